This design comes from an exercise in tuning for a short achievable clock period and few clock cycles per item on the open sky130 flow, not from production work. RTL that was checked went through simulation tests only; none was proved equivalent to the original. Runs are listed by start time; runs that overlapped did not see each other's results, and the first one shown may already differ from the original design. The series may have gaps, and a smaller design here may also do less where the tests do not look. No functional check of the RTL was part of run 1. Power figures rest on the tool's default switching activity, not on a simulated workload.

$ cat flow/constraint.sdc
create_clock -name core_clock -period 6.0 [get_ports {clk_i}]
set_input_delay 1.2000 -clock core_clock [delete_from_list [all_inputs] [get_ports {clk_i}]]
set_output_delay 1.2000 -clock core_clock [all_outputs]
set_load 0.01 [all_outputs]
$ cat flow/config.mk
export PLATFORM = sky130hd
export DESIGN_NAME = tile_top
export DESIGN_NICKNAME = tile_top
export VERILOG_FILES = /design/flow/design.v
export SDC_FILE = /design/flow/constraint.sdc
export NUM_CORES = 4
export LEC_CHECK = 0
export ABC_CLOCK_PERIOD_IN_PS = 1000
export CAP_MARGIN = 20
export CORE_MARGIN = 2
export CORE_UTILIZATION = 30
export PLACE_DENSITY = 0.4
export SETUP_SLACK_MARGIN = 3.0
export SLEW_MARGIN = 20
export SYNTH_MEMORY_MAX_BITS = 16384
$ cat flow/design.v
`timescale 1ns/1ps
module wb_bus_arbiter (
  input  logic              clk_i,
  input  logic              rst_n_i,
  input  logic [1:0]        want_i,
  input  logic [71-1:0] req0_i,
  input  logic [71-1:0] req1_i,
  input  logic [34-1:0] ext_rsp_i,
  output logic              busy0_o,
  output logic [71-1:0] ext_req_o
);
  logic        busy0_q;
  logic        grant0;
  logic        busy0_d;
  logic [68:0] xreq0_q;
  logic [68:0] xreq0_d;
  logic [68:0] pass1_q;
  logic        stb;
  assign grant0  = ~busy0_q & want_i[0] & ~want_i[1];
  assign busy0_d = grant0 | (busy0_q & ~(ext_rsp_i[33] | ext_rsp_i[32]));
  assign xreq0_d = grant0 ? req0_i[68:0] : (busy0_d ? xreq0_q : '0);
  always_ff @(posedge clk_i or negedge rst_n_i) begin
    if (!rst_n_i) begin
      busy0_q <= 1'b0;
      xreq0_q <= '0;
      pass1_q <= '1;
    end else begin
      busy0_q <= busy0_d;
      xreq0_q <= xreq0_d;
      pass1_q <= ~{69{busy0_d}} | xreq0_d;
    end
  end
  assign stb       = (want_i[1] & ~busy0_q) | busy0_q;
  assign busy0_o   = busy0_q;
  assign ext_req_o = {stb, stb, (req1_i[68:0] & pass1_q) | xreq0_q};
endmodule
`timescale 1ns/1ps
module wb_sram_sp (
  input  logic        clk_i,
  input  logic [1:0]  we_i,
  input  logic [5:0]  widx0_i,
  input  logic [5:0]  widx1_i,
  input  logic [3:0]  sel0_i,
  input  logic [3:0]  sel1_i,
  input  logic [31:0] wdat0_i,
  input  logic [31:0] wdat1_i,
  output logic [31:0] rdat0_o,
  output logic [31:0] rdat1_o
);
  logic [31:0] word [64];
  for (genvar w = 0; w < 64; w++) begin : g_word
    logic [31:0] word_q;
    logic        hit0;
    logic        hit1;
    assign hit0 = (widx0_i == w);
    assign hit1 = (widx1_i == w);
    for (genvar b = 0; b < 4; b++) begin : g_byte
      always_ff @(posedge clk_i) begin
        if (we_i[1] & hit1 & sel1_i[b]) begin
          word_q[8*b +: 8] <= wdat1_i[8*b +: 8];
        end else if (we_i[0] & hit0 & sel0_i[b]) begin
          word_q[8*b +: 8] <= wdat0_i[8*b +: 8];
        end
      end
    end
    assign word[w] = word_q;
  end
  logic [31:0] l1_0 [16];
  logic [31:0] l1_1 [16];
  logic [31:0] l2_0 [4];
  logic [31:0] l2_1 [4];
  always_comb begin
    for (int g = 0; g < 16; g++) begin
      l1_0[g] = word[4*g + widx0_i[1:0]];
      l1_1[g] = word[4*g + widx1_i[1:0]];
    end
    for (int g = 0; g < 4; g++) begin
      l2_0[g] = l1_0[4*g + widx0_i[3:2]];
      l2_1[g] = l1_1[4*g + widx1_i[3:2]];
    end
    rdat0_o = l2_0[widx0_i[5:4]];
    rdat1_o = l2_1[widx1_i[5:4]];
  end
endmodule
`timescale 1ns/1ps
module wb_bootrom (
  input  logic [3:0]  idx_i,
  output logic [31:0] word_o
);
  always_comb begin
    case (idx_i)
      4'h0: word_o = 32'h1800_0000;
      4'h1: word_o = 32'ha840_0000;
      4'h2: word_o = 32'h1860_e000;
      4'h3: word_o = 32'ha863_0100;
      4'h4: word_o = 32'hd403_1000;
      4'h5: word_o = 32'h8480_0000;
      4'h6: word_o = 32'he084_2000;
      4'h7: word_o = 32'hbc04_0000;
      4'h8: word_o = 32'h0fff_fffd;
      4'h9: word_o = 32'h1500_0000;
      4'ha: word_o = 32'h4400_4800;
      4'hb: word_o = 32'h1500_0000;
      4'hc: word_o = 32'h9c21_fff8;
      4'hd: word_o = 32'hd401_4800;
      4'he: word_o = 32'h8521_0000;
      default: word_o = 32'h0000_0000;
    endcase
  end
endmodule
`timescale 1ns/1ps
module tile_top (
  input  logic         clk_i,
  input  logic         rst_n_i,
  input  logic [141:0] m_req_i,
  output logic [67:0]  m_rsp_o,
  output logic [70:0]  ext_req_o,
  input  logic [33:0]  ext_rsp_i
);
  logic [71-1:0] req    [2];
  logic [1:0]        loc_we;
  logic [31:0]       mem_rdata [2];
  logic [31:0]       rom_rdata [2];
  logic [1:0]        ext_want;
  logic [1:0]        ext_own;
  logic              busy0;
  assign req[0] = m_req_i[71-1:0];
  assign req[1] = m_req_i[2*71-1:71];
  assign ext_own = {~busy0, busy0};
  for (genvar m = 0; m < 2; m++) begin : g_port
    logic        rd_q;
    logic        rd_d;
    logic [31:0] rdat;
    logic [31:0] one_q;
    logic [31:0] zero_q;
    logic        stb;
    logic [3:0]  region;
    logic        reg_mem;
    logic        reg_ext;
    logic        reg_boot;
    logic        bad;
    assign stb      = req[m][70] & req[m][69];
    assign region   = req[m][63:60];
    assign reg_mem  = (region == 4'h0);
    assign reg_ext  = (region == 4'he);
    assign reg_boot = (region == 4'hf);
    assign bad      = ~(reg_mem | reg_ext | reg_boot) | (reg_boot & req[m][68]);
    assign loc_we[m]   = stb & reg_mem & req[m][68];
    assign ext_want[m] = stb & reg_ext;
    assign rd_d        = stb & (reg_mem | reg_boot) & ~req[m][68] & ~rd_q;
    assign rdat        = req[m][60] ? rom_rdata[m] : mem_rdata[m];
    always_ff @(posedge clk_i or negedge rst_n_i) begin
      if (!rst_n_i) begin
        rd_q <= 1'b0;
      end else begin
        rd_q <= rd_d;
      end
    end
    always_ff @(posedge clk_i) begin
      one_q  <= rd_d ? rdat : '1;
      zero_q <= rd_d ? rdat : '0;
    end
    assign m_rsp_o[34*m + 33] = rd_q | loc_we[m] | (ext_own[m] & ext_rsp_i[33]);
    assign m_rsp_o[34*m + 32] = (stb & bad) | (ext_own[m] & ext_rsp_i[32]);
    for (genvar i = 0; i < 32; i++) begin : g_dat
      assign m_rsp_o[34*m + i] = ext_rsp_i[i] ? one_q[i] : zero_q[i];
    end
    wb_bootrom u_rom (
      .idx_i   (req[m][37:34]),
      .word_o  (rom_rdata[m])
    );
  end
  wb_sram_sp u_ram (
    .clk_i    (clk_i),
    .we_i     (loc_we),
    .widx0_i  (req[0][39:34]),
    .widx1_i  (req[1][39:34]),
    .sel0_i   (req[0][67:64]),
    .sel1_i   (req[1][67:64]),
    .wdat0_i  (req[0][31:0]),
    .wdat1_i  (req[1][31:0]),
    .rdat0_o  (mem_rdata[0]),
    .rdat1_o  (mem_rdata[1])
  );
  wb_bus_arbiter u_ext (
    .clk_i       (clk_i),
    .rst_n_i     (rst_n_i),
    .want_i      (ext_want),
    .req0_i      (req[0]),
    .req1_i      (req[1]),
    .ext_rsp_i   (ext_rsp_i),
    .busy0_o     (busy0),
    .ext_req_o   (ext_req_o)
  );
endmodule
$ cat flow/run.sh
#!/bin/bash
# synth_recipe.tcl (not shown) runs the flow's synth.tcl, then flattens the netlist and writes it again
# the make line also repeats each setting of config.mk as NAME=value (left out here)
make -C /OpenROAD-flow-scripts/flow DESIGN_CONFIG=/design/flow/config.mk WORK_HOME=/design/flow/orfs CLKGATE_MAP_FILE= SYNTH_SCRIPT=/design/flow/synth_recipe.tcl finish
==> run summary, run 1 <==
vias=116,275; Placed Cells=16,060; final setup fails=0; sequential cell area=67,700 sq um; number of core rows=241; register area share after synthesis=52.1%; R2R Path End=g_port[0].one_q[29]$_SDFF_PN1_; Required @ worst endpoint=4.80 ns; r2r setup slk=3.41 ns; worst setup path startpoint=m_req_i[62]; Synth Flop Type=edfxtp_1; Setup Skew=0.0594 ns; number of H-tree levels=5; Worst-Margin Slew=1.30 ns; CTS Hold Bufs=0; ranking of synthesized cells by area=edfxtp_1 (47%), mux2_2 (18%), a22oi_1 (8.4%); Fmax=297 MHz; met3 Track Usage GR=10.2%; Core Region=431,000 sq um; cell taking the most area after synthesis=edfxtp_1; Post-synth EDFFs=2,048; fillers=39,210; RSZ-0062 raised after global routing=true; final hold slack=0.142 ns; ys async rst share=6.09%; final instance area=183,000 sq um; worst r2r path cells=4; Mapped Nets=10,869; vias in the first global route=108,599; met1 usage=46.2%; CTS tree=done; busiest grt layer=met2; Die W=662 um; CTS clk-pin slew, worst paths=0.05 ns; gr usage total=35.5%; static leakage=0.0607 uW; Final nets=11,656; clock root buffer=clkbuf_16; syn_area_per_cell=12.2 sq um; Layout Area Growth over Synthesis=40.7%; clock sinks=2,317; critical path class=input port to output pin; GR Layer Usage met2=52.6%; Max Slew Vio Count=0; overall die height=662 um; fin crit share=56.1%; Starting Density=30.1%; max_cap viols=0; Layout Cells excl Fill=17,443; initial antenna violation count=53; Area after DPL=152,000 sq um; worst relative slew slack=13.2%; Crit Path Max Fanout=3; HPWL after detailed placement=511,000 um; overall routed net length=828,000 um; Initial DRT Pass Iterations=11; RR Startpoint=g_port[0].rd_q$_DFF_PN0_; Via density=6.67; Power Density=241 nW/um^2; IO buf count=316; synth warn=13; per-cell routed wire length=47.4 um; register bit total from synthesis=2,317; CTS Buf Count=306; Post-Synthesis Cells=10,677; area of the multi-input gates=76,100 sq um; share of cells above drive strength 1=51.9%; Peak supply drop=225 uV; Die ar.=438,000 sq um; Critical Path Sink Type=output pin; largest net degree at the start of global routing=110; startpoint types=input port; DRT antenna net count=0; Initial DRC Count=18,763; clock latency reported for the late side of the worst-skew pair=1.01 ns; Ports=317; CTS max path bufs=4; post-synthesis cell type count=79; Arr. time, crit path=2.17 ns; total grt overflow=0; Final min period=3.37 ns; global-route wire length before repair=1,060,000 um; mapped cell area=130,000 sq um; final hold violations=0; outcome=timing/DRC/antenna clean; post-layout util=42.4%; # DRC=0; Final GP Congestion=0.989; HP Class=input port to asynchronous set/reset pin; area share of the largest cell type after synthesis=47.3%; final setup TNS=0 ns
-- worst max-delay path, stage by stage --
cell and delay, ns:
buf_8 0.10, nor4_4 0.28, and4_4 0.27, buf_12 0.10, a211o_1 0.09, buf_2 0.13
-- layout make-up --
| type | count | share of cell area (%) |
|---|---|---|
| well taps | 5710 | 3.91 |
| flip-flops and latches | 2317 | 37.0 |
| clock buffers | 408 | 4.56 |
| diodes | 19 | 0.0260 |
| multi-input cells | 7080 | 41.6 |
| repair buffers | 1737 | 12.1 |
| clock inverters | 150 | 0.703 |
| inverters | 22 | 0.0678 |
-- cells by family (layout without fill, tap and decap cells) --
| logic type | Yosys count | in the layout | share of synthesized area [%] |
|---|---|---|---|
| adders and majority gates | 14 | 14 | 0.135 |
| other | 0 | 19 | 0 |
| DFF | 2317 | 2317 | 52.1 |
| muxes | 2132 | 2132 | 18.5 |
| buffers and inverters | 1289 | 2317 | 4.03 |
| and+or+nand+nor | 1616 | 1625 | 6.47 |
| AOI/OAI and AO/OA | 3309 | 3309 | 18.7 |
-- cell usage after synthesis (9+ instances only) --
cell type	n
a32oi_1	37
nor4_1	16
a21o_1	72
nand4_1	62
and2_1	23
nor2_2	233
o211ai_1	33
o31ai_1	14
a22o_1	226
nand2_1	279
nand2b_1	96
a2111oi_0	16
or4_1	13
inv_1	16
a22oi_1	1448
mux2_2	2114
a211oi_1	32
a32o_1	14
o2111ai_1	17
and3_1	47
a21oi_1	356
ha_1	14
dfrtp_1	72
clkbuf_1	764
o21bai_1	19
o221ai_1	9
nor2_1	161
a221o_1	57
buf_1	209
a222oi_1	61
o21ai_0	152
nand3_1	605
a221oi_1	317
edfxtp_1	2048
dfstp_2	69
o22ai_1	298
dfxtp_1	128
mux2i_1	10
nor3_1	28
a31oi_1	63
buf_2	284
-- placed cells by master, fill, tap and decap left out, drive strengths merged, types with 23 or more instances in the layout --
| cell type | count |
|---|---|
| buf | 1588 |
| a222oi | 61 |
| nand3 | 605 |
| dfxtp | 128 |
| dfstp | 69 |
| a32oi | 37 |
| nand2 | 287 |
| a21o | 72 |
| mux2 | 2114 |
| nand4 | 62 |
| nor3 | 44 |
| a21oi | 356 |
| dlygate4sd2 | 25 |
| a22o | 226 |
| o21ai | 152 |
| inv | 27 |
| o22ai | 298 |
| clkdlybuf4s50 | 24 |
| dfrtp | 72 |
| a221o | 57 |
| clkbuf | 466 |
| nand2b | 96 |
| bufbuf | 39 |
| o211ai | 33 |
| a22oi | 1448 |
| and2 | 23 |
| clkinv | 119 |
| a221oi | 317 |
| and3 | 47 |
| edfxtp | 2048 |
| nor2 | 394 |
| a211oi | 32 |
| a31oi | 63 |
-- metal layers --
metal	wire length [um]	up-vias	part of all wire, %
met3	92500	1995	11
li1	-	44992	-
met4	58900	40	7.1
met2	353000	8322	43
met5	285	-	0.034
met1	323000	60926	39
-- worst max path at each step --
| stage | to | slack [ns] | depth (start not counted) |
|---|---|---|---|
| 2_1_floorplan | u_ram.g_word[35].word_q[16]$_DFFE_PP_ | 2.56 | 9 |
| 3_3_place_gp | g_port[0].one_q[22]$_SDFF_PN1_ | -1.44 | 11 |
| 3_5_place_dp | g_port[1].zero_q[28]$_SDFF_PN0_ | -0.23 | 13 |
| 4_1_cts | m_rsp_o[67] | 2.63 | 6 |
| 5_1_grt | m_rsp_o[67] | 2.59 | 6 |
| 6_report | m_rsp_o[33] | 2.63 | 6 |
-- registers in the layout, summed over array words and instances (netlist names) --
name and flops:
g_port.one_q 64, g_port.rd_q 2, g_port.zero_q 64, u_ext.busy0_q 1
u_ext.pass1_q 69, u_ext.xreq0_q 69, u_ram.g_word.word_q 2048
-- metrics by stage --
stage          power (uW)  setup slack [ns]
3_5_place_dp        24100            -0.231
2_1_floorplan       21100              2.56
6_report            44200              2.63
5_1_grt             44800              2.59
4_1_cts             43300              2.63
3_3_place_gp        24000             -1.44
-- power by group --
| group | leakage [uW] | total [uW] | internal (uW) | switching (uW) |
|---|---|---|---|---|
| Clock | 0.00470 | 18300 | 10400 | 7910 |
| Combinational | 0.0349 | 8250 | 3090 | 5170 |
| Sequential | 0.0212 | 17600 | 17600 | 10.7 |
-- what timing repair did --
action,CTS,global route
setup endpoints to repair,4363,1714
setup buffers,366,296
cloned,90,54
resized for setup,2152,848
pin swaps,344,455
==> run 2: changes to the inputs <==
==> flow/design.v (replaced) <==
`timescale 1ns/1ps
module wb_bus_arbiter (
  input  logic              clk_i,
  input  logic              rst_n_i,
  input  logic [1:0]        want_i,
  input  logic [71-1:0] req0_i,
  input  logic [71-1:0] req1_i,
  input  logic [34-1:0] ext_rsp_i,
  output logic              busy0_o,
  output logic [71-1:0] ext_req_o
);
  logic        busy0_q;
  logic        grant0;
  logic        busy0_d;
  logic [68:0] xreq0_q;
  logic [68:0] xreq0_d;
  logic [68:0] pass1_q;
  logic        stb;
  assign grant0  = ~busy0_q & want_i[0] & ~want_i[1];
  assign busy0_d = grant0 | (busy0_q & ~(ext_rsp_i[33] | ext_rsp_i[32]));
  assign xreq0_d = grant0 ? req0_i[68:0] : (busy0_d ? xreq0_q : '0);
  always_ff @(posedge clk_i or negedge rst_n_i) begin
    if (!rst_n_i) begin
      busy0_q <= 1'b0;
      xreq0_q <= '0;
      pass1_q <= '1;
    end else begin
      busy0_q <= busy0_d;
      xreq0_q <= xreq0_d;
      pass1_q <= ~{69{busy0_d}} | xreq0_d;
    end
  end
  assign stb       = (want_i[1] & ~busy0_q) | busy0_q;
  assign busy0_o   = busy0_q;
  assign ext_req_o = {stb, stb, (req1_i[68:0] & pass1_q) | xreq0_q};
endmodule
`timescale 1ns/1ps
module wb_sram_sp (
  input  logic        clk_i,
  input  logic        we_i,
  input  logic [5:0]  widx_i,
  input  logic [3:0]  sel_i,
  input  logic [31:0] wdat_i,
  input  logic [5:0]  ridx0_i,
  input  logic [5:0]  ridx1_i,
  output logic [31:0] rdat0_o,
  output logic [31:0] rdat1_o
);
  logic [31:0] word [64];
  for (genvar w = 0; w < 64; w++) begin : g_word
    logic [31:0] word_q;
    for (genvar b = 0; b < 4; b++) begin : g_byte
      always_ff @(posedge clk_i) begin
        if (we_i && widx_i == w && sel_i[b]) begin
          word_q[8*b +: 8] <= wdat_i[8*b +: 8];
        end
      end
    end
    assign word[w] = word_q;
  end
  logic [31:0] l1_0 [16];
  logic [31:0] l1_1 [16];
  logic [31:0] l2_0 [4];
  logic [31:0] l2_1 [4];
  always_comb begin
    for (int g = 0; g < 16; g++) begin
      l1_0[g] = word[4*g + ridx0_i[1:0]];
      l1_1[g] = word[4*g + ridx1_i[1:0]];
    end
    for (int g = 0; g < 4; g++) begin
      l2_0[g] = l1_0[4*g + ridx0_i[3:2]];
      l2_1[g] = l1_1[4*g + ridx1_i[3:2]];
    end
    rdat0_o = l2_0[ridx0_i[5:4]];
    rdat1_o = l2_1[ridx1_i[5:4]];
  end
endmodule
`timescale 1ns/1ps
module wb_bootrom (
  input  logic [3:0]  idx_i,
  output logic [31:0] word_o
);
  always_comb begin
    case (idx_i)
      4'h0: word_o = 32'h1800_0000;
      4'h1: word_o = 32'ha840_0000;
      4'h2: word_o = 32'h1860_e000;
      4'h3: word_o = 32'ha863_0100;
      4'h4: word_o = 32'hd403_1000;
      4'h5: word_o = 32'h8480_0000;
      4'h6: word_o = 32'he084_2000;
      4'h7: word_o = 32'hbc04_0000;
      4'h8: word_o = 32'h0fff_fffd;
      4'h9: word_o = 32'h1500_0000;
      4'ha: word_o = 32'h4400_4800;
      4'hb: word_o = 32'h1500_0000;
      4'hc: word_o = 32'h9c21_fff8;
      4'hd: word_o = 32'hd401_4800;
      4'he: word_o = 32'h8521_0000;
      default: word_o = 32'h0000_0000;
    endcase
  end
endmodule
`timescale 1ns/1ps
module tile_top (
  input  logic         clk_i,
  input  logic         rst_n_i,
  input  logic [141:0] m_req_i,
  output logic [67:0]  m_rsp_o,
  output logic [70:0]  ext_req_o,
  input  logic [33:0]  ext_rsp_i
);
  logic [71-1:0] req    [2];
  logic [1:0]        stb;
  logic [1:0]        reg_mem;
  logic [1:0]        reg_ext;
  logic [1:0]        reg_boot;
  logic [1:0]        bad;
  logic [1:0]        rd_d;
  logic [1:0]        rd_q;
  logic [31:0]       mem_rdata [2];
  logic [31:0]       rom_rdata [2];
  logic [1:0]        ext_own;
  logic              busy0;
  logic              wr1;
  logic              wr0_d;
  logic              wr0_q;
  logic              err0_q;
  assign req[0] = m_req_i[71-1:0];
  assign req[1] = m_req_i[2*71-1:71];
  assign ext_own = {~busy0, busy0};
  for (genvar m = 0; m < 2; m++) begin : g_port
    logic [31:0] rdat;
    logic [31:0] one_q;
    logic [31:0] zero_q;
    logic [3:0]  region;
    assign stb[m]      = req[m][70] & req[m][69];
    assign region      = req[m][63:60];
    assign reg_mem[m]  = (region == 4'h0);
    assign reg_ext[m]  = (region == 4'he);
    assign reg_boot[m] = (region == 4'hf);
    assign bad[m]      = ~(reg_mem[m] | reg_ext[m] | reg_boot[m]) | (reg_boot[m] & req[m][68]);
    assign rd_d[m] = stb[m] & (reg_mem[m] | reg_boot[m]) & ~req[m][68] & ~rd_q[m];
    assign rdat    = req[m][60] ? rom_rdata[m] : mem_rdata[m];
    always_ff @(posedge clk_i or negedge rst_n_i) begin
      if (!rst_n_i) begin
        rd_q[m] <= 1'b0;
      end else begin
        rd_q[m] <= rd_d[m];
      end
    end
    always_ff @(posedge clk_i) begin
      one_q  <= rd_d[m] ? rdat : '1;
      zero_q <= rd_d[m] ? rdat : '0;
    end
    for (genvar i = 0; i < 32; i++) begin : g_dat
      assign m_rsp_o[34*m + i] = ext_rsp_i[i] ? one_q[i] : zero_q[i];
    end
    wb_bootrom u_rom (
      .idx_i   (req[m][37:34]),
      .word_o  (rom_rdata[m])
    );
  end
  assign wr1   = stb[1] & reg_mem[1] & req[1][68];
  assign wr0_d = stb[0] & reg_mem[0] & req[0][68] & ~wr0_q & ~wr1;
  always_ff @(posedge clk_i or negedge rst_n_i) begin
    if (!rst_n_i) begin
      wr0_q  <= 1'b0;
      err0_q <= 1'b0;
    end else begin
      wr0_q  <= wr0_d;
      err0_q <= stb[0] & bad[0] & ~err0_q;
    end
  end
  assign m_rsp_o[33]         = rd_q[0] | wr0_q | (ext_own[0] & ext_rsp_i[33]);
  assign m_rsp_o[32]         = err0_q | (ext_own[0] & ext_rsp_i[32]);
  assign m_rsp_o[34+33]  = rd_q[1] | wr1 | (ext_own[1] & ext_rsp_i[33]);
  assign m_rsp_o[34+32]  = (stb[1] & bad[1]) | (ext_own[1] & ext_rsp_i[32]);
  wb_sram_sp u_ram (
    .clk_i    (clk_i),
    .we_i     (wr1 | wr0_d),
    .widx_i   (wr1 ? req[1][39:34] : req[0][39:34]),
    .sel_i    (wr1 ? req[1][67:64] : req[0][67:64]),
    .wdat_i   (wr1 ? req[1][31:0] : req[0][31:0]),
    .ridx0_i  (req[0][39:34]),
    .ridx1_i  (req[1][39:34]),
    .rdat0_o  (mem_rdata[0]),
    .rdat1_o  (mem_rdata[1])
  );
  wb_bus_arbiter u_ext (
    .clk_i       (clk_i),
    .rst_n_i     (rst_n_i),
    .want_i      (stb & reg_ext),
    .req0_i      (req[0]),
    .req1_i      (req[1]),
    .ext_rsp_i   (ext_rsp_i),
    .busy0_o     (busy0),
    .ext_req_o   (ext_req_o)
  );
endmodule
==> run summary, run 2 <==
vias=98,244; Max Slew Vio Count=0; Required @ worst endpoint=6.69 ns; worst relative slew slack=13.9%; Post-synth EDFFs=2,048; routed wl met3=80,500 um; Post-Synthesis Cells=8,072; most frequent cells in the layout=edfxtp_1 (2,048), a22oi_1 (1,561), buf_4 (690), buf_12 (582), buf_6 (361); CTS tree=done; Reg with most FFs=u_ram.g_word.word_q; met1 WL=243,000 um; CTS max path bufs=4; vias in the first global route=90,269; largest net degree at the start of global routing=108; register bit total from synthesis=2,319; fillers=30,269; final hold violations=0; Core Region=346,000 sq um; final instance area=159,000 sq um; Final GP Congestion=0.965; overall routed net length=670,000 um; Layout Cells excl Fill=14,535; clock sinks=2,319; per-cell routed wire length=46.1 um; share of cells above drive strength 1=41.2%; Setup Skew=0.0461 ns; critical path class=input port to register; commonest cells in the synthesized netlist=edfxtp_1 (2,048), a22oi_1 (1,591), clkbuf_1 (658), a31oi_1 (420), a21oi_1 (409); top flop regs=u_ram.g_word.word_q x2048, u_ext.pass1_q x69, u_ext.xreq0_q x69; final setup fails=0; outcome=timing/DRC/antenna clean; Via density=6.76; ys async rst share=6.17%; IO buf count=316; clock root buffer=clkbuf_16; static leakage=0.0525 uW; Power Density=263 nW/um^2; Fmax=288 MHz; met2 WL=287,000 um; Area after DPL=120,000 sq um; Layout Area Growth over Synthesis=52.2%; cell taking the most area after synthesis=edfxtp_1; CTS Hold Bufs=0; clock latency reported for the late side of the worst-skew pair=0.96 ns; Arr. time, crit path=4.17 ns; top routing layer used=met5; Placed Cells=12,625; HP Class=input port to asynchronous set/reset pin; Initial DRC Count=17,398; Final min period=3.47 ns; Largest register FFs=2,048; Worst-Margin Slew=1.29 ns; # DRC=0; Critical Path Sink Type=register; Starting Density=30.1%; most common cell after layout, fill and taps aside=edfxtp_1; Ports=317; Crit Path Max Fanout=32; synth warn=13; global-route wire length before repair=831,000 um; HPWL after detailed placement=385,000 um; Synth Flop Type=edfxtp_1; fin crit share=57.9%; final hold slack=0.377 ns; startpoint types=input port; ranking of synthesized cells by area=edfxtp_1 (59%), a22oi_1 (11%), a221oi_1 (2.9%); max_cap viols=0; initial antenna violation count=24; most frequent cell after synthesis=edfxtp_1; gr usage total=34.3%; area share of the largest cell type after synthesis=58.9%; Die W=594 um; Die ar.=353,000 sq um; overall die height=594 um; total grt overflow=0; Final nets=9,918; register area share after synthesis=64.9%; mapped cell area=104,000 sq um; number of H-tree levels=5; number of core rows=216; Peak supply drop=206 uV; CTS clk-pin slew, worst paths=0.06 ns; post-synthesis cell type count=79; Initial DRT Pass Iterations=8; syn_area_per_cell=12.9 sq um; RSZ-0062 raised after global routing=true; Mapped Nets=8,264; DRT antenna net count=0; CTS Buf Count=281
[run 2: cell types whose count changed after synthesis, moves of 218 or more]
cell     before  now
a31oi_1      63  420
buf_2       284   66
mux2_2     2114   64
nand3_1     605  142
nor2_2      233    0
o22ai_1     298   53
[run 2: cells by family (layout without fill, tap and decap cells)]
logic type               count (synthesis)  after routing  share of synthesized area [%]
AO/OA/AOI/OAI                         3744           3744                           25.8
flip-flops                            2319           2319                           64.9
AND/OR/NAND/NOR                       1077           1242                           5.08
buffers and inverters                  843           2553                           3.21
multiplexers                            75             75                          0.796
adder cells (fa/ha/maj)                 14             14                          0.168
other                                    0             10                              0
[run 2: layer usage]
metal  vias up  GRT usage (%)
li1      37540              -
met2      7974           52.2
met4         6           22.1
met5         -              0
met3      1891           8.18
met1     50833           43.7
[run 2: cell type report]
class	count	area, sq um	share of cell area, %
Inverter	22	121	0.0764
Tap cell	4578	5730	3.61
Clock buffer	369	7700	4.85
Sequential cell	2319	67700	42.7
Multi-Input combinational cell	5075	49400	31.1
Timing Repair Buffer	2027	26700	16.8
Antenna cell	10	25.0	0.0158
Clock inverter	135	1330	0.835
[run 2: through the flow]
step	setup slack (ns)	setup TNS, ns	util [%]	total power (uW)
floorplan	2.37	0	-	20100
global placement	-0.0837	-0.179	34.5	22400
detailed placement	-0.0434	-0.128	34.5	22400
CTS	2.63	0	42.1	40800
global route	2.50	0	45.9	42500
finish	2.53	0	45.9	41800
[run 2: path summary, 6_finish.rpt]
kind	startpoint	to	slack (ns)	cells after the start
worst max-delay path	m_req_i[131]	u_ram.g_word[51].word_q[19]$_DFFE_PP_	2.53	9
worst min-delay path	rst_n_i	u_ext.xreq0_q[53]$_DFF_PN0_	0.38	1
worst max register to register	u_ram.g_word[0].word_q[5]$_DFFE_PP_	g_port[1].zero_q[5]$_SDFF_PN0_	3.23	6
worst min register to register	err0_q$_DFF_PN0_	err0_q$_DFF_PN0_	0.44	1
max in group asynchronous	rst_n_i	u_ext.xreq0_q[41]$_DFF_PN0_	4.36	2
min in group core_clock	err0_q$_DFF_PN0_	err0_q$_DFF_PN0_	0.44	1
[run 2: what timing repair did]
item,4_1_cts,5_1_grt
resized for setup,2205,1042
setup buffers,720,438
pin swaps,634,549
setup endpoints to repair,3980,3957
cloned,77,161
[run 2: critical path, stage by stage]
cell,delay (ns)
buf_12,0.11
nor4_4,0.31
buf_4,0.17
buf_6,0.09
buf_6,0.08
and4_4,0.26
buf_4,0.53
nand2_1,0.81
nand2_8,0.55
[run 2: where the power goes]
part,switching (uW),total [uW],leakage (uW),internal (uW)
clock,7330,17300,0.00440,10000
sequential,10.3,17600,0.0212,17600
combinational,4410,6880,0.0269,2470
total,11800,41800,0.0525,30100
Testbench counts for the RTL of run 2, summed over its fixed seeds: cycles 5,741, items 4,800.
==> run 3: changes to the inputs <==
--- a/flow/design.v
+++ b/flow/design.v
@@ -6,6 +6,7 @@
   input  logic [71-1:0] req0_i,
   input  logic [71-1:0] req1_i,
   input  logic [34-1:0] ext_rsp_i,
+  input  logic              ext_stb_i,
   output logic              busy0_o,
   output logic [71-1:0] ext_req_o
 );
@@ -15,7 +16,6 @@
   logic [68:0] xreq0_q;
   logic [68:0] xreq0_d;
   logic [68:0] pass1_q;
-  logic        stb;
   assign grant0  = ~busy0_q & want_i[0] & ~want_i[1];
   assign busy0_d = grant0 | (busy0_q & ~(ext_rsp_i[33] | ext_rsp_i[32]));
   assign xreq0_d = grant0 ? req0_i[68:0] : (busy0_d ? xreq0_q : '0);
@@ -30,9 +30,109 @@
       pass1_q <= ~{69{busy0_d}} | xreq0_d;
     end
   end
-  assign stb       = (want_i[1] & ~busy0_q) | busy0_q;
   assign busy0_o   = busy0_q;
-  assign ext_req_o = {stb, stb, (req1_i[68:0] & pass1_q) | xreq0_q};
+  assign ext_req_o = {ext_stb_i, ext_stb_i, (req1_i[68:0] & pass1_q) | xreq0_q};
+endmodule
+`timescale 1ns/1ps
+module wb_nor2 (
+  input  logic a_i,
+  input  logic b_i,
+  output logic y_o
+);
+  assign y_o = ~(a_i | b_i);
+endmodule
+module wb_and2 (
+  input  logic a_i,
+  input  logic b_i,
+  output logic y_o
+);
+  assign y_o = a_i & b_i;
+endmodule
+module wb_and3 (
+  input  logic a_i,
+  input  logic b_i,
+  input  logic c_i,
+  output logic y_o
+);
+  assign y_o = a_i & b_i & c_i;
+endmodule
+module wb_nand2 (
+  input  logic a_i,
+  input  logic b_i,
+  output logic y_o
+);
+  assign y_o = ~(a_i & b_i);
+endmodule
+module wb_is_ext (
+  input  logic [3:0] region_i,
+  output logic       y_o
+);
+  assign y_o = region_i[3] & region_i[2] & region_i[1] & ~region_i[0];
+endmodule
+module wb_and3_or2 (
+  input  logic a_i,
+  input  logic b_i,
+  input  logic c_i,
+  input  logic d_i,
+  input  logic e_i,
+  output logic y_o
+);
+  assign y_o = (a_i & b_i & c_i) | d_i | e_i;
+endmodule
+module wb_aoi22 (
+  input  logic a_i,
+  input  logic b_i,
+  input  logic c_i,
+  input  logic d_i,
+  output logic y_o
+);
+  assign y_o = ~((a_i & b_i) | (c_i & d_i));
+endmodule
+module wb_and2_or (
+  input  logic a_i,
+  input  logic b_i,
+  input  logic c_i,
+  output logic y_o
+);
+  assign y_o = (a_i & b_i) | c_i;
+endmodule
+module wb_bus (
+  input  logic       cyc_i,
+  input  logic       stb_i,
+  input  logic       we_i,
+  input  logic [3:0] region_i,
+  input  logic       rd_q_i,
+  input  logic       own_i,
+  input  logic       ext_ack_i,
+  input  logic       ext_err_i,
+  output logic       ack_o,
+  output logic       err_o,
+  output logic       ext_stb_o
+);
+  logic zero_hi;    
+  logic zero_lo;    
+  logic top3;       
+  logic rom_rd_n;   
+  logic wr_req;     
+  logic req;        
+  logic xack;
+  logic xerr;
+  logic is_ext;
+  logic bad;
+  wb_nor2  u_zero_hi (.a_i(region_i[3]), .b_i(region_i[2]), .y_o(zero_hi));
+  wb_nor2  u_zero_lo (.a_i(region_i[1]), .b_i(region_i[0]), .y_o(zero_lo));
+  wb_and3  u_top3    (.a_i(region_i[3]), .b_i(region_i[2]), .c_i(region_i[1]), .y_o(top3));
+  wb_nand2 u_rom_rd  (.a_i(region_i[0]), .b_i(we_i), .y_o(rom_rd_n));
+  wb_and3  u_wr_req  (.a_i(cyc_i), .b_i(stb_i), .c_i(we_i), .y_o(wr_req));
+  wb_and2  u_req     (.a_i(cyc_i), .b_i(stb_i), .y_o(req));
+  wb_and2  u_xack    (.a_i(own_i), .b_i(ext_ack_i), .y_o(xack));
+  wb_and2  u_xerr    (.a_i(own_i), .b_i(ext_err_i), .y_o(xerr));
+  wb_is_ext u_is_ext (.region_i(region_i), .y_o(is_ext));
+  wb_and3_or2 u_ack (.a_i(zero_hi), .b_i(zero_lo), .c_i(wr_req), .d_i(rd_q_i), .e_i(xack),
+                     .y_o(ack_o));
+  wb_aoi22   u_bad (.a_i(zero_hi), .b_i(zero_lo), .c_i(top3), .d_i(rom_rd_n), .y_o(bad));
+  wb_and2_or u_err (.a_i(req), .b_i(bad), .c_i(xerr), .y_o(err_o));
+  wb_and2_or u_stb (.a_i(req), .b_i(is_ext), .c_i(~own_i), .y_o(ext_stb_o));
 endmodule
 `timescale 1ns/1ps
 module wb_sram_sp (
@@ -123,9 +223,11 @@
   logic [1:0]        ext_own;
   logic              busy0;
   logic              wr1;
+  logic              wsel1;
   logic              wr0_d;
   logic              wr0_q;
   logic              err0_q;
+  logic              ext_stb;
   assign req[0] = m_req_i[71-1:0];
   assign req[1] = m_req_i[2*71-1:71];
   assign ext_own = {~busy0, busy0};
@@ -161,8 +263,9 @@
       .word_o  (rom_rdata[m])
     );
   end
-  assign wr1   = stb[1] & reg_mem[1] & req[1][68];
-  assign wr0_d = stb[0] & reg_mem[0] & req[0][68] & ~wr0_q & ~wr1;
+  assign wsel1 = stb[1] & req[1][68];
+  assign wr1   = wsel1 & reg_mem[1];
+  assign wr0_d = stb[0] & reg_mem[0] & req[0][68] & ~wr0_q & ~wsel1;
   always_ff @(posedge clk_i or negedge rst_n_i) begin
     if (!rst_n_i) begin
       wr0_q  <= 1'b0;
@@ -174,14 +277,25 @@
   end
   assign m_rsp_o[33]         = rd_q[0] | wr0_q | (ext_own[0] & ext_rsp_i[33]);
   assign m_rsp_o[32]         = err0_q | (ext_own[0] & ext_rsp_i[32]);
-  assign m_rsp_o[34+33]  = rd_q[1] | wr1 | (ext_own[1] & ext_rsp_i[33]);
-  assign m_rsp_o[34+32]  = (stb[1] & bad[1]) | (ext_own[1] & ext_rsp_i[32]);
+  wb_bus u_dec1 (
+    .cyc_i     (req[1][70]),
+    .stb_i     (req[1][69]),
+    .we_i      (req[1][68]),
+    .region_i  (req[1][63:60]),
+    .rd_q_i    (rd_q[1]),
+    .own_i     (ext_own[1]),
+    .ext_ack_i (ext_rsp_i[33]),
+    .ext_err_i (ext_rsp_i[32]),
+    .ack_o     (m_rsp_o[34+33]),
+    .err_o     (m_rsp_o[34+32]),
+    .ext_stb_o (ext_stb)
+  );
   wb_sram_sp u_ram (
     .clk_i    (clk_i),
     .we_i     (wr1 | wr0_d),
-    .widx_i   (wr1 ? req[1][39:34] : req[0][39:34]),
-    .sel_i    (wr1 ? req[1][67:64] : req[0][67:64]),
-    .wdat_i   (wr1 ? req[1][31:0] : req[0][31:0]),
+    .widx_i   (wsel1 ? req[1][39:34] : req[0][39:34]),
+    .sel_i    (wsel1 ? req[1][67:64] : req[0][67:64]),
+    .wdat_i   (wsel1 ? req[1][31:0] : req[0][31:0]),
     .ridx0_i  (req[0][39:34]),
     .ridx1_i  (req[1][39:34]),
     .rdat0_o  (mem_rdata[0]),
@@ -194,6 +308,7 @@
     .req0_i      (req[0]),
     .req1_i      (req[1]),
     .ext_rsp_i   (ext_rsp_i),
+    .ext_stb_i   (ext_stb),
     .busy0_o     (busy0),
     .ext_req_o   (ext_req_o)
   );
==> flow/config.mk (replaced) <==
export PLATFORM = sky130hd
export DESIGN_NAME = tile_top
export DESIGN_NICKNAME = tile_top
export VERILOG_FILES = /design/flow/design.v
export SDC_FILE = /design/flow/constraint.sdc
export NUM_CORES = 4
export LEC_CHECK = 0
export CAP_MARGIN = 20
export CORE_MARGIN = 2
export CORE_UTILIZATION = 30
export PLACE_DENSITY = 0.4
export SETUP_SLACK_MARGIN = 2.9
export SLEW_MARGIN = 20
export SYNTH_HIERARCHICAL = 1
export SYNTH_MEMORY_MAX_BITS = 16384
==> run summary, run 3 <==
synth warn=19; max_cap viols=0; IO buf count=316; clock sinks=2,319; vias=64,834; final hold violations=0; HPWL after detailed placement=304,000 um; area of the multi-input gates=38,400 sq um; Crit Path Max Fanout=5; overall routed net length=457,000 um; Post-Synthesis Cells=5,714; commonest cells in the synthesized netlist=edfxtp_1 (2,048), mux4_2 (1,023), a22oi_1 (495), and2_1 (263), a21oi_1 (258); Initial DRT Pass Iterations=5; cell taking the most area after synthesis=edfxtp_1; clock latency reported for the late side of the worst-skew pair=0.92 ns; ranking of synthesized cells by area=edfxtp_1 (58%), mux4_2 (22%), a22oi_1 (3.5%); post-layout util=37.1%; RR Startpoint=rd_q[1]$_DFF_PN0_; r2r setup slk=3.12 ns; final setup TNS=0 ns; area share of the largest cell type after synthesis=57.9%; share of cells above drive strength 1=44.5%; ys async rst share=6.17%; Reg with most FFs=u_ram.g_word.word_q; Final nets=6,573; CTS clk-pin slew, worst paths=0.06 ns; gr usage total=24.8%; total grt overflow=0; Die W=599 um; Fmax=309 MHz; syn_area_per_cell=18.6 sq um; Critical Path Sink Type=output pin; CTS max path bufs=4; overall die height=599 um; register area share after synthesis=63.8%; met3 Track Usage GR=4.01%; number of H-tree levels=5; CTS Buf Count=279; top flop regs=u_ram.g_word.word_q x2048, u_ext.pass1_q x69, u_ext.xreq0_q x69; largest net degree at the start of global routing=103; CTS Hold Bufs=0; worst r2r path cells=5; Initial DRC Count=7,567; worst setup path startpoint=m_req_i[141]; post-synthesis cell type count=71; Ports=317; CTS tree=done; Final GP Congestion=0.876; DRT antenna net count=0; Starting Density=30.1%; Final min period=3.23 ns; clock root buffer=clkbuf_16; register bit total from synthesis=2,319; vias in the first global route=65,113; Via density=5.70; final setup fails=0; busiest grt layer=met2; static leakage=0.0428 uW; Post-synth EDFFs=2,048; Die ar.=359,000 sq um; Internal Dissipation=28,800 uW; Core Region=352,000 sq um; P_sw=9440 uW; Largest register FFs=2,048; Power Density=292 nW/um^2; mapped cell area=106,000 sq um; per-cell routed wire length=40.2 um; HP Class=input port to asynchronous set/reset pin; outcome=timing/DRC/antenna clean; crit path to=m_rsp_o[67]; R2R Path End=g_port[1].one_q[22]$_SDFF_PN1_; fillers=32,639; Max Slew Vio Count=0; sequential share of power=46.2%; global-route wire length before repair=600,000 um; Setup Skew=0.0405 ns; Worst-Margin Slew=1.24 ns; fin crit share=53.9%; Gate power share=10.1%; Layout Area Growth over Synthesis=23.2%; startpoint types=input port; sequential cell area=67,700 sq um; critical path class=input port to output pin; most frequent cell after synthesis=edfxtp_1; Mapped Nets=5,906; most frequent cells in the layout=edfxtp_1 (2,048), mux4_2 (1,023), buf_4 (377), a22oi_1 (373), clkbuf_16 (304); Arr. time, crit path=2.03 ns; clock power share=43.7%; # DRC=0; initial antenna violation count=61; Peak supply drop=198 uV; Required @ worst endpoint=4.80 ns; RSZ-0062 raised after global routing=true; Synth Flop Type=edfxtp_1; most common cell after layout, fill and taps aside=edfxtp_1; Sw Ratio=24.7%; number of core rows=218; met1 usage=33.3%; worst relative slew slack=17.5%; GR Layer Usage met2=40.4%
[run 3: modules after synthesis, one instance, submodules excluded, excerpt]
| module | times used | area (sq um) |
|---|---|---|
| wb_and2_or | 2 | 7.51 |
| wb_and2 | 3 | 6.26 |
| wb_bus | 1 | 3.75 |
| wb_bootrom | 2 | 536 |
| wb_is_ext | 1 | 10.0 |
| wb_aoi22 | 1 | 12.5 |
| wb_bus_arbiter | 1 | 5540 |
| tile_top | 1 | 5380 |
| wb_and3 | 2 | 6.26 |
| wb_sram_sp | 1 | 94100 |
| wb_nand2 | 1 | 3.75 |
[run 3: per-layer routing]
layer / wire [um] / vias up
li1: - / 25672
met3: 31200 / 594
met2: 220000 / 2879
met1: 188000 / 35669
met4: 18400 / 20
met5: 174 / -
[run 3: metrics by stage]
| step | hold slack (ns) | std cells | total power (uW) | area, sq um | setup WS, ns |
|---|---|---|---|---|---|
| 2_1_floorplan | 0.412 | 5714 | 19900 | 108000 | 2.70 |
| 3_3_place_gp | 0.438 | 10629 | 21500 | 117000 | 0.739 |
| 3_5_place_dp | 0.437 | 10630 | 21500 | 117000 | 0.730 |
| 4_1_cts | 0.396 | 11238 | 38400 | 129000 | 2.69 |
| 5_1_grt | 0.447 | 11342 | 39300 | 131000 | 2.74 |
| 6_report | 0.396 | 11370 | 38200 | 131000 | 2.77 |
[run 3: critical path, stage by stage]
cell and delay [ns]:
buf_2 0.13, and3_1 0.17, a311o_1 0.37, buf_2 0.16
[run 3: cells by family after synthesis]
group           Yosys count  share of synthesized area, %
compound gates         1010                          6.72
simple gates            660                          3.47
buf+inv                 503                          2.30
mux                    1206                          23.6
other cells               2                       0.00707
fa+ha+maj                14                         0.165
flops                  2319                          63.8
[run 3: worst min path at each step]
stage	slack (ns)	depth (start not counted)	endpoint	startpoint
after global placement	0.44	1	err0_q$_DFF_PN0_	err0_q$_DFF_PN0_
after detailed placement	0.44	1	err0_q$_DFF_PN0_	err0_q$_DFF_PN0_
after CTS	0.40	1	u_ext.xreq0_q[28]$_DFF_PN0_	rst_n_i
after global routing	0.45	1	u_ext.xreq0_q[58]$_DFF_PN0_	rst_n_i
after floorplan	0.41	1	err0_q$_DFF_PN0_	err0_q$_DFF_PN0_
final	0.40	1	u_ext.xreq0_q[58]$_DFF_PN0_	rst_n_i
[run 3: what timing repair did]
item,in CTS,in global routing
endpoints found under the setup margin,3502,1358
pin swaps,63,40
gates resized for setup,1300,223
endpoints found under the hold margin,0,0
setup buffers,78,78
cloned,27,17
[run 3: power groups by stage]
stage                     registers, uW  clock network (uW)  logic [uW]
after global routing              17700               17600        4000
final                             17700               16700        3860
after CTS                         17700               17000        3720
after floorplan                   18000                   0        1860
after global placement            18000                   0        3450
after detailed placement          18000                   0        3460
[run 3: cell type report]
| class | count | area share [%] |
|---|---|---|
| diodes | 37 | 0.0708 |
| clock buffers | 365 | 5.81 |
| clock inverters | 138 | 0.868 |
| inverters | 18 | 0.0536 |
| multi-input cells | 2894 | 29.4 |
| flip-flops and latches | 2319 | 51.8 |
| well taps | 4730 | 4.52 |
| repair buffers | 869 | 7.51 |
Testbench counts for the RTL of run 3, summed over its fixed seeds: cycles 5,741, items 4,800.
==> run 4: changes to the inputs <==
--- a/flow/design.v
+++ b/flow/design.v
@@ -158,22 +158,30 @@
     end
     assign word[w] = word_q;
   end
+  function automatic logic [31:0] mux4(input logic [31:0] a, input logic [31:0] b,
+                                       input logic [31:0] c, input logic [31:0] d,
+                                       input logic [1:0] s);
+    case (s)
+      2'd0:    mux4 = a;
+      2'd1:    mux4 = b;
+      2'd2:    mux4 = c;
+      default: mux4 = d;
+    endcase
+  endfunction
   logic [31:0] l1_0 [16];
   logic [31:0] l1_1 [16];
   logic [31:0] l2_0 [4];
   logic [31:0] l2_1 [4];
-  always_comb begin
-    for (int g = 0; g < 16; g++) begin
-      l1_0[g] = word[4*g + ridx0_i[1:0]];
-      l1_1[g] = word[4*g + ridx1_i[1:0]];
-    end
-    for (int g = 0; g < 4; g++) begin
-      l2_0[g] = l1_0[4*g + ridx0_i[3:2]];
-      l2_1[g] = l1_1[4*g + ridx1_i[3:2]];
-    end
-    rdat0_o = l2_0[ridx0_i[5:4]];
-    rdat1_o = l2_1[ridx1_i[5:4]];
+  for (genvar g = 0; g < 16; g++) begin : g_l1
+    assign l1_0[g] = mux4(word[4*g], word[4*g+1], word[4*g+2], word[4*g+3], ridx0_i[1:0]);
+    assign l1_1[g] = mux4(word[4*g], word[4*g+1], word[4*g+2], word[4*g+3], ridx1_i[1:0]);
+  end
+  for (genvar g = 0; g < 4; g++) begin : g_l2
+    assign l2_0[g] = mux4(l1_0[4*g], l1_0[4*g+1], l1_0[4*g+2], l1_0[4*g+3], ridx0_i[3:2]);
+    assign l2_1[g] = mux4(l1_1[4*g], l1_1[4*g+1], l1_1[4*g+2], l1_1[4*g+3], ridx1_i[3:2]);
   end
+  assign rdat0_o = mux4(l2_0[0], l2_0[1], l2_0[2], l2_0[3], ridx0_i[5:4]);
+  assign rdat1_o = mux4(l2_1[0], l2_1[1], l2_1[2], l2_1[3], ridx1_i[5:4]);
 endmodule
 `timescale 1ns/1ps
 module wb_bootrom (
--- a/flow/config.mk
+++ b/flow/config.mk
@@ -13,3 +13,4 @@
 export SLEW_MARGIN = 20
 export SYNTH_HIERARCHICAL = 1
 export SYNTH_MEMORY_MAX_BITS = 16384
+export TNS_END_PERCENT = 30
==> run summary, run 4 <==
outcome=timing/DRC/antenna clean; CTS max path bufs=4; Final min period=3.27 ns; Final GP Congestion=0.872; DRT antenna net count=0; Arr. time, crit path=4.07 ns; most common cell after layout, fill and taps aside=edfxtp_1; final hold violations=0; CTS Hold Bufs=0; Placed Cells=11,039; top flop regs=u_ram.g_word.word_q x2048, u_ext.pass1_q x69, u_ext.xreq0_q x69; fin crit share=54.6%; Die ar.=367,000 sq um; Area after DPL=119,000 sq um; Fmax=305 MHz; startpoint types=input port; global-route wire length before repair=597,000 um; commonest cells in the synthesized netlist=edfxtp_1 (2,048), mux4_2 (890), mux2i_1 (518), and2_1 (260), clkbuf_1 (237); clock root buffer=clkbuf_16; sequential cell area=67,700 sq um; HPWL after detailed placement=301,000 um; worst r2r path cells=7; Via density=5.65; met1 WL=196,000 um; Initial DRC Count=7,609; total grt overflow=0; vias=66,794; Worst-Margin Slew=1.12 ns; Synth Flop Type=edfxtp_1; vias in the first global route=66,671; Layout Cells excl Fill=11,824; CTS Buf Count=288; total power=39,100 uW; CTS tree=done; Initial DRT Pass Iterations=5; largest net degree at the start of global routing=107; P_sw=9760 uW; final setup TNS=0 ns; initial antenna violation count=47; Internal Dissipation=29,400 uW; most frequent cells in the layout=edfxtp_1 (2,048), mux4_2 (890), mux2i_1 (462), buf_4 (388), clkbuf_16 (332); Max Slew Vio Count=0; clock latency reported for the late side of the worst-skew pair=0.93 ns; CTS clk-pin slew, worst paths=0.06 ns; ranking of synthesized cells by area=edfxtp_1 (57%), mux4_2 (18%), mux2i_1 (4.8%); most frequent cell after synthesis=edfxtp_1; clock sinks=2,319; fillers=33,482; Ports=317; register area share after synthesis=62.4%; ys async rst share=6.17%; final setup fails=0; Sw Ratio=24.9%; RSZ-0062 raised after global routing=true; critical path class=input port to register; Largest register FFs=2,048; routed wl met3=33,900 um; area share of the largest cell type after synthesis=56.7%; Layout Area Growth over Synthesis=22.8%; Critical Path Sink Type=register; final hold slack=0.424 ns; top routing layer used=met5; mapped cell area=109,000 sq um; post-synthesis cell type count=76; Required @ worst endpoint=6.79 ns; Power Density=294 nW/um^2; Crit Path Max Fanout=43; Setup Skew=0.0521 ns; max_cap viols=0; Die W=606 um; Peak supply drop=190 uV; Final nets=6,988; worst relative slew slack=25.1%; static leakage=0.0453 uW; syn_area_per_cell=17.8 sq um; Starting Density=30.2%; clock power share=44.3%; gr usage total=23.8%; number of core rows=220; HP Class=input port to asynchronous set/reset pin; overall die height=606 um; share of cells above drive strength 1=38.7%; synth warn=19; register bit total from synthesis=2,319; final instance area=133,000 sq um; Gate power share=10.5%; sequential share of power=45.2%; met2 WL=214,000 um; IO buf count=316; # DRC=0; cell taking the most area after synthesis=edfxtp_1; Mapped Nets=6,304; per-cell routed wire length=38.9 um; overall routed net length=460,000 um; Post-synth EDFFs=2,048; area of the multi-input gates=40,000 sq um; Core Region=359,000 sq um; Post-Synthesis Cells=6,112; number of H-tree levels=5; Reg with most FFs=u_ram.g_word.word_q
## run 4: cell types whose count changed after synthesis, moves of 63 or more
cell,previous run,this run
mux2i_1,75,518
a22oi_1,495,184
a21oi_1,258,11
o211ai_1,0,143
mux4_2,1023,890
nor2_1,134,225
o22ai_1,11,87
or4_1,63,0
## run 4: per-stage QoR
stage / setup slack (ns) / utilization (%)
final: 2.73 / 37.1
after global routing: 2.74 / 37.1
after CTS: 2.64 / 36.2
after detailed placement: 0.786 / 33.1
after global placement: 0.714 / 33.1
after floorplan: 2.70 / -
## run 4: worst max-delay path, stage by stage
cell and delay, ns:
buf_12 0.21, and3_4 0.53, buf_4 0.22, buf_4 0.19, a22oi_1 0.16, o211ai_1 0.24, nor3_2 0.14, o41a_1 0.62
mux2i_1 0.26, nand2_1 0.08
## run 4: final cells by class
type / count / area share [%]
Multi-Input combinational cell: 3271 / 30.0
Timing Repair Buffer: 900 / 7.67
Sequential cell: 2319 / 50.8
Tap cell: 4773 / 4.48
Clock inverter: 145 / 1.01
Antenna cell: 28 / 0.0525
Inverter: 16 / 0.0469
Clock buffer: 372 / 5.91
## run 4: logic make-up after synthesis
| kind of cell | Yosys count | share of synthesized area (%) |
|---|---|---|
| buf+inv | 527 | 2.49 |
| compound gates | 867 | 6.17 |
| flops | 2319 | 62.4 |
| other cells | 2 | 0.00692 |
| fa+ha+maj | 14 | 0.161 |
| mux | 1553 | 24.7 |
| simple gates | 830 | 4.02 |
## run 4: per-module statistics from Yosys (local to each module, per instance), excerpt
module / cells inside / times used / cell area (sq um)
tile_top: 486 / 1 / 5380
wb_and3: 1 / 2 / 6.26
wb_bus_arbiter: 383 / 1 / 5540
wb_is_ext: 1 / 1 / 10.0
wb_nand2: 1 / 1 / 3.75
wb_nor2: 1 / 2 / 3.75
## run 4: final timing paths
path,from,endpoint,slack (ns)
setup / recovery,m_req_i[36],g_port[0].one_q[15]$_SDFF_PN1_,2.73
hold / removal,rst_n_i,u_ext.xreq0_q[52]$_DFF_PN0_,0.42
setup reg to reg,u_ram.g_word[37].word_q[12]$_DFFE_PP_,g_port[1].one_q[12]$_SDFF_PN1_,3.27
hold reg to reg,err0_q$_DFF_PN0_,err0_q$_DFF_PN0_,0.45
max in group asynchronous,rst_n_i,u_ext.pass1_q[67]$_DFF_PN1_,4.42
min in group core_clock,err0_q$_DFF_PN0_,err0_q$_DFF_PN0_,0.45
## run 4: per-layer routing
| layer | vias to the layer above | track usage (%) |
|---|---|---|
| li1 | 26919 | - |
| met1 | 36365 | 32.8 |
| met2 | 2900 | 38.4 |
| met3 | 600 | 4.13 |
| met4 | 10 | 7.15 |
| met5 | - | 0 |
## run 4: what timing repair did
| action | 4_1_cts | 5_1_grt |
|---|---|---|
| setup buffers | 70 | 116 |
| setup endpoints to repair | 3790 | 1932 |
| gates cloned | 15 | 39 |
| pin swaps | 30 | 68 |
| resized for setup | 776 | 536 |
## run 4: power by group through the flow
stage / logic [uW] / clock network [uW] / registers [uW]
after floorplan: 1920 / 0 / 18000
after global placement: 3680 / 0 / 18000
after detailed placement: 3670 / 0 / 18000
after CTS: 3790 / 17700 / 17700
after global routing: 4250 / 18300 / 17700
final: 4120 / 17400 / 17700
Testbench counts for the RTL of run 4, summed over its fixed seeds: cycles 5,741, items 4,800.
==> run 5: changes to the inputs <==
--- a/flow/design.v
+++ b/flow/design.v
@@ -41,60 +41,52 @@
 );
   assign y_o = ~(a_i | b_i);
 endmodule
-module wb_and2 (
+module wb_nand2 (
   input  logic a_i,
   input  logic b_i,
   output logic y_o
 );
-  assign y_o = a_i & b_i;
+  assign y_o = ~(a_i & b_i);
 endmodule
-module wb_and3 (
-  input  logic a_i,
+module wb_nand2b (
+  input  logic a_n_i,
   input  logic b_i,
-  input  logic c_i,
   output logic y_o
 );
-  assign y_o = a_i & b_i & c_i;
+  assign y_o = ~(~a_n_i & b_i);
 endmodule
-module wb_nand2 (
+module wb_nand4 (
   input  logic a_i,
   input  logic b_i,
+  input  logic c_i,
+  input  logic d_i,
   output logic y_o
 );
-  assign y_o = ~(a_i & b_i);
-endmodule
-module wb_is_ext (
-  input  logic [3:0] region_i,
-  output logic       y_o
-);
-  assign y_o = region_i[3] & region_i[2] & region_i[1] & ~region_i[0];
+  assign y_o = ~(a_i & b_i & c_i & d_i);
 endmodule
-module wb_and3_or2 (
+module wb_and2 (
   input  logic a_i,
   input  logic b_i,
-  input  logic c_i,
-  input  logic d_i,
-  input  logic e_i,
   output logic y_o
 );
-  assign y_o = (a_i & b_i & c_i) | d_i | e_i;
+  assign y_o = a_i & b_i;
 endmodule
-module wb_aoi22 (
-  input  logic a_i,
+module wb_a21oi (
+  input  logic a1_i,
+  input  logic a2_i,
   input  logic b_i,
-  input  logic c_i,
-  input  logic d_i,
   output logic y_o
 );
-  assign y_o = ~((a_i & b_i) | (c_i & d_i));
+  assign y_o = ~((a1_i & a2_i) | b_i);
 endmodule
-module wb_and2_or (
-  input  logic a_i,
+module wb_o31ai (
+  input  logic a1_i,
+  input  logic a2_i,
+  input  logic a3_i,
   input  logic b_i,
-  input  logic c_i,
   output logic y_o
 );
-  assign y_o = (a_i & b_i) | c_i;
+  assign y_o = ~((a1_i | a2_i | a3_i) & b_i);
 endmodule
 module wb_bus (
   input  logic       cyc_i,
@@ -111,77 +103,120 @@
 );
   logic zero_hi;    
   logic zero_lo;    
-  logic top3;       
+  logic cyc_we;     
+  logic wr_n;       
+  logic no_ack;     
+  logic ones_n;     
+  logic e_lo_n;     
+  logic req_n;      
+  logic zero_n;     
   logic rom_rd_n;   
-  logic wr_req;     
-  logic req;        
-  logic xack;
-  logic xerr;
-  logic is_ext;
-  logic bad;
+  logic top_rd_n;   
+  logic bad_n;      
+  logic no_err;     
   wb_nor2  u_zero_hi (.a_i(region_i[3]), .b_i(region_i[2]), .y_o(zero_hi));
   wb_nor2  u_zero_lo (.a_i(region_i[1]), .b_i(region_i[0]), .y_o(zero_lo));
-  wb_and3  u_top3    (.a_i(region_i[3]), .b_i(region_i[2]), .c_i(region_i[1]), .y_o(top3));
+  wb_and2  u_cyc_we  (.a_i(cyc_i), .b_i(we_i), .y_o(cyc_we));
+  wb_nand4 u_wr      (.a_i(zero_hi), .b_i(zero_lo), .c_i(stb_i), .d_i(cyc_we), .y_o(wr_n));
+  wb_a21oi u_no_ack  (.a1_i(own_i), .a2_i(ext_ack_i), .b_i(rd_q_i), .y_o(no_ack));
+  wb_nand2 u_ack     (.a_i(wr_n), .b_i(no_ack), .y_o(ack_o));
+  wb_nand2  u_ones   (.a_i(region_i[3]), .b_i(region_i[2]), .y_o(ones_n));
+  wb_nand2b u_e_lo   (.a_n_i(region_i[0]), .b_i(region_i[1]), .y_o(e_lo_n));
+  wb_nand2  u_req    (.a_i(cyc_i), .b_i(stb_i), .y_o(req_n));
+  wb_o31ai  u_stb    (.a1_i(ones_n), .a2_i(e_lo_n), .a3_i(req_n), .b_i(own_i), .y_o(ext_stb_o));
+  wb_nand2 u_zero    (.a_i(zero_hi), .b_i(zero_lo), .y_o(zero_n));
   wb_nand2 u_rom_rd  (.a_i(region_i[0]), .b_i(we_i), .y_o(rom_rd_n));
-  wb_and3  u_wr_req  (.a_i(cyc_i), .b_i(stb_i), .c_i(we_i), .y_o(wr_req));
-  wb_and2  u_req     (.a_i(cyc_i), .b_i(stb_i), .y_o(req));
-  wb_and2  u_xack    (.a_i(own_i), .b_i(ext_ack_i), .y_o(xack));
-  wb_and2  u_xerr    (.a_i(own_i), .b_i(ext_err_i), .y_o(xerr));
-  wb_is_ext u_is_ext (.region_i(region_i), .y_o(is_ext));
-  wb_and3_or2 u_ack (.a_i(zero_hi), .b_i(zero_lo), .c_i(wr_req), .d_i(rd_q_i), .e_i(xack),
-                     .y_o(ack_o));
-  wb_aoi22   u_bad (.a_i(zero_hi), .b_i(zero_lo), .c_i(top3), .d_i(rom_rd_n), .y_o(bad));
-  wb_and2_or u_err (.a_i(req), .b_i(bad), .c_i(xerr), .y_o(err_o));
-  wb_and2_or u_stb (.a_i(req), .b_i(is_ext), .c_i(~own_i), .y_o(ext_stb_o));
+  wb_nand4 u_top_rd  (.a_i(region_i[3]), .b_i(region_i[2]), .c_i(region_i[1]), .d_i(rom_rd_n),
+                      .y_o(top_rd_n));
+  wb_nand4 u_bad     (.a_i(cyc_i), .b_i(stb_i), .c_i(zero_n), .d_i(top_rd_n), .y_o(bad_n));
+  wb_nand2 u_no_err  (.a_i(own_i), .b_i(ext_err_i), .y_o(no_err));
+  wb_nand2 u_err     (.a_i(bad_n), .b_i(no_err), .y_o(err_o));
 endmodule
 `timescale 1ns/1ps
+module wb_mux4w (
+  input  logic [31:0] a_i,
+  input  logic [31:0] b_i,
+  input  logic [31:0] c_i,
+  input  logic [31:0] d_i,
+  input  logic [1:0]  s_i,
+  output logic [31:0] y_o
+);
+  assign y_o = s_i[1] ? (s_i[0] ? d_i : c_i) : (s_i[0] ? b_i : a_i);
+endmodule
+module wb_dec6 (
+  input  logic [5:0]  idx_i,
+  output logic [63:0] hit_o
+);
+  for (genvar w = 0; w < 64; w++) begin : g_hit
+    assign hit_o[w] = (idx_i == w);
+  end
+endmodule
+module wb_rdport (
+  input  logic [2047:0] mem_i,
+  input  logic [5:0]    idx_i,
+  output logic [31:0]   rdat_o
+);
+  logic [31:0] l1 [16];
+  logic [31:0] l2 [4];
+  for (genvar g = 0; g < 16; g++) begin : g_l1
+    wb_mux4w u_mux (
+      .a_i (mem_i[32*(4*g)   +: 32]),
+      .b_i (mem_i[32*(4*g+1) +: 32]),
+      .c_i (mem_i[32*(4*g+2) +: 32]),
+      .d_i (mem_i[32*(4*g+3) +: 32]),
+      .s_i (idx_i[1:0]),
+      .y_o (l1[g])
+    );
+  end
+  for (genvar g = 0; g < 4; g++) begin : g_l2
+    wb_mux4w u_mux (
+      .a_i (l1[4*g]),
+      .b_i (l1[4*g+1]),
+      .c_i (l1[4*g+2]),
+      .d_i (l1[4*g+3]),
+      .s_i (idx_i[3:2]),
+      .y_o (l2[g])
+    );
+  end
+  wb_mux4w u_mux (
+    .a_i (l2[0]),
+    .b_i (l2[1]),
+    .c_i (l2[2]),
+    .d_i (l2[3]),
+    .s_i (idx_i[5:4]),
+    .y_o (rdat_o)
+  );
+endmodule
 module wb_sram_sp (
   input  logic        clk_i,
-  input  logic        we_i,
-  input  logic [5:0]  widx_i,
-  input  logic [3:0]  sel_i,
+  input  logic [3:0]  wsel0_i,
+  input  logic [3:0]  wsel1_i,
+  input  logic [5:0]  widx0_i,
+  input  logic [5:0]  widx1_i,
   input  logic [31:0] wdat_i,
   input  logic [5:0]  ridx0_i,
   input  logic [5:0]  ridx1_i,
   output logic [31:0] rdat0_o,
   output logic [31:0] rdat1_o
 );
-  logic [31:0] word [64];
+  logic [2047:0] mem;
+  logic [63:0]   hit0;
+  logic [63:0]   hit1;
+  wb_dec6 u_dec0 (.idx_i(widx0_i), .hit_o(hit0));
+  wb_dec6 u_dec1 (.idx_i(widx1_i), .hit_o(hit1));
   for (genvar w = 0; w < 64; w++) begin : g_word
     logic [31:0] word_q;
     for (genvar b = 0; b < 4; b++) begin : g_byte
       always_ff @(posedge clk_i) begin
-        if (we_i && widx_i == w && sel_i[b]) begin
+        if ((hit1[w] & wsel1_i[b]) | (hit0[w] & wsel0_i[b])) begin
           word_q[8*b +: 8] <= wdat_i[8*b +: 8];
         end
       end
     end
-    assign word[w] = word_q;
-  end
-  function automatic logic [31:0] mux4(input logic [31:0] a, input logic [31:0] b,
-                                       input logic [31:0] c, input logic [31:0] d,
-                                       input logic [1:0] s);
-    case (s)
-      2'd0:    mux4 = a;
-      2'd1:    mux4 = b;
-      2'd2:    mux4 = c;
-      default: mux4 = d;
-    endcase
-  endfunction
-  logic [31:0] l1_0 [16];
-  logic [31:0] l1_1 [16];
-  logic [31:0] l2_0 [4];
-  logic [31:0] l2_1 [4];
-  for (genvar g = 0; g < 16; g++) begin : g_l1
-    assign l1_0[g] = mux4(word[4*g], word[4*g+1], word[4*g+2], word[4*g+3], ridx0_i[1:0]);
-    assign l1_1[g] = mux4(word[4*g], word[4*g+1], word[4*g+2], word[4*g+3], ridx1_i[1:0]);
-  end
-  for (genvar g = 0; g < 4; g++) begin : g_l2
-    assign l2_0[g] = mux4(l1_0[4*g], l1_0[4*g+1], l1_0[4*g+2], l1_0[4*g+3], ridx0_i[3:2]);
-    assign l2_1[g] = mux4(l1_1[4*g], l1_1[4*g+1], l1_1[4*g+2], l1_1[4*g+3], ridx1_i[3:2]);
+    assign mem[32*w +: 32] = word_q;
   end
-  assign rdat0_o = mux4(l2_0[0], l2_0[1], l2_0[2], l2_0[3], ridx0_i[5:4]);
-  assign rdat1_o = mux4(l2_1[0], l2_1[1], l2_1[2], l2_1[3], ridx1_i[5:4]);
+  wb_rdport u_rd0 (.mem_i(mem), .idx_i(ridx0_i), .rdat_o(rdat0_o));
+  wb_rdport u_rd1 (.mem_i(mem), .idx_i(ridx1_i), .rdat_o(rdat1_o));
 endmodule
 `timescale 1ns/1ps
 module wb_bootrom (
@@ -300,9 +335,10 @@
   );
   wb_sram_sp u_ram (
     .clk_i    (clk_i),
-    .we_i     (wr1 | wr0_d),
-    .widx_i   (wsel1 ? req[1][39:34] : req[0][39:34]),
-    .sel_i    (wsel1 ? req[1][67:64] : req[0][67:64]),
+    .wsel0_i  (req[0][67:64] & {4{wr0_d}}),
+    .wsel1_i  (req[1][67:64] & {4{wr1}}),
+    .widx0_i  (req[0][39:34]),
+    .widx1_i  (req[1][39:34]),
     .wdat_i   (wsel1 ? req[1][31:0] : req[0][31:0]),
     .ridx0_i  (req[0][39:34]),
     .ridx1_i  (req[1][39:34]),
--- a/flow/config.mk
+++ b/flow/config.mk
@@ -13,4 +13,3 @@
 export SLEW_MARGIN = 20
 export SYNTH_HIERARCHICAL = 1
 export SYNTH_MEMORY_MAX_BITS = 16384
-export TNS_END_PERCENT = 30
==> run summary, run 5 <==
outcome=timing/DRC/antenna clean; Fmax=297 MHz; max_cap viols=0; worst relative slew slack=13.3%; Die W=616 um; Initial DRT Pass Iterations=6; Final nets=6,119; vias in the first global route=65,367; Buf+Inv Stages, Crit Path=6; total power=38,900 uW; Mapped Nets=5,444; P_sw=9490 uW; Max Slew Vio Count=0; cell taking the most area after synthesis=edfxtp_1; number of H-tree levels=5; most frequent cell after synthesis=edfxtp_1; vias=65,351; area of the multi-input gates=42,400 sq um; share of cells above drive strength 1=51.3%; ranking of synthesized cells by area=edfxtp_1 (55%), mux4_2 (25%), a22o_1 (2.5%); syn_area_per_cell=21.4 sq um; Reg with most FFs=u_ram.g_word.word_q; DRT antenna net count=0; CP max stage delay=0.64 ns; Area after DPL=120,000 sq um; Setup Skew=0.0433 ns; delay-heaviest family, CP=multiplexers; HP Class=input port to asynchronous set/reset pin; ys async rst share=6.17%; top flop regs=u_ram.g_word.word_q x2048, u_ext.pass1_q x69, u_ext.xreq0_q x69; RSZ-0062 raised after global routing=true; per-cell routed wire length=43.8 um; post-synthesis cell type count=64; Starting Density=30.2%; fillers=33,960; Sw Ratio=24.4%; most common cell after layout, fill and taps aside=edfxtp_1; startpoint types=input port; overall die height=616 um; CTS max path bufs=4; HPWL after detailed placement=302,000 um; final setup fails=0; Peak supply drop=196 uV; crit-path cells=buf_16, buf_16, buf_12, buf_12, buf_16, mux4_2, mux4_2, mux4_2, mux2i_4, a211oi_2, buf_4; Layout Cells excl Fill=11,137; Placed Cells=10,331; Initial DRC Count=7,514; clock power share=43.5%; total grt overflow=0; initial antenna violation count=30; most frequent cells in the layout=edfxtp_1 (2,048), mux4_2 (1,307), clkbuf_16 (301), buf_4 (256), a22o_4 (193); slowest stage cell, crit path=mux4_2; Final min period=3.37 ns; overall routed net length=488,000 um; mapped cell area=112,000 sq um; Post-Synthesis Cells=5,252; Final GP Congestion=0.881; Layout Area Growth over Synthesis=22.2%; Internal Dissipation=29,400 uW; Power Density=283 nW/um^2; final setup TNS=0 ns; Crit Path Max Fanout=7; static leakage=0.0455 uW; CTS Buf Count=282; final instance area=137,000 sq um; Via density=5.87; number of core rows=224; Arr. time, crit path=4.15 ns; commonest cells in the synthesized netlist=edfxtp_1 (2,048), mux4_2 (1,260), a22o_1 (325), buf_2 (148), nor2_1 (142); Critical Path Sink Type=register; Die ar.=379,000 sq um; clock latency reported for the late side of the worst-skew pair=0.92 ns; IO buf count=316; CTS tree=done; largest net degree at the start of global routing=93; final hold violations=0; Worst-Margin Slew=1.30 ns; sequential cell area=67,700 sq um; register bit total from synthesis=2,319; CTS clk-pin slew, worst paths=0.06 ns; clock sinks=2,319; post-layout util=36.9%; clock root buffer=clkbuf_16; # DRC=0; CTS Hold Bufs=0; gr usage total=25.2%; Core Region=372,000 sq um; sequential share of power=45.5%; Gate power share=11.0%; Post-synth EDFFs=2,048; fin crit share=56.2%; global-route wire length before repair=640,000 um; Required @ worst endpoint=6.78 ns; synth warn=17; critical path class=input port to register; Synth Flop Type=edfxtp_1; Largest register FFs=2,048; register area share after synthesis=60.3%; Ports=317; area share of the largest cell type after synthesis=54.7%
[run 5: layout make-up]
type / count / area share [%]
sequential: 2319 / 49.3
multi-input combinational: 2430 / 30.9
timing repair buffer: 881 / 8.70
clock buffer: 378 / 5.67
tap: 4972 / 4.53
clock inverter: 126 / 0.812
inverter: 13 / 0.0355
antenna: 18 / 0.0328
[run 5: path summary, 6_finish.rpt]
path	endpoint	depth (start not counted)	slack (ns)	from
worst max-delay path	g_port[1].zero_q[2]$_SDFF_PN0_	11	2.63	m_req_i[105]
worst min register to register	err0_q$_DFF_PN0_	1	0.47	err0_q$_DFF_PN0_
worst min-delay path	u_ext.xreq0_q[27]$_DFF_PN0_	1	0.39	rst_n_i
worst max register to register	g_port[0].one_q[18]$_SDFF_PN1_	5	3.24	u_ram.g_word[59].word_q[18]$_DFFE_PP_
max in group asynchronous	u_ext.pass1_q[5]$_DFF_PN1_	2	4.47	rst_n_i
min in group core_clock	err0_q$_DFF_PN0_	1	0.47	err0_q$_DFF_PN0_
[run 5: stage by stage]
step / worst slack, ns / hold WS (ns)
detailed placement: 0.939 / 0.450
CTS: 2.71 / 0.385
floorplan: 2.73 / 0.416
global route: 2.69 / 0.436
global placement: 0.551 / 0.472
finish: 2.63 / 0.386
[run 5: repair_timing]
item,in CTS,in global routing
setup buffers,136,43
pin swaps,51,29
gates resized for setup,1452,131
setup endpoints to repair,3509,1487
gates cloned,96,9
hold endpoints to repair,0,0
[run 5: power by group through the flow]
stage                     combinational, uW  clock, uW  sequential, uW
after global routing                   4370      17900           17700
after floorplan                        2080          0           18000
final                                  4260      16900           17700
after CTS                              4170      17300           17700
after global placement                 3550          0           18000
after detailed placement               3570          0           18000
[run 5: cells by family (layout without fill, tap and decap cells)]
logic type | count (synthesis) | in the layout | share of synthesized area, %
compound gates | 636 | 636 | 4.86
flops | 2319 | 2319 | 60.3
other cells | 2 | 20 | 0.00668
simple gates | 270 | 270 | 1.36
buf+inv | 503 | 1398 | 4.55
fa+ha+maj | 14 | 14 | 0.156
mux | 1508 | 1508 | 28.8
[run 5: per-layer routing]
metal  wire, um  share of wire [%]  GRT usage, %
met1     205000                 42          34.3
met2     228000                 47          40.3
met3      36200                7.4          5.42
met4      17800                3.7          7.86
met5        312              0.064         0.114
[run 5: modules after synthesis (local to each module, per instance), a selection]
module / copies in the design / flops+latches
wb_sram_sp: 1 / 2048
tile_top: 1 / 132
wb_bus_arbiter: 1 / 139
wb_mux4w: 42 / 0
wb_dec6: 2 / 0
wb_o31ai: 1 / 0
wb_nand2b: 1 / 0
wb_and2: 1 / 0
wb_nand4: 3 / 0
wb_nand2: 7 / 0
wb_nor2: 2 / 0
Testbench counts for the RTL of run 5, summed over its fixed seeds: cycles 5,741, items 4,800.
==> run 6: changes to the inputs <==
--- a/flow/design.v
+++ b/flow/design.v
@@ -133,59 +133,64 @@
   wb_nand2 u_err     (.a_i(bad_n), .b_i(no_err), .y_o(err_o));
 endmodule
 `timescale 1ns/1ps
-module wb_mux4w (
+module wb_dec6 (
+  input  logic [5:0]  idx_i,
+  output logic [63:0] hit_o
+);
+  for (genvar w = 0; w < 64; w++) begin : g_hit
+    assign hit_o[w] = (idx_i == w);
+  end
+endmodule
+module wb_aoi22w (
+  input  logic [31:0] a_i,
+  input  logic        sa_i,
+  input  logic [31:0] b_i,
+  input  logic        sb_i,
+  output logic [31:0] y_o
+);
+  assign y_o = ~((a_i & {32{sa_i}}) | (b_i & {32{sb_i}}));
+endmodule
+module wb_nand4w (
   input  logic [31:0] a_i,
   input  logic [31:0] b_i,
   input  logic [31:0] c_i,
   input  logic [31:0] d_i,
-  input  logic [1:0]  s_i,
   output logic [31:0] y_o
 );
-  assign y_o = s_i[1] ? (s_i[0] ? d_i : c_i) : (s_i[0] ? b_i : a_i);
+  assign y_o = ~(a_i & b_i & c_i & d_i);
 endmodule
-module wb_dec6 (
-  input  logic [5:0]  idx_i,
-  output logic [63:0] hit_o
+module wb_nor2w (
+  input  logic [31:0] a_i,
+  input  logic [31:0] b_i,
+  output logic [31:0] y_o
 );
-  for (genvar w = 0; w < 64; w++) begin : g_hit
-    assign hit_o[w] = (idx_i == w);
-  end
+  assign y_o = ~(a_i | b_i);
 endmodule
 module wb_rdport (
   input  logic [2047:0] mem_i,
-  input  logic [5:0]    idx_i,
+  input  logic [63:0]   hit_i,
   output logic [31:0]   rdat_o
 );
-  logic [31:0] l1 [16];
-  logic [31:0] l2 [4];
-  for (genvar g = 0; g < 16; g++) begin : g_l1
-    wb_mux4w u_mux (
-      .a_i (mem_i[32*(4*g)   +: 32]),
-      .b_i (mem_i[32*(4*g+1) +: 32]),
-      .c_i (mem_i[32*(4*g+2) +: 32]),
-      .d_i (mem_i[32*(4*g+3) +: 32]),
-      .s_i (idx_i[1:0]),
-      .y_o (l1[g])
+  logic [31:0] l1 [32];   
+  logic [31:0] l2 [8];    
+  logic [31:0] l3 [4];    
+  for (genvar k = 0; k < 32; k++) begin : g_l1
+    wb_aoi22w u_aoi (
+      .a_i  (mem_i[32*(2*k) +: 32]),
+      .sa_i (hit_i[2*k]),
+      .b_i  (mem_i[32*(2*k+1) +: 32]),
+      .sb_i (hit_i[2*k+1]),
+      .y_o  (l1[k])
     );
   end
-  for (genvar g = 0; g < 4; g++) begin : g_l2
-    wb_mux4w u_mux (
-      .a_i (l1[4*g]),
-      .b_i (l1[4*g+1]),
-      .c_i (l1[4*g+2]),
-      .d_i (l1[4*g+3]),
-      .s_i (idx_i[3:2]),
-      .y_o (l2[g])
-    );
+  for (genvar j = 0; j < 8; j++) begin : g_l2
+    wb_nand4w u_nand (.a_i(l1[4*j]), .b_i(l1[4*j+1]), .c_i(l1[4*j+2]), .d_i(l1[4*j+3]),
+                      .y_o(l2[j]));
+  end
+  for (genvar i = 0; i < 4; i++) begin : g_l3
+    wb_nor2w u_nor (.a_i(l2[2*i]), .b_i(l2[2*i+1]), .y_o(l3[i]));
   end
-  wb_mux4w u_mux (
-    .a_i (l2[0]),
-    .b_i (l2[1]),
-    .c_i (l2[2]),
-    .d_i (l2[3]),
-    .s_i (idx_i[5:4]),
-    .y_o (rdat_o)
-  );
+  wb_nand4w u_out (.a_i(l3[0]), .b_i(l3[1]), .c_i(l3[2]), .d_i(l3[3]), .y_o(rdat_o));
 endmodule
 module wb_sram_sp (
   input  logic        clk_i,
@@ -200,23 +205,27 @@
   output logic [31:0] rdat1_o
 );
   logic [2047:0] mem;
-  logic [63:0]   hit0;
-  logic [63:0]   hit1;
-  wb_dec6 u_dec0 (.idx_i(widx0_i), .hit_o(hit0));
-  wb_dec6 u_dec1 (.idx_i(widx1_i), .hit_o(hit1));
+  logic [63:0]   whit0;
+  logic [63:0]   whit1;
+  logic [63:0]   rhit0;
+  logic [63:0]   rhit1;
+  wb_dec6 u_wdec0 (.idx_i(widx0_i), .hit_o(whit0));
+  wb_dec6 u_wdec1 (.idx_i(widx1_i), .hit_o(whit1));
+  wb_dec6 u_rdec0 (.idx_i(ridx0_i), .hit_o(rhit0));
+  wb_dec6 u_rdec1 (.idx_i(ridx1_i), .hit_o(rhit1));
   for (genvar w = 0; w < 64; w++) begin : g_word
     logic [31:0] word_q;
     for (genvar b = 0; b < 4; b++) begin : g_byte
       always_ff @(posedge clk_i) begin
-        if ((hit1[w] & wsel1_i[b]) | (hit0[w] & wsel0_i[b])) begin
+        if ((whit1[w] & wsel1_i[b]) | (whit0[w] & wsel0_i[b])) begin
           word_q[8*b +: 8] <= wdat_i[8*b +: 8];
         end
       end
     end
     assign mem[32*w +: 32] = word_q;
   end
-  wb_rdport u_rd0 (.mem_i(mem), .idx_i(ridx0_i), .rdat_o(rdat0_o));
-  wb_rdport u_rd1 (.mem_i(mem), .idx_i(ridx1_i), .rdat_o(rdat1_o));
+  wb_rdport u_rd0 (.mem_i(mem), .hit_i(rhit0), .rdat_o(rdat0_o));
+  wb_rdport u_rd1 (.mem_i(mem), .hit_i(rhit1), .rdat_o(rdat1_o));
 endmodule
 `timescale 1ns/1ps
 module wb_bootrom (
--- a/flow/config.mk
+++ b/flow/config.mk
@@ -9,7 +9,7 @@
 export CORE_MARGIN = 2
 export CORE_UTILIZATION = 30
 export PLACE_DENSITY = 0.4
-export SETUP_SLACK_MARGIN = 2.9
+export SETUP_SLACK_MARGIN = 3.1
 export SLEW_MARGIN = 20
 export SYNTH_HIERARCHICAL = 1
 export SYNTH_MEMORY_MAX_BITS = 16384
==> run summary, run 6 <==
share of cells above drive strength 1=33.6%; final setup fails=0; final instance area=135,000 sq um; final worst slack=2.74 ns; vias=80,931; syn_area_per_cell=14.5 sq um; Die ar.=345,000 sq um; clock sinks=2,319; per-cell routed wire length=42.2 um; post-layout util=39.7%; register area share after synthesis=66.3%; DRT antenna net count=0; overall die height=587 um; HP Class=input port to asynchronous set/reset pin; RR Startpoint=u_ram.g_word[58].word_q[15]$_DFFE_PP_; Fmax=307 MHz; CTS max path bufs=4; post-synthesis cell type count=63; Max Slew Vio Count=0; most common cell after layout, fill and taps aside=edfxtp_1; static leakage=0.0447 uW; r2r setup slk=3.46 ns; Core Region=339,000 sq um; IO buf count=316; Mapped Nets=7,260; Post-Synthesis Cells=7,068; Required @ worst endpoint=6.79 ns; Power Density=280 nW/um^2; cell taking the most area after synthesis=edfxtp_1; Area after DPL=111,000 sq um; Crit Path Max Fanout=6; ys async rst share=6.17%; Initial DRT Pass Iterations=9; Setup Skew=0.0577 ns; Die W=587 um; ranking of synthesized cells by area=edfxtp_1 (60%), a22oi_1 (15%), nand4_1 (3.6%); Peak supply drop=186 uV; worst r2r path cells=8; Arr. time, crit path=4.05 ns; outcome=timing/DRC/antenna clean; number of core rows=214; Largest register FFs=2,048; overall routed net length=542,000 um; CTS Buf Count=276; gr usage total=29.7%; # DRC=0; commonest cells in the synthesized netlist=a22oi_1 (2,048), edfxtp_1 (2,048), nand4_1 (585), nor2_1 (526), a22o_1 (325); Worst-Margin Slew=1.27 ns; final hold violations=0; worst slack at placement=0.239 ns; critical path class=input port to register; Synth Flop Type=edfxtp_1; mapped cell area=102,000 sq um; final setup TNS=0 ns; CTS tree=done; register bit total from synthesis=2,319; fin crit share=54.4%; max_cap viols=0; Ports=317; top flop regs=u_ram.g_word.word_q x2048, u_ext.pass1_q x69, u_ext.xreq0_q x69; R2R Path End=g_port[0].one_q[15]$_SDFF_PN1_; clock root buffer=clkbuf_16; HPWL after detailed placement=326,000 um; Post-synth EDFFs=2,048; area of the multi-input gates=36,100 sq um; Critical Path Sink Type=register; total grt overflow=0; area share of the largest cell type after synthesis=60.2%; number of H-tree levels=5; vias in the first global route=76,286; largest net degree at the start of global routing=98; CTS Hold Bufs=0; Starting Density=30.1%; Layout Area Growth over Synthesis=31.8%; global-route wire length before repair=700,000 um; Reg with most FFs=u_ram.g_word.word_q; Via density=6.30; Initial DRC Count=13,011; RSZ-0062 raised after global routing=true; clock latency reported for the late side of the worst-skew pair=0.94 ns; most frequent cells in the layout=edfxtp_1 (2,048), a22oi_1 (1,826), nand4_1 (585), buf_4 (494), clkbuf_16 (314); CTS clk-pin slew, worst paths=0.06 ns; Final nets=8,270; Final GP Congestion=0.930; worst relative slew slack=15.1%; startpoint types=input port; sequential cell area=67,700 sq um; initial antenna violation count=55; fillers=31,348; Final min period=3.26 ns; synth warn=18
## run 6: routing by layer
layer | global-route usage, % | part of all wire (%)
met5 | 0 | 0.031
met4 | 16.2 | 6.7
met3 | 7.60 | 11
met2 | 45.1 | 44
met1 | 38.7 | 39
## run 6: per-stage QoR
stage          hold WS [ns]  total power, uW  instances
3_5_place_dp          0.452            20500      11718
5_1_grt               0.431            38500      12831
2_1_floorplan         0.416            18900       7068
4_1_cts               0.393            37700      12683
6_report              0.342            37800      12844
3_3_place_gp          0.451            20500      11716
## run 6: kinds of logic (layout without fill, tap and decap cells)
logic type               count (synthesis)  count (layout)  share of synthesized area, %
flip-flops                            2319            2319                          66.3
multiplexers                           164             164                          1.73
buffers and inverters                  615            1819                          4.59
adder cells (fa/ha/maj)                 14              14                         0.172
other                                    2              19                       0.00735
AO/OA/AOI/OAI                         2684            2684                          20.4
AND/OR/NAND/NOR                       1270            1289                          6.80
## run 6: where the power goes
part | internal, uW | switching [uW]
clock network | 9960 | 7030
registers | 17700 | 8.80
logic | 978 | 2110
total | 28600 | 9150
## run 6: what timing repair did
item / CTS / global route
setup buffers: 405 / 121
setup endpoints to repair: 3834 / 1718
gates resized for setup: 2379 / 470
pin swaps: 440 / 406
cloned: 69 / 23
## run 6: how the worst max path moves through the flow
stage,startpoint,to,slack [ns]
4_1_cts,m_req_i[131],ext_req_o[69],2.79
5_1_grt,m_req_i[131],ext_req_o[60],2.82
2_1_floorplan,m_req_i[61],u_ram.g_word[10].word_q[16]$_DFFE_PP_,2.86
3_5_place_dp,m_req_i[106],g_port[1].one_q[11]$_SDFF_PN1_,0.24
6_report,m_req_i[36],g_port[0].one_q[15]$_SDFF_PN1_,2.74
3_3_place_gp,m_req_i[106],g_port[1].one_q[12]$_SDFF_PN1_,0.17
## run 6: critical path, cell delays in order
cell and delay (ns):
buf_16 0.13, buf_12 0.14, nand4b_1 0.24, buf_4 0.17, nor2_4 0.06, buf_8 0.15
a22oi_2 0.18, nand4_1 0.42, nor2_4 0.44, buf_6 0.15, nand4_1 0.26, mux2i_1 0.23
buf_4 0.16, o211ai_1 0.08
## run 6: per-module statistics from Yosys (local to each module, per instance), excerpt
module          area, sq um  copies in the design  cells
wb_nand2               3.75                     7      1
wb_nor2w                120                     8     32
wb_o31ai               12.5                     1      1
wb_nand4w               200                    18     32
wb_bootrom              547                     2     76
wb_nand2b              6.26                     1      1
wb_dec6                 465                     4     95
wb_bus_arbiter         5540                     1    383
wb_sram_sp            64400                     1   2360
wb_nand4               6.26                     3      1
tile_top               6140                     1    513
wb_a21oi               8.76                     1      1
wb_and2                6.26                     1      1
wb_aoi22w               289                    64     38
wb_nor2                3.75                     2      1
## run 6: area by class of cell
cell class              count  share of cell area (%)
inverters                  13                  0.0362
multi-input cells        4153                    26.8
well taps                4536                    4.22
clock inverters           131                   0.945
repair buffers           1315                    12.0
clock buffers             360                    5.65
diodes                     17                  0.0316
flip-flops and latches   2319                    50.3
Testbench counts for the RTL of run 6, summed over its fixed seeds: cycles 5,741, items 4,800.
==> run 7: changes to the inputs <==
--- a/flow/design.v
+++ b/flow/design.v
@@ -166,10 +166,23 @@
 );
   assign y_o = ~(a_i | b_i);
 endmodule
+module wb_rdfin (
+  input  logic [127:0] none_i,
+  input  logic         rd_n_i,
+  input  logic         rd_mem_i,
+  input  logic [31:0]  rom_i,
+  output logic [31:0]  one_d_o,
+  output logic [31:0]  zero_d_o
+);
+  logic [31:0] memv;
+  assign memv     = ~(none_i[31:0] & none_i[63:32] & none_i[95:64] & none_i[127:96]);
+  assign zero_d_o = rom_i | (memv & {32{rd_mem_i}});
+  assign one_d_o  = {32{rd_n_i}} | zero_d_o;
+endmodule
 module wb_rdport (
   input  logic [2047:0] mem_i,
   input  logic [63:0]   hit_i,
-  output logic [31:0]   rdat_o
+  output logic [127:0]  none_o
 );
   logic [31:0] l1 [32];   
   logic [31:0] l2 [8];    
@@ -190,7 +203,7 @@
   for (genvar i = 0; i < 4; i++) begin : g_l3
     wb_nor2w u_nor (.a_i(l2[2*i]), .b_i(l2[2*i+1]), .y_o(l3[i]));
   end
-  wb_nand4w u_out (.a_i(l3[0]), .b_i(l3[1]), .c_i(l3[2]), .d_i(l3[3]), .y_o(rdat_o));
+  assign none_o = {l3[3], l3[2], l3[1], l3[0]};
 endmodule
 module wb_sram_sp (
   input  logic        clk_i,
@@ -201,8 +214,8 @@
   input  logic [31:0] wdat_i,
   input  logic [5:0]  ridx0_i,
   input  logic [5:0]  ridx1_i,
-  output logic [31:0] rdat0_o,
-  output logic [31:0] rdat1_o
+  output logic [127:0] rnone0_o,
+  output logic [127:0] rnone1_o
 );
   logic [2047:0] mem;
   logic [63:0]   whit0;
@@ -224,8 +237,8 @@
     end
     assign mem[32*w +: 32] = word_q;
   end
-  wb_rdport u_rd0 (.mem_i(mem), .hit_i(rhit0), .rdat_o(rdat0_o));
-  wb_rdport u_rd1 (.mem_i(mem), .hit_i(rhit1), .rdat_o(rdat1_o));
+  wb_rdport u_rd0 (.mem_i(mem), .hit_i(rhit0), .none_o(rnone0_o));
+  wb_rdport u_rd1 (.mem_i(mem), .hit_i(rhit1), .none_o(rnone1_o));
 endmodule
 `timescale 1ns/1ps
 module wb_bootrom (
@@ -270,7 +283,7 @@
   logic [1:0]        bad;
   logic [1:0]        rd_d;
   logic [1:0]        rd_q;
-  logic [31:0]       mem_rdata [2];
+  logic [127:0]      mem_rnone [2];
   logic [31:0]       rom_rdata [2];
   logic [1:0]        ext_own;
   logic              busy0;
@@ -284,7 +297,8 @@
   assign req[1] = m_req_i[2*71-1:71];
   assign ext_own = {~busy0, busy0};
   for (genvar m = 0; m < 2; m++) begin : g_port
-    logic [31:0] rdat;
+    logic [31:0] one_d;
+    logic [31:0] zero_d;
     logic [31:0] one_q;
     logic [31:0] zero_q;
     logic [3:0]  region;
@@ -295,7 +309,14 @@
     assign reg_boot[m] = (region == 4'hf);
     assign bad[m]      = ~(reg_mem[m] | reg_ext[m] | reg_boot[m]) | (reg_boot[m] & req[m][68]);
     assign rd_d[m] = stb[m] & (reg_mem[m] | reg_boot[m]) & ~req[m][68] & ~rd_q[m];
-    assign rdat    = req[m][60] ? rom_rdata[m] : mem_rdata[m];
+    wb_rdfin u_rdfin (
+      .none_i   (mem_rnone[m]),
+      .rd_n_i   (~rd_d[m]),
+      .rd_mem_i (rd_d[m] & ~req[m][60]),
+      .rom_i    (rom_rdata[m] & {32{rd_d[m] & req[m][60]}}),
+      .one_d_o  (one_d),
+      .zero_d_o (zero_d)
+    );
     always_ff @(posedge clk_i or negedge rst_n_i) begin
       if (!rst_n_i) begin
         rd_q[m] <= 1'b0;
@@ -304,8 +325,8 @@
       end
     end
     always_ff @(posedge clk_i) begin
-      one_q  <= rd_d[m] ? rdat : '1;
-      zero_q <= rd_d[m] ? rdat : '0;
+      one_q  <= one_d;
+      zero_q <= zero_d;
     end
     for (genvar i = 0; i < 32; i++) begin : g_dat
       assign m_rsp_o[34*m + i] = ext_rsp_i[i] ? one_q[i] : zero_q[i];
@@ -351,8 +372,8 @@
     .wdat_i   (wsel1 ? req[1][31:0] : req[0][31:0]),
     .ridx0_i  (req[0][39:34]),
     .ridx1_i  (req[1][39:34]),
-    .rdat0_o  (mem_rdata[0]),
-    .rdat1_o  (mem_rdata[1])
+    .rnone0_o (mem_rnone[0]),
+    .rnone1_o (mem_rnone[1])
   );
   wb_bus_arbiter u_ext (
     .clk_i       (clk_i),
==> run summary, run 7 <==
outcome=timing/DRC/antenna clean; worst slack at placement=0.00912 ns; HPWL after detailed placement=334,000 um; DRT antenna net count=0; vias in the first global route=74,589; Final GP Congestion=0.965; most frequent cells in the layout=edfxtp_1 (2,048), a22oi_1 (1,918), nand4_1 (585), buf_4 (454), clkbuf_16 (309); RR Startpoint=rd_q[1]$_DFF_PN0_; Die ar.=344,000 sq um; static leakage=0.0434 uW; final hold violations=0; Setup Skew=0.0597 ns; share of cells above drive strength 1=28.9%; total grt overflow=0; number of H-tree levels=5; CTS clk-pin slew, worst paths=0.06 ns; cell taking the most area after synthesis=edfxtp_1; Initial DRT Pass Iterations=10; CTS max path bufs=4; Mapped Nets=7,307; HP Class=input port to asynchronous set/reset pin; final setup TNS=0 ns; clock latency reported for the late side of the worst-skew pair=0.94 ns; worst r2r path cells=4; Required @ worst endpoint=4.80 ns; Layout Area Growth over Synthesis=26.9%; # DRC=0; vias=80,269; Final nets=8,090; Post-synth EDFFs=2,048; top flop regs=u_ram.g_word.word_q x2048, u_ext.pass1_q x69, u_ext.xreq0_q x69; ys async rst share=6.17%; mapped cell area=102,000 sq um; global-route wire length before repair=673,000 um; Core Region=337,000 sq um; RSZ-0062 raised after global routing=true; Max Slew Vio Count=0; final worst slack=2.90 ns; overall routed net length=523,000 um; number of core rows=213; fillers=31,536; Largest register FFs=2,048; Initial DRC Count=13,212; clock root buffer=clkbuf_16; CTS tree=done; syn_area_per_cell=14.3 sq um; Starting Density=30.2%; register area share after synthesis=66.5%; Synth Flop Type=edfxtp_1; overall die height=587 um; Worst-Margin Slew=1.19 ns; Layout Cells excl Fill=12,652; Via density=6.34; critical path class=input port to output pin; gr usage total=28.4%; largest net degree at the start of global routing=98; area share of the largest cell type after synthesis=60.4%; ranking of synthesized cells by area=edfxtp_1 (60%), a22oi_1 (15%), nand4_1 (3.6%); initial antenna violation count=56; CTS Buf Count=278; Critical Path Sink Type=output pin; post-synthesis cell type count=58; Placed Cells=11,773; startpoint types=input port; total power=37,700 uW; Post-Synthesis Cells=7,115; most common cell after layout, fill and taps aside=edfxtp_1; fin crit share=51.7%; Crit Path Max Fanout=2; CTS Hold Bufs=0; max_cap viols=0; register bit total from synthesis=2,319; IO buf count=316; r2r setup slk=3.32 ns; Power Density=292 nW/um^2; Reg with most FFs=u_ram.g_word.word_q; Peak supply drop=220 uV; worst relative slew slack=20.7%; Arr. time, crit path=1.90 ns; per-cell routed wire length=41.3 um; synth warn=18; Ports=317; R2R Path End=g_port[1].one_q[19]$_DFF_P_; commonest cells in the synthesized netlist=a22oi_1 (2,048), edfxtp_1 (2,048), nand4_1 (585), nor2_1 (528), a22o_1 (325); Final min period=3.10 ns; Fmax=323 MHz; Die W=587 um; clock sinks=2,319; final setup fails=0
[run 7: worst max-delay path, cell delays in order]
cell and delay [ns]:
buf_16 0.13, mux2_4 0.40, buf_6 0.15
[run 7: stage by stage]
step                hold slack (ns)  area (sq um)  util (%)
detailed placement            0.521        111000      32.8
floorplan                     0.498        102000         -
CTS                           0.358        126000      37.2
global route                  0.431        129000      38.3
global placement              0.515        111000      32.8
finish                        0.350        129000      38.3
[run 7: what timing repair did]
item,CTS,global route
resized for setup,1944,462
pin swaps,224,313
setup endpoints to repair,4356,1472
setup buffers,170,134
cloned,28,28
[run 7: worst max-delay path by stage]
stage,from,to,slack [ns],cells after the start
after floorplan,m_req_i[63],u_ram.g_word[10].word_q[16]$_DFFE_PP_,2.97,6
after global placement,m_req_i[106],g_port[1].one_q[6]$_DFF_P_,-0.02,9
after detailed placement,m_req_i[106],g_port[1].one_q[6]$_DFF_P_,0.009,9
after CTS,ext_rsp_i[12],m_rsp_o[12],2.90,3
after global routing,ext_rsp_i[12],m_rsp_o[12],2.92,3
final,ext_rsp_i[12],m_rsp_o[12],2.90,3
[run 7: routing by layer]
layer | up-vias | global-route usage, % | wire [um]
li1 | 31517 | - | -
met1 | 41619 | 37.7 | 205000
met2 | 5892 | 42.6 | 224000
met3 | 1211 | 6.72 | 58300
met4 | 30 | 16.0 | 35400
met5 | - | 0 | 208
[run 7: logic make-up after synthesis]
| group | share of synthesized area (%) |
|---|---|
| AOI/OAI and AO/OA | 20.3 |
| DFF | 66.5 |
| adders and majority gates | 0.172 |
| muxes | 1.10 |
| and+or+nand+nor | 7.10 |
| other | 0.00737 |
| buffers and inverters | 4.80 |
[run 7: cell type report]
class                           instances  area [sq um]  share of cell area (%)
Sequential cell                      2319         67800                    52.5
Clock inverter                        157          1720                    1.33
Inverter                               77           292                   0.226
Multi-Input combinational cell       4144         34100                    26.4
Timing Repair Buffer                 1078         12100                    9.38
Tap cell                             4515          5650                    4.37
Antenna cell                           16          40.0                  0.0310
Clock buffer                          346          7500                    5.81
[run 7: report_power, final]
group          total (uW)  switching (uW)  internal [uW]
Sequential          17700            12.0          17700
Clock               17400            7200          10200
Combinational        2670            1880            793
Total               37700            9100          28600
[run 7: Yosys stat by module, one instance, submodules excluded, a selection]
| module | flip-flops and latches | cells |
|---|---|---|
| tile_top | 132 | 412 |
| wb_a21oi | 0 | 1 |
| wb_nor2 | 0 | 1 |
| wb_nand2b | 0 | 1 |
| wb_nand4w | 0 | 32 |
| wb_sram_sp | 2048 | 2360 |
| wb_bus_arbiter | 139 | 383 |
| wb_bootrom | 0 | 76 |
| wb_aoi22w | 0 | 38 |
| wb_nand4 | 0 | 1 |
| wb_nor2w | 0 | 32 |
| wb_o31ai | 0 | 1 |
| wb_dec6 | 0 | 95 |
| wb_and2 | 0 | 1 |
| wb_rdfin | 0 | 106 |
Testbench counts for the RTL of run 7, summed over its fixed seeds: cycles 5,741, items 4,800.
==> run 8: changes to the inputs <==
--- a/flow/config.mk
+++ b/flow/config.mk
@@ -8,7 +8,8 @@
 export CAP_MARGIN = 20
 export CORE_MARGIN = 2
 export CORE_UTILIZATION = 30
-export PLACE_DENSITY = 0.4
+export GPL_ROUTABILITY_DRIVEN = 0
+export PLACE_DENSITY = 0.5
 export SETUP_SLACK_MARGIN = 3.1
 export SLEW_MARGIN = 20
 export SYNTH_HIERARCHICAL = 1
==> run summary, run 8 <==
outcome=timing/DRC/antenna clean; Post-Synthesis Cells=7,115; Die ar.=344,000 sq um; clock latency reported for the late side of the worst-skew pair=0.88 ns; post-synthesis cell type count=58; # DRC=0; critical path class=input port to register; Reg with most FFs=u_ram.g_word.word_q; top flop regs=u_ram.g_word.word_q x2048, u_ext.pass1_q x69, u_ext.xreq0_q x69; static leakage=0.0425 uW; Power Density=285 nW/um^2; CTS tree=done; most frequent cells in the layout=edfxtp_1 (2,048), a22oi_1 (1,962), nand4_1 (585), buf_4 (453), clkbuf_16 (285); top routing layer used=met5; initial antenna violation count=35; Max Slew Vio Count=0; Initial DRC Count=14,461; CTS Buf Count=268; r2r setup slk=3.51 ns; commonest cells in the synthesized netlist=a22oi_1 (2,048), edfxtp_1 (2,048), nand4_1 (585), nor2_1 (528), a22o_1 (325); final instance area=128,000 sq um; final setup fails=0; Mapped Nets=7,307; syn_area_per_cell=14.3 sq um; Final nets=8,046; met2 WL=201,000 um; overall routed net length=481,000 um; Worst-Margin Slew=1.24 ns; clock root buffer=clkbuf_16; DRT antenna net count=0; final setup TNS=0 ns; Required @ worst endpoint=6.74 ns; final hold slack=0.470 ns; gr usage total=26.3%; worst relative slew slack=17.3%; share of cells above drive strength 1=27.0%; Setup Skew=0.0421 ns; CTS Hold Bufs=0; fin crit share=52.6%; most common cell after layout, fill and taps aside=edfxtp_1; area share of the largest cell type after synthesis=60.4%; CTS max path bufs=4; Area after DPL=111,000 sq um; number of H-tree levels=5; final hold violations=0; largest net degree at the start of global routing=103; global-route wire length before repair=635,000 um; CTS clk-pin slew, worst paths=0.06 ns; vias=80,550; ranking of synthesized cells by area=edfxtp_1 (60%), a22oi_1 (15%), nand4_1 (3.6%); max_cap viols=0; clock sinks=2,319; HP Class=input port to asynchronous set/reset pin; Layout Area Growth over Synthesis=25.2%; register bit total from synthesis=2,319; Critical Path Sink Type=register; mapped cell area=102,000 sq um; IO buf count=316; Arr. time, crit path=3.90 ns; Synth Flop Type=edfxtp_1; routed wl met3=65,600 um; overall die height=587 um; total grt overflow=0; Ports=317; HPWL after detailed placement=308,000 um; register area share after synthesis=66.5%; Core Region=337,000 sq um; Die W=587 um; cell taking the most area after synthesis=edfxtp_1; per-cell routed wire length=38.2 um; Largest register FFs=2,048; Post-synth EDFFs=2,048; startpoint types=input port; ys async rst share=6.17%; vias in the first global route=75,213; Crit Path Max Fanout=10; number of core rows=213; Final min period=3.16 ns; synth warn=18; Initial DRT Pass Iterations=7; met1 WL=175,000 um; Via density=6.40; Fmax=317 MHz; RSZ-0062 raised after global routing=true; Peak supply drop=178 uV; Starting Density=30.2%
==> run 8: cell types whose count changed in the layout (fill, tap and decap cells not counted), moves of 13 or more <==
cell / change
a22oi_1: +44
a22oi_2: -44
clkbuf_1: +33
buf_6: -30
mux2_2: +30
nor2_2: -29
mux2_4: -28
clkbuf_16: -24
nor2_4: +21
dfxtp_1: +16
nor2_1: +15
dfxtp_4: -14
clkinv_2: -13
==> run 8: worst paths after layout <==
check	depth (start not counted)	to	start
worst max-delay path	13	g_port[1].one_q[30]$_DFF_P_	m_req_i[109]
worst min-delay path	1	u_ext.xreq0_q[4]$_DFF_PN0_	rst_n_i
worst max register to register	7	u_ram.g_word[28].word_q[23]$_DFFE_PP_	wr0_q$_DFF_PN0_
worst min register to register	1	u_ext.xreq0_q[41]$_DFF_PN0_	u_ext.xreq0_q[41]$_DFF_PN0_
max in group asynchronous	2	u_ext.xreq0_q[26]$_DFF_PN0_	rst_n_i
min in group core_clock	1	u_ext.xreq0_q[41]$_DFF_PN0_	u_ext.xreq0_q[41]$_DFF_PN0_
==> run 8: timing repair <==
action | 4_1_cts | 5_1_grt
endpoints found under the setup margin | 3920 | 1405
setup buffers | 199 | 92
resized for setup | 1916 | 351
pin swaps | 205 | 239
hold endpoints to repair | 0 | 0
gates cloned | 31 | 12
==> run 8: area by class of cell <==
type / count / area, sq um
Inverter: 77 / 293
Fill cell: 31500 / 210000
Antenna cell: 15 / 37.5
Timing Repair Buffer: 1041 / 11600
Clock inverter: 105 / 1040
Clock buffer: 365 / 7330
Sequential cell: 2319 / 67700
Multi-Input combinational cell: 4147 / 33800
Tap cell: 4515 / 5650
==> run 8: power breakdown <==
part	total, uW	leakage [uW]	switching [uW]	internal [uW]
Combinational	2620	0.0172	1820	803
Clock	16100	0.00409	6780	9320
Sequential	17700	0.0212	9.43	17700
==> run 8: routing by layer <==
metal / global-route usage [%] / vias up
met3: 9.34 / 1380
met1: 33.1 / 40968
met2: 38.2 / 6805
li1: - / 31375
met5: 0.761 / -
met4: 16.9 / 22
==> run 8: cells by family after synthesis <==
family                     share of synthesized area [%]
AOI/OAI and AO/OA                                   20.3
DFF                                                 66.5
and+or+nand+nor                                     7.10
buffers and inverters                               4.80
muxes                                               1.10
adders and majority gates                          0.172
other                                            0.00737
==> run 8: worst max-delay path: stages <==
cell	delay, ns
buf_16	0.13
buf_4	0.21
nand4b_1	0.18
buf_4	0.16
buf_6	0.09
nor2_4	0.04
buf_12	0.16
buf_12	0.13
a22oi_2	0.15
nand4_1	0.37
nor2_4	0.49
nand4_1	0.24
a211o_1	0.31
==> run 8: Yosys stat by module (local to each module, per instance), excerpt <==
module | cells | copies in the design | cell area, sq um
tile_top | 412 | 1 | 4650
wb_aoi22w | 38 | 64 | 289
wb_nand4w | 32 | 16 | 200
wb_nor2w | 32 | 8 | 120
wb_nand4 | 1 | 3 | 6.26
wb_nand2b | 1 | 1 | 6.26
wb_nand2 | 1 | 7 | 3.75
==> run 8: metrics by stage <==
| step | total power, uW | cells | worst slack [ns] | util [%] |
|---|---|---|---|---|
| 6_report | 36400 | 12584 | 2.84 | 37.8 |
| 5_1_grt | 37100 | 12571 | 2.92 | 37.8 |
| 3_5_place_dp | 20200 | 11765 | 0.603 | 32.8 |
| 2_1_floorplan | 18800 | 7115 | 2.97 | - |
| 4_1_cts | 36300 | 12465 | 2.89 | 37.0 |
| 3_3_place_gp | 20200 | 11763 | 0.684 | 32.8 |
==> run 9: changes to the inputs <==
--- a/flow/design.v
+++ b/flow/design.v
@@ -7,6 +7,7 @@
   input  logic [71-1:0] req1_i,
   input  logic [34-1:0] ext_rsp_i,
   input  logic              ext_stb_i,
+  input  logic              ext_cyc_i,
   output logic              busy0_o,
   output logic [71-1:0] ext_req_o
 );
@@ -31,7 +32,12 @@
     end
   end
   assign busy0_o   = busy0_q;
-  assign ext_req_o = {ext_stb_i, ext_stb_i, (req1_i[68:0] & pass1_q) | xreq0_q};
+  logic [68:0] pass1_n;
+  for (genvar i = 0; i < 69; i++) begin : g_out
+    wb_nand2 u_pass (.a_i(req1_i[i]), .b_i(pass1_q[i]), .y_o(pass1_n[i]));
+    wb_nand2 u_out  (.a_i(pass1_n[i]), .b_i(~xreq0_q[i]), .y_o(ext_req_o[i]));
+  end
+  assign ext_req_o[70:69] = {ext_cyc_i, ext_stb_i};
 endmodule
 `timescale 1ns/1ps
 module wb_nor2 (
@@ -48,6 +54,21 @@
 );
   assign y_o = ~(a_i & b_i);
 endmodule
+module wb_ben (
+  input  logic [3:0] sel_i,
+  input  logic       en_i,
+  output logic [3:0] ben_o
+);
+  assign ben_o = sel_i & {4{en_i}};
+endmodule
+module wb_mux2i (
+  input  logic s_i,
+  input  logic a0_i,
+  input  logic a1_i,
+  output logic y_o
+);
+  assign y_o = ~(s_i ? a1_i : a0_i);
+endmodule
 module wb_nand2b (
   input  logic a_n_i,
   input  logic b_i,
@@ -99,7 +120,8 @@
   input  logic       ext_err_i,
   output logic       ack_o,
   output logic       err_o,
-  output logic       ext_stb_o
+  output logic       ext_stb_o,
+  output logic       ext_cyc_o
 );
   logic zero_hi;    
   logic zero_lo;    
@@ -124,6 +146,7 @@
   wb_nand2b u_e_lo   (.a_n_i(region_i[0]), .b_i(region_i[1]), .y_o(e_lo_n));
   wb_nand2  u_req    (.a_i(cyc_i), .b_i(stb_i), .y_o(req_n));
   wb_o31ai  u_stb    (.a1_i(ones_n), .a2_i(e_lo_n), .a3_i(req_n), .b_i(own_i), .y_o(ext_stb_o));
+  wb_o31ai  u_cyc    (.a1_i(ones_n), .a2_i(e_lo_n), .a3_i(req_n), .b_i(own_i), .y_o(ext_cyc_o));
   wb_nand2 u_zero    (.a_i(zero_hi), .b_i(zero_lo), .y_o(zero_n));
   wb_nand2 u_rom_rd  (.a_i(region_i[0]), .b_i(we_i), .y_o(rom_rd_n));
   wb_nand4 u_top_rd  (.a_i(region_i[3]), .b_i(region_i[2]), .c_i(region_i[1]), .d_i(rom_rd_n),
@@ -142,27 +165,27 @@
   end
 endmodule
 module wb_aoi22w (
-  input  logic [31:0] a_i,
+  input  logic [15:0] a_i,
   input  logic        sa_i,
-  input  logic [31:0] b_i,
+  input  logic [15:0] b_i,
   input  logic        sb_i,
-  output logic [31:0] y_o
+  output logic [15:0] y_o
 );
-  assign y_o = ~((a_i & {32{sa_i}}) | (b_i & {32{sb_i}}));
+  assign y_o = ~((a_i & {16{sa_i}}) | (b_i & {16{sb_i}}));
 endmodule
 module wb_nand4w (
-  input  logic [31:0] a_i,
-  input  logic [31:0] b_i,
-  input  logic [31:0] c_i,
-  input  logic [31:0] d_i,
-  output logic [31:0] y_o
+  input  logic [15:0] a_i,
+  input  logic [15:0] b_i,
+  input  logic [15:0] c_i,
+  input  logic [15:0] d_i,
+  output logic [15:0] y_o
 );
   assign y_o = ~(a_i & b_i & c_i & d_i);
 endmodule
 module wb_nor2w (
-  input  logic [31:0] a_i,
-  input  logic [31:0] b_i,
-  output logic [31:0] y_o
+  input  logic [15:0] a_i,
+  input  logic [15:0] b_i,
+  output logic [15:0] y_o
 );
   assign y_o = ~(a_i | b_i);
 endmodule
@@ -180,18 +203,18 @@
   assign one_d_o  = {32{rd_n_i}} | zero_d_o;
 endmodule
 module wb_rdport (
-  input  logic [2047:0] mem_i,
+  input  logic [1023:0] mem_i,
   input  logic [63:0]   hit_i,
-  output logic [127:0]  none_o
+  output logic [63:0]   none_o
 );
-  logic [31:0] l1 [32];   
-  logic [31:0] l2 [8];    
-  logic [31:0] l3 [4];    
+  logic [15:0] l1 [32];   
+  logic [15:0] l2 [8];    
+  logic [15:0] l3 [4];    
   for (genvar k = 0; k < 32; k++) begin : g_l1
     wb_aoi22w u_aoi (
-      .a_i  (mem_i[32*(2*k) +: 32]),
+      .a_i  (mem_i[16*(2*k) +: 16]),
       .sa_i (hit_i[2*k]),
-      .b_i  (mem_i[32*(2*k+1) +: 32]),
+      .b_i  (mem_i[16*(2*k+1) +: 16]),
       .sb_i (hit_i[2*k+1]),
       .y_o  (l1[k])
     );
@@ -207,8 +230,8 @@
 endmodule
 module wb_sram_sp (
   input  logic        clk_i,
-  input  logic [3:0]  wsel0_i,
-  input  logic [3:0]  wsel1_i,
+  input  logic [15:0] wsel0_i,
+  input  logic [15:0] wsel1_i,
   input  logic [5:0]  widx0_i,
   input  logic [5:0]  widx1_i,
   input  logic [31:0] wdat_i,
@@ -217,28 +240,44 @@
   output logic [127:0] rnone0_o,
   output logic [127:0] rnone1_o
 );
-  logic [2047:0] mem;
+  logic [1023:0] mem_lo;
+  logic [1023:0] mem_hi;
   logic [63:0]   whit0;
   logic [63:0]   whit1;
-  logic [63:0]   rhit0;
-  logic [63:0]   rhit1;
+  logic [63:0]   rhit0_lo;
+  logic [63:0]   rhit0_hi;
+  logic [63:0]   rhit1_lo;
+  logic [63:0]   rhit1_hi;
+  logic [63:0]   none0_lo;
+  logic [63:0]   none0_hi;
+  logic [63:0]   none1_lo;
+  logic [63:0]   none1_hi;
   wb_dec6 u_wdec0 (.idx_i(widx0_i), .hit_o(whit0));
   wb_dec6 u_wdec1 (.idx_i(widx1_i), .hit_o(whit1));
-  wb_dec6 u_rdec0 (.idx_i(ridx0_i), .hit_o(rhit0));
-  wb_dec6 u_rdec1 (.idx_i(ridx1_i), .hit_o(rhit1));
+  wb_dec6 u_rdec0_lo (.idx_i(ridx0_i), .hit_o(rhit0_lo));
+  wb_dec6 u_rdec0_hi (.idx_i(ridx0_i), .hit_o(rhit0_hi));
+  wb_dec6 u_rdec1_lo (.idx_i(ridx1_i), .hit_o(rhit1_lo));
+  wb_dec6 u_rdec1_hi (.idx_i(ridx1_i), .hit_o(rhit1_hi));
   for (genvar w = 0; w < 64; w++) begin : g_word
     logic [31:0] word_q;
     for (genvar b = 0; b < 4; b++) begin : g_byte
       always_ff @(posedge clk_i) begin
-        if ((whit1[w] & wsel1_i[b]) | (whit0[w] & wsel0_i[b])) begin
+        if ((whit1[w] & wsel1_i[4*(w/16) + b]) | (whit0[w] & wsel0_i[4*(w/16) + b])) begin
           word_q[8*b +: 8] <= wdat_i[8*b +: 8];
         end
       end
     end
-    assign mem[32*w +: 32] = word_q;
+    assign mem_lo[16*w +: 16] = word_q[15:0];
+    assign mem_hi[16*w +: 16] = word_q[31:16];
+  end
+  wb_rdport u_rd0_lo (.mem_i(mem_lo), .hit_i(rhit0_lo), .none_o(none0_lo));
+  wb_rdport u_rd0_hi (.mem_i(mem_hi), .hit_i(rhit0_hi), .none_o(none0_hi));
+  wb_rdport u_rd1_lo (.mem_i(mem_lo), .hit_i(rhit1_lo), .none_o(none1_lo));
+  wb_rdport u_rd1_hi (.mem_i(mem_hi), .hit_i(rhit1_hi), .none_o(none1_hi));
+  for (genvar g = 0; g < 4; g++) begin : g_none
+    assign rnone0_o[32*g +: 32] = {none0_hi[16*g +: 16], none0_lo[16*g +: 16]};
+    assign rnone1_o[32*g +: 32] = {none1_hi[16*g +: 16], none1_lo[16*g +: 16]};
   end
-  wb_rdport u_rd0 (.mem_i(mem), .hit_i(rhit0), .none_o(rnone0_o));
-  wb_rdport u_rd1 (.mem_i(mem), .hit_i(rhit1), .none_o(rnone1_o));
 endmodule
 `timescale 1ns/1ps
 module wb_bootrom (
@@ -293,14 +332,15 @@
   logic              wr0_q;
   logic              err0_q;
   logic              ext_stb;
+  logic              ext_cyc;
   assign req[0] = m_req_i[71-1:0];
   assign req[1] = m_req_i[2*71-1:71];
   assign ext_own = {~busy0, busy0};
   for (genvar m = 0; m < 2; m++) begin : g_port
     logic [31:0] one_d;
     logic [31:0] zero_d;
-    logic [31:0] one_q;
-    logic [31:0] zero_q;
+    logic [31:0] one_n_q;
+    logic [31:0] zero_n_q;
     logic [3:0]  region;
     assign stb[m]      = req[m][70] & req[m][69];
     assign region      = req[m][63:60];
@@ -325,11 +365,12 @@
       end
     end
     always_ff @(posedge clk_i) begin
-      one_q  <= one_d;
-      zero_q <= zero_d;
+      one_n_q  <= ~one_d;
+      zero_n_q <= ~zero_d;
     end
     for (genvar i = 0; i < 32; i++) begin : g_dat
-      assign m_rsp_o[34*m + i] = ext_rsp_i[i] ? one_q[i] : zero_q[i];
+      wb_mux2i u_dat (.s_i(ext_rsp_i[i]), .a0_i(zero_n_q[i]), .a1_i(one_n_q[i]),
+                      .y_o(m_rsp_o[34*m + i]));
     end
     wb_bootrom u_rom (
       .idx_i   (req[m][37:34]),
@@ -361,12 +402,19 @@
     .ext_err_i (ext_rsp_i[32]),
     .ack_o     (m_rsp_o[34+33]),
     .err_o     (m_rsp_o[34+32]),
-    .ext_stb_o (ext_stb)
+    .ext_stb_o (ext_stb),
+    .ext_cyc_o (ext_cyc)
   );
+  logic [15:0] wsel0_q4;
+  logic [15:0] wsel1_q4;
+  for (genvar q = 0; q < 4; q++) begin : g_ben
+    wb_ben u_ben0 (.sel_i(req[0][67:64]), .en_i(wr0_d), .ben_o(wsel0_q4[4*q +: 4]));
+    wb_ben u_ben1 (.sel_i(req[1][67:64]), .en_i(wr1), .ben_o(wsel1_q4[4*q +: 4]));
+  end
   wb_sram_sp u_ram (
     .clk_i    (clk_i),
-    .wsel0_i  (req[0][67:64] & {4{wr0_d}}),
-    .wsel1_i  (req[1][67:64] & {4{wr1}}),
+    .wsel0_i  (wsel0_q4),
+    .wsel1_i  (wsel1_q4),
     .widx0_i  (req[0][39:34]),
     .widx1_i  (req[1][39:34]),
     .wdat_i   (wsel1 ? req[1][31:0] : req[0][31:0]),
@@ -383,6 +431,7 @@
     .req1_i      (req[1]),
     .ext_rsp_i   (ext_rsp_i),
     .ext_stb_i   (ext_stb),
+    .ext_cyc_i   (ext_cyc),
     .busy0_o     (busy0),
     .ext_req_o   (ext_req_o)
   );
==> run summary, run 9 <==
outcome=timing/DRC/antenna clean; area share of the largest cell type after synthesis=53.4%; final setup TNS=0 ns; Required @ worst endpoint=4.80 ns; Via density=5.93; post-synthesis cell type count=60; # DRC=0; Reg with most FFs=u_ram.g_word.word_q; commonest cells in the synthesized netlist=edfxtp_1 (2,048), a22oi_2 (1,152), a22oi_1 (768), nor2_1 (657), nand4_1 (587); top flop regs=u_ram.g_word.word_q x2048, u_ext.pass1_q x69, u_ext.xreq0_q x69; Max Slew Vio Count=0; startpoint types=input port; Buf+Inv Stages, Crit Path=2; Ports=317; ranking of synthesized cells by area=edfxtp_1 (53%), a22oi_2 (13%), a22oi_1 (5.0%); total power=35,600 uW; mapped cell area=115,000 sq um; DRT antenna net count=0; Initial DRC Count=10,860; syn_area_per_cell=14.9 sq um; CTS Buf Count=243; Core Region=382,000 sq um; CTS Hold Bufs=0; largest net degree at the start of global routing=115; per-cell routed wire length=36.1 um; post-layout util=34.9%; static leakage=0.0446 uW; register area share after synthesis=58.8%; delay-heaviest family, CP=multiplexers; Arr. time, crit path=2.10 ns; HPWL after detailed placement=329,000 um; clock root buffer=clkbuf_16; Mapped Nets=7,920; global-route wire length before repair=646,000 um; Initial DRT Pass Iterations=6; HP Class=input port to asynchronous set/reset pin; fin crit share=55.0%; CTS clk-pin slew, worst paths=0.06 ns; overall routed net length=481,000 um; Power Density=267 nW/um^2; Final min period=3.30 ns; Largest register FFs=2,048; crit-path cells=buf_16, mux2i_4, buf_2; Die W=623 um; IO buf count=316; number of core rows=227; most frequent cell after synthesis=edfxtp_1; max_cap viols=0; critical path class=input port to output pin; share of cells above drive strength 1=38.5%; vias in the first global route=76,678; number of H-tree levels=4; CTS tree=done; worst relative slew slack=22.5%; Worst-Margin Slew=1.16 ns; total grt overflow=0; Synth Flop Type=edfxtp_1; Layout Area Growth over Synthesis=15.9%; clock sinks=2,319; Fmax=303 MHz; Crit Path Max Fanout=2; final hold slack=0.307 ns; most common cell after layout, fill and taps aside=edfxtp_1; register bit total from synthesis=2,319; Setup Skew=0.108 ns; initial antenna violation count=23; Final nets=8,266; gr usage total=23.7%; Critical Path Sink Type=output pin; Peak supply drop=242 uV; final hold violations=0; Post-Synthesis Cells=7,728; Die ar.=389,000 sq um; CTS max path bufs=4; clock latency reported for the late side of the worst-skew pair=0.99 ns; Starting Density=30.1%; slowest stage cell, crit path=mux2i_4; Placed Cells=12,739; synth warn=18; overall die height=623 um; final setup fails=0; ys async rst share=6.17%; cell taking the most area after synthesis=edfxtp_1; most frequent cells in the layout=edfxtp_1 (2,048), a22oi_2 (1,156), a22oi_1 (764), nand4_1 (587), nor2_1 (436); CP max stage delay=0.53 ns; RSZ-0062 raised after global routing=true; RR Startpoint=rd_q[0]$_DFF_PN0_; worst setup path startpoint=ext_rsp_i[8]; Layout Cells excl Fill=13,335; Post-synth EDFFs=2,048; vias=79,110
run 9: cell types whose count changed in the layout (fill, tap and decap cells not counted), moves of 71 or more:
cell and change:
nor2_1 +182, inv_1 +198, nand2_1 +77, nor2_4 -71
a22oi_1 -1198, a22oi_2 +1070, a22oi_4 +128
run 9: final cells by class:
| type | instances | area, sq um |
|---|---|---|
| well taps | 5038 | 6300 |
| inverters | 274 | 1030 |
| clock buffers | 312 | 6510 |
| repair buffers | 841 | 8330 |
| multi-input cells | 4395 | 42100 |
| fillers | 36160 | 249000 |
| diodes | 15 | 37.5 |
| flip-flops and latches | 2319 | 67700 |
| clock inverters | 141 | 1410 |
run 9: logic make-up after synthesis:
family          after synthesis  share of synthesized area [%]
compound gates             2618                           24.2
flops                      2319                           58.8
simple gates               1660                           7.58
buf+inv                    1015                           8.33
mux                         100                          0.907
fa+ha+maj                    14                          0.152
other cells                   2                        0.00653
run 9: modules after synthesis (local to each module, per instance), a selection:
module	copies in the design	flops+latches	cells
wb_aoi22w	128	0	20
wb_bootrom	2	0	76
wb_bus_arbiter	1	139	382
wb_dec6	6	0	95
wb_mux2i	64	0	1
wb_nand2	145	0	1
wb_nand4	3	0	1
wb_nand4w	32	0	16
wb_nor2	2	0	1
wb_nor2w	16	0	16
wb_o31ai	2	0	1
wb_sram_sp	1	2048	2368
run 9: repair_timing:
| item | 4_1_cts | 5_1_grt |
|---|---|---|
| gates resized for setup | 1804 | 253 |
| setup buffers | 48 | 70 |
| gates cloned | 6 | 3 |
| setup endpoints to repair | 3855 | 2412 |
| hold endpoints to repair | 0 | 0 |
| pin swaps | 112 | 108 |
run 9: power by group:
part / switching [uW] / internal (uW) / leakage, uW / total (uW)
Clock: 6740 / 8610 / 0.00386 / 15400
Sequential: 12.4 / 17700 / 0.0212 / 17700
Combinational: 1790 / 748 / 0.0196 / 2540
run 9: routing by layer:
metal / wire length (um) / part of all wire (%) / GRT usage (%)
met1: 188000 / 39 / 30.6
met2: 216000 / 45 / 37.1
met3: 41400 / 8.6 / 4.10
met4: 35800 / 7.4 / 14.3
met5: 13 / 0.0027 / 0
run 9: worst paths after layout:
check	depth (start not counted)	slack [ns]	endpoint
worst max-delay path	3	2.70	m_rsp_o[8]
worst min-delay path	1	0.31	u_ext.xreq0_q[32]$_DFF_PN0_
worst max register to register	5	3.47	g_port[0].one_n_q[20]$_DFF_P_
worst min register to register	2	0.49	u_ext.pass1_q[17]$_DFF_PN1_
max in group asynchronous	2	4.29	u_ext.xreq0_q[4]$_DFF_PN0_
min in group core_clock	2	0.49	u_ext.pass1_q[17]$_DFF_PN1_
run 9: through the flow:
stage	cell area (sq um)	setup slack (ns)
6_report	133000	2.70
5_1_grt	133000	2.74
4_1_cts	132000	2.69
3_5_place_dp	120000	0.939
3_3_place_gp	120000	0.705
2_1_floorplan	116000	2.77
Testbench counts for the RTL of run 9, summed over its fixed seeds: cycles 5,741, items 4,800.
==> run 10: changes to the inputs <==
--- a/flow/design.v
+++ b/flow/design.v
@@ -32,11 +32,7 @@
     end
   end
   assign busy0_o   = busy0_q;
-  logic [68:0] pass1_n;
-  for (genvar i = 0; i < 69; i++) begin : g_out
-    wb_nand2 u_pass (.a_i(req1_i[i]), .b_i(pass1_q[i]), .y_o(pass1_n[i]));
-    wb_nand2 u_out  (.a_i(pass1_n[i]), .b_i(~xreq0_q[i]), .y_o(ext_req_o[i]));
-  end
+  assign ext_req_o[68:0] = (req1_i[68:0] & pass1_q) | xreq0_q;
   assign ext_req_o[70:69] = {ext_cyc_i, ext_stb_i};
 endmodule
 `timescale 1ns/1ps
@@ -61,14 +57,6 @@
 );
   assign ben_o = sel_i & {4{en_i}};
 endmodule
-module wb_mux2i (
-  input  logic s_i,
-  input  logic a0_i,
-  input  logic a1_i,
-  output logic y_o
-);
-  assign y_o = ~(s_i ? a1_i : a0_i);
-endmodule
 module wb_nand2b (
   input  logic a_n_i,
   input  logic b_i,
@@ -339,8 +327,8 @@
   for (genvar m = 0; m < 2; m++) begin : g_port
     logic [31:0] one_d;
     logic [31:0] zero_d;
-    logic [31:0] one_n_q;
-    logic [31:0] zero_n_q;
+    logic [31:0] one_q;
+    logic [31:0] zero_q;
     logic [3:0]  region;
     assign stb[m]      = req[m][70] & req[m][69];
     assign region      = req[m][63:60];
@@ -365,12 +353,11 @@
       end
     end
     always_ff @(posedge clk_i) begin
-      one_n_q  <= ~one_d;
-      zero_n_q <= ~zero_d;
+      one_q  <= one_d;
+      zero_q <= zero_d;
     end
     for (genvar i = 0; i < 32; i++) begin : g_dat
-      wb_mux2i u_dat (.s_i(ext_rsp_i[i]), .a0_i(zero_n_q[i]), .a1_i(one_n_q[i]),
-                      .y_o(m_rsp_o[34*m + i]));
+      assign m_rsp_o[34*m + i] = ext_rsp_i[i] ? one_q[i] : zero_q[i];
     end
     wb_bootrom u_rom (
       .idx_i   (req[m][37:34]),
==> run summary, run 10 <==
outcome=timing/DRC/antenna clean; overall die height=622 um; ys async rst share=6.17%; share of cells above drive strength 1=39.9%; top flop regs=u_ram.g_word.word_q x2048, u_ext.pass1_q x69, u_ext.xreq0_q x69; total grt overflow=0; delay-heaviest family, CP=compound AO/OA/AOI/OAI gates; RR Startpoint=rd_q[1]$_DFF_PN0_; startpoint types=input port; HPWL after detailed placement=328,000 um; # DRC=0; Worst-Margin Slew=1.15 ns; Critical Path Sink Type=output pin; post-synthesis cell type count=60; worst r2r path cells=5; Required @ worst endpoint=4.80 ns; most frequent cell after synthesis=edfxtp_1; Power Density=276 nW/um^2; worst relative slew slack=23.1%; Internal Dissipation=28,000 uW; r2r setup slk=3.49 ns; global-route wire length before repair=643,000 um; Initial DRC Count=10,510; clock root buffer=clkbuf_16; largest net degree at the start of global routing=99; Synth Flop Type=edfxtp_1; overall routed net length=481,000 um; CP max stage delay=0.41 ns; Starting Density=30.2%; IO buf count=316; ranking of synthesized cells by area=edfxtp_1 (54%), a22oi_2 (13%), a22oi_1 (5.0%); register area share after synthesis=59.2%; P_sw=8750 uW; static leakage=0.0445 uW; Sw Ratio=23.8%; CTS clk-pin slew, worst paths=0.06 ns; Fmax=319 MHz; post-layout util=35.1%; DRT antenna net count=0; Post-synth EDFFs=2,048; Mapped Nets=7,655; Peak supply drop=226 uV; Core Region=379,000 sq um; sequential cell area=67,800 sq um; per-cell routed wire length=36.8 um; slowest stage cell, crit path=a211o_4; mapped cell area=114,000 sq um; critical path class=input port to output pin; register bit total from synthesis=2,319; Arr. time, crit path=1.94 ns; CTS max path bufs=4; Final min period=3.14 ns; fin crit share=52.3%; cell taking the most area after synthesis=edfxtp_1; final hold violations=0; number of H-tree levels=5; Largest register FFs=2,048; RSZ-0062 raised after global routing=true; Die W=622 um; Crit Path Max Fanout=4; initial antenna violation count=21; sequential share of power=48.1%; HP Class=input port to asynchronous set/reset pin; most common cell after layout, fill and taps aside=edfxtp_1; CTS Buf Count=267; Max Slew Vio Count=0; CTS Hold Bufs=0; synth warn=18; Via density=6.00; gr usage total=23.6%; area of the multi-input gates=41,800 sq um; clock power share=45.2%; Reg with most FFs=u_ram.g_word.word_q; area share of the largest cell type after synthesis=53.7%; clock latency reported for the late side of the worst-skew pair=0.93 ns; final setup fails=0; most frequent cells in the layout=edfxtp_1 (2,048), a22oi_2 (1,159), a22oi_1 (761), nand4_1 (587), nor2_1 (426); syn_area_per_cell=15.3 sq um; max_cap viols=0; Final nets=8,024; Ports=317; R2R Path End=g_port[1].one_q[12]$_DFF_P_; CTS tree=done; Layout Area Growth over Synthesis=16.5%; Post-Synthesis Cells=7,463; final setup TNS=0 ns; clock sinks=2,319; fillers=36,074; vias=78,417; number of core rows=226; crit-path cells=buf_2, a211o_4, buf_6; Die ar.=387,000 sq um; Initial DRT Pass Iterations=7; vias in the first global route=75,687; Buf+Inv Stages, Crit Path=2; Setup Skew=0.0574 ns; commonest cells in the synthesized netlist=edfxtp_1 (2,048), a22oi_2 (1,152), a22oi_1 (768), nor2_1 (657), nand4_1 (587); Gate power share=6.7%
[run 10: cells by family after synthesis]
logic type,count (synthesis),share of synthesized area [%]
AO/OA/AOI/OAI,2687,24.8
adder cells (fa/ha/maj),14,0.153
buffers and inverters,818,7.77
flip-flops,2319,59.2
multiplexers,100,0.981
other,2,0.00656
AND/OR/NAND/NOR,1523,7.17
[run 10: per-module statistics from Yosys, one instance, submodules excluded, a selection]
module / cell area (sq um) / flops+latches / times used / cells inside
wb_nor2: 3.75 / 0 / 2 / 1
wb_nand4: 6.26 / 0 / 3 / 1
wb_nand4w: 100 / 0 / 32 / 16
tile_top: 4580 / 132 / 1 / 401
wb_nand2b: 6.26 / 0 / 1 / 1
wb_bootrom: 547 / 0 / 2 / 76
wb_rdfin: 796 / 0 / 2 / 106
wb_bus_arbiter: 5540 / 139 / 1 / 383
wb_nand2: 3.75 / 0 / 7 / 1
wb_sram_sp: 64600 / 2048 / 1 / 2368
wb_a21oi: 8.76 / 0 / 1 / 1
wb_and2: 6.26 / 0 / 1 / 1
wb_aoi22w: 233 / 0 / 128 / 20
[run 10: through the flow]
step | hold WS (ns) | cells | instance area (sq um) | power, uW | setup WS (ns)
finish | 0.434 | 13071 | 133000 | 36800 | 2.86
global route | 0.501 | 13064 | 133000 | 37600 | 2.79
CTS | 0.428 | 12964 | 132000 | 36800 | 2.83
detailed placement | 0.519 | 12426 | 119000 | 20200 | 0.678
global placement | 0.514 | 12426 | 119000 | 20200 | 0.696
floorplan | 0.498 | 7463 | 116000 | 18900 | 2.77
[run 10: area by class of cell]
| type | instances | area share [%] |
|---|---|---|
| sequential | 2319 | 50.8 |
| multi-input combinational | 4332 | 31.4 |
| antenna | 13 | 0.0244 |
| inverter | 77 | 0.219 |
| clock inverter | 138 | 1.07 |
| tap | 5016 | 4.71 |
| clock buffer | 341 | 5.49 |
| timing repair buffer | 835 | 6.33 |
[run 10: worst max-delay path by stage]
stage                                                        to  slack, ns  cells after the start                   startpoint
after CTS                                         ext_req_o[34]       2.83                      2  u_ext.pass1_q[34]$_DFF_PN1_
after floorplan           u_ram.g_word[33].word_q[10]$_DFFE_PP_       2.77                      6                  m_req_i[63]
after global routing                                m_rsp_o[66]       2.79                      6                 m_req_i[131]
after global placement              g_port[1].one_q[11]$_DFF_P_       0.70                      9                 m_req_i[106]
final                                               m_rsp_o[33]       2.86                      3                ext_rsp_i[33]
after detailed placement            g_port[1].one_q[11]$_DFF_P_       0.68                      9                 m_req_i[105]
[run 10: power groups by stage]
stage          logic, uW  registers (uW)  clock network [uW]
2_1_floorplan        936           18000                   0
3_3_place_gp        2160           18000                   0
3_5_place_dp        2180           18000                   0
4_1_cts             2350           17700               16800
5_1_grt             2500           17700               17400
6_report            2480           17700               16600
[run 10: per-layer routing]
| metal | share of wire, % | wire length [um] | global-route usage [%] |
|---|---|---|---|
| met1 | 39 | 188000 | 30.4 |
| met2 | 45 | 214000 | 36.7 |
| met3 | 9.0 | 43300 | 4.75 |
| met4 | 7.3 | 35100 | 14.1 |
| met5 | 0.0050 | 24 | 0 |
[run 10: timing repair]
action                     4_1_cts  5_1_grt
cloned                           8       11
setup buffers                   51       83
resized for setup             1844      208
setup endpoints to repair     3312     2066
pin swaps                       91      108
Testbench counts for the RTL of run 10, summed over its fixed seeds: cycles 5,741, items 4,800.
==> run 11: changes to the inputs <==
--- a/flow/design.v
+++ b/flow/design.v
@@ -357,7 +357,7 @@
       zero_q <= zero_d;
     end
     for (genvar i = 0; i < 32; i++) begin : g_dat
-      assign m_rsp_o[34*m + i] = ext_rsp_i[i] ? one_q[i] : zero_q[i];
+      assign m_rsp_o[34*m + i] = zero_q[i] | (ext_rsp_i[i] & one_q[i]);
     end
     wb_bootrom u_rom (
       .idx_i   (req[m][37:34]),
==> run summary, run 11 <==
initial antenna violation count=26; share of cells above drive strength 1=38.9%; final instance area=132,000 sq um; final setup TNS=0 ns; HP Class=input port to asynchronous set/reset pin; CTS Buf Count=270; area share of the largest cell type after synthesis=53.8%; Post-Synthesis Cells=7,463; Arr. time, crit path=1.94 ns; Setup Skew=0.0587 ns; most frequent cells in the layout=edfxtp_1 (2,048), a22oi_2 (1,157), a22oi_1 (763), nand4_1 (587), nor2_1 (454); Reg with most FFs=u_ram.g_word.word_q; Post-synth EDFFs=2,048; DRT antenna net count=0; cell taking the most area after synthesis=edfxtp_1; clock root buffer=clkbuf_16; fin crit share=52.3%; Largest register FFs=2,048; startpoint types=input port; Worst-Margin Slew=1.29 ns; vias in the first global route=75,693; critical path class=input port to output pin; Via density=5.98; post-synthesis cell type count=60; per-cell routed wire length=36.3 um; Area after DPL=119,000 sq um; commonest cells in the synthesized netlist=edfxtp_1 (2,048), a22oi_2 (1,152), a22oi_1 (768), nor2_1 (657), nand4_1 (587); syn_area_per_cell=15.3 sq um; Synth Flop Type=edfxtp_1; RSZ-0062 raised after global routing=true; max_cap viols=0; Core Region=379,000 sq um; Mapped Nets=7,655; overall die height=621 um; static leakage=0.0440 uW; register area share after synthesis=59.3%; Ports=317; number of H-tree levels=5; Layout Area Growth over Synthesis=15.7%; Peak supply drop=208 uV; number of core rows=226; Required @ worst endpoint=4.80 ns; most common cell after layout, fill and taps aside=edfxtp_1; worst relative slew slack=13.5%; gr usage total=23.4%; Starting Density=30.2%; Max Slew Vio Count=0; total power=36,900 uW; mapped cell area=114,000 sq um; Crit Path Max Fanout=5; outcome=timing/DRC/antenna clean; final setup fails=0; ranking of synthesized cells by area=edfxtp_1 (54%), a22oi_2 (13%), a22oi_1 (5.0%); CTS tree=done; clock latency reported for the late side of the worst-skew pair=0.93 ns; ys async rst share=6.17%; total grt overflow=0; # DRC=0; CTS max path bufs=4; CTS clk-pin slew, worst paths=0.06 ns; global-route wire length before repair=636,000 um; vias=78,265; Die W=621 um; CTS Hold Bufs=0; IO buf count=316; Power Density=279 nW/um^2; final hold violations=0; top flop regs=u_ram.g_word.word_q x2048, u_ext.pass1_q x69, u_ext.xreq0_q x69; HPWL after detailed placement=323,000 um; Final nets=8,031; largest net degree at the start of global routing=107; most frequent cell after synthesis=edfxtp_1; Initial DRT Pass Iterations=8; overall routed net length=475,000 um; Die ar.=386,000 sq um; Critical Path Sink Type=output pin; Fmax=319 MHz; Initial DRC Count=11,069; clock sinks=2,319; Final min period=3.14 ns; synth warn=18; final hold slack=0.428 ns; register bit total from synthesis=2,319
[run 11: cell types whose count changed after synthesis, sizes merged]
cell	change
buf	+2
mux2	-64
clkbuf	-2
a21o	+64
[run 11: cell families after synthesis]
family	after synthesis	synth area share, %
compound gates	2751	25.2
fa+ha+maj	14	0.153
buf+inv	818	7.79
flops	2319	59.3
mux	36	0.353
other cells	2	0.00657
simple gates	1523	7.19
[run 11: worst max-delay path, stage by stage]
cell     delay (ns)
buf_12         0.11
nor2_4         0.10
nand4_1        0.16
nand2_4        0.20
buf_6          0.15
[run 11: cell type report]
class | instances | area, sq um
timing repair buffer | 843 | 8140
fill | 36151 | 247000
tap | 5016 | 6280
multi-input combinational | 4328 | 40900
antenna | 12 | 30.0
clock inverter | 143 | 1530
clock buffer | 343 | 7290
inverter | 77 | 292
sequential | 2319 | 67700
[run 11: where the power goes]
part / total [uW] / internal, uW / switching (uW)
Combinational: 2480 / 715 / 1760
Clock: 16700 / 9700 / 7020
Sequential: 17700 / 17700 / 9.88
[run 11: final timing paths]
check | from | endpoint | slack [ns] | depth (start not counted)
worst max-delay path | m_req_i[133] | m_rsp_o[67] | 2.86 | 5
max in group asynchronous | rst_n_i | u_ext.busy0_q$_DFF_PN0_ | 4.42 | 2
min in group core_clock | u_ext.xreq0_q[62]$_DFF_PN0_ | u_ext.xreq0_q[62]$_DFF_PN0_ | 0.53 | 1
worst min register to register | u_ext.xreq0_q[62]$_DFF_PN0_ | u_ext.xreq0_q[62]$_DFF_PN0_ | 0.53 | 1
worst max register to register | rd_q[1]$_DFF_PN0_ | g_port[1].zero_q[28]$_DFF_P_ | 3.35 | 4
worst min-delay path | rst_n_i | u_ext.xreq0_q[12]$_DFF_PN0_ | 0.43 | 1
[run 11: timing repair]
item / CTS / global route
setup buffers: 55 / 66
resized for setup: 1670 / 165
setup endpoints to repair: 3902 / 1001
pin swaps: 160 / 107
gates cloned: 8 / 8
[run 11: through the flow]
stage          worst slack (ns)  std cells  util [%]
2_1_floorplan              2.77       7463         -
3_3_place_gp              0.451      12443      31.5
3_5_place_dp              0.467      12444      31.5
4_1_cts                    2.87      12993      34.5
5_1_grt                    2.86      13075      34.9
6_report                   2.86      13081      34.9
[run 11: Yosys stat by module, one instance, submodules excluded, a selection]
module          cell area, sq um  times used  flip-flops and latches
wb_and2                     6.26           1                       0
wb_nand2b                   6.26           1                       0
tile_top                    4340           1                     132
wb_bootrom                   547           2                       0
wb_rdfin                     796           2                       0
wb_sram_sp                 64600           1                    2048
wb_bus_arbiter              5540           1                     139
wb_aoi22w                    233         128                       0
wb_nand2                    3.75           7                       0
wb_dec6                      465           6                       0
wb_nand4w                    100          32                       0
wb_nor2w                    60.1          16                       0
[run 11: routing by layer]
metal,part of all wire [%],vias to the layer above,routed length [um],track usage [%]
met1,39,40900,186000,30.1
li1,-,31597,-,-
met2,45,4808,213000,36.2
met3,8.9,950,42100,4.58
met5,0.013,-,64,0
met4,7.2,10,34000,14.4
Testbench counts for the RTL of run 11, summed over its fixed seeds: cycles 5,741, items 4,800.
==> run 12: changes to the inputs <==
--- a/flow/design.v
+++ b/flow/design.v
@@ -357,7 +357,7 @@
       zero_q <= zero_d;
     end
     for (genvar i = 0; i < 32; i++) begin : g_dat
-      assign m_rsp_o[34*m + i] = zero_q[i] | (ext_rsp_i[i] & one_q[i]);
+      assign m_rsp_o[34*m + i] = ext_rsp_i[i] ? one_q[i] : zero_q[i];
     end
     wb_bootrom u_rom (
       .idx_i   (req[m][37:34]),
@@ -376,8 +376,14 @@
       err0_q <= stb[0] & bad[0] & ~err0_q;
     end
   end
-  assign m_rsp_o[33]         = rd_q[0] | wr0_q | (ext_own[0] & ext_rsp_i[33]);
-  assign m_rsp_o[32]         = err0_q | (ext_own[0] & ext_rsp_i[32]);
+  logic ack0_reg_n;
+  logic ack0_ext_n;
+  logic err0_ext_n;
+  wb_nor2  u_ack0_reg (.a_i(rd_q[0]), .b_i(wr0_q), .y_o(ack0_reg_n));
+  wb_nand2 u_ack0_ext (.a_i(ext_own[0]), .b_i(ext_rsp_i[33]), .y_o(ack0_ext_n));
+  wb_nand2 u_ack0     (.a_i(ack0_reg_n), .b_i(ack0_ext_n), .y_o(m_rsp_o[33]));
+  wb_nand2 u_err0_ext (.a_i(ext_own[0]), .b_i(ext_rsp_i[32]), .y_o(err0_ext_n));
+  wb_nand2 u_err0     (.a_i(~err0_q), .b_i(err0_ext_n), .y_o(m_rsp_o[32]));
   wb_bus u_dec1 (
     .cyc_i     (req[1][70]),
     .stb_i     (req[1][69]),
--- a/flow/config.mk
+++ b/flow/config.mk
@@ -10,7 +10,7 @@
 export CORE_UTILIZATION = 30
 export GPL_ROUTABILITY_DRIVEN = 0
 export PLACE_DENSITY = 0.5
-export SETUP_SLACK_MARGIN = 3.1
+export SETUP_SLACK_MARGIN = 3.3
 export SLEW_MARGIN = 20
 export SYNTH_HIERARCHICAL = 1
 export SYNTH_MEMORY_MAX_BITS = 16384
==> run summary, run 12 <==
outcome=timing/DRC/antenna clean; number of core rows=226; ranking of synthesized cells by area=edfxtp_1 (54%), a22oi_2 (13%), a22oi_1 (5.0%); Post-Synthesis Cells=7,467; share of cells above drive strength 1=44.2%; cell taking the most area after synthesis=edfxtp_1; largest net degree at the start of global routing=91; CTS Buf Count=275; Power Density=267 nW/um^2; sequential share of power=47.9%; register bit total from synthesis=2,319; Final min period=3.18 ns; Internal Dissipation=27,900 uW; Worst-Margin Slew=1.29 ns; IO buf count=316; ys async rst share=6.17%; Starting Density=30.2%; fin crit share=53.0%; Final nets=8,334; delay-heaviest family, CP=simple AND/OR/NAND/NOR gates; Die ar.=387,000 sq um; post-synthesis cell type count=59; Arr. time, crit path=1.98 ns; initial antenna violation count=31; slowest stage cell, crit path=buf_6; worst r2r path cells=4; final hold violations=0; max_cap viols=0; synth warn=18; clock power share=44.8%; Gate power share=7.3%; clock latency reported for the late side of the worst-skew pair=0.94 ns; Via density=6.08; Peak supply drop=208 uV; Mapped Nets=7,659; Setup Skew=0.0586 ns; Largest register FFs=2,048; R2R Path End=g_port[1].one_q[24]$_DFF_P_; mapped cell area=114,000 sq um; CTS max path bufs=4; P_sw=8980 uW; Post-synth EDFFs=2,048; vias in the first global route=77,024; Core Region=379,000 sq um; worst relative slew slack=14.1%; area share of the largest cell type after synthesis=53.7%; most frequent CP cell=buf_6; CTS clk-pin slew, worst paths=0.06 ns; most common cell after layout, fill and taps aside=edfxtp_1; final setup TNS=0 ns; per-cell routed wire length=37.3 um; Ports=317; clock root buffer=clkbuf_16; # DRC=0; startpoint types=input port; Initial DRT Pass Iterations=9; final setup fails=0; syn_area_per_cell=15.3 sq um; Max Slew Vio Count=0; total grt overflow=0; register area share after synthesis=59.2%; most frequent cell after synthesis=edfxtp_1; HPWL after detailed placement=338,000 um; clock sinks=2,319; r2r setup slk=3.32 ns; vias=81,384; critical path class=input port to output pin; number of H-tree levels=5; Buf+Inv Stages, Crit Path=3; static leakage=0.0467 uW; CTS tree=done; HP Class=input port to asynchronous set/reset pin; Sw Ratio=24.3%; overall die height=622 um; RR Startpoint=rd_q[1]$_DFF_PN0_; top flop regs=u_ram.g_word.word_q x2048, u_ext.pass1_q x69, u_ext.xreq0_q x69; crit-path cells=buf_6, buf_6, nor2_4, nand2_1, nand4_1, nand2_4, buf_6; Fmax=315 MHz; overall routed net length=499,000 um; CP max stage delay=0.16 ns; Synth Flop Type=edfxtp_1; gr usage total=24.0%; Crit Path Max Fanout=5; global-route wire length before repair=653,000 um; most frequent cells in the layout=edfxtp_1 (2,048), a22oi_2 (1,188), a22oi_1 (732), nand4_1 (587), buf_4 (524); Die W=622 um; Required @ worst endpoint=4.80 ns; Layout Area Growth over Synthesis=20.6%; Critical Path Sink Type=output pin; post-layout util=36.4%; DRT antenna net count=0; commonest cells in the synthesized netlist=edfxtp_1 (2,048), a22oi_2 (1,152), a22oi_1 (768), nor2_1 (658), nand4_1 (587); RSZ-0062 raised after global routing=true; Initial DRC Count=11,423; Reg with most FFs=u_ram.g_word.word_q
==> run 12: cell types whose count changed in the layout (fill, tap and decap cells not counted), sizes merged, moves of 10 or more <==
cell           before   now
clkdlybuf4s15      26    16
a21o              208   143
clkbuf            366   411
buf               726  1005
mux2               34    98
bufinv             24    12
==> run 12: metal layers <==
layer	global-route usage, %	share of wire (%)	up-vias
li1	-	-	32242
met1	31.5	39	42598
met2	36.9	44	5409
met3	4.47	9.1	1127
met4	14.1	7.4	8
met5	0	0.011	-
==> run 12: modules after synthesis (local to each module, per instance), excerpt <==
module	area, sq um	times used
wb_dec6	465	6
wb_rdfin	796	2
wb_o31ai	12.5	2
wb_a21oi	8.76	1
wb_bus_arbiter	5540	1
wb_nand2b	6.26	1
wb_ben	25.0	8
wb_nor2	3.75	3
wb_nand4	6.26	3
wb_nor2w	60.1	16
tile_top	4570	1
wb_aoi22w	233	128
wb_and2	6.26	1
wb_nand2	3.75	11
wb_nand4w	100	32
==> run 12: area by class of cell <==
class | count | area [sq um]
fillers | 35697 | 241000
clock buffers | 363 | 7520
clock inverters | 128 | 1190
flip-flops and latches | 2319 | 67700
diodes | 10 | 25.0
well taps | 5016 | 6280
inverters | 78 | 293
multi-input cells | 4338 | 43100
repair buffers | 1130 | 12000
==> run 12: worst max path at each step <==
stage	startpoint	end	cells after the start
5_1_grt	m_req_i[132]	m_rsp_o[66]	7
6_report	m_req_i[132]	m_rsp_o[66]	7
4_1_cts	m_req_i[132]	m_rsp_o[66]	7
3_5_place_dp	m_req_i[34]	g_port[0].one_q[1]$_DFF_P_	10
3_3_place_gp	m_req_i[105]	g_port[1].one_q[8]$_DFF_P_	9
2_1_floorplan	m_req_i[63]	u_ram.g_word[33].word_q[10]$_DFFE_PP_	6
==> run 12: repair_timing <==
action                                 in CTS  in global routing
hold buffers                                0                  0
endpoints found under the hold margin       0                  0
pin swaps                                 152                264
gates cloned                               15                 25
gates resized for setup                  2063                478
setup buffers                             142                254
setup endpoints to repair                3734               2310
==> run 12: through the flow <==
step | hold slack (ns) | power [uW] | worst slack, ns | cells | instance area [sq um]
floorplan | 0.494 | 19000 | 2.77 | 7467 | 116000
global placement | 0.510 | 20200 | 0.767 | 12443 | 120000
detailed placement | 0.515 | 20300 | 0.726 | 12444 | 120000
CTS | 0.352 | 36900 | 2.78 | 13092 | 134000
global route | 0.412 | 37700 | 2.77 | 13375 | 138000
finish | 0.356 | 36900 | 2.82 | 13382 | 138000
==> run 12: logic make-up (layout without fill, tap and decap cells) <==
family / after synthesis / count (layout) / synth area share (%)
compound gates: 2685 / 2685 / 24.7
simple gates: 1528 / 1537 / 7.19
fa+ha+maj: 14 / 14 / 0.153
buf+inv: 819 / 1699 / 7.77
other cells: 2 / 12 / 0.00656
mux: 100 / 100 / 0.981
flops: 2319 / 2319 / 59.2
==> run 12: power groups by stage <==
stage | Clock (uW) | Combinational, uW | Sequential, uW
6_report | 16500 | 2700 | 17700
5_1_grt | 17300 | 2720 | 17700
4_1_cts | 16700 | 2490 | 17700
3_5_place_dp | 0 | 2240 | 18000
3_3_place_gp | 0 | 2220 | 18000
2_1_floorplan | 0 | 969 | 18000
Testbench counts for the RTL of run 12, summed over its fixed seeds: cycles 5,741, items 4,800.

separate check: timing with driven ports:
Ports are ideal in the flow. The routed layouts listed here were re-timed in OpenROAD.
Step 1 sets driving cells, clkbuf_16 on the clock port and buf_2 on the other inputs (assumed; they add their load-dependent delay and slew).
Step 2 also shifts input and output timing later by t, the mid clock arrival at the registers, as if the neighbouring blocks saw the same clock.
Three values: ideal, step 1, step 2; two values: the first two.
| run | shift t [ns] | slack for setup (ns) | hold slack, ns | worst setup path at the end |
|---|---|---|---|---|
| run 1 | 1.112 | 2.631 / 2.540 / 1.428 | 0.142 / 0.054 / 0.507 | input to register |
| run 2 | 1.038 | 2.526 / 2.498 / 1.544 | 0.377 / 0.314 / 0.445 | input to register |
| run 3 | 1.006 | 2.769 / 2.637 / 1.631 | 0.396 / 0.335 / 0.463 | input to register |
| run 4 | 1.006 | 2.725 / 2.384 / 1.408 | 0.424 / 0.359 / 0.453 | input to register |
| run 5 | 1.008 | 2.630 / 2.398 / 1.389 | 0.386 / 0.318 / 0.467 | input to register |
| run 6 | 1.024 | 2.739 / 2.754 / 1.730 | 0.342 / 0.270 / 0.477 | input to register |
| run 7 | 1.016 | 2.901 / 2.791 / 1.797 | 0.350 / 0.282 / 0.537 | input to register |
| run 8 | 0.974 | 2.844 / 2.679 / 1.705 | 0.470 / 0.393 / 0.532 | input to register |
| run 9 | 1.048 | 2.701 / 2.602 / 1.841 | 0.307 / 0.236 / 0.489 | input to register |
| run 10 | 1.008 | 2.865 / 2.774 / 1.775 | 0.434 / 0.365 / 0.537 | input to register |
| run 11 | 1.008 | 2.861 / 2.764 / 1.820 | 0.428 / 0.358 / 0.533 | input to register |
| run 12 | 1.014 | 2.822 / 2.605 / 1.813 | 0.356 / 0.296 / 0.530 | input to register |
After both steps setup and hold are still met in every run listed. The setup slack of run 4, which loses most, moves by -0.341 ns with the drivers and by -1.317 ns with both steps.
